This design comes from an exercise in tuning for a short achievable clock period and few clock cycles on the open sky130 flow, not from production work.
Where RTL was checked, it was by simulation tests only, not by an equivalence proof against the original.
The runs stand in the order in which they began. Some may have run side by side, so a run need not build on the results above it, and the first need not be the original design.
Not every run is shown, and edits may drop behaviour that the tests do not exercise.
For run 2, only the layout was checked, not whether the RTL still works.
Power figures rest on the tool's default switching activity, not on a simulated workload.

==> flow/design.v <==
package core_pkg;
    typedef logic [31:0] word_t;
    typedef logic [4:0]  reg_addr_t;
    typedef enum logic [6:0] {
        OPC_OP     = 7'b0110011,
        OPC_OP_IMM = 7'b0010011,
        OPC_LUI    = 7'b0110111,
        OPC_AUIPC  = 7'b0010111,
        OPC_LOAD   = 7'b0000011,
        OPC_STORE  = 7'b0100011,
        OPC_BRANCH = 7'b1100011,
        OPC_JAL    = 7'b1101111,
        OPC_JALR   = 7'b1100111
    } opcode_e;
    typedef enum logic [3:0] {
        ALU_ADD, ALU_SUB, ALU_AND, ALU_OR, ALU_XOR,
        ALU_SLT, ALU_SLTU, ALU_SLL, ALU_SRL, ALU_SRA,
        ALU_PASS_B
    } alu_op_e;
    typedef enum logic [2:0] {
        BR_NONE, BR_BEQ, BR_BNE, BR_BLT, BR_BGE, BR_JAL, BR_JALR
    } branch_e;
    typedef struct packed {
        logic      we;
        reg_addr_t addr;
        word_t     data;
    } reg_wr_t;
    typedef struct packed {
        logic      valid;
        word_t     pc;
        reg_addr_t rs1_addr;
        reg_addr_t rs2_addr;
        word_t     rs1_data;
        word_t     rs2_data;
        word_t     imm;
        alu_op_e   alu_op;
        branch_e   branch;
        logic      use_imm;
        logic      use_pc;
        logic      load;
        logic      store;
        logic      reg_we;
        reg_addr_t rd;
    } id_ex_t;
    typedef struct packed {
        logic      reg_we;
        logic      load;
        reg_addr_t rd;
        word_t     result;
    } ex_wb_t;
    typedef struct packed {
        logic  taken;
        word_t target;
    } redirect_t;
    typedef struct packed {
        logic  we;
        logic  re;
        word_t addr;
        word_t wdata;
    } dmem_req_t;
    localparam word_t NOP_INSTR = 32'h0000_0013;
endpackage
module fetch_unit #(
    parameter core_pkg::word_t RESET_PC = 32'h0000_0000
) (
    input  logic                clk,
    input  logic                rst_i,
    input  core_pkg::redirect_t redirect_i,
    input  core_pkg::word_t     inst_i,
    output core_pkg::word_t     inst_addr_o,
    output core_pkg::word_t     fd_inst_o,
    output core_pkg::word_t     fd_pc_o
);
    core_pkg::word_t pc;
    core_pkg::word_t pc_q;
    logic  kill_q;
    always_ff @(posedge clk) begin
        if (rst_i) begin
            pc     <= RESET_PC;
            kill_q <= 1'b1;
        end else begin
            kill_q <= redirect_i.taken;
            if (redirect_i.taken) begin
                pc <= redirect_i.target;
            end else begin
                pc <= pc + 32'd4;
            end
        end
    end
    always_ff @(posedge clk) begin
        pc_q <= pc;
    end
    assign inst_addr_o = pc;
    assign fd_pc_o     = pc_q;
    assign fd_inst_o   = kill_q ? core_pkg::NOP_INSTR : inst_i;
endmodule
module reg_file (
    input  logic                clk,
    input  core_pkg::reg_wr_t   wr_i,
    input  core_pkg::reg_addr_t rs1_addr_i,
    input  core_pkg::reg_addr_t rs2_addr_i,
    output core_pkg::word_t     rs1_data_o,
    output core_pkg::word_t     rs2_data_o
);
    core_pkg::word_t regs [1:31];
    always_ff @(posedge clk) begin
        if (wr_i.we && wr_i.addr != 5'd0) begin
            regs[wr_i.addr] <= wr_i.data;
        end
    end
    function automatic core_pkg::word_t read_port(core_pkg::reg_addr_t idx, core_pkg::reg_wr_t wr);
        if (idx == 5'd0) begin
            read_port = 32'd0;
        end else if (wr.we && wr.addr == idx) begin
            read_port = wr.data;
        end else begin
            read_port = regs[idx];
        end
    endfunction
    assign rs1_data_o = read_port(rs1_addr_i, wr_i);
    assign rs2_data_o = read_port(rs2_addr_i, wr_i);
endmodule
module decode (
    input  logic                clk,
    input  logic                rst_i,
    input  core_pkg::redirect_t redirect_i,
    input  core_pkg::word_t     inst_i,
    input  core_pkg::word_t     pc_i,
    output core_pkg::reg_addr_t rs1_addr_o,
    output core_pkg::reg_addr_t rs2_addr_o,
    input  core_pkg::word_t     rs1_data_i,
    input  core_pkg::word_t     rs2_data_i,
    output core_pkg::id_ex_t    id_ex_o
);
    core_pkg::opcode_e    opcode;
    logic [2:0] funct3;
    core_pkg::word_t      imm_i;
    core_pkg::word_t      imm_s;
    core_pkg::word_t      imm_b;
    core_pkg::word_t      imm_u;
    core_pkg::word_t      imm_j;
    core_pkg::id_ex_t     dec;
    assign opcode     = core_pkg::opcode_e'(inst_i[6:0]);
    assign funct3     = inst_i[14:12];
    assign rs1_addr_o = inst_i[19:15];
    assign rs2_addr_o = inst_i[24:20];
    assign imm_i = {{20{inst_i[31]}}, inst_i[31:20]};
    assign imm_s = {{20{inst_i[31]}}, inst_i[31:25], inst_i[11:7]};
    assign imm_b = {{19{inst_i[31]}}, inst_i[31], inst_i[7], inst_i[30:25], inst_i[11:8], 1'b0};
    assign imm_u = {inst_i[31:12], 12'd0};
    assign imm_j = {{11{inst_i[31]}}, inst_i[31], inst_i[19:12], inst_i[20], inst_i[30:21], 1'b0};
    function automatic core_pkg::alu_op_e alu_sel(logic [2:0] f3, logic alt);
        case (f3)
            3'b000:  alu_sel = alt ? core_pkg::ALU_SUB : core_pkg::ALU_ADD;
            3'b001:  alu_sel = core_pkg::ALU_SLL;
            3'b010:  alu_sel = core_pkg::ALU_SLT;
            3'b011:  alu_sel = core_pkg::ALU_SLTU;
            3'b100:  alu_sel = core_pkg::ALU_XOR;
            3'b101:  alu_sel = alt ? core_pkg::ALU_SRA : core_pkg::ALU_SRL;
            3'b110:  alu_sel = core_pkg::ALU_OR;
            default: alu_sel = core_pkg::ALU_AND;
        endcase
    endfunction
    always_comb begin
        dec          = '0;
        dec.valid    = 1'b1;
        dec.pc       = pc_i;
        dec.rs1_addr = rs1_addr_o;
        dec.rs2_addr = rs2_addr_o;
        dec.rs1_data = rs1_data_i;
        dec.rs2_data = rs2_data_i;
        dec.rd       = inst_i[11:7];
        dec.alu_op   = core_pkg::ALU_ADD;
        dec.branch   = core_pkg::BR_NONE;
        case (opcode)
            core_pkg::OPC_OP: begin
                dec.alu_op = alu_sel(funct3, inst_i[30]);
                dec.reg_we = 1'b1;
            end
            core_pkg::OPC_OP_IMM: begin
                dec.alu_op  = alu_sel(funct3, inst_i[30] && funct3 == 3'b101);
                dec.use_imm = 1'b1;
                dec.imm     = imm_i;
                dec.reg_we  = 1'b1;
            end
            core_pkg::OPC_LUI: begin
                dec.alu_op  = core_pkg::ALU_PASS_B;
                dec.use_imm = 1'b1;
                dec.imm     = imm_u;
                dec.reg_we  = 1'b1;
            end
            core_pkg::OPC_AUIPC: begin
                dec.use_pc  = 1'b1;
                dec.use_imm = 1'b1;
                dec.imm     = imm_u;
                dec.reg_we  = 1'b1;
            end
            core_pkg::OPC_LOAD: begin
                dec.imm    = imm_i;
                dec.load   = (funct3 == 3'b010);
                dec.reg_we = (funct3 == 3'b010);
            end
            core_pkg::OPC_STORE: begin
                dec.imm   = imm_s;
                dec.store = (funct3 == 3'b010);
            end
            core_pkg::OPC_BRANCH: begin
                dec.imm = imm_b;
                case (funct3)
                    3'b000:  dec.branch = core_pkg::BR_BEQ;
                    3'b001:  dec.branch = core_pkg::BR_BNE;
                    3'b100:  dec.branch = core_pkg::BR_BLT;
                    3'b101:  dec.branch = core_pkg::BR_BGE;
                    default: dec.branch = core_pkg::BR_NONE;
                endcase
            end
            core_pkg::OPC_JAL: begin
                dec.imm    = imm_j;
                dec.branch = core_pkg::BR_JAL;
                dec.reg_we = 1'b1;
            end
            core_pkg::OPC_JALR: begin
                dec.imm    = imm_i;
                dec.branch = core_pkg::BR_JALR;
                dec.reg_we = 1'b1;
            end
            default: ;
        endcase
    end
    always_ff @(posedge clk) begin
        if (rst_i || redirect_i.taken) begin
            id_ex_o.valid <= 1'b0;
        end else begin
            id_ex_o <= dec;
        end
    end
endmodule
module execute (
    input  core_pkg::id_ex_t    id_ex_i,
    input  core_pkg::reg_wr_t   wb_i,
    output core_pkg::redirect_t redirect_o,
    output core_pkg::dmem_req_t dmem_req_o,
    output core_pkg::ex_wb_t    ex_wb_o
);
    core_pkg::word_t rs1_f;
    core_pkg::word_t rs2_f;
    core_pkg::word_t alu_a;
    core_pkg::word_t alu_b;
    core_pkg::word_t alu_res;
    core_pkg::word_t mem_addr;
    core_pkg::word_t link;
    logic  is_jump;
    logic  cond;
    function automatic core_pkg::word_t fwd(core_pkg::reg_addr_t idx, core_pkg::word_t captured, core_pkg::reg_wr_t wb);
        if (wb.we && wb.addr == idx && idx != 5'd0) begin
            fwd = wb.data;
        end else begin
            fwd = captured;
        end
    endfunction
    assign rs1_f = fwd(id_ex_i.rs1_addr, id_ex_i.rs1_data, wb_i);
    assign rs2_f = fwd(id_ex_i.rs2_addr, id_ex_i.rs2_data, wb_i);
    assign alu_a = id_ex_i.use_pc ? id_ex_i.pc : rs1_f;
    assign alu_b = id_ex_i.use_imm ? id_ex_i.imm : rs2_f;
    always_comb begin
        case (id_ex_i.alu_op)
            core_pkg::ALU_SUB:    alu_res = alu_a - alu_b;
            core_pkg::ALU_AND:    alu_res = alu_a & alu_b;
            core_pkg::ALU_OR:     alu_res = alu_a | alu_b;
            core_pkg::ALU_XOR:    alu_res = alu_a ^ alu_b;
            core_pkg::ALU_SLT:    alu_res = {31'd0, $signed(alu_a) < $signed(alu_b)};
            core_pkg::ALU_SLTU:   alu_res = {31'd0, alu_a < alu_b};
            core_pkg::ALU_SLL:    alu_res = alu_a << alu_b[4:0];
            core_pkg::ALU_SRL:    alu_res = alu_a >> alu_b[4:0];
            core_pkg::ALU_SRA:    alu_res = core_pkg::word_t'($signed(alu_a) >>> alu_b[4:0]);
            core_pkg::ALU_PASS_B: alu_res = alu_b;
            default:    alu_res = alu_a + alu_b;
        endcase
    end
    always_comb begin
        case (id_ex_i.branch)
            core_pkg::BR_BEQ:           cond = (rs1_f == rs2_f);
            core_pkg::BR_BNE:           cond = (rs1_f != rs2_f);
            core_pkg::BR_BLT:           cond = ($signed(rs1_f) < $signed(rs2_f));
            core_pkg::BR_BGE:           cond = ($signed(rs1_f) >= $signed(rs2_f));
            core_pkg::BR_JAL, core_pkg::BR_JALR:  cond = 1'b1;
            default:          cond = 1'b0;
        endcase
    end
    assign mem_addr = rs1_f + id_ex_i.imm;
    assign link     = id_ex_i.pc + 32'd4;
    assign is_jump  = (id_ex_i.branch == core_pkg::BR_JAL) || (id_ex_i.branch == core_pkg::BR_JALR);
    assign redirect_o.taken  = id_ex_i.valid && cond;
    assign redirect_o.target = (id_ex_i.branch == core_pkg::BR_JALR) ? {mem_addr[31:1], 1'b0}
                                                           : id_ex_i.pc + id_ex_i.imm;
    assign dmem_req_o.we    = id_ex_i.valid && id_ex_i.store;
    assign dmem_req_o.re    = id_ex_i.valid && id_ex_i.load;
    assign dmem_req_o.addr  = mem_addr;
    assign dmem_req_o.wdata = rs2_f;
    assign ex_wb_o.reg_we = id_ex_i.valid && id_ex_i.reg_we;
    assign ex_wb_o.load   = id_ex_i.valid && id_ex_i.load;
    assign ex_wb_o.rd     = id_ex_i.rd;
    assign ex_wb_o.result = is_jump ? link : alu_res;
endmodule
module mem_wb (
    input  logic              clk,
    input  logic              rst_i,
    input  core_pkg::ex_wb_t  ex_wb_i,
    input  core_pkg::word_t   dmem_rdata_i,
    output core_pkg::reg_wr_t wb_o
);
    core_pkg::ex_wb_t ex_wb_q;
    always_ff @(posedge clk) begin
        if (rst_i) begin
            ex_wb_q.reg_we <= 1'b0;
            ex_wb_q.load   <= 1'b0;
        end else begin
            ex_wb_q.reg_we <= ex_wb_i.reg_we;
            ex_wb_q.load   <= ex_wb_i.load;
        end
    end
    always_ff @(posedge clk) begin
        ex_wb_q.rd     <= ex_wb_i.rd;
        ex_wb_q.result <= ex_wb_i.result;
    end
    assign wb_o.we   = ex_wb_q.reg_we;
    assign wb_o.addr = ex_wb_q.rd;
    assign wb_o.data = ex_wb_q.load ? dmem_rdata_i : ex_wb_q.result;
endmodule
module ayatsuki_core #(
    parameter core_pkg::word_t RESET_PC = 32'h0000_0000
) (
    input  logic                clk,
    input  logic                rst_i,
    input  core_pkg::word_t     inst_i,
    output core_pkg::word_t     inst_addr_o,
    output core_pkg::dmem_req_t dmem_req_o,
    input  core_pkg::word_t     dmem_rdata_i
);
    core_pkg::redirect_t redirect;
    core_pkg::word_t     fd_inst;
    core_pkg::word_t     fd_pc;
    core_pkg::reg_addr_t rs1_addr;
    core_pkg::reg_addr_t rs2_addr;
    core_pkg::word_t     rs1_data;
    core_pkg::word_t     rs2_data;
    core_pkg::id_ex_t    id_ex;
    core_pkg::ex_wb_t    ex_wb;
    core_pkg::reg_wr_t   wb;
    fetch_unit #(
        .RESET_PC    (RESET_PC)
    ) u_fetch (
        .clk         (clk),
        .rst_i       (rst_i),
        .redirect_i  (redirect),
        .inst_i      (inst_i),
        .inst_addr_o (inst_addr_o),
        .fd_inst_o   (fd_inst),
        .fd_pc_o     (fd_pc)
    );
    reg_file u_regs (
        .clk         (clk),
        .wr_i        (wb),
        .rs1_addr_i  (rs1_addr),
        .rs2_addr_i  (rs2_addr),
        .rs1_data_o  (rs1_data),
        .rs2_data_o  (rs2_data)
    );
    decode u_decode (
        .clk         (clk),
        .rst_i       (rst_i),
        .redirect_i  (redirect),
        .inst_i      (fd_inst),
        .pc_i        (fd_pc),
        .rs1_addr_o  (rs1_addr),
        .rs2_addr_o  (rs2_addr),
        .rs1_data_i  (rs1_data),
        .rs2_data_i  (rs2_data),
        .id_ex_o     (id_ex)
    );
    execute u_execute (
        .id_ex_i     (id_ex),
        .wb_i        (wb),
        .redirect_o  (redirect),
        .dmem_req_o  (dmem_req_o),
        .ex_wb_o     (ex_wb)
    );
    mem_wb u_mem_wb (
        .clk          (clk),
        .rst_i        (rst_i),
        .ex_wb_i      (ex_wb),
        .dmem_rdata_i (dmem_rdata_i),
        .wb_o         (wb)
    );
endmodule
module ayatsuki_top (
    input  logic        clk,
    input  logic        rst_i,
    input  logic [31:0] inst_i,
    output logic [31:0] inst_addr_o,
    output logic        dmem_we_o,
    output logic        dmem_re_o,
    output logic [31:0] dmem_addr_o,
    output logic [31:0] dmem_wdata_o,
    input  logic [31:0] dmem_rdata_i
);
    core_pkg::dmem_req_t dmem_req;
    ayatsuki_core #(
        .RESET_PC     (32'h0000_0000)
    ) u_core (
        .clk          (clk),
        .rst_i        (rst_i),
        .inst_i       (inst_i),
        .inst_addr_o  (inst_addr_o),
        .dmem_req_o   (dmem_req),
        .dmem_rdata_i (dmem_rdata_i)
    );
    assign dmem_we_o    = dmem_req.we;
    assign dmem_re_o    = dmem_req.re;
    assign dmem_addr_o  = dmem_req.addr;
    assign dmem_wdata_o = dmem_req.wdata;
endmodule
==> flow/run.sh <==
#!/bin/bash
# synth_recipe.tcl (not shown) runs the flow's synth.tcl, then flattens the netlist and writes it again
# the make line also repeats each setting of config.mk as NAME=value (left out here)
make -C /OpenROAD-flow-scripts/flow DESIGN_CONFIG=/design/flow/config.mk WORK_HOME=/design/flow/orfs CLKGATE_MAP_FILE= SYNTH_SCRIPT=/design/flow/synth_recipe.tcl finish
==> flow/config.mk <==
export PLATFORM = sky130hd
export DESIGN_NAME = ayatsuki_top
export DESIGN_NICKNAME = ayatsuki_top
export VERILOG_FILES = /design/flow/design.v
export SDC_FILE = /design/flow/constraint.sdc
export NUM_CORES = 4
export LEC_CHECK = 0
export CAP_MARGIN = 20
export CORE_MARGIN = 2
export CORE_UTILIZATION = 40
export PLACE_DENSITY = 0.6
export SLEW_MARGIN = 20
==> flow/constraint.sdc <==
create_clock -name core_clock -period 10.0 [get_ports {clk}]
set_input_delay 2.0000 -clock core_clock [delete_from_list [all_inputs] [get_ports {clk}]]
set_output_delay 2.0000 -clock core_clock [all_outputs]
set_load 0.01 [all_outputs]
==> impl_metrics.env, run 1 <==
export IMPL_post_cts_resize_count=0
export IMPL_synth_edf_count=1147
export IMPL_max_slew_margin_pct=18.4
export IMPL_grt_max_degree=133
export IMPL_clock_sinks=1252
export IMPL_status="timing/DRC/antenna clean"
export IMPL_firstDrtPassIters=6
export IMPL_io_buffers=163
export IMPL_dpl_hpwl_um=209000
export IMPL_ys_seq_elements=1252
export IMPL_min_period_over_period_pct=93.0
export IMPL_startpoint_type="input port"
export IMPL_post_synth_instance_area_um2=73500
export IMPL_drc=0
export IMPL_holdCritPathClass="reg -> reg"
export IMPL_fmax_mhz=108
export IMPL_layout_core_utilization_pct=45.3
export IMPL_final_common_cell="edfxtp_1"
export IMPL_seq_area_frac_synth_pct=49.7
export IMPL_main_combinational_cell_family_by_area_after_synthesis="compound AO/OA/AOI/OAI gates"
export IMPL_finalWorstPathRequiredPeriod_ns=9.30
export IMPL_critPathSlowestCell="mux2_2"
export IMPL_gr_usage_all_layers_pct=34.3
export IMPL_worst_margin_slew_ns=1.22
export IMPL_synth_async_sr_flop_share_pct=0
export IMPL_timing_final_setup_violations=0
export IMPL_p_leak_nw=28.4
export IMPL_cts_htree_levels=4
export IMPL_cts_root_to_sink_buffers=3
export IMPL_timing_rr_start="u_core.u_mem_wb.ex_wb_q[37]"
export IMPL_placementRows=157
export IMPL_setup_worst_path_class="in -> out"
export IMPL_synth_compound_gate_area_share_pct=18.9
export IMPL_syn_avg_cell_area_um2=10.4
export IMPL_initial_utilization_pct=40.2
export IMPL_antenna_found_initial=10
export IMPL_setup_worst_path_end_class="output port"
export IMPL_cp_required_ns=8.00
export IMPL_timing_hold_worst_start="u_core.u_decode.id_ex_o[1]"
export IMPL_final_net_count=7289
export IMPL_via_count_of_the_first_global_routing_pass=60600
export IMPL_p_per_area_nw_per_um2=196
export IMPL_vdd_drop_max_mv=0.189
export IMPL_final_critical_path_setup_slack_ns=0.700
export IMPL_drive_above_1_share_pct=12.4
export IMPL_post_synth_num_cell_types=94
export IMPL_kind_of_cell_adding_the_most_delay_to_the_critical_path="compound AO/OA/AOI/OAI gates"
export IMPL_place_worst_setup_slack_ns=0.861
export IMPL_detail_route_wl_per_cell_um=34.6
export IMPL_rsz0062_at_grt="false"
export IMPL_vias=64300
export IMPL_clkTransAtPathRegs_ns=0.06
export IMPL_ioPinCount=164
export IMPL_globalRoute_totalOverflow=0
export IMPL_grt_pass1_wl_um=459000
export IMPL_cts_hold_buf=0
export IMPL_avgViaCountPerCell=6.69
export IMPL_die_width_um=433
export IMPL_crit_path_max_fanout=35
export IMPL_cells_along_the_critical_path="clkdlybuf4s50_1, mux2_2, nor4_1, nor2_1, ha_1, inv_1, fa_1, nor2b_1, o21a_1, o21ai_0, a2111oi_0, buf_4, o21ai_0, a31oi_1, a221oi_1, xnor2_1, clkdlybuf4s50_1"
export IMPL_core_region_area_um2=183000
export IMPL_max_cap_violations=0
export IMPL_cp_buffers_inverters=4
export IMPL_post_synth_mux_area_share_pct=8.80
export IMPL_dieHeight_um=433
export IMPL_yosys_area_share_simple_pct=13.5
export IMPL_syn2layout_area_growth_pct=12.6
export IMPL_routabilityCongestion=1.03
export IMPL_fill_cells=16800
export IMPL_layout_common_cells="edfxtp_1, nand2_1, a211oi_1"
export IMPL_worst_ep_arrival_time_ns=7.30
export IMPL_final_hold_viol_count=0
export IMPL_clock_tree_from_tritoncts="done"
export IMPL_fin_skew_ns=0.0455
export IMPL_layout_area_seq_um2=36500
export IMPL_setup_worst_path_start="dmem_rdata_i[0]"
export IMPL_gate_count_post_synth=7083
export IMPL_synth_fp_nets=7342
export IMPL_cts_setup_buffers=0
export IMPL_ys_flop_type="edfxtp_1"
export IMPL_timing_reg2reg_setup_slack_ns=3.07
export IMPL_synthesis_yosys_warnings=5
export IMPL_final_slew_viol_count=0
export IMPL_antenna_violating_nets_post_route=0
export IMPL_detail_route_iter0_violations=9694
export IMPL_crit_path_max_incr_delay_ns=0.72
export IMPL_routed_wirelength_um=332000
export IMPL_design_die_area_um2=187000
export IMPL_clock_insertion_delay_worst_skew_ns=0.82
export IMPL_synthXorXnorAreaFrac_pct=1.88
export IMPL_yosys_area_share_adder_pct=3.32
export IMPL_cts_buffers_inserted=140
export IMPL_setup_tns_ns=0
export IMPL_multi_input_comb_area_um2=34600
export IMPL_ctsRootBufferMaster="clkbuf_16"
area by class of cell:
cell class,instances,area share [%]
multi-input cells,5093,41.8
diodes,2,0.00605
clock buffers,173,4.50
clock inverters,79,0.970
flip-flops and latches,1252,44.2
well taps,2464,3.72
repair buffers,374,4.07
inverters,169,0.794
synth_stat cells (34+ instances only):
master | count | share of area, %
and3_1 | 57 | 0.49
dfxtp_1 | 105 | 2.9
nand2b_1 | 43 | 0.37
a31oi_1 | 66 | 0.56
mux2_2 | 324 | 5.0
nor4_1 | 193 | 1.6
nor3_1 | 125 | 0.85
buf_1 | 82 | 0.42
o21ai_0 | 199 | 1.4
o31ai_1 | 48 | 0.49
o211ai_1 | 34 | 0.35
a22oi_1 | 150 | 1.5
a211oi_1 | 512 | 5.2
a21o_1 | 58 | 0.59
a221oi_1 | 92 | 1.1
buf_2 | 38 | 0.26
nand3_1 | 79 | 0.54
xnor2_1 | 119 | 1.4
nor2_1 | 434 | 2.2
inv_1 | 159 | 0.81
a21oi_1 | 441 | 3.0
edfxtp_1 | 1147 | 47
nand2_1 | 922 | 4.7
ha_1 | 190 | 3.2
xor2_1 | 37 | 0.44
a311oi_1 | 131 | 1.6
nor2b_1 | 180 | 1.5
clkbuf_1 | 439 | 2.2
mux2i_1 | 282 | 3.8
stage by stage:
| stage | cell area, µm² | total power, mW | cells | hold WS [ns] |
|---|---|---|---|---|
| 3_3_place_gp | 78200 | 10.9 | 9351 | 0.329 |
| 3_5_place_dp | 78200 | 10.9 | 9352 | 0.328 |
| 4_1_cts | 82800 | 16.0 | 9604 | 0.350 |
| 2_1_floorplan | 73500 | 9.01 | 7083 | 0.323 |
| 5_1_grt | 82800 | 16.6 | 9604 | 0.362 |
| 6_report | 82800 | 16.2 | 9606 | 0.349 |
flip-flops by register name, indices dropped and copies added, names as in the netlist:
| register | count |
|---|---|
| u_core.u_decode.id_ex_o | 156 |
| u_core.u_fetch.kill_q | 1 |
| u_core.u_fetch.pc | 32 |
| u_core.u_fetch.pc_q | 32 |
| u_core.u_mem_wb.ex_wb_q | 39 |
| u_core.u_regs.regs | 992 |
cells by family after synthesis:
family,count (synthesis)
AND/OR/NAND/NOR,2151
AO/OA/AOI/OAI,1986
flip-flops,1252
buffers and inverters,738
multiplexers,606
adder cells (fa/ha/maj),193
XOR/XNOR,157
where the power goes:
group,internal [mW],total [mW],switching (mW)
clock,2.91,5.16,2.25
sequential,6.31,6.49,0.182
combinational,1.32,4.54,3.22
total,10.5,16.2,5.66
final timing paths:
check / endpoint / cells past startpoint
setup / recovery: dmem_addr_o[30] / 17
hold / removal: u_core.u_mem_wb.ex_wb_q[33] / 0
setup reg to reg: u_core.u_decode.id_ex_o[132] / 15
hold reg to reg: u_core.u_mem_wb.ex_wb_q[33] / 0
routing by layer:
| layer | GRT usage (%) | share of wire (%) |
|---|---|---|
| met5 | 0 | 0.010 |
| met4 | 22.7 | 7.8 |
| met1 | 42.9 | 37 |
| met3 | 6.56 | 10 |
| met2 | 54.1 | 45 |
Testbench counts, summed over its fixed seeds: cycles 102,688.
==> inputs of run 2 (changes only) <==
==> flow/design.v (replaced) <==
package core_pkg;
    typedef logic [31:0] word_t;
    typedef logic [4:0]  reg_addr_t;
    localparam word_t NOP_INSTR = 32'h0000_0013;
endpackage
module reg_file (
    input  logic        clk,
    input  logic        we_i,
    input  logic [4:0]  waddr_i,
    input  logic [31:0] wdata_i,
    input  logic [4:0]  raddr1_i,
    input  logic [4:0]  raddr2_i,
    output logic [31:0] rdata1_o,
    output logic [31:0] rdata2_o
);
    logic [31:0] regs [1:31];
    always_ff @(posedge clk) begin
        if (we_i && waddr_i != 5'd0) begin
            regs[waddr_i] <= wdata_i;
        end
    end
    assign rdata1_o = (raddr1_i == 5'd0) ? 32'd0 : regs[raddr1_i];
    assign rdata2_o = (raddr2_i == 5'd0) ? 32'd0 : regs[raddr2_i];
endmodule
module ayatsuki_core (
    input  logic        clk,
    input  logic        rst_i,
    input  logic [31:0] inst_i,
    output logic [31:0] inst_addr_o,
    output logic        dmem_we_o,
    output logic        dmem_re_o,
    output logic [31:0] dmem_addr_o,
    output logic [31:0] dmem_wdata_o,
    input  logic [31:0] dmem_rdata_i
);
    logic [31:0] pc_f;
    logic        i_v;         
    logic [31:0] i_pc;        
    logic        i_pred;      
    logic        btb_v   [0:7];
    logic [26:0] btb_tag [0:7];
    logic [30:0] btb_tgt [0:7];
    logic        e_rwe, e_load, e_store, e_jalr, e_isbr, e_pred, e_mp;
    logic        e_beq, e_bne, e_blt, e_bge;
    logic [4:0]  e_rd;
    logic [31:0] e_pc, e_tgt, e_alt, e_pass, e_imm_b, e_rs1v, e_rs2v;
    logic        e_f1m, e_f1w, e_f1r, e_f1d;    
    logic        e_fbm, e_fbw, e_fbr, e_fbd;    
    logic        e_f2m, e_f2w, e_f2r, e_f2d, e_f2i;  
    logic        e_add, e_sub, e_sll, e_slt, e_sltu, e_xor, e_srl, e_sra, e_or, e_and, e_pas;
    logic        m_we, m_re, m_rwe;
    logic [4:0]  m_rd;
    logic [31:0] m_addr, m_wdata, m_res;
    logic        w_rwe, w_load;
    logic [4:0]  w_rd;
    logic [31:0] w_res;
    logic        r_rwe;
    logic [4:0]  r_rd;
    logic [31:0] r_data;
    logic [31:0] wb_data;
    logic        ex_redirect;
    logic [31:0] ex_target;
    logic        d_refetch;
    logic [2:0]  fidx;
    logic        btb_hit;
    logic [31:0] btb_target;
    assign fidx       = pc_f[4:2];
    assign btb_hit    = btb_v[fidx] && (btb_tag[fidx] == pc_f[31:5]);
    assign btb_target = {btb_tgt[fidx], 1'b0};
    always_ff @(posedge clk) begin
        i_pc   <= pc_f;
        i_pred <= btb_hit;
        if (rst_i) begin
            pc_f <= 32'd0;
            i_v  <= 1'b0;
        end else if (ex_redirect) begin
            pc_f <= ex_target;
            i_v  <= 1'b0;
        end else if (d_refetch) begin
            pc_f <= i_pc;
            i_v  <= 1'b0;
        end else begin
            pc_f <= btb_hit ? btb_target : pc_f + 32'd4;
            i_v  <= 1'b1;
        end
    end
    assign inst_addr_o = pc_f;
    logic [6:0]  opc;
    logic [2:0]  f3;
    logic [4:0]  rd, rs1, rs2;
    logic        is_op, is_opimm, is_lui, is_auipc, is_load, is_store, is_br, is_jal, is_jalr;
    logic        use1, use2, rwe, alt;
    logic [31:0] imm_i, imm_s, imm_b, imm_u, imm_j;
    logic [31:0] rf1, rf2;
    logic [31:0] d_tgt, d_pc4, d_auipc;
    assign opc = inst_i[6:0];
    assign f3  = inst_i[14:12];
    assign rd  = inst_i[11:7];
    assign rs1 = inst_i[19:15];
    assign rs2 = inst_i[24:20];
    assign is_op    = (opc == 7'b0110011);
    assign is_opimm = (opc == 7'b0010011);
    assign is_lui   = (opc == 7'b0110111);
    assign is_auipc = (opc == 7'b0010111);
    assign is_load  = (opc == 7'b0000011) && (f3 == 3'b010);
    assign is_store = (opc == 7'b0100011) && (f3 == 3'b010);
    assign is_br    = (opc == 7'b1100011) && (f3[1] == 1'b0);
    assign is_jal   = (opc == 7'b1101111);
    assign is_jalr  = (opc == 7'b1100111);
    assign use1 = (is_op || is_opimm || is_load || is_store || is_br || is_jalr) && (rs1 != 5'd0);
    assign use2 = (is_op || is_store || is_br) && (rs2 != 5'd0);
    assign rwe  = (is_op || is_opimm || is_lui || is_auipc || is_load || is_jal || is_jalr)
                  && (rd != 5'd0);
    assign alt  = inst_i[30] && (is_op || f3 == 3'b101);
    assign imm_i = {{20{inst_i[31]}}, inst_i[31:20]};
    assign imm_s = {{20{inst_i[31]}}, inst_i[31:25], inst_i[11:7]};
    assign imm_b = {{19{inst_i[31]}}, inst_i[31], inst_i[7], inst_i[30:25], inst_i[11:8], 1'b0};
    assign imm_u = {inst_i[31:12], 12'd0};
    assign imm_j = {{11{inst_i[31]}}, inst_i[31], inst_i[19:12], inst_i[20], inst_i[30:21], 1'b0};
    assign d_tgt   = i_pc + (is_jal ? imm_j : imm_b);
    assign d_pc4   = i_pc + 32'd4;
    assign d_auipc = i_pc + imm_u;
    reg_file u_regs (
        .clk      (clk),
        .we_i     (w_rwe),
        .waddr_i  (w_rd),
        .wdata_i  (wb_data),
        .raddr1_i (rs1),
        .raddr2_i (rs2),
        .rdata1_o (rf1),
        .rdata2_o (rf2)
    );
    logic h1e, h1m, h1w, h2e, h2m, h2w;
    assign h1e = e_rwe && (e_rd == rs1);
    assign h1m = m_rwe && (m_rd == rs1);
    assign h1w = w_rwe && (w_rd == rs1);
    assign h2e = e_rwe && (e_rd == rs2);
    assign h2m = m_rwe && (m_rd == rs2);
    assign h2w = w_rwe && (w_rd == rs2);
    logic haz1, haz2;
    assign haz1 = use1 && ((h1e && e_load) || (!h1e && h1m && m_re));
    assign haz2 = use2 && ((h2e && e_load) || (!h2e && h2m && m_re && !is_store));
    assign d_refetch = i_v && (haz1 || haz2);
    logic d_go;
    assign d_go = i_v && !d_refetch && !ex_redirect && !rst_i;
    always_ff @(posedge clk) begin
        e_rwe   <= d_go && rwe;
        e_load  <= d_go && is_load;
        e_store <= d_go && is_store;
        e_jalr  <= d_go && is_jalr;
        e_isbr  <= d_go && is_br;
        e_pred  <= i_pred;
        e_mp    <= d_go && ((is_jal && !i_pred) || is_jalr || (!is_br && !is_jal && i_pred));
    end
    always_ff @(posedge clk) begin
        e_rd   <= rd;
        e_beq  <= (f3 == 3'b000);
        e_bne  <= (f3 == 3'b001);
        e_blt  <= (f3 == 3'b100);
        e_bge  <= (f3 == 3'b101);
        e_pc   <= i_pc;
        e_tgt  <= d_tgt;
        e_alt  <= i_pred ? d_pc4 : d_tgt;
        e_pass <= is_lui ? imm_u : (is_auipc ? d_auipc : d_pc4);
        e_imm_b <= is_op ? 32'd0 : (is_store ? imm_s : imm_i);
        e_rs1v <= rf1;
        e_rs2v <= rf2;
        e_f1m <= h1e;
        e_f1w <= !h1e && h1m;
        e_f1r <= !h1e && !h1m && h1w;
        e_f1d <= !h1e && !h1m && !h1w;
        e_f2m <= h2e;
        e_f2w <= !h2e && h2m && !m_re;
        e_f2i <= !h2e && h2m && m_re;
        e_f2r <= !h2e && !h2m && h2w;
        e_f2d <= !h2e && !h2m && !h2w;
        if (is_op) begin
            e_fbm <= h2e;
            e_fbw <= !h2e && h2m;
            e_fbr <= !h2e && !h2m && h2w;
            e_fbd <= !h2e && !h2m && !h2w;
        end else begin
            e_fbm <= 1'b0;
            e_fbw <= 1'b0;
            e_fbr <= 1'b0;
            e_fbd <= 1'b0;
        end
        e_add  <= (is_op || is_opimm) && f3 == 3'b000 && !alt;
        e_sub  <= (is_op || is_opimm) && f3 == 3'b000 && alt;
        e_sll  <= (is_op || is_opimm) && f3 == 3'b001;
        e_slt  <= (is_op || is_opimm) && f3 == 3'b010;
        e_sltu <= (is_op || is_opimm) && f3 == 3'b011;
        e_xor  <= (is_op || is_opimm) && f3 == 3'b100;
        e_srl  <= (is_op || is_opimm) && f3 == 3'b101 && !alt;
        e_sra  <= (is_op || is_opimm) && f3 == 3'b101 && alt;
        e_or   <= (is_op || is_opimm) && f3 == 3'b110;
        e_and  <= (is_op || is_opimm) && f3 == 3'b111;
        e_pas  <= is_lui || is_auipc || is_jal || is_jalr;
    end
    logic [31:0] a, b, s2, st_data;
    logic [31:0] sum, diff, res;
    logic        eq, lt, cond;
    assign a  = ({32{e_f1m}} & m_res) | ({32{e_f1w}} & w_res) | ({32{e_f1r}} & r_data)
              | ({32{e_f1d}} & e_rs1v);
    assign b  = ({32{e_fbm}} & m_res) | ({32{e_fbw}} & w_res) | ({32{e_fbr}} & r_data)
              | ({32{e_fbd}} & e_rs2v) | e_imm_b;
    assign s2 = ({32{e_f2m}} & m_res) | ({32{e_f2w}} & w_res) | ({32{e_f2r}} & r_data)
              | ({32{e_f2d}} & e_rs2v);
    assign st_data = s2 | ({32{e_f2i}} & dmem_rdata_i);
    logic [31:0] sra_r;
    assign sra_r = $signed(a) >>> b[4:0];
    assign sum  = a + b;
    assign diff = a - b;
    assign res = ({32{e_add}}  & sum)
               | ({32{e_sub}}  & diff)
               | ({32{e_sll}}  & (a << b[4:0]))
               | ({32{e_slt}}  & {31'd0, $signed(a) < $signed(b)})
               | ({32{e_sltu}} & {31'd0, a < b})
               | ({32{e_xor}}  & (a ^ b))
               | ({32{e_srl}}  & (a >> b[4:0]))
               | ({32{e_sra}}  & sra_r)
               | ({32{e_or}}   & (a | b))
               | ({32{e_and}}  & (a & b))
               | ({32{e_pas}}  & e_pass);
    assign eq   = (a == s2);
    assign lt   = ($signed(a) < $signed(s2));
    assign cond = (e_beq && eq) || (e_bne && !eq) || (e_blt && lt) || (e_bge && !lt);
    assign ex_redirect = e_mp || (e_isbr && (cond != e_pred));
    assign ex_target   = e_jalr ? {sum[31:1], 1'b0} : e_alt;
    always_ff @(posedge clk) begin
        if (rst_i) begin
            for (int k = 0; k < 8; k++) btb_v[k] <= 1'b0;
        end else if ((e_isbr && (cond != e_pred)) || (e_mp && !e_jalr && !e_pred)) begin
            btb_v[e_pc[4:2]] <= e_isbr ? cond : 1'b1;
        end
    end
    always_ff @(posedge clk) begin
        if ((e_isbr && (cond != e_pred)) || (e_mp && !e_jalr && !e_pred)) begin
            btb_tag[e_pc[4:2]] <= e_pc[31:5];
            btb_tgt[e_pc[4:2]] <= e_tgt[31:1];
        end
    end
    always_ff @(posedge clk) begin
        if (rst_i) begin
            m_we  <= 1'b0;
            m_re  <= 1'b0;
            m_rwe <= 1'b0;
        end else begin
            m_we  <= e_store;
            m_re  <= e_load;
            m_rwe <= e_rwe;
        end
        m_rd    <= e_rd;
        m_addr  <= sum;
        m_wdata <= st_data;
        m_res   <= res;
    end
    assign dmem_we_o    = m_we;
    assign dmem_re_o    = m_re;
    assign dmem_addr_o  = m_addr;
    assign dmem_wdata_o = m_wdata;
    always_ff @(posedge clk) begin
        if (rst_i) begin
            w_rwe <= 1'b0;
            r_rwe <= 1'b0;
        end else begin
            w_rwe <= m_rwe;
            r_rwe <= w_rwe;
        end
        w_load <= m_re;
        w_rd   <= m_rd;
        w_res  <= m_res;
        r_rd   <= w_rd;
        r_data <= wb_data;
    end
    assign wb_data = w_load ? dmem_rdata_i : w_res;
endmodule
module ayatsuki_top (
    input  logic        clk,
    input  logic        rst_i,
    input  logic [31:0] inst_i,
    output logic [31:0] inst_addr_o,
    output logic        dmem_we_o,
    output logic        dmem_re_o,
    output logic [31:0] dmem_addr_o,
    output logic [31:0] dmem_wdata_o,
    input  logic [31:0] dmem_rdata_i
);
    ayatsuki_core u_core (
        .clk          (clk),
        .rst_i        (rst_i),
        .inst_i       (inst_i),
        .inst_addr_o  (inst_addr_o),
        .dmem_we_o    (dmem_we_o),
        .dmem_re_o    (dmem_re_o),
        .dmem_addr_o  (dmem_addr_o),
        .dmem_wdata_o (dmem_wdata_o),
        .dmem_rdata_i (dmem_rdata_i)
    );
endmodule
==> flow/flow/run.sh (new file) <==
#!/bin/bash
# The standard layout, with timing repair aimed at a shorter period than the clock's
# (the constraints stay the design's): repair works until the setup slack is MARGIN ns.
set -euo pipefail
MARGIN=$(cat flow/margin.txt)
bash standard.sh SETUP_SLACK_MARGIN=$MARGIN finish > make_finish.log 2>&1
==> flow/flow/margin.txt (new file) <==
6.6
==> flow/standard.sh (new file) <==
#!/bin/bash
# synth_recipe.tcl (not shown) runs the flow's synth.tcl, then flattens the netlist and writes it again
# the make line also repeats each setting of config.mk as NAME=value (left out here)
make -C /OpenROAD-flow-scripts/flow DESIGN_CONFIG=/design/flow/config.mk WORK_HOME=/design/flow/orfs CLKGATE_MAP_FILE= SYNTH_SCRIPT=/design/flow/synth_recipe.tcl "${@:-finish}"
--- a/flow/config.mk
+++ b/flow/config.mk
@@ -5,6 +5,7 @@
 export SDC_FILE = /design/flow/constraint.sdc
 export NUM_CORES = 4
 export LEC_CHECK = 0
+export ABC_CLOCK_PERIOD_IN_PS = 3000
 export CAP_MARGIN = 20
 export CORE_MARGIN = 2
 export CORE_UTILIZATION = 40
removed: flow/run.sh
==> run 2 against run 1 <==
  * Register-to-register slack better by 2.3 ns
  * Worst hold slack better by 0.026 ns
  * Synthesized cell count down 12%
  * Highest routed layer unchanged
  * Sequential share of layout area up 1.5 points
  * Sequential power up 39%
  * Critical path type is now in -> reg
  * Clock skew up 0.043 ns
  * Combinational power down 28%
  * Die area up 25%
  * Power up 23%
  * Count of clock-buffer cells in the layout up 119
  * Core utilization up 6.0 points
  * Global-route usage down 3.6 points
  * Still clean on timing, DRC and antenna
==> impl_metrics.env, run 2 <==
export IMPL_status="timing/DRC/antenna clean"
export IMPL_final_slew_viol_count=0
export IMPL_seq_area_frac_synth_pct=58.1
export IMPL_post_synth_mux_area_share_pct=21.3
export IMPL_detail_route_iter0_violations=9612
export IMPL_clock_tree_from_tritoncts="done"
export IMPL_cp_required_ns=10.72
export IMPL_synthesis_yosys_warnings=2
export IMPL_synth_compound_gate_area_share_pct=8.32
export IMPL_setup_tns_ns=0
export IMPL_final_hold_viol_count=0
export IMPL_ioPinCount=164
export IMPL_firstDrtPassIters=8
export IMPL_synth_top_cells_by_area="edfxtp_1, mux4_2, dfxtp_1"
export IMPL_cts_htree_levels=4
export IMPL_worst_ep_arrival_time_ns=5.44
export IMPL_cts_root_to_sink_buffers=3
export IMPL_setup_worst_path_end_class="flop"
export IMPL_syn2layout_area_growth_pct=27.5
export IMPL_core_region_area_um2=230000
export IMPL_die_width_um=484
export IMPL_p_per_area_nw_per_um2=170
export IMPL_layout_common_cells="edfxtp_1, mux4_2, dfxtp_1"
export IMPL_ys_seq_elements=1946
export IMPL_synth_edf_count=1464
export IMPL_timing_final_setup_violations=0
export IMPL_fmax_mhz=212
export IMPL_max_cap_violations=0
export IMPL_largest_register="u_core.u_regs.regs"
export IMPL_fin_hold_ws_ns=0.375
export IMPL_synth_top_area_share_pct=47.6
export IMPL_cell_taking_the_most_area_after_synthesis="edfxtp_1"
export IMPL_gate_count_post_synth=6208
export IMPL_fin_skew_ns=0.0890
export IMPL_vias=65300
export IMPL_initial_utilization_pct=40.2
export IMPL_design_die_area_um2=235000
export IMPL_synth_common_cells="edfxtp_1, mux4_2, dfxtp_1"
export IMPL_dieHeight_um=484
export IMPL_max_slew_margin_pct=20.9
export IMPL_ctsRootBufferMaster="clkbuf_16"
export IMPL_antenna_violating_nets_post_route=0
export IMPL_syn_avg_cell_area_um2=14.9
export IMPL_dpl_hpwl_um=212000
export IMPL_min_period_over_period_pct=47.2
export IMPL_final_common_cell="edfxtp_1"
export IMPL_cts_buffers_inserted=199
export IMPL_multi_input_comb_area_um2=40800
export IMPL_antenna_found_initial=27
export IMPL_holdCritPathClass="reg -> reg"
export IMPL_drive_above_1_share_pct=36.8
export IMPL_globalRoute_totalOverflow=0
export IMPL_detail_route_wl_per_cell_um=36.8
export IMPL_synth_fp_nets=6458
export IMPL_finalWorstPathRequiredPeriod_ns=4.72
export IMPL_post_synth_num_cell_types=91
export IMPL_synthXorXnorAreaFrac_pct=1.77
export IMPL_final_critical_path_setup_slack_ns=5.28
export IMPL_clock_sinks=1946
export IMPL_startpoint_type="input port"
export IMPL_crit_path_max_fanout=5
export IMPL_rsz0062_at_grt="true"
export IMPL_vdd_drop_max_mv=0.138
export IMPL_place_worst_setup_slack_ns=3.11
export IMPL_routed_wirelength_um=371000
export IMPL_placementRows=176
export IMPL_avgViaCountPerCell=6.46
export IMPL_via_count_of_the_first_global_routing_pass=63000
export IMPL_grt_max_degree=117
export IMPL_p_leak_nw=42.0
export IMPL_fill_cells=18500
export IMPL_main_combinational_cell_family_by_area_after_synthesis="multiplexers"
export IMPL_report_power_total_mw=20.0
export IMPL_yosys_area_share_simple_pct=5.60
export IMPL_final_net_count=7137
export IMPL_yosysMostFrequentCell="edfxtp_1"
export IMPL_post_synth_instance_area_um2=92300
export IMPL_crit_path_max_incr_delay_ns=0.34
export IMPL_cts_hold_buf=0
export IMPL_clkTransAtPathRegs_ns=0.06
export IMPL_cells_along_the_critical_path="buf_16, nor2b_4, nand3_4, nor2_4, buf_6, buf_4, buf_4, a21o_1, ha_1, nor2_2, nand3b_1, nor2_1, a311o_1, o22a_2, a31oi_4, a21boi_2, o22a_1, xor2_2, mux2_2"
export IMPL_io_buffers=163
export IMPL_worst_margin_slew_ns=1.17
export IMPL_setup_worst_path_class="in -> reg"
export IMPL_drc=0
export IMPL_yosys_area_share_adder_pct=2.53
export IMPL_clock_insertion_delay_worst_skew_ns=0.88
export IMPL_largest_register_ffs=992
export IMPL_layout_core_utilization_pct=51.2
export IMPL_gr_usage_all_layers_pct=30.7
export IMPL_ys_flop_type="edfxtp_1"
export IMPL_grt_pass1_wl_um=505000
export IMPL_critPathSlowestCell="a311o_1"
export IMPL_routabilityCongestion=0.979
export IMPL_worst_path_most_repeated_cell="buf_4"
export IMPL_synth_async_sr_flop_share_pct=0
export IMPL_layout_area_seq_um2=53800
run 2: cell count changes in the layout (fill, tap and decap cells not counted), moves of 130 or more:
cell      delta
nor2b_1    -152
nand2_1    -596
dfxtp_1    +323
buf_6      +164
a211oi_1   -474
edfxtp_1   +317
buf_4      +139
nor4_1     -168
mux4_2     +694
a21oi_1    -208
a311oi_1   -130
mux2_2     -270
run 2: where the power goes:
part | switching (mW) | internal, mW | leakage [nW]
Sequential | 0.172 | 8.85 | 17.8
Combinational | 1.91 | 1.37 | 20.9
Clock | 3.35 | 4.33 | 3.28
run 2: path summary, 6_finish.rpt:
path                         from                   end  slack [ns]  depth (start not counted)
setup / recovery        inst_i[5]      u_core.e_alt[29]        5.28                         19
hold / removal    u_core.m_res[3]       u_core.w_res[3]        0.37                          0
setup reg to reg     u_core.e_f1m  u_core.btb_tgt[5][2]        5.34                         21
hold reg to reg   u_core.m_res[3]       u_core.w_res[3]        0.37                          0
run 2: cell type report:
class | instances | area share [%]
sequential | 1946 | 45.7
clock inverter | 86 | 0.868
tap | 3026 | 3.22
antenna | 14 | 0.0298
clock buffer | 292 | 4.87
inverter | 141 | 0.477
multi-input combinational | 3702 | 34.7
timing repair buffer | 897 | 10.2
run 2: stage by stage:
| stage | cell area [µm²] | instances |
|---|---|---|
| detailed placement | 98100 | 9106 |
| global route | 118000 | 10100 |
| CTS | 115000 | 9982 |
| global placement | 98100 | 9105 |
| finish | 118000 | 10100 |
| floorplan | 94400 | 6208 |
run 2: timing repair:
item | CTS | global route
pin swaps | 212 | 150
setup buffers | 387 | 93
gates resized for setup | 1394 | 247
setup endpoints to repair | 844 | 701
cloned | 111 | 15
run 2: layer usage:
layer  vias to the layer above  GRT usage (%)  share of wire, %
met3                      1042           6.35                10
met5                         -              0             0.024
met1                     33800           39.3                37
met2                      4255           48.2                46
li1                      26200              -                 -
met4                        12           18.3               7.4
run 2: logic make-up after synthesis:
kind of cell / after synthesis
flip-flops: 1946
multiplexers: 1086
AO/OA/AOI/OAI: 1105
AND/OR/NAND/NOR: 1134
XOR/XNOR: 187
adder cells (fa/ha/maj): 184
buffers and inverters: 566
run 2: worst max-delay path, delay by kind of cell:
kind | cells | cell delay (ns)
buffers and inverters | 4 | 0.46
multiplexers | 1 | 0.26
AO/OA/AOI/OAI | 6 | 1.25
adder cells (fa/ha/maj) | 1 | 0.31
XOR/XNOR | 1 | 0.16
AND/OR/NAND/NOR | 6 | 0.99
==> inputs of run 3 (changes only) <==
--- a/flow/design.v
+++ b/flow/design.v
@@ -40,13 +40,15 @@
     logic        btb_v   [0:7];
     logic [26:0] btb_tag [0:7];
     logic [30:0] btb_tgt [0:7];
-    logic        e_rwe, e_load, e_store, e_jalr, e_isbr, e_pred, e_mp;
+    logic        e_rwe_q, e_load_q, e_store_q, e_jalr_q, e_jal_q, e_isbr_q, e_pred, e_bhit, e_mp_q;
+    logic        e_kill;
+    logic        e_rwe, e_load, e_store, e_jalr, e_jal, e_isbr, e_mp;
     logic        e_beq, e_bne, e_blt, e_bge;
     logic [4:0]  e_rd;
-    logic [31:0] e_pc, e_tgt, e_alt, e_pass, e_imm_b, e_rs1v, e_rs2v;
-    logic        e_f1m, e_f1w, e_f1r, e_f1d;    
-    logic        e_fbm, e_fbw, e_fbr, e_fbd;    
-    logic        e_f2m, e_f2w, e_f2r, e_f2d, e_f2i;  
+    logic [31:0] e_pc, e_tgt, e_pc4, e_pass;
+    logic [31:0] e_a1, e_b1, e_s21;        
+    logic        e_f1m, e_fbm, e_f2m;      
+    logic        e_f2i;                    
     logic        e_add, e_sub, e_sll, e_slt, e_sltu, e_xor, e_srl, e_sra, e_or, e_and, e_pas;
     logic        m_we, m_re, m_rwe;
     logic [4:0]  m_rd;
@@ -54,19 +56,24 @@
     logic        w_rwe, w_load;
     logic [4:0]  w_rd;
     logic [31:0] w_res;
-    logic        r_rwe;
-    logic [4:0]  r_rd;
-    logic [31:0] r_data;
     logic [31:0] wb_data;
     logic        ex_redirect;
     logic [31:0] ex_target;
     logic        d_refetch;
-    logic [2:0]  fidx;
+    logic        d_early;     
+    logic        d_jfuse;     
+    logic [31:0] d_jtgt;
     logic        btb_hit;
     logic [31:0] btb_target;
-    assign fidx       = pc_f[4:2];
-    assign btb_hit    = btb_v[fidx] && (btb_tag[fidx] == pc_f[31:5]);
-    assign btb_target = {btb_tgt[fidx], 1'b0};
+    logic [7:0]  bhit;
+    always_comb begin
+        btb_target = 32'd0;
+        for (int k = 0; k < 8; k++) begin
+            bhit[k] = btb_v[k] && (pc_f[4:2] == k[2:0]) && (btb_tag[k] == pc_f[31:5]);
+            btb_target = btb_target | ({32{bhit[k]}} & {btb_tgt[k], 1'b0});
+        end
+    end
+    assign btb_hit = |bhit;
     always_ff @(posedge clk) begin
         i_pc   <= pc_f;
         i_pred <= btb_hit;
@@ -79,6 +86,9 @@
         end else if (d_refetch) begin
             pc_f <= i_pc;
             i_v  <= 1'b0;
+        end else if (d_early) begin
+            pc_f <= d_jfuse ? d_jtgt : d_tgt;
+            i_v  <= 1'b0;
         end else begin
             pc_f <= btb_hit ? btb_target : pc_f + 32'd4;
             i_v  <= 1'b1;
@@ -117,7 +127,10 @@
     assign imm_b = {{19{inst_i[31]}}, inst_i[31], inst_i[7], inst_i[30:25], inst_i[11:8], 1'b0};
     assign imm_u = {inst_i[31:12], 12'd0};
     assign imm_j = {{11{inst_i[31]}}, inst_i[31], inst_i[19:12], inst_i[20], inst_i[30:21], 1'b0};
-    assign d_tgt   = i_pc + (is_jal ? imm_j : imm_b);
+    logic [31:0] d_tgt_j, d_tgt_b;
+    assign d_tgt_j = i_pc + imm_j;
+    assign d_tgt_b = i_pc + imm_b;
+    assign d_tgt   = is_jal ? d_tgt_j : d_tgt_b;
     assign d_pc4   = i_pc + 32'd4;
     assign d_auipc = i_pc + imm_u;
     reg_file u_regs (
@@ -141,16 +154,24 @@
     assign haz1 = use1 && ((h1e && e_load) || (!h1e && h1m && m_re));
     assign haz2 = use2 && ((h2e && e_load) || (!h2e && h2m && m_re && !is_store));
     assign d_refetch = i_v && (haz1 || haz2);
+    logic d_ptaken;
+    assign d_ptaken = is_jal || (is_br && inst_i[31]);
+    assign d_jfuse  = is_jalr && h1e && e_pas && !i_pred;
+    assign d_jtgt   = (e_pass + imm_i) & 32'hFFFF_FFFE;
+    assign d_early  = i_v && !i_pred && (d_ptaken || d_jfuse) && !haz1 && !haz2;
     logic d_go;
-    assign d_go = i_v && !d_refetch && !ex_redirect && !rst_i;
+    assign d_go = i_v && !d_refetch && !rst_i;
     always_ff @(posedge clk) begin
-        e_rwe   <= d_go && rwe;
-        e_load  <= d_go && is_load;
-        e_store <= d_go && is_store;
-        e_jalr  <= d_go && is_jalr;
-        e_isbr  <= d_go && is_br;
-        e_pred  <= i_pred;
-        e_mp    <= d_go && ((is_jal && !i_pred) || is_jalr || (!is_br && !is_jal && i_pred));
+        e_kill  <= ex_redirect;
+        e_rwe_q   <= d_go && rwe;
+        e_load_q  <= d_go && is_load;
+        e_store_q <= d_go && is_store;
+        e_jalr_q  <= d_go && is_jalr;
+        e_isbr_q  <= d_go && is_br;
+        e_jal_q   <= d_go && is_jal;
+        e_bhit  <= i_pred;
+        e_pred  <= i_pred || d_ptaken || d_jfuse;
+        e_mp_q    <= d_go && ((is_jalr && !d_jfuse) || (!is_br && !is_jal && !is_jalr && i_pred));
     end
     always_ff @(posedge clk) begin
         e_rd   <= rd;
@@ -160,31 +181,15 @@
         e_bge  <= (f3 == 3'b101);
         e_pc   <= i_pc;
         e_tgt  <= d_tgt;
-        e_alt  <= i_pred ? d_pc4 : d_tgt;
+        e_pc4  <= d_pc4;
         e_pass <= is_lui ? imm_u : (is_auipc ? d_auipc : d_pc4);
-        e_imm_b <= is_op ? 32'd0 : (is_store ? imm_s : imm_i);
-        e_rs1v <= rf1;
-        e_rs2v <= rf2;
+        e_a1  <= h1m ? m_res : (h1w ? wb_data : rf1);
+        e_b1  <= !is_op ? (is_store ? imm_s : imm_i) : (h2m ? m_res : (h2w ? wb_data : rf2));
+        e_s21 <= h2m ? m_res : (h2w ? wb_data : rf2);
         e_f1m <= h1e;
-        e_f1w <= !h1e && h1m;
-        e_f1r <= !h1e && !h1m && h1w;
-        e_f1d <= !h1e && !h1m && !h1w;
+        e_fbm <= is_op && h2e;
         e_f2m <= h2e;
-        e_f2w <= !h2e && h2m && !m_re;
         e_f2i <= !h2e && h2m && m_re;
-        e_f2r <= !h2e && !h2m && h2w;
-        e_f2d <= !h2e && !h2m && !h2w;
-        if (is_op) begin
-            e_fbm <= h2e;
-            e_fbw <= !h2e && h2m;
-            e_fbr <= !h2e && !h2m && h2w;
-            e_fbd <= !h2e && !h2m && !h2w;
-        end else begin
-            e_fbm <= 1'b0;
-            e_fbw <= 1'b0;
-            e_fbr <= 1'b0;
-            e_fbd <= 1'b0;
-        end
         e_add  <= (is_op || is_opimm) && f3 == 3'b000 && !alt;
         e_sub  <= (is_op || is_opimm) && f3 == 3'b000 && alt;
         e_sll  <= (is_op || is_opimm) && f3 == 3'b001;
@@ -197,16 +202,20 @@
         e_and  <= (is_op || is_opimm) && f3 == 3'b111;
         e_pas  <= is_lui || is_auipc || is_jal || is_jalr;
     end
+    assign e_rwe   = e_rwe_q   && !e_kill;
+    assign e_load  = e_load_q  && !e_kill;
+    assign e_store = e_store_q && !e_kill;
+    assign e_jalr  = e_jalr_q  && !e_kill;
+    assign e_jal   = e_jal_q   && !e_kill;
+    assign e_isbr  = e_isbr_q  && !e_kill;
+    assign e_mp    = e_mp_q    && !e_kill;
     logic [31:0] a, b, s2, st_data;
     logic [31:0] sum, diff, res;
     logic        eq, lt, cond;
-    assign a  = ({32{e_f1m}} & m_res) | ({32{e_f1w}} & w_res) | ({32{e_f1r}} & r_data)
-              | ({32{e_f1d}} & e_rs1v);
-    assign b  = ({32{e_fbm}} & m_res) | ({32{e_fbw}} & w_res) | ({32{e_fbr}} & r_data)
-              | ({32{e_fbd}} & e_rs2v) | e_imm_b;
-    assign s2 = ({32{e_f2m}} & m_res) | ({32{e_f2w}} & w_res) | ({32{e_f2r}} & r_data)
-              | ({32{e_f2d}} & e_rs2v);
-    assign st_data = s2 | ({32{e_f2i}} & dmem_rdata_i);
+    assign a  = e_f1m ? m_res : e_a1;
+    assign b  = e_fbm ? m_res : e_b1;
+    assign s2 = e_f2m ? m_res : e_s21;
+    assign st_data = e_f2i ? dmem_rdata_i : s2;
     logic [31:0] sra_r;
     assign sra_r = $signed(a) >>> b[4:0];
     assign sum  = a + b;
@@ -226,18 +235,29 @@
     assign lt   = ($signed(a) < $signed(s2));
     assign cond = (e_beq && eq) || (e_bne && !eq) || (e_blt && lt) || (e_bge && !lt);
     assign ex_redirect = e_mp || (e_isbr && (cond != e_pred));
-    assign ex_target   = e_jalr ? {sum[31:1], 1'b0} : e_alt;
+    assign ex_target   = e_jalr ? {sum[31:1], 1'b0} : (e_pred ? e_pc4 : e_tgt);
+    logic        bu_we, bu_v;
+    logic [2:0]  bu_idx;
+    logic [26:0] bu_tag;
+    logic [30:0] bu_tgt;
+    always_ff @(posedge clk) begin
+        bu_we  <= !rst_i && ((e_isbr && (cond != e_bhit)) || (e_jal && !e_bhit));
+        bu_v   <= !e_isbr || cond;
+        bu_idx <= e_pc[4:2];
+        bu_tag <= e_pc[31:5];
+        bu_tgt <= e_tgt[31:1];
+    end
     always_ff @(posedge clk) begin
         if (rst_i) begin
             for (int k = 0; k < 8; k++) btb_v[k] <= 1'b0;
-        end else if ((e_isbr && (cond != e_pred)) || (e_mp && !e_jalr && !e_pred)) begin
-            btb_v[e_pc[4:2]] <= e_isbr ? cond : 1'b1;
+        end else if (bu_we) begin
+            btb_v[bu_idx] <= bu_v;
         end
     end
     always_ff @(posedge clk) begin
-        if ((e_isbr && (cond != e_pred)) || (e_mp && !e_jalr && !e_pred)) begin
-            btb_tag[e_pc[4:2]] <= e_pc[31:5];
-            btb_tgt[e_pc[4:2]] <= e_tgt[31:1];
+        if (bu_we) begin
+            btb_tag[bu_idx] <= bu_tag;
+            btb_tgt[bu_idx] <= bu_tgt;
         end
     end
     always_ff @(posedge clk) begin
@@ -262,16 +282,12 @@
     always_ff @(posedge clk) begin
         if (rst_i) begin
             w_rwe <= 1'b0;
-            r_rwe <= 1'b0;
         end else begin
             w_rwe <= m_rwe;
-            r_rwe <= w_rwe;
         end
         w_load <= m_re;
         w_rd   <= m_rd;
         w_res  <= m_res;
-        r_rd   <= w_rd;
-        r_data <= wb_data;
     end
     assign wb_data = w_load ? dmem_rdata_i : w_res;
 endmodule
==> run 3 against run 2 <==
  * Die area grew 4.0%
  * Clock skew grew 0.025 ns
  * Critical path type unchanged
  * Largest cell class unchanged
  * Critical endpoint is now u_core.pc_f[25]
  * Largest power group unchanged
  * Final area grew 4.4%
  * Via count grew 7.3%
  * Still clean on timing, DRC and antenna
==> impl_metrics.env, run 3 <==
export IMPL_drive_above_1_share_pct=33.7
export IMPL_layout_common_cells="edfxtp_1, mux4_2, nor2_1"
export IMPL_dieHeight_um=494
export IMPL_finalWorstPathRequiredPeriod_ns=4.56
export IMPL_die_width_um=494
export IMPL_cts_htree_levels=4
export IMPL_max_cap_violations=0
export IMPL_grt_pass1_wl_um=540000
export IMPL_post_synth_num_cell_types=105
export IMPL_seq_area_frac_synth_pct=56.8
export IMPL_globalRoute_totalOverflow=0
export IMPL_synth_top_area_share_pct=45.8
export IMPL_routed_wirelength_um=396000
export IMPL_timing_rr_start="u_core.e_f1m"
export IMPL_cts_root_to_sink_buffers=3
export IMPL_synthesis_yosys_warnings=2
export IMPL_rsz0062_at_grt="true"
export IMPL_cts_buffers_inserted=210
export IMPL_final_instance_count_excl_fill=11000
export IMPL_layout_area_seq_um2=54600
export IMPL_via_count_of_the_first_global_routing_pass=67500
export IMPL_yosysMostFrequentCell="edfxtp_1"
export IMPL_gate_count_post_synth=6938
export IMPL_timing_reg2reg_setup_slack_ns=5.68
export IMPL_status="timing/DRC/antenna clean"
export IMPL_setup_worst_path_end_class="flop"
export IMPL_firstDrtPassIters=6
export IMPL_detail_route_wl_per_cell_um=36.0
export IMPL_post_place_cells=9984
export IMPL_final_slew_viol_count=0
export IMPL_final_common_cell="edfxtp_1"
export IMPL_largest_register="u_core.u_regs.regs"
export IMPL_routabilityCongestion=0.971
export IMPL_min_period_over_period_pct=45.6
export IMPL_syn_avg_cell_area_um2=13.8
export IMPL_antenna_found_initial=28
export IMPL_holdCritPathClass="reg -> reg"
export IMPL_max_slew_margin_pct=20.1
export IMPL_cts_hold_buf=0
export IMPL_startpoint_type="input port"
export IMPL_cell_taking_the_most_area_after_synthesis="edfxtp_1"
export IMPL_synth_top_cells_by_area="edfxtp_1, mux4_2, dfxtp_1"
export IMPL_setup_tns_ns=0
export IMPL_detail_route_iter0_violations=9894
export IMPL_largest_register_ffs=992
export IMPL_dpl_hpwl_um=231000
export IMPL_clock_insertion_delay_worst_skew_ns=0.89
export IMPL_ys_flop_type="edfxtp_1"
export IMPL_setup_worst_path_class="in -> reg"
export IMPL_grt_max_degree=66
export IMPL_fin_skew_ns=0.114
export IMPL_worst_margin_slew_ns=1.16
export IMPL_timing_critical_path_to="u_core.pc_f[25]"
export IMPL_antenna_violating_nets_post_route=0
export IMPL_design_die_area_um2=244000
export IMPL_cp_required_ns=10.81
export IMPL_core_region_area_um2=238000
export IMPL_timing_final_setup_violations=0
export IMPL_final_net_count=7924
export IMPL_worst_ep_arrival_time_ns=5.38
export IMPL_regToRegEndpoint="u_core.pc_f[3]"
export IMPL_ys_seq_elements=1991
export IMPL_initial_utilization_pct=40.3
export IMPL_drc=0
export IMPL_placementRows=179
export IMPL_ioPinCount=164
export IMPL_avgViaCountPerCell=6.37
export IMPL_synth_async_sr_flop_share_pct=0
export IMPL_multi_input_comb_area_um2=44300
export IMPL_post_synth_instance_area_um2=96000
export IMPL_syn2layout_area_growth_pct=27.9
export IMPL_fill_cells=19700
export IMPL_p_per_area_nw_per_um2=168
export IMPL_fmax_mhz=219
export IMPL_vias=70100
export IMPL_setup_worst_path_start="inst_i[2]"
export IMPL_ctsRootBufferMaster="clkbuf_16"
export IMPL_clock_tree_from_tritoncts="done"
export IMPL_final_hold_viol_count=0
export IMPL_synth_fp_nets=7224
export IMPL_crit_path_max_fanout=4
export IMPL_cell_count_of_the_worst_reg_to_reg_path=21
export IMPL_holdPathStages=0
export IMPL_clkTransAtPathRegs_ns=0.07
export IMPL_p_leak_nw=43.9
export IMPL_vdd_drop_max_mv=0.187
export IMPL_fin_hold_ws_ns=0.310
export IMPL_synth_edf_count=1464
export IMPL_io_buffers=163
export IMPL_clock_sinks=1991
export IMPL_synth_common_cells="edfxtp_1, mux4_2, nor2_1"
export IMPL_gr_usage_all_layers_pct=31.6
## run 3: cell count changes after synthesis, moves of 48 or more
| cell | previous run | this run |
|---|---|---|
| mux2_2 | 62 | 119 |
| mux4_2 | 694 | 560 |
| nor2_1 | 382 | 555 |
| buf_2 | 31 | 92 |
| a221oi_1 | 59 | 124 |
| nand4_1 | 28 | 92 |
| xnor2_1 | 115 | 285 |
| xor2_1 | 72 | 120 |
## run 3: report_power, final
| part | switching [mW] | leakage (nW) | total (mW) | internal, mW |
|---|---|---|---|---|
| Clock | 3.50 | 3.42 | 8.05 | 4.55 |
| Combinational | 1.94 | 22.3 | 3.35 | 1.41 |
| Sequential | 0.174 | 18.2 | 9.22 | 9.05 |
## run 3: layout make-up
type                       instances  share of cell area (%)
inverter                         175                   0.608
antenna                           19                  0.0387
timing repair buffer             944                    9.81
multi-input combinational       4316                    36.1
clock inverter                   125                    1.17
clock buffer                     267                    4.63
sequential                      1991                    44.5
tap                             3167                    3.23
## run 3: metal layers
metal	share of wire, %	track usage [%]	up-vias
li1	-	-	28600
met1	38	41.9	35900
met2	46	49.0	4545
met3	11	6.59	1023
met4	6.3	16.3	10
met5	0.021	0	-
## run 3: per-stage QoR
step                setup WS (ns)  area [µm²]  power (mW)  utilization, %
finish                       5.44      123000        20.6            51.5
global route                 5.26      123000        21.1            51.5
CTS                          5.49      120000        20.3            50.3
detailed placement           3.13      103000        11.8            43.1
global placement             3.23      103000        11.8            43.1
floorplan                    4.79       98700        10.8               -
## run 3: worst min path at each step
stage | slack (ns) | startpoint | to
6_report | 0.31 | u_core.e_pc[3] | u_core.bu_idx[1]
3_5_place_dp | 0.31 | u_core.e_pc[25] | u_core.bu_tag[20]
4_1_cts | 0.32 | u_core.e_pc[3] | u_core.bu_idx[1]
3_3_place_gp | 0.31 | u_core.e_pc[28] | u_core.bu_tag[23]
5_1_grt | 0.33 | u_core.e_pc[3] | u_core.bu_idx[1]
2_1_floorplan | 0.31 | u_core.e_pc[2] | u_core.bu_idx[0]
## run 3: kinds of logic (layout without fill, tap and decap cells)
kind of cell	count (synthesis)	in the layout	synth area share, %
AO/OA/AOI/OAI	1252	1252	8.86
XOR/XNOR	405	405	3.69
adder cells (fa/ha/maj)	220	220	2.91
buffers and inverters	632	1511	2.75
flip-flops	1991	1991	56.8
multiplexers	1015	1015	18.0
other	0	19	0
AND/OR/NAND/NOR	1423	1424	6.98
## run 3: critical path: stages
cell,delay (ns)
buf_6,0.07
and3_4,0.23
nand3_4,0.10
nor2_4,0.13
buf_12,0.13
buf_6,0.09
buf_6,0.08
mux2_4,0.30
ha_4,0.28
buf_6,0.10
nand2b_4,0.06
a21oi_4,0.17
o211ai_1,0.13
o21ai_2,0.29
buf_4,0.17
buf_6,0.12
o21ai_4,0.07
o21a_1,0.21
xnor2_2,0.17
nor2_1,0.07
nor4_2,0.26
o2bb2ai_1,0.14
## run 3: what timing repair did
item / 4_1_cts / 5_1_grt
gates resized for setup: 1400 / 291
cloned: 101 / 11
endpoints found under the setup margin: 359 / 254
pin swaps: 197 / 246
setup buffers: 356 / 141
Testbench counts for the RTL of run 3, summed over its fixed seeds: cycles 93,092.
==> inputs of run 4 (changes only) <==
--- a/flow/design.v
+++ b/flow/design.v
@@ -37,6 +37,9 @@
     logic        i_v;         
     logic [31:0] i_pc;        
     logic        i_pred;      
+    logic [31:13] i_h13p, i_h13m;
+    logic [31:21] i_h21p, i_h21m;
+    logic [31:12] i_h12p, i_h12m;
     logic        btb_v   [0:7];
     logic [26:0] btb_tag [0:7];
     logic [30:0] btb_tgt [0:7];
@@ -44,8 +47,10 @@
     logic        e_kill;
     logic        e_rwe, e_load, e_store, e_jalr, e_jal, e_isbr, e_mp;
     logic        e_beq, e_bne, e_blt, e_bge;
+    logic        e_req, e_rne, e_rlt, e_rge;    
     logic [4:0]  e_rd;
     logic [31:0] e_pc, e_tgt, e_pc4, e_pass;
+    logic [31:12] e_passp, e_passm;        
     logic [31:0] e_a1, e_b1, e_s21;        
     logic        e_f1m, e_fbm, e_f2m;      
     logic        e_f2i;                    
@@ -60,8 +65,11 @@
     logic        ex_redirect;
     logic [31:0] ex_target;
     logic        d_refetch;
+    logic        sel_x, sel_tb, sel_tj, sel_r, sel_f;
+    logic [31:0] f_next, pc_next;
     logic        d_early;     
     logic        d_jfuse;     
+    logic [31:0] d_etgt;
     logic [31:0] d_jtgt;
     logic        btb_hit;
     logic [31:0] btb_target;
@@ -76,24 +84,27 @@
     assign btb_hit = |bhit;
     always_ff @(posedge clk) begin
         i_pc   <= pc_f;
+        i_h13p <= pc_f[31:13] + 19'd1;
+        i_h13m <= pc_f[31:13] - 19'd1;
+        i_h21p <= pc_f[31:21] + 11'd1;
+        i_h21m <= pc_f[31:21] - 11'd1;
+        i_h12p <= pc_f[31:12] + 20'd1;
+        i_h12m <= pc_f[31:12] - 20'd1;
         i_pred <= btb_hit;
-        if (rst_i) begin
-            pc_f <= 32'd0;
-            i_v  <= 1'b0;
-        end else if (ex_redirect) begin
-            pc_f <= ex_target;
-            i_v  <= 1'b0;
-        end else if (d_refetch) begin
-            pc_f <= i_pc;
-            i_v  <= 1'b0;
-        end else if (d_early) begin
-            pc_f <= d_jfuse ? d_jtgt : d_tgt;
-            i_v  <= 1'b0;
-        end else begin
-            pc_f <= btb_hit ? btb_target : pc_f + 32'd4;
-            i_v  <= 1'b1;
-        end
+        i_v    <= !(rst_i || ex_redirect || d_refetch || d_early);
+        pc_f   <= pc_next;
     end
+    assign sel_x   = ex_redirect;
+    assign sel_tb  = !ex_redirect && !rst_i && d_early && !d_jfuse;
+    assign sel_tj  = !ex_redirect && !rst_i && d_early && d_jfuse;
+    assign sel_r   = !ex_redirect && !rst_i && d_refetch;
+    assign sel_f   = !ex_redirect && (rst_i || !(d_early || d_refetch));
+    assign f_next  = rst_i ? 32'd0 : (btb_hit ? btb_target : pc_f + 32'd4);
+    assign pc_next = ({32{sel_x}}  & ex_target)
+                   | ({32{sel_tb}} & d_etgt)
+                   | ({32{sel_tj}} & d_jtgt)
+                   | ({32{sel_r}}  & i_pc)
+                   | ({32{sel_f}}  & f_next);
     assign inst_addr_o = pc_f;
     logic [6:0]  opc;
     logic [2:0]  f3;
@@ -127,10 +138,20 @@
     assign imm_b = {{19{inst_i[31]}}, inst_i[31], inst_i[7], inst_i[30:25], inst_i[11:8], 1'b0};
     assign imm_u = {inst_i[31:12], 12'd0};
     assign imm_j = {{11{inst_i[31]}}, inst_i[31], inst_i[19:12], inst_i[20], inst_i[30:21], 1'b0};
-    logic [31:0] d_tgt_j, d_tgt_b;
-    assign d_tgt_j = i_pc + imm_j;
-    assign d_tgt_b = i_pc + imm_b;
-    assign d_tgt   = is_jal ? d_tgt_j : d_tgt_b;
+    logic [12:0] imm13;
+    logic [13:0] lo_e;
+    logic [21:0] lo_j;
+    logic [31:0] d_tgt_j;
+    logic        jal_short;
+    assign imm13     = inst_i[3] ? imm_j[12:0] : imm_b[12:0];
+    assign lo_e      = {1'b0, i_pc[12:0]} + {1'b0, imm13};
+    assign d_etgt    = {(lo_e[13] && !inst_i[31]) ? i_h13p :
+                        (!lo_e[13] && inst_i[31]) ? i_h13m : i_pc[31:13], lo_e[12:0]};
+    assign lo_j      = {1'b0, i_pc[20:0]} + {1'b0, imm_j[20:0]};
+    assign d_tgt_j   = {(lo_j[21] && !inst_i[31]) ? i_h21p :
+                        (!lo_j[21] && inst_i[31]) ? i_h21m : i_pc[31:21], lo_j[20:0]};
+    assign d_tgt     = is_jal ? d_tgt_j : d_etgt;
+    assign jal_short = (inst_i[19:12] == {8{inst_i[31]}});
     assign d_pc4   = i_pc + 32'd4;
     assign d_auipc = i_pc + imm_u;
     reg_file u_regs (
@@ -155,9 +176,14 @@
     assign haz2 = use2 && ((h2e && e_load) || (!h2e && h2m && m_re && !is_store));
     assign d_refetch = i_v && (haz1 || haz2);
     logic d_ptaken;
-    assign d_ptaken = is_jal || (is_br && inst_i[31]);
+    assign d_ptaken = (is_jal && jal_short) || (is_br && inst_i[31]);
     assign d_jfuse  = is_jalr && h1e && e_pas && !i_pred;
-    assign d_jtgt   = (e_pass + imm_i) & 32'hFFFF_FFFE;
+    logic [12:0] lo_r;
+    assign lo_r     = {1'b0, e_pass[11:0]} + {1'b0, imm_i[11:0]};
+    assign d_jtgt   = {(lo_r[12] && !inst_i[31]) ? e_passp :
+                       (!lo_r[12] && inst_i[31]) ? e_passm : e_pass[31:12], lo_r[11:1], 1'b0};
+    logic d_pred;
+    assign d_pred   = i_pred || d_ptaken || d_jfuse;
     assign d_early  = i_v && !i_pred && (d_ptaken || d_jfuse) && !haz1 && !haz2;
     logic d_go;
     assign d_go = i_v && !d_refetch && !rst_i;
@@ -170,8 +196,13 @@
         e_isbr_q  <= d_go && is_br;
         e_jal_q   <= d_go && is_jal;
         e_bhit  <= i_pred;
-        e_pred  <= i_pred || d_ptaken || d_jfuse;
-        e_mp_q    <= d_go && ((is_jalr && !d_jfuse) || (!is_br && !is_jal && !is_jalr && i_pred));
+        e_pred  <= d_pred;
+        e_mp_q    <= d_go && ((is_jalr && !d_jfuse) || (is_jal && !jal_short && !i_pred)
+                              || (!is_br && !is_jal && !is_jalr && i_pred));
+        e_req     <= d_go && is_br && (f3 == (d_pred ? 3'b001 : 3'b000));
+        e_rne     <= d_go && is_br && (f3 == (d_pred ? 3'b000 : 3'b001));
+        e_rlt     <= d_go && is_br && (f3 == (d_pred ? 3'b101 : 3'b100));
+        e_rge     <= d_go && is_br && (f3 == (d_pred ? 3'b100 : 3'b101));
     end
     always_ff @(posedge clk) begin
         e_rd   <= rd;
@@ -183,6 +214,10 @@
         e_tgt  <= d_tgt;
         e_pc4  <= d_pc4;
         e_pass <= is_lui ? imm_u : (is_auipc ? d_auipc : d_pc4);
+        e_passp <= is_lui ? imm_u[31:12] + 20'd1 :
+                   (is_auipc ? i_h12p + imm_u[31:12] : d_pc4[31:12] + 20'd1);
+        e_passm <= is_lui ? imm_u[31:12] - 20'd1 :
+                   (is_auipc ? i_h12m + imm_u[31:12] : d_pc4[31:12] - 20'd1);
         e_a1  <= h1m ? m_res : (h1w ? wb_data : rf1);
         e_b1  <= !is_op ? (is_store ? imm_s : imm_i) : (h2m ? m_res : (h2w ? wb_data : rf2));
         e_s21 <= h2m ? m_res : (h2w ? wb_data : rf2);
@@ -234,7 +269,8 @@
     assign eq   = (a == s2);
     assign lt   = ($signed(a) < $signed(s2));
     assign cond = (e_beq && eq) || (e_bne && !eq) || (e_blt && lt) || (e_bge && !lt);
-    assign ex_redirect = e_mp || (e_isbr && (cond != e_pred));
+    assign ex_redirect = !e_kill && (e_mp_q || (e_req && eq) || (e_rne && !eq) || (e_rlt && lt)
+                                     || (e_rge && !lt));
     assign ex_target   = e_jalr ? {sum[31:1], 1'b0} : (e_pred ? e_pc4 : e_tgt);
     logic        bu_we, bu_v;
     logic [2:0]  bu_idx;
==> flow/flow/margin.txt (replaced) <==
5.8
==> run 4 against run 3 <==
  * Still clean on timing, DRC and antenna
  * Sequential cell count is 140 higher
  * Count of clock-buffer cells in the layout is 8 higher
  * Area after synthesis is 7.8% higher
==> impl_metrics.env, run 4 <==
export IMPL_status="timing/DRC/antenna clean"
export IMPL_max_slew_margin_pct=22.6
export IMPL_p_sw_mw=9.81
export IMPL_cell_taking_the_most_area_after_synthesis="edfxtp_1"
export IMPL_globalRoute_totalOverflow=0
export IMPL_ioPinCount=164
export IMPL_cell_count_of_the_worst_reg_to_reg_path=17
export IMPL_final_hold_viol_count=0
export IMPL_clkTransAtPathRegs_ns=0.07
export IMPL_p_per_area_nw_per_um2=232
export IMPL_yosys_area_share_adder_pct=3.02
export IMPL_worst_margin_slew_ns=1.16
export IMPL_seq_area_frac_synth_pct=55.3
export IMPL_timing_final_setup_violations=0
export IMPL_synth_common_cells="edfxtp_1, dfxtp_1, mux4_2"
export IMPL_setup_worst_path_start="inst_i[23]"
export IMPL_finalWorstPathRequiredPeriod_ns=4.29
export IMPL_design_die_area_um2=263000
export IMPL_worst_path_most_repeated_cell="buf_8"
export IMPL_post_synth_mux_area_share_pct=16.1
export IMPL_post_place_cells=11200
export IMPL_synth_compound_gate_area_share_pct=10.0
export IMPL_fin_hold_ws_ns=0.284
export IMPL_largest_register_ffs=992
export IMPL_cts_htree_levels=4
export IMPL_ctsRootBufferMaster="clkbuf_16"
export IMPL_final_cell_area_um2=122000
export IMPL_yosys_area_share_simple_pct=7.80
export IMPL_timing_hold_worst_start="u_core.e_pc[15]"
export IMPL_drc=0
export IMPL_regToRegEndpoint="u_core.pc_f[25]"
export IMPL_cells_along_the_critical_path="buf_8, mux2_2, ha_1, a21o_1, a32o_2, o41ai_4, o21a_2, buf_12, xnor2_4, buf_8, nor2_2, a211oi_2, nand2_1, a21oi_1, or3_1"
export IMPL_synthXorXnorAreaFrac_pct=4.84
export IMPL_p_leak_nw=42.0
export IMPL_via_count_of_the_first_global_routing_pass=71800
export IMPL_timing_rr_start="u_core.e_f1m"
export IMPL_clock_power_share_pct=30.9
export IMPL_vdd_drop_max_mv=0.182
export IMPL_core_region_area_um2=257000
export IMPL_synth_top_cells_by_area="edfxtp_1, dfxtp_1, mux4_2"
export IMPL_routabilityCongestion=0.991
export IMPL_critPathSlowestCell="mux2_2"
export IMPL_main_combinational_cell_family_by_area_after_synthesis="multiplexers"
export IMPL_min_period_over_period_pct=42.9
export IMPL_avgViaCountPerCell=6.32
export IMPL_largest_register="u_core.u_regs.regs"
export IMPL_final_slew_viol_count=0
export IMPL_holdCritPathClass="reg -> reg"
export IMPL_placementRows=186
export IMPL_synth_fp_nets=8309
export IMPL_timing_critical_path_depth=15
export IMPL_combPwrFrac_pct=27.6
export IMPL_grt_max_degree=90
export IMPL_fmax_mhz=233
export IMPL_dpl_hpwl_um=275000
export IMPL_final_common_cell="edfxtp_1"
export IMPL_cp_required_ns=10.75
export IMPL_cts_buffers_inserted=223
export IMPL_syn2layout_area_growth_pct=18.3
export IMPL_clock_sinks=2131
export IMPL_cts_root_to_sink_buffers=3
export IMPL_yosysMostFrequentCell="edfxtp_1"
export IMPL_netSwitchingFraction_pct=34.6
export IMPL_post_synth_instance_area_um2=104000
export IMPL_power_frac_seq_pct=41.5
export IMPL_synth_top_area_share_pct=42.5
export IMPL_worst_ep_arrival_time_ns=5.05
export IMPL_synthesis_yosys_warnings=2
export IMPL_setup_worst_path_class="in -> reg"
export IMPL_io_buffers=163
export IMPL_report_power_total_mw=28.4
export IMPL_layout_common_cells="edfxtp_1, dfxtp_1, mux4_2"
export IMPL_startpoint_type="input port"
export IMPL_die_width_um=513
export IMPL_fin_skew_ns=0.116
export IMPL_holdPathStages=0
export IMPL_setup_worst_path_end_class="flop"
export IMPL_ys_seq_elements=2131
export IMPL_syn_avg_cell_area_um2=12.9
export IMPL_final_net_count=8566
export IMPL_antenna_found_initial=37
export IMPL_rsz0062_at_grt="true"
export IMPL_dieHeight_um=513
export IMPL_gate_count_post_synth=7998
export IMPL_grt_pass1_wl_um=574000
export IMPL_drive_above_1_share_pct=22.3
export IMPL_detail_route_wl_per_cell_um=35.3
export IMPL_synth_async_sr_flop_share_pct=0
export IMPL_vias=75000
export IMPL_gr_usage_all_layers_pct=30.9
export IMPL_detail_route_iter0_violations=10400
export IMPL_place_area_um2=110000
export IMPL_final_instance_count_excl_fill=11900
export IMPL_post_synth_num_cell_types=108
export IMPL_setup_tns_ns=0
export IMPL_routed_wirelength_um=418000
export IMPL_clock_insertion_delay_worst_skew_ns=0.95
export IMPL_crit_path_max_fanout=30
export IMPL_kind_of_cell_adding_the_most_delay_to_the_critical_path="compound AO/OA/AOI/OAI gates"
export IMPL_timing_reg2reg_setup_slack_ns=5.73
export IMPL_firstDrtPassIters=8
export IMPL_ys_flop_type="edfxtp_1"
export IMPL_internal_power_mw=18.6
export IMPL_initial_utilization_pct=40.3
export IMPL_cp_buffers_inverters=3
export IMPL_crit_path_max_incr_delay_ns=0.38
export IMPL_synth_edf_count=1464
export IMPL_antenna_violating_nets_post_route=0
export IMPL_clock_tree_from_tritoncts="done"
export IMPL_max_cap_violations=0
export IMPL_hold_end="u_core.bu_tag[10]"
run 4: cell count changes in the layout (fill, tap and decap cells not counted), sizes merged, moves of 45 or more:
cell           change
a211oi            +55
a21oi            +137
a221oi            -51
buf              -461
clkdlybuf4s50     +99
dfxtp            +140
mux2i             +45
nand2            +145
nor2              -49
nor3              +62
o21ai            +166
xor2             +136
run 4: layer usage:
layer  GRT usage (%)  up-vias  wire [µm]  part of all wire [%]
li1                -    31200          -                     -
met1            41.3    38300     164000                    39
met2            47.2     4560     187000                    45
met3            6.24      897      40300                   9.6
met4            17.1       10      26600                   6.4
met5               0        -         60                 0.014
run 4: cell families after synthesis:
group	after synthesis
flops	2131
simple gates	1697
compound gates	1610
mux	995
buf+inv	749
xor+xnor	571
fa+ha+maj	245
run 4: what timing repair did:
action                                  CTS  global route
cloned                                   23             7
resized for setup                       455           221
endpoints found under the setup margin  246           107
setup buffers                           110            59
hold buffers                              0             0
hold endpoints to repair                  0             0
pin swaps                                62            73
run 4: cell type report:
class                           count  area [µm²]
Fill cell                       22400      135000
Antenna cell                       19        47.5
Timing Repair Buffer              568        6230
Multi-Input combinational cell   5121       46000
Sequential cell                  2131       57400
Tap cell                         3384        4230
Clock buffer                      275        5960
Clock inverter                    146        1780
Inverter                          210         831
run 4: power groups by stage:
stage          Sequential (mW)  Combinational (mW)  Clock, mW
6_report                  11.8                7.83       8.76
5_1_grt                   11.8                8.22       9.19
4_1_cts                   11.7                7.41       8.84
3_5_place_dp              11.9                6.77          0
3_3_place_gp              11.8                6.74          0
2_1_floorplan             11.2                4.31          0
run 4: stage by stage:
stage          setup WS, ns  utilization, %
3_3_place_gp           3.37            42.7
6_report               5.71            47.6
5_1_grt                5.66            47.6
3_5_place_dp           3.54            42.7
2_1_floorplan          4.78               -
4_1_cts                5.72            47.0
run 4: how the worst max path moves through the flow:
stage	endpoint	slack, ns
2_1_floorplan	u_core.pc_f[13]	4.78
3_3_place_gp	u_core.pc_f[22]	3.37
3_5_place_dp	u_core.pc_f[22]	3.54
4_1_cts	u_core.pc_f[12]	5.72
5_1_grt	u_core.pc_f[23]	5.66
6_report	u_core.pc_f[25]	5.71
run 4: worst register-to-register path: cells and delay by family (launching register included):
| kind | cells | cell delay [ns] |
|---|---|---|
| adders and majority gates | 1 | 0.28 |
| and+or+nand+nor | 7 | 1.85 |
| AOI/OAI and AO/OA | 3 | 0.41 |
| DFF | 1 | 0.42 |
| buffers and inverters | 5 | 0.83 |
| muxes | 1 | 0.36 |
Testbench counts for the RTL of run 4, summed over its fixed seeds: cycles 93,092.
==> inputs of run 5 (changes only) <==
--- a/flow/design.v
+++ b/flow/design.v
@@ -38,8 +38,6 @@
     logic [31:0] i_pc;        
     logic        i_pred;      
     logic [31:13] i_h13p, i_h13m;
-    logic [31:21] i_h21p, i_h21m;
-    logic [31:12] i_h12p, i_h12m;
     logic        btb_v   [0:7];
     logic [26:0] btb_tag [0:7];
     logic [30:0] btb_tgt [0:7];
@@ -49,12 +47,14 @@
     logic        e_beq, e_bne, e_blt, e_bge;
     logic        e_req, e_rne, e_rlt, e_rge;    
     logic [4:0]  e_rd;
-    logic [31:0] e_pc, e_tgt, e_pc4, e_pass;
-    logic [31:12] e_passp, e_passm;        
+    logic [31:0] e_pc, e_imm_t, e_pc4, e_pass;
+    logic [31:12] e_immu;
+    logic        e_auipc;
     logic [31:0] e_a1, e_b1, e_s21;        
     logic        e_f1m, e_fbm, e_f2m;      
     logic        e_f2i;                    
-    logic        e_add, e_sub, e_sll, e_slt, e_sltu, e_xor, e_srl, e_sra, e_or, e_and, e_pas;
+    logic        e_add_ab, e_add_mb, e_add_am, e_add_mm, e_sub_ab, e_sub_mb, e_sub_am;
+    logic        e_sll, e_slt, e_sltu, e_xor, e_srl, e_sra, e_or, e_and, e_pas;
     logic        m_we, m_re, m_rwe;
     logic [4:0]  m_rd;
     logic [31:0] m_addr, m_wdata, m_res;
@@ -65,12 +65,10 @@
     logic        ex_redirect;
     logic [31:0] ex_target;
     logic        d_refetch;
-    logic        sel_x, sel_tb, sel_tj, sel_r, sel_f;
-    logic [31:0] f_next, pc_next;
+    logic        d_take;
+    logic [31:0] f_next, d_next, pc_next;
     logic        d_early;     
-    logic        d_jfuse;     
     logic [31:0] d_etgt;
-    logic [31:0] d_jtgt;
     logic        btb_hit;
     logic [31:0] btb_target;
     logic [7:0]  bhit;
@@ -86,25 +84,14 @@
         i_pc   <= pc_f;
         i_h13p <= pc_f[31:13] + 19'd1;
         i_h13m <= pc_f[31:13] - 19'd1;
-        i_h21p <= pc_f[31:21] + 11'd1;
-        i_h21m <= pc_f[31:21] - 11'd1;
-        i_h12p <= pc_f[31:12] + 20'd1;
-        i_h12m <= pc_f[31:12] - 20'd1;
         i_pred <= btb_hit;
         i_v    <= !(rst_i || ex_redirect || d_refetch || d_early);
         pc_f   <= pc_next;
     end
-    assign sel_x   = ex_redirect;
-    assign sel_tb  = !ex_redirect && !rst_i && d_early && !d_jfuse;
-    assign sel_tj  = !ex_redirect && !rst_i && d_early && d_jfuse;
-    assign sel_r   = !ex_redirect && !rst_i && d_refetch;
-    assign sel_f   = !ex_redirect && (rst_i || !(d_early || d_refetch));
-    assign f_next  = rst_i ? 32'd0 : (btb_hit ? btb_target : pc_f + 32'd4);
-    assign pc_next = ({32{sel_x}}  & ex_target)
-                   | ({32{sel_tb}} & d_etgt)
-                   | ({32{sel_tj}} & d_jtgt)
-                   | ({32{sel_r}}  & i_pc)
-                   | ({32{sel_f}}  & f_next);
+    assign d_take  = !rst_i && d_early;
+    assign f_next  = rst_i ? 32'd0 : (d_refetch ? i_pc : (btb_hit ? btb_target : pc_f + 32'd4));
+    assign d_next  = d_take ? d_etgt : f_next;
+    assign pc_next = ex_redirect ? ex_target : d_next;
     assign inst_addr_o = pc_f;
     logic [6:0]  opc;
     logic [2:0]  f3;
@@ -113,7 +100,7 @@
     logic        use1, use2, rwe, alt;
     logic [31:0] imm_i, imm_s, imm_b, imm_u, imm_j;
     logic [31:0] rf1, rf2;
-    logic [31:0] d_tgt, d_pc4, d_auipc;
+    logic [31:0] d_pc4;
     assign opc = inst_i[6:0];
     assign f3  = inst_i[14:12];
     assign rd  = inst_i[11:7];
@@ -140,20 +127,13 @@
     assign imm_j = {{11{inst_i[31]}}, inst_i[31], inst_i[19:12], inst_i[20], inst_i[30:21], 1'b0};
     logic [12:0] imm13;
     logic [13:0] lo_e;
-    logic [21:0] lo_j;
-    logic [31:0] d_tgt_j;
     logic        jal_short;
     assign imm13     = inst_i[3] ? imm_j[12:0] : imm_b[12:0];
     assign lo_e      = {1'b0, i_pc[12:0]} + {1'b0, imm13};
     assign d_etgt    = {(lo_e[13] && !inst_i[31]) ? i_h13p :
                         (!lo_e[13] && inst_i[31]) ? i_h13m : i_pc[31:13], lo_e[12:0]};
-    assign lo_j      = {1'b0, i_pc[20:0]} + {1'b0, imm_j[20:0]};
-    assign d_tgt_j   = {(lo_j[21] && !inst_i[31]) ? i_h21p :
-                        (!lo_j[21] && inst_i[31]) ? i_h21m : i_pc[31:21], lo_j[20:0]};
-    assign d_tgt     = is_jal ? d_tgt_j : d_etgt;
     assign jal_short = (inst_i[19:12] == {8{inst_i[31]}});
     assign d_pc4   = i_pc + 32'd4;
-    assign d_auipc = i_pc + imm_u;
     reg_file u_regs (
         .clk      (clk),
         .we_i     (w_rwe),
@@ -177,14 +157,9 @@
     assign d_refetch = i_v && (haz1 || haz2);
     logic d_ptaken;
     assign d_ptaken = (is_jal && jal_short) || (is_br && inst_i[31]);
-    assign d_jfuse  = is_jalr && h1e && e_pas && !i_pred;
-    logic [12:0] lo_r;
-    assign lo_r     = {1'b0, e_pass[11:0]} + {1'b0, imm_i[11:0]};
-    assign d_jtgt   = {(lo_r[12] && !inst_i[31]) ? e_passp :
-                       (!lo_r[12] && inst_i[31]) ? e_passm : e_pass[31:12], lo_r[11:1], 1'b0};
     logic d_pred;
-    assign d_pred   = i_pred || d_ptaken || d_jfuse;
-    assign d_early  = i_v && !i_pred && (d_ptaken || d_jfuse) && !haz1 && !haz2;
+    assign d_pred   = i_pred || d_ptaken;
+    assign d_early  = i_v && !i_pred && d_ptaken && !haz1 && !haz2;
     logic d_go;
     assign d_go = i_v && !d_refetch && !rst_i;
     always_ff @(posedge clk) begin
@@ -197,7 +172,7 @@
         e_jal_q   <= d_go && is_jal;
         e_bhit  <= i_pred;
         e_pred  <= d_pred;
-        e_mp_q    <= d_go && ((is_jalr && !d_jfuse) || (is_jal && !jal_short && !i_pred)
+        e_mp_q    <= d_go && (is_jalr || (is_jal && !jal_short && !i_pred)
                               || (!is_br && !is_jal && !is_jalr && i_pred));
         e_req     <= d_go && is_br && (f3 == (d_pred ? 3'b001 : 3'b000));
         e_rne     <= d_go && is_br && (f3 == (d_pred ? 3'b000 : 3'b001));
@@ -211,13 +186,11 @@
         e_blt  <= (f3 == 3'b100);
         e_bge  <= (f3 == 3'b101);
         e_pc   <= i_pc;
-        e_tgt  <= d_tgt;
+        e_imm_t <= is_jal ? imm_j : imm_b;
         e_pc4  <= d_pc4;
-        e_pass <= is_lui ? imm_u : (is_auipc ? d_auipc : d_pc4);
-        e_passp <= is_lui ? imm_u[31:12] + 20'd1 :
-                   (is_auipc ? i_h12p + imm_u[31:12] : d_pc4[31:12] + 20'd1);
-        e_passm <= is_lui ? imm_u[31:12] - 20'd1 :
-                   (is_auipc ? i_h12m + imm_u[31:12] : d_pc4[31:12] - 20'd1);
+        e_pass <= is_lui ? imm_u : d_pc4;
+        e_immu <= inst_i[31:12];
+        e_auipc <= is_auipc;
         e_a1  <= h1m ? m_res : (h1w ? wb_data : rf1);
         e_b1  <= !is_op ? (is_store ? imm_s : imm_i) : (h2m ? m_res : (h2w ? wb_data : rf2));
         e_s21 <= h2m ? m_res : (h2w ? wb_data : rf2);
@@ -225,8 +198,13 @@
         e_fbm <= is_op && h2e;
         e_f2m <= h2e;
         e_f2i <= !h2e && h2m && m_re;
-        e_add  <= (is_op || is_opimm) && f3 == 3'b000 && !alt;
-        e_sub  <= (is_op || is_opimm) && f3 == 3'b000 && alt;
+        e_add_ab <= (is_op || is_opimm) && f3 == 3'b000 && !alt && !h1e && !(is_op && h2e);
+        e_add_mb <= (is_op || is_opimm) && f3 == 3'b000 && !alt &&  h1e && !(is_op && h2e);
+        e_add_am <= (is_op || is_opimm) && f3 == 3'b000 && !alt && !h1e &&  (is_op && h2e);
+        e_add_mm <= (is_op || is_opimm) && f3 == 3'b000 && !alt &&  h1e &&  (is_op && h2e);
+        e_sub_ab <= (is_op || is_opimm) && f3 == 3'b000 &&  alt && !h1e && !(is_op && h2e);
+        e_sub_mb <= (is_op || is_opimm) && f3 == 3'b000 &&  alt &&  h1e && !(is_op && h2e);
+        e_sub_am <= (is_op || is_opimm) && f3 == 3'b000 &&  alt && !h1e &&  (is_op && h2e);
         e_sll  <= (is_op || is_opimm) && f3 == 3'b001;
         e_slt  <= (is_op || is_opimm) && f3 == 3'b010;
         e_sltu <= (is_op || is_opimm) && f3 == 3'b011;
@@ -235,7 +213,7 @@
         e_sra  <= (is_op || is_opimm) && f3 == 3'b101 && alt;
         e_or   <= (is_op || is_opimm) && f3 == 3'b110;
         e_and  <= (is_op || is_opimm) && f3 == 3'b111;
-        e_pas  <= is_lui || is_auipc || is_jal || is_jalr;
+        e_pas  <= is_lui || is_jal || is_jalr;
     end
     assign e_rwe   = e_rwe_q   && !e_kill;
     assign e_load  = e_load_q  && !e_kill;
@@ -245,7 +223,7 @@
     assign e_isbr  = e_isbr_q  && !e_kill;
     assign e_mp    = e_mp_q    && !e_kill;
     logic [31:0] a, b, s2, st_data;
-    logic [31:0] sum, diff, res;
+    logic [31:0] sum, res;
     logic        eq, lt, cond;
     assign a  = e_f1m ? m_res : e_a1;
     assign b  = e_fbm ? m_res : e_b1;
@@ -253,10 +231,21 @@
     assign st_data = e_f2i ? dmem_rdata_i : s2;
     logic [31:0] sra_r;
     assign sra_r = $signed(a) >>> b[4:0];
-    assign sum  = a + b;
-    assign diff = a - b;
-    assign res = ({32{e_add}}  & sum)
-               | ({32{e_sub}}  & diff)
+    logic [31:0] s_ab, s_mb, s_am, d_ab, d_mb, d_am;
+    assign s_ab = e_a1 + e_b1;
+    assign s_mb = m_res + e_b1;
+    assign s_am = e_a1 + m_res;
+    assign d_ab = e_a1 - e_b1;
+    assign d_mb = m_res - e_b1;
+    assign d_am = e_a1 - m_res;
+    assign sum  = e_f1m ? s_mb : s_ab;
+    assign res = ({32{e_add_ab}} & s_ab)
+               | ({32{e_add_mb}} & s_mb)
+               | ({32{e_add_am}} & s_am)
+               | ({32{e_add_mm}} & {m_res[30:0], 1'b0})
+               | ({32{e_sub_ab}} & d_ab)
+               | ({32{e_sub_mb}} & d_mb)
+               | ({32{e_sub_am}} & d_am)
                | ({32{e_sll}}  & (a << b[4:0]))
                | ({32{e_slt}}  & {31'd0, $signed(a) < $signed(b)})
                | ({32{e_sltu}} & {31'd0, a < b})
@@ -265,12 +254,22 @@
                | ({32{e_sra}}  & sra_r)
                | ({32{e_or}}   & (a | b))
                | ({32{e_and}}  & (a & b))
-               | ({32{e_pas}}  & e_pass);
-    assign eq   = (a == s2);
-    assign lt   = ($signed(a) < $signed(s2));
+               | ({32{e_pas}}  & e_pass)
+               | ({32{e_auipc}} & {e_pc[31:12] + e_immu, e_pc[11:0]});
+    logic eq_as, eq_ms, eq_am, lt_as, lt_ms, lt_am;
+    assign eq_as = (e_a1 == e_s21);
+    assign eq_ms = (m_res == e_s21);
+    assign eq_am = (e_a1 == m_res);
+    assign lt_as = ($signed(e_a1) < $signed(e_s21));
+    assign lt_ms = ($signed(m_res) < $signed(e_s21));
+    assign lt_am = ($signed(e_a1) < $signed(m_res));
+    assign eq = e_f1m ? (e_f2m ? 1'b1 : eq_ms) : (e_f2m ? eq_am : eq_as);
+    assign lt = e_f1m ? (e_f2m ? 1'b0 : lt_ms) : (e_f2m ? lt_am : lt_as);
     assign cond = (e_beq && eq) || (e_bne && !eq) || (e_blt && lt) || (e_bge && !lt);
     assign ex_redirect = !e_kill && (e_mp_q || (e_req && eq) || (e_rne && !eq) || (e_rlt && lt)
                                      || (e_rge && !lt));
+    logic [31:0] e_tgt;
+    assign e_tgt       = e_pc + e_imm_t;
     assign ex_target   = e_jalr ? {sum[31:1], 1'b0} : (e_pred ? e_pc4 : e_tgt);
     logic        bu_we, bu_v;
     logic [2:0]  bu_idx;
==> flow/flow/run.sh (replaced) <==
#!/bin/bash
# The standard layout, with timing repair aimed at a shorter period than the clock's
# (the constraints stay the design's): repair works until the setup slack is MARGIN ns,
# and may resize cells to any footprint.
set -euo pipefail
MARGIN=$(cat flow/margin.txt)
bash standard.sh SETUP_SLACK_MARGIN=$MARGIN MATCH_CELL_FOOTPRINT=0 finish > make_finish.log 2>&1
==> flow/flow/margin.txt (replaced) <==
6.2
==> run 5 against run 4 <==
  * Still clean on timing, DRC and antenna
  * Final area up 4.7%
  * Wire length increased by 6.9%
  * Fmax is 5.2% higher
  * Sequential share of layout area down 3.3 points
  * Final cell count rose by 7.5%
  * Area after synthesis up 3.0%
  * Register-to-register slack better by 0.24 ns
==> impl_metrics.env, run 5 <==
export IMPL_finalWorstPathRequiredPeriod_ns=4.08
export IMPL_startpoint_type="input port"
export IMPL_final_instance_count_excl_fill=12700
export IMPL_setup_worst_path_end_class="flop"
export IMPL_cp_buffers_inverters=6
export IMPL_placementRows=189
export IMPL_fin_hold_ws_ns=0.365
export IMPL_syn2layout_area_growth_pct=20.2
export IMPL_critPathSlowestCell="or4_4"
export IMPL_clock_tree_from_tritoncts="done"
export IMPL_holdPathStages=0
export IMPL_setup_worst_path_start="inst_i[3]"
export IMPL_final_hold_viol_count=0
export IMPL_crit_path_max_fanout=7
export IMPL_met1_wire_length_um=174000
export IMPL_worst_margin_slew_ns=1.29
export IMPL_cts_root_to_sink_buffers=4
export IMPL_ys_seq_elements=2040
export IMPL_timing_hold_worst_start="u_core.pc_f[19]"
export IMPL_p_sw_mw=10.1
export IMPL_vias=81200
export IMPL_final_slew_viol_count=0
export IMPL_worst_path_most_repeated_cell="buf_6"
export IMPL_synth_common_cells="edfxtp_1, nor2_1, dfxtp_1"
export IMPL_min_period_over_period_pct=40.8
export IMPL_globalRoute_totalOverflow=0
export IMPL_via_count_of_the_first_global_routing_pass=77100
export IMPL_routed_wirelength_um=447000
export IMPL_cts_htree_levels=4
export IMPL_cell_taking_the_most_area_after_synthesis="edfxtp_1"
export IMPL_route_met2_wl_um=199000
export IMPL_top_layer_used="met5"
export IMPL_final_net_count=9483
export IMPL_place_area_um2=113000
export IMPL_clock_power_share_pct=29.8
export IMPL_drc=0
export IMPL_gr_usage_all_layers_pct=31.7
export IMPL_yosysMostFrequentCell="edfxtp_1"
export IMPL_synth_edf_count=1466
export IMPL_cells_along_the_critical_path="buf_12, buf_4, buf_8, and3b_2, nand3b_1, or4_4, nor4_4, a311o_1, buf_6, buf_6, nand2_8, buf_6, o21ai_2, a21oi_2, o21ai_1, mux2i_1"
export IMPL_synth_top_area_share_pct=41.3
export IMPL_cts_buffers_inserted=219
export IMPL_grt_max_degree=68
export IMPL_setup_tns_ns=0
export IMPL_dpl_hpwl_um=289000
export IMPL_final_common_cell="edfxtp_1"
export IMPL_timing_rr_start="u_core.pc_f[2]"
export IMPL_vdd_drop_max_mv=0.187
export IMPL_clock_sinks=2040
export IMPL_clkTransAtPathRegs_ns=0.07
export IMPL_multi_input_comb_area_um2=51100
export IMPL_io_buffers=163
export IMPL_rsz0062_at_grt="true"
export IMPL_antenna_violating_nets_post_route=0
export IMPL_max_cap_violations=0
export IMPL_seq_area_frac_synth_pct=52.0
export IMPL_synthesis_yosys_warnings=2
export IMPL_core_region_area_um2=265000
export IMPL_max_slew_margin_pct=13.7
export IMPL_cp_required_ns=10.80
export IMPL_layout_area_seq_um2=55800
export IMPL_cts_hold_buf=0
export IMPL_worst_ep_arrival_time_ns=4.88
export IMPL_die_width_um=520
export IMPL_post_synth_num_cell_types=96
export IMPL_internal_power_mw=18.4
export IMPL_post_place_cells=11900
export IMPL_cell_count_of_the_worst_reg_to_reg_path=14
export IMPL_status="timing/DRC/antenna clean"
export IMPL_largest_register="u_core.u_regs.regs"
export IMPL_syn_avg_cell_area_um2=12.4
export IMPL_holdCritPathClass="reg -> reg"
export IMPL_ys_flop_type="edfxtp_1"
export IMPL_ctsRootBufferMaster="clkbuf_16"
export IMPL_synth_async_sr_flop_share_pct=0
export IMPL_largest_register_ffs=992
export IMPL_crit_path_max_incr_delay_ns=0.59
export IMPL_initial_utilization_pct=40.2
export IMPL_design_die_area_um2=271000
export IMPL_timing_critical_path_depth=16
export IMPL_fmax_mhz=245
export IMPL_final_cell_area_um2=128000
export IMPL_p_leak_nw=47.0
export IMPL_met3_wirelength_um=44200
export IMPL_detail_route_iter0_violations=11200
export IMPL_kind_of_cell_adding_the_most_delay_to_the_critical_path="simple AND/OR/NAND/NOR gates"
export IMPL_ioPinCount=164
export IMPL_setup_worst_path_class="in -> reg"
export IMPL_fill_cells=23100
export IMPL_netSwitchingFraction_pct=35.4
export IMPL_power_frac_seq_pct=39.7
export IMPL_post_synth_instance_area_um2=107000
export IMPL_layout_common_cells="edfxtp_1, nor2_1, mux4_2"
export IMPL_clock_insertion_delay_worst_skew_ns=0.93
export IMPL_drive_above_1_share_pct=23.1
export IMPL_fin_skew_ns=0.105
export IMPL_detail_route_wl_per_cell_um=35.1
export IMPL_p_per_area_nw_per_um2=222
export IMPL_avgViaCountPerCell=6.37
export IMPL_timing_final_setup_violations=0
export IMPL_grt_pass1_wl_um=609000
export IMPL_synth_top_cells_by_area="edfxtp_1, mux4_2, dfxtp_1"
export IMPL_synth_fp_nets=9084
export IMPL_dieHeight_um=520
export IMPL_firstDrtPassIters=6
export IMPL_gate_count_post_synth=8591
export IMPL_antenna_found_initial=55
export IMPL_combPwrFrac_pct=30.4
export IMPL_routabilityCongestion=1.03
run 5: cell type report:
| cell class | instances | share of cell area, % |
|---|---|---|
| Sequential cell | 2040 | 43.5 |
| Clock buffer | 279 | 4.67 |
| Tap cell | 3533 | 3.45 |
| Clock inverter | 118 | 1.08 |
| Timing Repair Buffer | 731 | 6.43 |
| Antenna cell | 40 | 0.0781 |
| Inverter | 316 | 0.957 |
| Multi-Input combinational cell | 5682 | 39.8 |
run 5: what timing repair did:
| action | CTS | global route |
|---|---|---|
| cloned | 33 | 16 |
| endpoints found under the setup margin | 262 | 115 |
| pin swaps | 106 | 110 |
| resized for setup | 826 | 275 |
| setup buffers | 168 | 137 |
run 5: final timing paths:
| kind | end | slack, ns |
|---|---|---|
| worst max-delay path | u_core.pc_f[6] | 5.92 |
| worst min-delay path | u_core.i_pc[19] | 0.36 |
| worst max register to register | u_core.pc_f[30] | 5.97 |
| worst min register to register | u_core.i_pc[19] | 0.36 |
run 5: per-layer routing:
layer	vias to the layer above	global-route usage (%)
met1	41400	42.2
li1	33800	-
met3	1055	6.07
met4	20	18.1
met5	-	0
met2	4886	48.4
run 5: metrics by stage:
step	setup slack [ns]	util, %	total power, mW
floorplan	4.67	-	15.0
global placement	3.38	42.5	18.4
detailed placement	3.38	42.5	18.5
CTS	5.85	47.3	27.8
global route	5.84	48.3	29.1
finish	5.92	48.4	28.4
run 5: cells by family (layout without fill, tap and decap cells):
kind of cell             Yosys count  count (layout)  synth area share [%]
flip-flops                      2040            2040                  52.0
AND/OR/NAND/NOR                 1882            1887                  8.30
AO/OA/AOI/OAI                   1874            1876                  11.8
multiplexers                     985             985                  15.4
buffers and inverters            876            1444                  3.23
XOR/XNOR                         507             507                  4.16
adder cells (fa/ha/maj)          427             427                  5.07
other                              0              40                     0
run 5: power groups by stage:
stage	Combinational [mW]	Clock, mW	Sequential [mW]
after detailed placement	7.05	0	11.4
after global placement	7.03	0	11.4
after global routing	8.95	8.84	11.3
after CTS	8.05	8.52	11.2
after floorplan	4.20	0	10.8
final	8.65	8.48	11.3
run 5: worst reg2reg max path: cells and delay by family (launching register included):
kind | cells | cell delay, ns
AOI/OAI and AO/OA | 2 | 0.36
adders and majority gates | 1 | 0.26
buffers and inverters | 4 | 0.97
DFF | 1 | 0.42
muxes | 1 | 0.27
and+or+nand+nor | 6 | 1.64
Testbench counts for the RTL of run 5, summed over its fixed seeds: cycles 94,083.
==> inputs of run 6 (changes only) <==
--- a/flow/design.v
+++ b/flow/design.v
@@ -43,6 +43,7 @@
     logic [30:0] btb_tgt [0:7];
     logic        e_rwe_q, e_load_q, e_store_q, e_jalr_q, e_jal_q, e_isbr_q, e_pred, e_bhit, e_mp_q;
     logic        e_kill;
+    logic        e_haz;       
     logic        e_rwe, e_load, e_store, e_jalr, e_jal, e_isbr, e_mp;
     logic        e_beq, e_bne, e_blt, e_bge;
     logic        e_req, e_rne, e_rlt, e_rge;    
@@ -85,11 +86,11 @@
         i_h13p <= pc_f[31:13] + 19'd1;
         i_h13m <= pc_f[31:13] - 19'd1;
         i_pred <= btb_hit;
-        i_v    <= !(rst_i || ex_redirect || d_refetch || d_early);
+        i_v    <= !(rst_i || ex_redirect || d_early);
         pc_f   <= pc_next;
     end
     assign d_take  = !rst_i && d_early;
-    assign f_next  = rst_i ? 32'd0 : (d_refetch ? i_pc : (btb_hit ? btb_target : pc_f + 32'd4));
+    assign f_next  = rst_i ? 32'd0 : (btb_hit ? btb_target : pc_f + 32'd4);
     assign d_next  = d_take ? d_etgt : f_next;
     assign pc_next = ex_redirect ? ex_target : d_next;
     assign inst_addr_o = pc_f;
@@ -159,11 +160,12 @@
     assign d_ptaken = (is_jal && jal_short) || (is_br && inst_i[31]);
     logic d_pred;
     assign d_pred   = i_pred || d_ptaken;
-    assign d_early  = i_v && !i_pred && d_ptaken && !haz1 && !haz2;
+    assign d_early  = i_v && !i_pred && d_ptaken;
     logic d_go;
     assign d_go = i_v && !d_refetch && !rst_i;
     always_ff @(posedge clk) begin
         e_kill  <= ex_redirect;
+        e_haz   <= d_refetch && !rst_i;
         e_rwe_q   <= d_go && rwe;
         e_load_q  <= d_go && is_load;
         e_store_q <= d_go && is_store;
@@ -266,11 +268,11 @@
     assign eq = e_f1m ? (e_f2m ? 1'b1 : eq_ms) : (e_f2m ? eq_am : eq_as);
     assign lt = e_f1m ? (e_f2m ? 1'b0 : lt_ms) : (e_f2m ? lt_am : lt_as);
     assign cond = (e_beq && eq) || (e_bne && !eq) || (e_blt && lt) || (e_bge && !lt);
-    assign ex_redirect = !e_kill && (e_mp_q || (e_req && eq) || (e_rne && !eq) || (e_rlt && lt)
+    assign ex_redirect = !e_kill && (e_haz || e_mp_q || (e_req && eq) || (e_rne && !eq) || (e_rlt && lt)
                                      || (e_rge && !lt));
     logic [31:0] e_tgt;
     assign e_tgt       = e_pc + e_imm_t;
-    assign ex_target   = e_jalr ? {sum[31:1], 1'b0} : (e_pred ? e_pc4 : e_tgt);
+    assign ex_target   = e_haz ? e_pc : (e_jalr ? {sum[31:1], 1'b0} : (e_pred ? e_pc4 : e_tgt));
     logic        bu_we, bu_v;
     logic [2:0]  bu_idx;
     logic [26:0] bu_tag;
==> flow/flow/margin.txt (replaced) <==
6.3
==> run 6 against run 5 <==
  * Power shrank 17%
  * Sequential cell count up 1
  * Area after synthesis increased by 0.16%
  * Die area is 0.16% higher
  * Final cell count shrank 0.75%
  * Critical path depth is 1 higher
  * Setup slack worse by 0.011 ns
  * Largest power group unchanged
==> impl_metrics.env, run 6 <==
export IMPL_status="timing/DRC/antenna clean"
export IMPL_initial_utilization_pct=40.3
export IMPL_dpl_hpwl_um=294000
export IMPL_synth_fp_nets=8996
export IMPL_vdd_drop_max_mv=0.149
export IMPL_crit_path_max_fanout=8
export IMPL_ioPinCount=164
export IMPL_gr_usage_all_layers_pct=32.5
export IMPL_routed_wirelength_um=458000
export IMPL_worst_ep_arrival_time_ns=4.94
export IMPL_yosysMostFrequentCell="edfxtp_1"
export IMPL_synth_top_area_share_pct=41.2
export IMPL_globalRoute_totalOverflow=0
export IMPL_final_instance_count_excl_fill=12600
export IMPL_detail_route_wl_per_cell_um=36.2
export IMPL_placementRows=189
export IMPL_cts_root_to_sink_buffers=4
export IMPL_fin_hold_ws_ns=0.385
export IMPL_synth_top_cells_by_area="edfxtp_1, mux4_2, dfxtp_1"
export IMPL_finalWorstPathRequiredPeriod_ns=4.09
export IMPL_worst_margin_slew_ns=1.30
export IMPL_netSwitchingFraction_pct=31.1
export IMPL_holdPathStages=0
export IMPL_setup_tns_ns=0
export IMPL_p_per_area_nw_per_um2=183
export IMPL_setup_worst_path_end_class="flop"
export IMPL_drive_above_1_share_pct=24.4
export IMPL_met1_routing_resource_usage_after_global_routing_pct=43.4
export IMPL_fmax_mhz=245
export IMPL_internal_power_mw=16.3
export IMPL_via_count_of_the_first_global_routing_pass=77800
export IMPL_clock_sinks=2041
export IMPL_synth_common_cells="edfxtp_1, nor2_1, dfxtp_1"
export IMPL_post_place_cells=11900
export IMPL_combPwrFrac_pct=23.4
export IMPL_core_region_area_um2=265000
export IMPL_firstDrtPassIters=18
export IMPL_io_buffers=163
export IMPL_antenna_violating_nets_post_route=0
export IMPL_cts_buffers_inserted=221
export IMPL_rsz0062_at_grt="true"
export IMPL_syn2layout_area_growth_pct=20.9
export IMPL_final_common_cell="edfxtp_1"
export IMPL_grt_busiest_layer="met2"
export IMPL_timing_reg2reg_setup_slack_ns=6.00
export IMPL_clkTransAtPathRegs_ns=0.06
export IMPL_ctsRootBufferMaster="clkbuf_16"
export IMPL_holdCritPathClass="reg -> reg"
export IMPL_clock_tree_from_tritoncts="done"
export IMPL_layout_common_cells="edfxtp_1, mux4_2, nor2_1"
export IMPL_cell_taking_the_most_area_after_synthesis="edfxtp_1"
export IMPL_p_sw_mw=7.35
export IMPL_detail_route_iter0_violations=11600
export IMPL_use_met3_pct=6.82
export IMPL_cell_count_of_the_worst_reg_to_reg_path=12
export IMPL_fin_skew_ns=0.121
export IMPL_gate_count_post_synth=8503
export IMPL_routabilityCongestion=1.04
export IMPL_syn_avg_cell_area_um2=12.6
export IMPL_seq_area_frac_synth_pct=52.0
export IMPL_largest_register="u_core.u_regs.regs"
export IMPL_vias=81600
export IMPL_drc=0
export IMPL_synth_edf_count=1466
export IMPL_globalRouteMet2Util_pct=49.6
export IMPL_post_synth_instance_area_um2=107000
export IMPL_antenna_found_initial=52
export IMPL_final_hold_viol_count=0
export IMPL_dieHeight_um=521
export IMPL_p_leak_nw=47.2
export IMPL_final_net_count=9406
export IMPL_ys_seq_elements=2041
export IMPL_post_synth_num_cell_types=101
export IMPL_final_critical_path_setup_slack_ns=5.91
export IMPL_place_worst_setup_slack_ns=3.41
export IMPL_grt_max_degree=68
export IMPL_die_width_um=521
export IMPL_max_slew_margin_pct=12.6
export IMPL_report_power_total_mw=23.6
export IMPL_largest_register_ffs=992
export IMPL_cp_required_ns=10.85
export IMPL_design_die_area_um2=271000
export IMPL_grt_pass1_wl_um=621000
export IMPL_power_frac_seq_pct=41.6
export IMPL_avgViaCountPerCell=6.46
export IMPL_ys_flop_type="edfxtp_1"
export IMPL_clock_insertion_delay_worst_skew_ns=0.93
export IMPL_max_cap_violations=0
export IMPL_synth_async_sr_flop_share_pct=0
export IMPL_clock_power_share_pct=35.0
export IMPL_startpoint_type="input port"
export IMPL_final_slew_viol_count=0
export IMPL_min_period_over_period_pct=40.9
export IMPL_cts_htree_levels=4
export IMPL_timing_final_setup_violations=0
export IMPL_synthesis_yosys_warnings=2
export IMPL_setup_worst_path_class="in -> reg"
-- run 6: changes by cell type in the layout (fill, tap and decap cells not counted), moves of 24 or more --
cell             delta
dlymetal6s2s_1     +24
nand2_1            +30
o21ai_1            +26
nor3_1             -25
inv_1              +62
mux2_2             -29
mux4_2             +56
o221ai_1           +31
a211oi_1          -116
nor2_1             -66
a21o_1             -26
clkdlybuf4s50_1    -32
-- run 6: final cells by class --
type                       instances  area (µm²)
fill                           22900      136000
sequential                      2041       55700
multi-input combinational       5542       51800
timing repair buffer             729        8590
clock buffer                     270        5920
tap                             3533        4420
inverter                         377        1470
clock inverter                   128        1220
antenna                           23        57.6
timing repair inverter             1        11.3
-- run 6: worst max-delay path: stages --
cell,delay [ns]
buf_12,0.12
mux2_4,0.21
ha_4,0.13
inv_2,0.04
fa_2,0.36
nor2b_2,0.16
o31a_1,0.23
o211ai_1,0.10
buf_4,0.16
a31oi_4,0.23
buf_12,0.15
xor2_4,0.29
buf_6,0.21
nor2_1,0.06
a221oi_2,0.18
o211ai_1,0.10
mux2i_1,0.19
-- run 6: per-stage QoR --
stage	util [%]	instance area, µm²
final	48.7	129000
after global routing	48.7	129000
after CTS	47.7	127000
after detailed placement	42.6	113000
after global placement	42.6	113000
after floorplan	-	108000
-- run 6: power groups by stage --
stage,Sequential [mW],Combinational [mW],Clock (mW)
floorplan,9.87,2.73,0
global placement,9.99,4.44,0
detailed placement,10.0,4.47,0
CTS,9.80,5.07,8.32
global route,9.82,5.76,8.63
finish,9.81,5.52,8.27
-- run 6: timing repair --
action                                 in CTS  in global routing
endpoints found under the hold margin       0                  0
hold buffers                                0                  0
setup buffers                             192                 88
setup endpoints to repair                 303                162
gates cloned                               52                 19
pin swaps                                 100                 73
resized for setup                         936                289
-- run 6: logic make-up (layout without fill, tap and decap cells) --
family	after synthesis	count (layout)	share of synthesized area, %
buffers and inverters	924	1505	3.38
XOR/XNOR	501	501	4.11
multiplexers	1038	1038	16.5
AO/OA/AOI/OAI	1798	1798	11.3
other	0	23	0
adder cells (fa/ha/maj)	427	427	5.06
AND/OR/NAND/NOR	1774	1778	7.72
flip-flops	2041	2041	52.0
-- run 6: final timing paths --
path,endpoint,start
max,u_core.pc_f[22],inst_i[3]
min,u_core.e_pc[7],u_core.i_pc[7]
min reg2reg,u_core.e_pc[7],u_core.i_pc[7]
max reg2reg,u_core.pc_f[28],u_core.e_a1[10]
-- run 6: per-layer routing --
layer  part of all wire, %  vias up
li1                      -    33600
met1                    39    41700
met2                    44     5248
met3                    10     1085
met4                   6.5        8
met5                 0.011        -
Testbench counts for the RTL of run 6, summed over its fixed seeds: cycles 95,304.
==> inputs of run 7 (changes only) <==
--- a/flow/design.v
+++ b/flow/design.v
@@ -39,7 +39,7 @@
     logic        i_pred;      
     logic [31:13] i_h13p, i_h13m;
     logic        btb_v   [0:7];
-    logic [26:0] btb_tag [0:7];
+    logic [6:0]  btb_tag [0:7];
     logic [30:0] btb_tgt [0:7];
     logic        e_rwe_q, e_load_q, e_store_q, e_jalr_q, e_jal_q, e_isbr_q, e_pred, e_bhit, e_mp_q;
     logic        e_kill;
@@ -76,11 +76,11 @@
     always_comb begin
         btb_target = 32'd0;
         for (int k = 0; k < 8; k++) begin
-            bhit[k] = btb_v[k] && (pc_f[4:2] == k[2:0]) && (btb_tag[k] == pc_f[31:5]);
+            bhit[k] = btb_v[k] && (pc_f[4:2] == k[2:0]) && (btb_tag[k] == pc_f[11:5]);
             btb_target = btb_target | ({32{bhit[k]}} & {btb_tgt[k], 1'b0});
         end
     end
-    assign btb_hit = |bhit;
+    assign btb_hit = (|bhit) && (pc_f[31:12] == 20'd0);
     always_ff @(posedge clk) begin
         i_pc   <= pc_f;
         i_h13p <= pc_f[31:13] + 19'd1;
@@ -92,7 +92,7 @@
     assign d_take  = !rst_i && d_early;
     assign f_next  = rst_i ? 32'd0 : (btb_hit ? btb_target : pc_f + 32'd4);
     assign d_next  = d_take ? d_etgt : f_next;
-    assign pc_next = ex_redirect ? ex_target : d_next;
+    assign pc_next = (!e_kill && e_jalr_q) ? {sum[31:1], 1'b0} : (ex_redirect ? ex_target : d_next);
     assign inst_addr_o = pc_f;
     logic [6:0]  opc;
     logic [2:0]  f3;
@@ -272,16 +272,17 @@
                                      || (e_rge && !lt));
     logic [31:0] e_tgt;
     assign e_tgt       = e_pc + e_imm_t;
-    assign ex_target   = e_haz ? e_pc : (e_jalr ? {sum[31:1], 1'b0} : (e_pred ? e_pc4 : e_tgt));
+    assign ex_target   = e_haz ? e_pc : (e_pred ? e_pc4 : e_tgt);
     logic        bu_we, bu_v;
     logic [2:0]  bu_idx;
-    logic [26:0] bu_tag;
+    logic [6:0]  bu_tag;
     logic [30:0] bu_tgt;
     always_ff @(posedge clk) begin
-        bu_we  <= !rst_i && ((e_isbr && (cond != e_bhit)) || (e_jal && !e_bhit));
+        bu_we  <= !rst_i && (e_pc[31:12] == 20'd0)
+                  && ((e_isbr && (cond != e_bhit)) || (e_jal && !e_bhit));
         bu_v   <= !e_isbr || cond;
         bu_idx <= e_pc[4:2];
-        bu_tag <= e_pc[31:5];
+        bu_tag <= e_pc[11:5];
         bu_tgt <= e_tgt[31:1];
     end
     always_ff @(posedge clk) begin
==> run 7 against run 6 <==
  * Die area fell by 7.0%
  * Power decreased by 4.8%
  * Via count decreased by 7.4%
  * Register-to-register slack got worse by 0.11 ns
  * Sequential cell count fell by 180
  * Global-route usage fell by 1.3 points
  * Highest routed layer unchanged
  * Final area down 8.4%
  * Combinational power increased by 6.0%
  * Largest power group unchanged
  * Non-clock buffer count down 176
  * First-iteration DRC count is 8.9% lower
==> impl_metrics.env, run 7 <==
export IMPL_design_die_area_um2=252000
export IMPL_detail_route_wl_per_cell_um=34.7
export IMPL_routabilityCongestion=1.04
export IMPL_synthesis_yosys_warnings=2
export IMPL_startpoint_type="input port"
export IMPL_synth_top_cells_by_area="edfxtp_1, mux4_2, dfxtp_1"
export IMPL_vdd_drop_max_mv=0.232
export IMPL_ys_seq_elements=1861
export IMPL_max_cap_violations=0
export IMPL_drive_above_1_share_pct=23.4
export IMPL_cp_required_ns=10.74
export IMPL_clock_insertion_delay_worst_skew_ns=0.90
export IMPL_worst_margin_slew_ns=1.31
export IMPL_clkTransAtPathRegs_ns=0.06
export IMPL_synth_top_area_share_pct=39.4
export IMPL_fin_skew_ns=0.0757
export IMPL_setup_tns_ns=0
export IMPL_globalRoute_totalOverflow=0
export IMPL_min_period_over_period_pct=41.1
export IMPL_grt_max_degree=66
export IMPL_yosysMostFrequentCell="edfxtp_1"
export IMPL_antenna_found_initial=42
export IMPL_place_area_um2=105000
export IMPL_cts_buffers_inserted=195
export IMPL_crit_path_max_fanout=5
export IMPL_firstDrtPassIters=12
export IMPL_gate_count_post_synth=8009
export IMPL_ioPinCount=164
export IMPL_dieHeight_um=502
export IMPL_kind_of_cell_adding_the_most_delay_to_the_critical_path="compound AO/OA/AOI/OAI gates"
export IMPL_placementRows=182
export IMPL_avgViaCountPerCell=6.43
export IMPL_cp_buffers_inverters=5
export IMPL_cts_htree_levels=4
export IMPL_holdCritPathClass="reg -> reg"
export IMPL_worst_path_most_repeated_cell="buf_12"
export IMPL_ys_flop_type="edfxtp_1"
export IMPL_clock_sinks=1861
export IMPL_antenna_violating_nets_post_route=0
export IMPL_synth_async_sr_flop_share_pct=0
export IMPL_cts_hold_buf=0
export IMPL_p_per_area_nw_per_um2=190
export IMPL_via_count_of_the_first_global_routing_pass=72100
export IMPL_post_synth_instance_area_um2=99400
export IMPL_largest_register_ffs=992
export IMPL_synth_fp_nets=8502
export IMPL_syn_avg_cell_area_um2=12.4
export IMPL_routed_wirelength_um=408000
export IMPL_initial_utilization_pct=40.3
export IMPL_crit_path_max_incr_delay_ns=0.37
export IMPL_detail_route_iter0_violations=10600
export IMPL_cells_along_the_critical_path="buf_12, mux2_4, ha_4, inv_2, fa_2, nor2b_2, o31a_1, o211ai_1, buf_4, a31oi_4, buf_12, buf_12, mux2i_1, nor2_1, a311oi_1, o21ai_1, nand2b_4, o211ai_1"
export IMPL_clock_tree_from_tritoncts="done"
export IMPL_die_width_um=502
export IMPL_ctsRootBufferMaster="clkbuf_16"
export IMPL_worst_ep_arrival_time_ns=4.85
export IMPL_final_hold_viol_count=0
export IMPL_finalWorstPathRequiredPeriod_ns=4.11
export IMPL_timing_final_setup_violations=0
export IMPL_largest_register="u_core.u_regs.regs"
export IMPL_setup_worst_path_class="in -> reg"
export IMPL_synth_common_cells="edfxtp_1, nor2_1, mux4_2"
export IMPL_drc=0
export IMPL_final_common_cell="edfxtp_1"
export IMPL_core_region_area_um2=246000
export IMPL_seq_area_frac_synth_pct=50.6
export IMPL_dpl_hpwl_um=269000
export IMPL_cts_root_to_sink_buffers=3
export IMPL_post_synth_num_cell_types=101
export IMPL_status="timing/DRC/antenna clean"
export IMPL_fill_cells=21500
export IMPL_critPathSlowestCell="fa_2"
export IMPL_fmax_mhz=243
export IMPL_report_power_total_mw=22.5
export IMPL_vias=75600
export IMPL_layout_common_cells="edfxtp_1, mux4_2, nor2_1"
export IMPL_rsz0062_at_grt="true"
export IMPL_max_slew_margin_pct=12.8
export IMPL_final_cell_area_um2=118000
export IMPL_final_net_count=8751
export IMPL_setup_worst_path_end_class="flop"
export IMPL_synth_edf_count=1305
export IMPL_syn2layout_area_growth_pct=19.1
export IMPL_gr_usage_all_layers_pct=31.2
export IMPL_io_buffers=163
export IMPL_grt_pass1_wl_um=558000
export IMPL_p_leak_nw=43.3
export IMPL_cell_taking_the_most_area_after_synthesis="edfxtp_1"
export IMPL_final_slew_viol_count=0
run 7: changes by cell type after synthesis, sizes merged, moves of 33 or more:
| cell | change |
|---|---|
| a222oi | +44 |
| a22oi | -33 |
| buf | -75 |
| edfxtp | -161 |
| mux2i | -47 |
| xnor2 | -63 |
| xor2 | -102 |
run 7: cell type report:
| type | count | area [µm²] | area share (%) |
|---|---|---|---|
| multi-input cells | 5268 | 49100 | 41.5 |
| well taps | 3312 | 4140 | 3.50 |
| clock buffers | 235 | 5150 | 4.35 |
| repair buffers | 553 | 6330 | 5.35 |
| flip-flops and latches | 1861 | 50500 | 42.7 |
| clock inverters | 128 | 1560 | 1.32 |
| inverters | 379 | 1470 | 1.24 |
| diodes | 18 | 45.0 | 0.0381 |
run 7: cells by family after synthesis:
| group | count (synthesis) | share of synthesized area [%] |
|---|---|---|
| adder cells (fa/ha/maj) | 427 | 5.45 |
| multiplexers | 997 | 17.4 |
| AND/OR/NAND/NOR | 1694 | 7.84 |
| XOR/XNOR | 336 | 2.96 |
| buffers and inverters | 883 | 3.41 |
| flip-flops | 1861 | 50.6 |
| AO/OA/AOI/OAI | 1811 | 12.3 |
run 7: what timing repair did:
item | 4_1_cts | 5_1_grt
pin swaps | 71 | 63
resized for setup | 739 | 209
hold endpoints to repair | 0 | 0
endpoints found under the setup margin | 364 | 174
setup buffers | 102 | 49
cloned | 35 | 15
run 7: worst paths after layout:
path / startpoint / to / slack, ns / cells after the start
hold / removal: u_core.e_rd[0] / u_core.m_rd[0] / 0.40 / 0
hold reg to reg: u_core.e_rd[0] / u_core.m_rd[0] / 0.40 / 0
setup reg to reg: u_core.e_b1[29] / u_core.m_res[31] / 5.89 / 11
setup / recovery: inst_i[3] / u_core.pc_f[28] / 5.89 / 18
run 7: per-layer routing:
layer  GRT usage [%]  part of all wire (%)
met1            41.5                    39
met2            48.5                    45
met3            5.52                   9.5
met4            17.1                   6.4
met5               0                 0.077
run 7: through the flow:
stage          hold slack, ns  worst slack (ns)  instances  utilization (%)
3_5_place_dp            0.386              3.75      11200             42.7
3_3_place_gp            0.386              3.82      11200             42.7
6_report                0.399              5.89      11800             48.0
5_1_grt                 0.417              5.87      11700             48.0
2_1_floorplan           0.344              5.11       8009                -
4_1_cts                 0.399              5.97      11700             47.3
run 7: worst reg2reg max path: stages, from the launching register on:
cell and delay (ns):
dfxtp_1 0.63, inv_1 0.25, ha_2 0.52, o21bai_1 0.20, a32oi_2 0.38, o221a_2 0.25, o211ai_1 0.25, a2111oi_2 0.40
buf_4 0.22, o311ai_1 0.13, a211o_1 0.31, or4_1 0.51
run 7: power breakdown:
group          switching, mW  total [mW]  internal [mW]  leakage [nW]
registers              0.278        9.06           8.78          16.5
logic                   3.79        5.85           2.06          23.5
clock network           3.27        7.56           4.29          3.26
total                   7.34        22.5           15.1          43.3
Testbench counts for the RTL of run 7, summed over its fixed seeds: cycles 95,304.
==> inputs of run 8 (changes only) <==
--- a/flow/design.v
+++ b/flow/design.v
@@ -22,6 +22,35 @@
     assign rdata1_o = (raddr1_i == 5'd0) ? 32'd0 : regs[raddr1_i];
     assign rdata2_o = (raddr2_i == 5'd0) ? 32'd0 : regs[raddr2_i];
 endmodule
+module load_wait (
+    input  logic [31:0] w,
+    input  logic        e_rwe,
+    input  logic        e_load,
+    input  logic [4:0]  e_rd,
+    input  logic        m_rwe,
+    input  logic        m_load,
+    input  logic [4:0]  m_rd,
+    output logic        wait_o
+);
+    logic [6:0] opc;
+    logic [4:0] rs1, rs2;
+    logic       is_op, is_store, use1, use2, h1e, h1m, h2e, h2m;
+    assign opc      = w[6:0];
+    assign rs1      = w[19:15];
+    assign rs2      = w[24:20];
+    assign is_op    = (opc == 7'b0110011);
+    assign is_store = (opc == 7'b0100011) && (w[14:12] == 3'b010);
+    assign use1     = (is_op || opc == 7'b0010011 || (opc == 7'b0000011 && w[14:12] == 3'b010)
+                       || is_store || (opc == 7'b1100011 && !w[13]) || opc == 7'b1100111)
+                      && (rs1 != 5'd0);
+    assign use2     = (is_op || is_store || (opc == 7'b1100011 && !w[13])) && (rs2 != 5'd0);
+    assign h1e      = e_rwe && (e_rd == rs1);
+    assign h1m      = m_rwe && (m_rd == rs1);
+    assign h2e      = e_rwe && (e_rd == rs2);
+    assign h2m      = m_rwe && (m_rd == rs2);
+    assign wait_o = (use1 && ((h1e && e_load) || (!h1e && h1m && m_load)))
+                 || (use2 && ((h2e && e_load) || (!h2e && h2m && m_load && !is_store)));
+endmodule
 module ayatsuki_core (
     input  logic        clk,
     input  logic        rst_i,
@@ -37,7 +66,7 @@
     logic        i_v;         
     logic [31:0] i_pc;        
     logic        i_pred;      
-    logic [31:13] i_h13p, i_h13m;
+    logic [31:10] i_h10p, i_h10m;
     logic        btb_v   [0:7];
     logic [6:0]  btb_tag [0:7];
     logic [30:0] btb_tgt [0:7];
@@ -65,7 +94,9 @@
     logic [31:0] wb_data;
     logic        ex_redirect;
     logic [31:0] ex_target;
-    logic        d_refetch;
+    logic        d_refetch;   
+    logic        d_ovf;       
+    logic        d_stall;
     logic        d_take;
     logic [31:0] f_next, d_next, pc_next;
     logic        d_early;     
@@ -83,17 +114,67 @@
     assign btb_hit = (|bhit) && (pc_f[31:12] == 20'd0);
     always_ff @(posedge clk) begin
         i_pc   <= pc_f;
-        i_h13p <= pc_f[31:13] + 19'd1;
-        i_h13m <= pc_f[31:13] - 19'd1;
+        i_h10p <= pc_f[31:10] + 22'd1;
+        i_h10m <= pc_f[31:10] - 22'd1;
         i_pred <= btb_hit;
-        i_v    <= !(rst_i || ex_redirect || d_early);
+        i_v    <= !(rst_i || ex_redirect || d_early || f_dup);
         pc_f   <= pc_next;
+        f_hold <= d_stall && !rst_i;
+        f_dup  <= f_hold && !rst_i && !ex_redirect && !d_early;
     end
     assign d_take  = !rst_i && d_early;
-    assign f_next  = rst_i ? 32'd0 : (btb_hit ? btb_target : pc_f + 32'd4);
+    assign f_next  = rst_i ? 32'd0 : (f_hold ? pc_f : (btb_hit ? btb_target : pc_f + 32'd4));
     assign d_next  = d_take ? d_etgt : f_next;
     assign pc_next = (!e_kill && e_jalr_q) ? {sum[31:1], 1'b0} : (ex_redirect ? ex_target : d_next);
     assign inst_addr_o = pc_f;
+    logic        q0_v, q1_v, q0_pr, q1_pr;
+    logic [31:0] q0_inst, q1_inst, q0_pc, q1_pc;
+    logic [31:0] d_inst, d_pc;
+    logic        d_pr, d_v;
+    logic        f_hold, f_dup;
+    assign d_inst = q0_v ? q0_inst : inst_i;
+    assign d_pc   = q0_v ? q0_pc   : i_pc;
+    assign d_pr   = q0_v ? q0_pr   : i_pred;
+    assign d_v    = q0_v || i_v;
+    logic haz_q, haz_i;
+    load_wait u_wait_q (
+        .w(q0_inst), .e_rwe(e_rwe), .e_load(e_load), .e_rd(e_rd),
+        .m_rwe(m_rwe), .m_load(m_re), .m_rd(m_rd), .wait_o(haz_q)
+    );
+    load_wait u_wait_i (
+        .w(inst_i), .e_rwe(e_rwe), .e_load(e_load), .e_rd(e_rd),
+        .m_rwe(m_rwe), .m_load(m_re), .m_rd(m_rd), .wait_o(haz_i)
+    );
+    always_ff @(posedge clk) begin
+        if (rst_i || ex_redirect) begin
+            q0_v <= 1'b0;
+            q1_v <= 1'b0;
+        end else if (!q0_v) begin
+            q0_v <= d_stall;
+            q1_v <= 1'b0;
+        end else if (d_stall) begin
+            q1_v <= q1_v || i_v;
+        end else begin
+            q0_v <= q1_v || i_v;
+            q1_v <= q1_v && i_v;
+        end
+    end
+    always_ff @(posedge clk) begin
+        if (!q0_v) begin
+            q0_inst <= inst_i;
+            q0_pc   <= i_pc;
+            q0_pr   <= i_pred || d_early;
+        end else if (!(haz_q && !d_ovf)) begin
+            q0_inst <= q1_v ? q1_inst : inst_i;
+            q0_pc   <= q1_v ? q1_pc   : i_pc;
+            q0_pr   <= q1_v ? q1_pr   : i_pred;
+        end
+        if (q0_v && !(haz_q && q1_v && !i_v)) begin
+            q1_inst <= inst_i;
+            q1_pc   <= i_pc;
+            q1_pr   <= i_pred;
+        end
+    end
     logic [6:0]  opc;
     logic [2:0]  f3;
     logic [4:0]  rd, rs1, rs2;
@@ -102,11 +183,11 @@
     logic [31:0] imm_i, imm_s, imm_b, imm_u, imm_j;
     logic [31:0] rf1, rf2;
     logic [31:0] d_pc4;
-    assign opc = inst_i[6:0];
-    assign f3  = inst_i[14:12];
-    assign rd  = inst_i[11:7];
-    assign rs1 = inst_i[19:15];
-    assign rs2 = inst_i[24:20];
+    assign opc = d_inst[6:0];
+    assign f3  = d_inst[14:12];
+    assign rd  = d_inst[11:7];
+    assign rs1 = d_inst[19:15];
+    assign rs2 = d_inst[24:20];
     assign is_op    = (opc == 7'b0110011);
     assign is_opimm = (opc == 7'b0010011);
     assign is_lui   = (opc == 7'b0110111);
@@ -120,21 +201,25 @@
     assign use2 = (is_op || is_store || is_br) && (rs2 != 5'd0);
     assign rwe  = (is_op || is_opimm || is_lui || is_auipc || is_load || is_jal || is_jalr)
                   && (rd != 5'd0);
-    assign alt  = inst_i[30] && (is_op || f3 == 3'b101);
-    assign imm_i = {{20{inst_i[31]}}, inst_i[31:20]};
-    assign imm_s = {{20{inst_i[31]}}, inst_i[31:25], inst_i[11:7]};
-    assign imm_b = {{19{inst_i[31]}}, inst_i[31], inst_i[7], inst_i[30:25], inst_i[11:8], 1'b0};
-    assign imm_u = {inst_i[31:12], 12'd0};
-    assign imm_j = {{11{inst_i[31]}}, inst_i[31], inst_i[19:12], inst_i[20], inst_i[30:21], 1'b0};
-    logic [12:0] imm13;
-    logic [13:0] lo_e;
-    logic        jal_short;
-    assign imm13     = inst_i[3] ? imm_j[12:0] : imm_b[12:0];
-    assign lo_e      = {1'b0, i_pc[12:0]} + {1'b0, imm13};
-    assign d_etgt    = {(lo_e[13] && !inst_i[31]) ? i_h13p :
-                        (!lo_e[13] && inst_i[31]) ? i_h13m : i_pc[31:13], lo_e[12:0]};
-    assign jal_short = (inst_i[19:12] == {8{inst_i[31]}});
-    assign d_pc4   = i_pc + 32'd4;
+    assign alt  = d_inst[30] && (is_op || f3 == 3'b101);
+    assign imm_i = {{20{d_inst[31]}}, d_inst[31:20]};
+    assign imm_s = {{20{d_inst[31]}}, d_inst[31:25], d_inst[11:7]};
+    assign imm_b = {{19{d_inst[31]}}, d_inst[31], d_inst[7], d_inst[30:25], d_inst[11:8], 1'b0};
+    assign imm_u = {d_inst[31:12], 12'd0};
+    assign imm_j = {{11{d_inst[31]}}, d_inst[31], d_inst[19:12], d_inst[20], d_inst[30:21], 1'b0};
+    logic [31:0] ij, ib;
+    logic [9:0]  imm10;
+    logic [10:0] lo_e;
+    logic        jal_short, br_short;
+    assign ij        = {{11{inst_i[31]}}, inst_i[31], inst_i[19:12], inst_i[20], inst_i[30:21], 1'b0};
+    assign ib        = {{19{inst_i[31]}}, inst_i[31], inst_i[7], inst_i[30:25], inst_i[11:8], 1'b0};
+    assign imm10     = inst_i[3] ? ij[9:0] : ib[9:0];
+    assign lo_e      = {1'b0, i_pc[9:0]} + {1'b0, imm10};
+    assign d_etgt    = {(lo_e[10] && !inst_i[31]) ? i_h10p :
+                        (!lo_e[10] && inst_i[31]) ? i_h10m : i_pc[31:10], lo_e[9:0]};
+    assign jal_short = (ij[20:9] == {12{inst_i[31]}});
+    assign br_short  = (ib[12:9] == {4{inst_i[31]}});
+    assign d_pc4   = d_pc + 32'd4;
     reg_file u_regs (
         .clk      (clk),
         .we_i     (w_rwe),
@@ -152,30 +237,31 @@
     assign h2e = e_rwe && (e_rd == rs2);
     assign h2m = m_rwe && (m_rd == rs2);
     assign h2w = w_rwe && (w_rd == rs2);
-    logic haz1, haz2;
-    assign haz1 = use1 && ((h1e && e_load) || (!h1e && h1m && m_re));
-    assign haz2 = use2 && ((h2e && e_load) || (!h2e && h2m && m_re && !is_store));
-    assign d_refetch = i_v && (haz1 || haz2);
+    assign d_refetch = q0_v ? haz_q : (i_v && haz_i);
+    assign d_ovf     = q0_v && q1_v && i_v;
+    assign d_stall   = d_refetch && !d_ovf;
     logic d_ptaken;
-    assign d_ptaken = (is_jal && jal_short) || (is_br && inst_i[31]);
+    assign d_ptaken = !q0_v && (((inst_i[6:0] == 7'b1101111) && jal_short)
+                                || ((inst_i[6:0] == 7'b1100011) && !inst_i[13] && inst_i[31]
+                                    && br_short));
     logic d_pred;
-    assign d_pred   = i_pred || d_ptaken;
+    assign d_pred   = d_pr || d_ptaken;
     assign d_early  = i_v && !i_pred && d_ptaken;
     logic d_go;
-    assign d_go = i_v && !d_refetch && !rst_i;
+    assign d_go = d_v && !d_refetch && !rst_i;
     always_ff @(posedge clk) begin
         e_kill  <= ex_redirect;
-        e_haz   <= d_refetch && !rst_i;
+        e_haz   <= d_refetch && d_ovf && !rst_i;
         e_rwe_q   <= d_go && rwe;
         e_load_q  <= d_go && is_load;
         e_store_q <= d_go && is_store;
         e_jalr_q  <= d_go && is_jalr;
         e_isbr_q  <= d_go && is_br;
         e_jal_q   <= d_go && is_jal;
-        e_bhit  <= i_pred;
+        e_bhit  <= d_pr;
         e_pred  <= d_pred;
-        e_mp_q    <= d_go && (is_jalr || (is_jal && !jal_short && !i_pred)
-                              || (!is_br && !is_jal && !is_jalr && i_pred));
+        e_mp_q    <= d_go && (is_jalr || (is_jal && !d_pr && !d_ptaken)
+                              || (!is_br && !is_jal && !is_jalr && d_pr));
         e_req     <= d_go && is_br && (f3 == (d_pred ? 3'b001 : 3'b000));
         e_rne     <= d_go && is_br && (f3 == (d_pred ? 3'b000 : 3'b001));
         e_rlt     <= d_go && is_br && (f3 == (d_pred ? 3'b101 : 3'b100));
@@ -187,11 +273,11 @@
         e_bne  <= (f3 == 3'b001);
         e_blt  <= (f3 == 3'b100);
         e_bge  <= (f3 == 3'b101);
-        e_pc   <= i_pc;
+        e_pc   <= d_pc;
         e_imm_t <= is_jal ? imm_j : imm_b;
         e_pc4  <= d_pc4;
         e_pass <= is_lui ? imm_u : d_pc4;
-        e_immu <= inst_i[31:12];
+        e_immu <= d_inst[31:12];
         e_auipc <= is_auipc;
         e_a1  <= h1m ? m_res : (h1w ? wb_data : rf1);
         e_b1  <= !is_op ? (is_store ? imm_s : imm_i) : (h2m ? m_res : (h2w ? wb_data : rf2));
==> run 8 against run 7 <==
  * Still clean
  * Setup slack improved by 0.0056 ns
  * Die area up 8.9%
  * Area after synthesis rose by 9.0%
  * Non-clock buffer count increased by 487
  * Critical path depth fell by 3
  * Sequential cell count up 140
  * Critical path type unchanged
  * Largest power group unchanged
==> impl_metrics.env, run 8 <==
export IMPL_firstDrtPassIters=11
export IMPL_largest_register_ffs=992
export IMPL_layout_common_cells="nand2_1, edfxtp_1, nand3_1"
export IMPL_fill_cells=23500
export IMPL_timing_rr_start="u_core.e_s21[7]"
export IMPL_routabilityCongestion=1.03
export IMPL_setup_tns_ns=0
export IMPL_final_instance_count_excl_fill=15500
export IMPL_synthesis_yosys_warnings=2
export IMPL_largest_register="u_core.u_regs.regs"
export IMPL_synth_async_sr_flop_share_pct=0
export IMPL_max_slew_margin_pct=6.62
export IMPL_clock_tree_from_tritoncts="done"
export IMPL_synth_top_cells_by_area="edfxtp_1, dfxtp_1, nand2_1"
export IMPL_final_cell_area_um2=137000
export IMPL_finalWorstPathRequiredPeriod_ns=4.11
export IMPL_grt_max_degree=106
export IMPL_combPwrFrac_pct=34.2
export IMPL_ys_seq_elements=2001
export IMPL_fin_skew_ns=0.115
export IMPL_worst_ep_arrival_time_ns=4.74
export IMPL_final_common_cell="nand2_1"
export IMPL_yosys_area_share_simple_pct=18.6
export IMPL_timing_final_setup_violations=0
export IMPL_holdPathStages=0
export IMPL_post_synth_mux_area_share_pct=3.46
export IMPL_status="timing/DRC/antenna clean"
export IMPL_detail_route_iter0_violations=17300
export IMPL_post_synth_num_cell_types=98
export IMPL_timing_reg2reg_setup_slack_ns=5.92
export IMPL_placementRows=191
export IMPL_antenna_violating_nets_post_route=0
export IMPL_crit_path_max_fanout=6
export IMPL_final_net_count=12200
export IMPL_io_buffers=163
export IMPL_synth_top_area_share_pct=40.6
export IMPL_cp_required_ns=10.64
export IMPL_main_combinational_cell_family_by_area_after_synthesis="simple AND/OR/NAND/NOR gates"
export IMPL_globalRoute_totalOverflow=0
export IMPL_min_period_over_period_pct=41.1
export IMPL_syn2layout_area_growth_pct=26.4
export IMPL_cell_taking_the_most_area_after_synthesis="edfxtp_1"
export IMPL_antenna_found_initial=39
export IMPL_p_sw_mw=10.9
export IMPL_yosysMostFrequentCell="nand2_1"
export IMPL_layout_core_utilization_pct=50.7
export IMPL_clkTransAtPathRegs_ns=0.06
export IMPL_setup_worst_path_class="in -> reg"
export IMPL_synth_compound_gate_area_share_pct=15.1
export IMPL_p_leak_nw=52.3
export IMPL_final_hold_viol_count=0
export IMPL_grt_pass1_wl_um=691000
export IMPL_cts_htree_levels=4
export IMPL_ctsRootBufferMaster="clkbuf_16"
export IMPL_internal_power_mw=18.7
export IMPL_cts_hold_buf=0
export IMPL_final_critical_path_setup_slack_ns=5.89
export IMPL_cts_buffers_inserted=219
export IMPL_max_cap_violations=0
export IMPL_vdd_drop_max_mv=0.178
export IMPL_clock_power_share_pct=28.3
export IMPL_clock_insertion_delay_worst_skew_ns=0.93
export IMPL_design_die_area_um2=275000
export IMPL_p_per_area_nw_per_um2=216
export IMPL_hold_end="u_core.bu_tag[4]"
export IMPL_worst_margin_slew_ns=1.39
export IMPL_timing_hold_worst_start="u_core.e_pc[9]"
export IMPL_cts_root_to_sink_buffers=4
export IMPL_netSwitchingFraction_pct=36.8
export IMPL_initial_utilization_pct=40.1
export IMPL_post_place_cells=14400
export IMPL_drive_above_1_share_pct=20.5
export IMPL_drc=0
export IMPL_holdCritPathClass="reg -> reg"
export IMPL_cell_count_of_the_worst_reg_to_reg_path=15
export IMPL_dieHeight_um=524
export IMPL_dpl_hpwl_um=297000
export IMPL_synth_fp_nets=11800
export IMPL_synthXorXnorAreaFrac_pct=3.07
export IMPL_post_synth_instance_area_um2=108000
export IMPL_setup_worst_path_end_class="flop"
export IMPL_synth_common_cells="nand2_1, edfxtp_1, nand3_1"
export IMPL_ys_flop_type="edfxtp_1"
export IMPL_vias=102000
export IMPL_gr_usage_all_layers_pct=34.8
export IMPL_seq_area_frac_synth_pct=50.5
export IMPL_ioPinCount=164
export IMPL_fmax_mhz=243
export IMPL_gate_count_post_synth=11300
export IMPL_final_slew_viol_count=0
export IMPL_yosys_area_share_adder_pct=4.96
export IMPL_routed_wirelength_um=522000
export IMPL_place_area_um2=114000
export IMPL_synth_edf_count=1465
export IMPL_clock_sinks=2001
export IMPL_regToRegEndpoint="u_core.pc_f[27]"
export IMPL_power_frac_seq_pct=37.5
export IMPL_place_worst_setup_slack_ns=3.47
export IMPL_via_count_of_the_first_global_routing_pass=93400
export IMPL_syn_avg_cell_area_um2=9.61
export IMPL_rsz0062_at_grt="true"
export IMPL_avgViaCountPerCell=6.60
export IMPL_die_width_um=524
export IMPL_startpoint_type="input port"
export IMPL_core_region_area_um2=270000
export IMPL_detail_route_wl_per_cell_um=33.6
==> run 8: cell count changes in the layout (fill, tap and decap cells not counted), sizes merged, moves of 160 or more <==
cell / delta
nand2: +1939
nand3: +890
mux4: -577
buf: +427
a311oi: +315
edfxtp: +160
==> run 8: repair_timing <==
| action | CTS | global route |
|---|---|---|
| gates resized for setup | 1166 | 706 |
| endpoints found under the setup margin | 374 | 315 |
| pin swaps | 198 | 339 |
| cloned | 96 | 56 |
| setup buffers | 355 | 164 |
==> run 8: worst max-delay path by stage <==
stage,end,depth (start not counted),start
after floorplan,u_core.pc_f[10],14,inst_i[3]
final,u_core.pc_f[31],15,inst_i[3]
after CTS,u_core.pc_f[31],15,inst_i[3]
after global placement,u_core.e_b1[15],14,inst_i[20]
after detailed placement,u_core.e_b1[25],14,inst_i[20]
after global routing,u_core.pc_f[31],15,inst_i[3]
==> run 8: critical path, stage by stage <==
cell     delay [ns]
buf_12         0.12
buf_12         0.12
mux2_4         0.32
ha_4           0.27
nor2b_4        0.17
nor3_4         0.06
o21ai_4        0.26
a41oi_4        0.27
xnor2_4        0.23
buf_12         0.15
buf_12         0.14
o21ai_2        0.15
a21oi_1        0.08
and3_1         0.16
a211o_1        0.22
==> run 8: logic make-up after synthesis <==
family,count (synthesis)
AO/OA/AOI/OAI,2319
XOR/XNOR,380
adder cells (fa/ha/maj),424
buffers and inverters,1209
flip-flops,2001
multiplexers,357
AND/OR/NAND/NOR,4575
==> run 8: power by group through the flow <==
stage	clock, mW	sequential (mW)	combinational, mW
final	8.36	11.1	10.1
after detailed placement	0	11.3	7.27
after CTS	8.36	11.0	8.96
after global placement	0	11.3	7.20
after global routing	8.68	11.1	10.4
after floorplan	0	10.8	4.47
==> run 8: cell type report <==
type,instances,area [µm²],share of cell area (%)
Antenna cell,28,70.1,0.0512
Clock buffer,289,6190,4.53
Clock inverter,109,1120,0.816
Inverter,403,1720,1.26
Multi-Input combinational cell,8065,55400,40.4
Sequential cell,2001,55000,40.1
Tap cell,3570,4470,3.26
Timing Repair Buffer,1040,12800,9.37
Timing Repair inverter,13,191,0.140
==> run 8: per-layer routing <==
layer	GRT usage (%)	vias to the layer above	wire length [µm]
li1	-	42200	-
met2	51.5	8758	217000
met1	43.2	49000	182000
met4	26.2	30	52300
met3	9.45	2377	70400
met5	0	-	289
==> run 8: metrics by stage <==
| step | hold WS (ns) | power [mW] |
|---|---|---|
| floorplan | 0.329 | 15.2 |
| global placement | 0.362 | 18.5 |
| detailed placement | 0.366 | 18.6 |
| CTS | 0.388 | 28.3 |
| global route | 0.395 | 30.2 |
| finish | 0.396 | 29.5 |
Testbench counts for the RTL of run 8, summed over its fixed seeds: cycles 94,044.
==> inputs of run 9 (changes only) <==
==> flow/flow/margin.txt (replaced) <==
6.2
==> run 9 against run 8 <==
  * Still clean on timing, DRC and antenna
  * Worst hold slack better by 0.017 ns
  * Sequential cell count stayed put
  * Final cell count is 0.82% lower
  * Wire length is 2.3% lower
  * Die area stayed put
  * Synthesized cell count stayed put
  * Sequential share of layout area is 0.93 points higher
  * Power is 2.1% lower
  * Via count is 1.6% lower
  * Core utilization is 1.2 points lower
  * Largest power group unchanged
==> impl_metrics.env, run 9 <==
export IMPL_core_region_area_um2=270000
export IMPL_grt_pass1_wl_um=688000
export IMPL_largest_register="u_core.u_regs.regs"
export IMPL_routed_wirelength_um=510000
export IMPL_globalRoute_totalOverflow=0
export IMPL_firstDrtPassIters=7
export IMPL_largest_register_ffs=992
export IMPL_ys_flop_type="edfxtp_1"
export IMPL_design_die_area_um2=275000
export IMPL_setup_worst_path_end_class="flop"
export IMPL_initial_utilization_pct=40.1
export IMPL_cts_root_to_sink_buffers=4
export IMPL_cts_htree_levels=4
export IMPL_die_width_um=524
export IMPL_detail_route_iter0_violations=16100
export IMPL_crit_path_max_fanout=6
export IMPL_worst_ep_arrival_time_ns=4.81
export IMPL_vias=101000
export IMPL_clkTransAtPathRegs_ns=0.07
export IMPL_drc=0
export IMPL_max_slew_margin_pct=8.45
export IMPL_fmax_mhz=241
export IMPL_synth_common_cells="nand2_1, edfxtp_1, nand3_1"
export IMPL_fill_cells=23900
export IMPL_min_period_over_period_pct=41.5
export IMPL_ctsRootBufferMaster="clkbuf_16"
export IMPL_ys_seq_elements=2001
export IMPL_synth_async_sr_flop_share_pct=0
export IMPL_synth_top_cells_by_area="edfxtp_1, dfxtp_1, nand2_1"
export IMPL_timing_final_setup_violations=0
export IMPL_drive_above_1_share_pct=18.0
export IMPL_fin_skew_ns=0.120
export IMPL_layout_common_cells="nand2_1, edfxtp_1, nand3_1"
export IMPL_seq_area_frac_synth_pct=50.5
export IMPL_cp_required_ns=10.65
export IMPL_vdd_drop_max_mv=0.180
export IMPL_antenna_found_initial=44
export IMPL_cts_buffers_inserted=216
export IMPL_io_buffers=163
export IMPL_antenna_violating_nets_post_route=0
export IMPL_startpoint_type="input port"
export IMPL_p_per_area_nw_per_um2=216
export IMPL_report_power_total_mw=28.9
export IMPL_gate_count_post_synth=11300
export IMPL_clock_insertion_delay_worst_skew_ns=0.93
export IMPL_cell_taking_the_most_area_after_synthesis="edfxtp_1"
export IMPL_placementRows=191
export IMPL_post_synth_num_cell_types=98
export IMPL_clock_sinks=2001
export IMPL_layout_area_seq_um2=54900
export IMPL_ioPinCount=164
export IMPL_holdCritPathClass="reg -> reg"
export IMPL_worst_margin_slew_ns=1.36
export IMPL_via_count_of_the_first_global_routing_pass=92800
export IMPL_post_synth_instance_area_um2=108000
export IMPL_max_cap_violations=0
export IMPL_rsz0062_at_grt="true"
export IMPL_place_area_um2=114000
export IMPL_synthesis_yosys_warnings=2
export IMPL_gr_usage_all_layers_pct=34.6
export IMPL_final_net_count=12100
export IMPL_dieHeight_um=524
export IMPL_syn_avg_cell_area_um2=9.61
export IMPL_synth_fp_nets=11800
export IMPL_finalWorstPathRequiredPeriod_ns=4.15
export IMPL_yosysMostFrequentCell="nand2_1"
export IMPL_avgViaCountPerCell=6.55
export IMPL_routabilityCongestion=1.01
export IMPL_synth_top_area_share_pct=40.6
export IMPL_setup_tns_ns=0
export IMPL_final_slew_viol_count=0
export IMPL_dpl_hpwl_um=298000
export IMPL_final_hold_viol_count=0
export IMPL_status="timing/DRC/antenna clean"
export IMPL_final_common_cell="nand2_1"
export IMPL_setup_worst_path_class="in -> reg"
export IMPL_detail_route_wl_per_cell_um=33.1
export IMPL_final_cell_area_um2=134000
export IMPL_p_leak_nw=50.7
export IMPL_grt_max_degree=78
export IMPL_synth_edf_count=1465
export IMPL_cts_hold_buf=0
export IMPL_clock_tree_from_tritoncts="done"
export IMPL_layout_core_utilization_pct=49.5
export IMPL_multi_input_comb_area_um2=54300
export IMPL_syn2layout_area_growth_pct=23.5
-- run 9: cell counts after synthesis --
No cell type changed its count.
-- run 9: cells by family (layout without fill, tap and decap cells) --
logic type / Yosys count / in the layout / synth area share (%)
multiplexers: 357 / 358 / 3.46
adder cells (fa/ha/maj): 424 / 424 / 4.96
buffers and inverters: 1209 / 1724 / 4.31
flip-flops: 2001 / 2001 / 50.5
AND/OR/NAND/NOR: 4575 / 4582 / 18.6
XOR/XNOR: 380 / 380 / 3.07
other: 0 / 29 / 0
AO/OA/AOI/OAI: 2319 / 2322 / 15.1
-- run 9: worst max-delay path: stages --
cell       delay (ns)
clkbuf_4         0.16
mux2i_4          0.21
inv_2            0.08
ha_4             0.28
a21oi_4          0.06
nor2b_4          0.26
nor3_4           0.08
o21ai_2          0.18
a41oi_4          0.16
buf_12           0.19
xnor2_4          0.17
buf_12           0.16
clkbuf_16        0.16
o21ai_2          0.15
a21oi_1          0.08
and3_1           0.18
a211o_1          0.24
-- run 9: through the flow --
stage                     cells  setup slack (ns)  hold WS [ns]
final                     15400              5.85         0.413
after global routing      15400              5.84         0.410
after CTS                 15200              6.00         0.403
after detailed placement  14400              3.51         0.400
after global placement    14400              3.53         0.401
after floorplan           11300              5.47         0.329
-- run 9: worst paths after layout --
kind / start / endpoint / slack [ns] / cells past startpoint
worst max-delay path: inst_i[9] / u_core.pc_f[31] / 5.85 / 17
worst min-delay path: u_core.pc_f[0] / u_core.i_pc[0] / 0.41 / 0
worst max register to register: u_core.e_pc[2] / u_core.pc_f[26] / 5.95 / 12
worst min register to register: u_core.pc_f[0] / u_core.i_pc[0] / 0.41 / 0
-- run 9: final cells by class --
type                            count  share of cell area, %
Tap cell                         3570                   3.34
Timing Repair Buffer              919                   8.30
Inverter                          403                   1.26
Antenna cell                       29                 0.0543
Clock inverter                    102                  0.765
Multi-Input combinational cell   8066                   40.6
Clock buffer                      289                   4.48
Timing Repair inverter             11                  0.131
Sequential cell                  2001                   41.1
-- run 9: metal layers --
metal / wire length, µm / GRT usage, % / share of wire [%] / up-vias
met3: 63400 / 7.73 / 12 / 2032
met5: 286 / 0 / 0.056 / -
met1: 182000 / 43.9 / 36 / 48800
met4: 47600 / 25.3 / 9.3 / 38
met2: 216000 / 51.9 / 42 / 7928
li1: - / - / - / 41900
-- run 9: timing repair --
action,CTS,global route
endpoints found under the hold margin,0,0
pin swaps,175,250
setup buffers,260,147
resized for setup,966,540
setup endpoints to repair,312,292
gates cloned,95,49
-- run 9: report_power, final --
part	switching (mW)	total, mW	leakage (nW)	internal, mW
Sequential	0.901	11.0	17.8	10.1
Combinational	6.23	9.77	29.5	3.53
Clock	3.52	8.12	3.44	4.60
==> inputs of run 10 (changes only) <==
==> flow/flow/margin.txt (replaced) <==
6.6
==> run 10 against run 9 <==
  * Still clean
  * Core utilization rose by 3.5 points
  * Final cell count rose by 2.4%
  * Clock skew fell by 0.016 ns
  * Highest routed layer unchanged
==> impl_metrics.env, run 10 <==
export IMPL_io_buffers=163
export IMPL_post_place_cells=14400
export IMPL_antenna_found_initial=37
export IMPL_placementRows=191
export IMPL_multi_input_comb_area_um2=57900
export IMPL_p_per_area_nw_per_um2=211
export IMPL_core_region_area_um2=270000
export IMPL_dpl_hpwl_um=300000
export IMPL_gr_usage_all_layers_pct=38.6
export IMPL_timing_reg2reg_setup_slack_ns=5.85
export IMPL_detail_route_wl_per_cell_um=36.2
export IMPL_syn_avg_cell_area_um2=9.61
export IMPL_worst_margin_slew_ns=1.25
export IMPL_finalWorstPathRequiredPeriod_ns=4.15
export IMPL_cp_required_ns=10.71
export IMPL_max_cap_violations=0
export IMPL_final_net_count=12500
export IMPL_largest_register="u_core.u_regs.regs"
export IMPL_clock_tree_from_tritoncts="done"
export IMPL_final_hold_viol_count=0
export IMPL_via_count_of_the_first_global_routing_pass=97300
export IMPL_synth_common_cells="nand2_1, edfxtp_1, nand3_1"
export IMPL_ctsRootBufferMaster="clkbuf_16"
export IMPL_regToRegEndpoint="u_core.pc_f[21]"
export IMPL_p_leak_nw=53.9
export IMPL_post_synth_num_cell_types=98
export IMPL_startpoint_type="flop"
export IMPL_dieHeight_um=524
export IMPL_min_period_over_period_pct=41.5
export IMPL_yosysMostFrequentCell="nand2_1"
export IMPL_fin_skew_ns=0.104
export IMPL_synth_edf_count=1465
export IMPL_timing_rr_start="u_core.e_a1[14]"
export IMPL_clock_insertion_delay_worst_skew_ns=0.99
export IMPL_detail_route_iter0_violations=18900
export IMPL_fmax_mhz=241
export IMPL_drc=0
export IMPL_setup_worst_path_end_class="flop"
export IMPL_largest_register_ffs=992
export IMPL_holdCritPathClass="reg -> reg"
export IMPL_ys_seq_elements=2001
export IMPL_setup_worst_path_start="u_core.e_a1[14]"
export IMPL_clkTransAtPathRegs_ns=0.06
export IMPL_syn2layout_area_growth_pct=32.3
export IMPL_cts_root_to_sink_buffers=4
export IMPL_initial_utilization_pct=40.1
export IMPL_globalRoute_totalOverflow=0
export IMPL_routed_wirelength_um=570000
export IMPL_layout_area_seq_um2=55000
export IMPL_clock_sinks=2001
export IMPL_crit_path_max_fanout=14
export IMPL_synth_top_area_share_pct=40.6
export IMPL_post_synth_instance_area_um2=108000
export IMPL_firstDrtPassIters=12
export IMPL_status="timing/DRC/antenna clean"
export IMPL_setup_worst_path_class="reg -> reg"
export IMPL_cell_count_of_the_worst_reg_to_reg_path=15
export IMPL_fill_cells=22700
export IMPL_antenna_violating_nets_post_route=0
export IMPL_ys_flop_type="edfxtp_1"
export IMPL_gate_count_post_synth=11300
export IMPL_timing_critical_path_to="u_core.pc_f[21]"
export IMPL_max_slew_margin_pct=14.3
export IMPL_synth_async_sr_flop_share_pct=0
export IMPL_vdd_drop_max_mv=0.168
export IMPL_cts_buffers_inserted=216
export IMPL_cts_hold_buf=0
export IMPL_ioPinCount=164
export IMPL_synth_top_cells_by_area="edfxtp_1, dfxtp_1, nand2_1"
export IMPL_rsz0062_at_grt="true"
export IMPL_avgViaCountPerCell=6.75
export IMPL_synthesis_yosys_warnings=2
export IMPL_final_common_cell="nand2_1"
export IMPL_final_slew_viol_count=0
export IMPL_layout_common_cells="nand2_1, edfxtp_1, nand3_1"
export IMPL_grt_pass1_wl_um=755000
export IMPL_cell_taking_the_most_area_after_synthesis="edfxtp_1"
export IMPL_routabilityCongestion=1.03
export IMPL_final_instance_count_excl_fill=15800
export IMPL_worst_ep_arrival_time_ns=4.85
export IMPL_timing_final_setup_violations=0
export IMPL_die_width_um=524
export IMPL_grt_max_degree=65
export IMPL_design_die_area_um2=275000
export IMPL_seq_area_frac_synth_pct=50.5
export IMPL_cts_htree_levels=4
export IMPL_synth_fp_nets=11800
export IMPL_drive_above_1_share_pct=26.4
export IMPL_setup_tns_ns=0
export IMPL_vias=106000
## run 10: cell counts after synthesis
No cell type changed its count.
## run 10: cells by family after synthesis
family	count (synthesis)	share of synthesized area (%)
buffers and inverters	1209	4.31
and+or+nand+nor	4575	18.6
muxes	357	3.46
adders and majority gates	424	4.96
AOI/OAI and AO/OA	2319	15.1
xor gates and xnor gates	380	3.07
DFF	2001	50.5
## run 10: worst max-delay path: stages (launching register included)
cell	delay, ns
dfxtp_4	0.51
ha_1	0.31
nand4_1	0.09
buf_4	0.17
nor2_1	0.06
a21oi_1	0.24
o2111ai_4	0.20
a221oi_4	0.36
mux2i_4	0.17
or3_4	0.43
o311a_4	0.33
buf_12	0.13
or2_4	0.31
nor2_4	0.22
nand3_4	0.12
buf_12	0.19
## run 10: area by class of cell
type / instances / area share (%)
antenna: 26 / 0.0454
timing repair inverter: 36 / 0.401
clock buffer: 282 / 4.23
multi-input combinational: 8065 / 40.4
timing repair buffer: 1257 / 11.3
inverter: 403 / 1.24
tap: 3570 / 3.12
clock inverter: 117 / 0.852
sequential: 2001 / 38.4
## run 10: what timing repair did
| action | in CTS | in global routing |
|---|---|---|
| endpoints found under the setup margin | 592 | 731 |
| setup buffers | 466 | 200 |
| pin swaps | 465 | 489 |
| gates resized for setup | 1980 | 852 |
| cloned | 199 | 53 |
## run 10: how the worst min path moves through the flow
stage / start / endpoint / cells past startpoint
5_1_grt: u_core.e_pc[9] / u_core.bu_tag[4] / 0
2_1_floorplan: u_core.m_rd[0] / u_core.w_rd[0] / 0
3_5_place_dp: u_core.e_pc[9] / u_core.bu_tag[4] / 0
3_3_place_gp: u_core.e_pc[9] / u_core.bu_tag[4] / 0
4_1_cts: u_core.e_pc[9] / u_core.bu_tag[4] / 0
6_report: u_core.f_dup / u_core.i_v / 1
## run 10: report_power, final
group	leakage [nW]	total [mW]	switching, mW	internal, mW
clock	3.57	8.38	3.63	4.75
sequential	17.8	11.1	0.934	10.2
combinational	32.5	10.7	6.78	3.93
## run 10: per-stage QoR
stage	instance area, µm²	power (mW)	hold slack (ns)	worst slack, ns	utilization (%)
floorplan	109000	15.2	0.329	5.47	-
detailed placement	114000	18.7	0.386	3.39	42.2
global route	143000	30.7	0.412	5.85	53.0
CTS	136000	28.9	0.396	5.92	50.5
global placement	114000	18.6	0.380	3.39	42.2
finish	143000	30.2	0.407	5.85	53.0
## run 10: layer usage
metal,vias to the layer above,global-route usage (%),part of all wire (%)
met5,-,0,0.053
met4,28,30.4,11
met3,3009,12.9,15
met2,9610,55.9,41
met1,51100,47.0,34
li1,42700,-,-

-- port drivers added, routing unchanged --
No port has a modelled driver above. Below, the same layouts with a new extraction and two added sets of constraints.
Step 1, drivers: a clkbuf_16 drives clk and a buf_2 each remaining input, both assumed.
Step 2 times the ports against the registers' clock, not the clock port: input delays grow and output delays shrink by t, the midpoint of the rising clock arrivals with the driver on.
Slacks: ideal ports / drivers / drivers and shift; pairs: ideal ports / drivers.
| run | shift t [ns] | setup WS [ns] | hold WS [ns] | clock arrival spread, ns |
|---|---|---|---|---|
| run 1 | 0.893 | 0.700 / 0.677 / 0.677 | 0.349 / 0.349 / 0.349 | 0.047 / 0.047 |
| run 2 | 0.943 | 5.282 / 5.098 / 4.155 | 0.375 / 0.375 / 0.375 | 0.096 / 0.096 |
| run 3 | 0.939 | 5.436 / 5.388 / 4.449 | 0.310 / 0.310 / 0.310 | 0.140 / 0.140 |
| run 4 | 0.986 | 5.708 / 5.558 / 4.572 | 0.284 / 0.284 / 0.284 | 0.120 / 0.120 |
| run 5 | 0.977 | 5.922 / 5.721 / 4.744 | 0.365 / 0.365 / 0.365 | 0.113 / 0.112 |
| run 6 | 0.965 | 5.910 / 5.812 / 4.847 | 0.385 / 0.385 / 0.385 | 0.121 / 0.122 |
| run 7 | 0.952 | 5.887 / 5.657 / 4.706 | 0.399 / 0.399 / 0.399 | 0.095 / 0.095 |
| run 8 | 0.972 | 5.893 / 5.921 / 4.952 | 0.396 / 0.396 / 0.396 | 0.119 / 0.119 |
| run 9 | 0.960 | 5.847 / 5.870 / 4.910 | 0.413 / 0.413 / 0.413 | 0.129 / 0.130 |
| run 10 | 1.025 | 5.851 / 5.851 / 4.976 | 0.407 / 0.407 / 0.407 | 0.108 / 0.108 |
After both steps setup and hold are still met in every run listed. For run 7, which loses most, drivers alone change the setup slack by -0.230 ns; drivers and shift together by -1.181 ns.
